This is an optimization exercise on Yosys and OpenROAD, whose aim is small area, a short achievable clock period and few clock cycles per item, not a production implementation. Where RTL was checked, it was by simulation tests only, not by an equivalence proof against the original. Runs are listed by start time; runs that overlapped did not see each other's results, and the first one shown may already differ from the original design. Some runs may be left out. An edit can pass the tests and still lose a function that they never use. The RTL of runs 6 to 9, 14, 15, 19 and 20 was laid out without a check of its function. Power and IR drop assume default switching activity.

File: run.sh
#!/bin/bash
# synth_recipe.tcl (not shown) runs the flow's synth.tcl, then flattens the netlist and writes it again
# the make line also repeats each setting of config.mk as NAME=value (left out here)
make -C /OpenROAD-flow-scripts/flow DESIGN_CONFIG=/design/flow/config.mk WORK_HOME=/design/flow/orfs CLKGATE_MAP_FILE= SYNTH_SCRIPT=/design/flow/synth_recipe.tcl finish
File: config.mk
export PLATFORM = sky130hd
export DESIGN_NAME = soc_axi_regfile
export DESIGN_NICKNAME = soc_axi_regfile
export VERILOG_FILES = /design/flow/design.v
export SDC_FILE = /design/flow/constraint.sdc
export NUM_CORES = 4
export LEC_CHECK = 0
export CAP_MARGIN = 20
export CORE_MARGIN = 2
export CORE_UTILIZATION = 40
export PLACE_DENSITY = 0.6
export SLEW_MARGIN = 20
File: constraint.sdc
create_clock -name core_clock -period 4.0 [get_ports {aclk}]
set_input_delay 0.8000 -clock core_clock [delete_from_list [all_inputs] [get_ports {aclk}]]
set_output_delay 0.8000 -clock core_clock [all_outputs]
set_load 0.01 [all_outputs]
File: design.v
`default_nettype none
module soc_axi_regfile #(
  parameter int TAGW      = 16,
  parameter int MEM_BYTES = 64,
  parameter int NUM_LOG   = 2,
  parameter int ADDRW     = 13
) (
  input  logic                   aclk,
  input  logic                   rst,
  input  logic                   arvalid,
  output logic                   arready,
  input  logic [31:0]            araddr,
  input  logic [TAGW-1:0]        arid,
  input  logic [7:0]             arlen,
  input  logic [1:0]             arburst,
  input  logic [2:0]             arsize,
  output logic                   rvalid,
  input  logic                   rready,
  output logic [31:0]            rdata,
  output logic [1:0]             rresp,
  output logic [TAGW-1:0]        rid,
  output logic                   rlast,
  input  logic                   awvalid,
  output logic                   awready,
  input  logic [31:0]            awaddr,
  input  logic [TAGW-1:0]        awid,
  input  logic [7:0]             awlen,
  input  logic [1:0]             awburst,
  input  logic [2:0]             awsize,
  input  logic                   wvalid,
  output logic                   wready,
  input  logic [31:0]            wdata,
  input  logic [3:0]             wstrb,
  input  logic                   wlast,
  output logic                   bvalid,
  input  logic                   bready,
  output logic [1:0]             bresp,
  output logic [TAGW-1:0]        bid,
  input  logic [31:0]            gpio_in,
  output logic [31:0]            gpio_out,
  output logic [31:0]            pauser,
  output logic [255:0]           cptra_obf_key,
  input  logic [8*NUM_LOG-1:0]   log_char,
  input  logic [NUM_LOG-1:0]     log_empty,
  input  logic [NUM_LOG-1:0]     log_full,
  output logic [NUM_LOG-1:0]     log_rd
);
  localparam int          MW            = $clog2(MEM_BYTES);
  localparam int          WAW           = ADDRW - 2;
  localparam logic [1:0]  C_RESP_OKAY   = 2'b00;
  localparam logic [1:0]  C_RESP_SLVERR = 2'b10;
  localparam logic [1:0]  C_BURST_FIXED = 2'b00;
  localparam logic [1:0]  C_BURST_WRAP  = 2'b10;
  localparam logic [31:0] C_LOG_BASE    = 32'h0000_1000;
  localparam logic [31:0] C_LOG_END     = C_LOG_BASE + 32'(8 * NUM_LOG);
  typedef enum logic [1:0] {R_IDLE = 2'd0, R_FETCH = 2'd1, R_BEAT = 2'd2} rstate_e;
  typedef enum logic [1:0] {W_IDLE = 2'd0, W_DATA = 2'd1, W_RESP = 2'd2} wstate_e;
  logic [7:0]         mem_q [MEM_BYTES];
  logic [7:0]         mem_d [MEM_BYTES];
  rstate_e            rstate_q, rstate_d;
  logic [TAGW-1:0]    rid_q, rid_d;
  logic [WAW-1:0]     raddr_q, raddr_d;    
  logic [7:0]         rlen_q, rlen_d;
  logic [7:0]         rcnt_q, rcnt_d;
  logic               rfixed_q, rfixed_d;
  logic               rbad_q, rbad_d;
  logic [31:0]        rdata_q, rdata_d;
  logic [1:0]         rresp_q, rresp_d;
  logic               rlast_q, rlast_d;
  logic [NUM_LOG-1:0] rpop_q, rpop_d;      
  logic [NUM_LOG-1:0] log_rd_q, log_rd_d;
  wstate_e            wstate_q, wstate_d;
  logic [TAGW-1:0]    bid_q, bid_d;
  logic [WAW-1:0]     waddr_q, waddr_d;
  logic [7:0]         wlen_q, wlen_d;
  logic [7:0]         wcnt_q, wcnt_d;
  logic               wfixed_q, wfixed_d;
  logic               wbad_q, wbad_d;
  logic               werr_q, werr_d;
  logic [1:0]         bresp_q, bresp_d;
  logic [31:0]        w_ra;
  logic [31:0]        w_wa;
  logic [31:0]        w_rd_data;
  logic [1:0]         w_rd_resp;
  logic [NUM_LOG-1:0] w_rd_pop;
  logic               w_wr_err;
  logic               w_unused;
  assign w_unused = ^{araddr[31:ADDRW], araddr[1:0], awaddr[31:ADDRW], awaddr[1:0], wlast};
  assign w_ra     = 32'({raddr_q, 2'b00});
  assign w_wa     = 32'({waddr_q, 2'b00});
  assign w_wr_err = wbad_q | (w_wa >= 32'(MEM_BYTES));
  always_comb begin
    w_rd_data = 32'h0;
    w_rd_resp = C_RESP_SLVERR;
    w_rd_pop  = '0;
    if (!rbad_q) begin
      if (w_ra < 32'(MEM_BYTES)) begin
        w_rd_resp = C_RESP_OKAY;
        if (w_ra == 32'h8) begin
          w_rd_data = gpio_in;
        end else begin
          for (int b = 0; b < 4; b++) begin
            w_rd_data[8*b +: 8] = mem_q[{raddr_q[MW-3:0], 2'(b)}];
          end
        end
      end else if (w_ra >= C_LOG_BASE && w_ra < C_LOG_END) begin
        w_rd_resp = C_RESP_OKAY;
        for (int n = 0; n < NUM_LOG; n++) begin
          if (w_ra[5:3] == 3'(n)) begin
            if (w_ra[2]) begin
              w_rd_data = {30'h0, log_full[n], log_empty[n]};
            end else begin
              w_rd_data   = {23'h0, ~log_empty[n], log_char[8*n +: 8]};
              w_rd_pop[n] = ~log_empty[n];
            end
          end
        end
      end
    end
  end
  always_comb begin
    rstate_d = rstate_q;
    rid_d    = rid_q;
    raddr_d  = raddr_q;
    rlen_d   = rlen_q;
    rcnt_d   = rcnt_q;
    rfixed_d = rfixed_q;
    rbad_d   = rbad_q;
    rdata_d  = rdata_q;
    rresp_d  = rresp_q;
    rlast_d  = rlast_q;
    rpop_d   = rpop_q;
    log_rd_d = '0;
    arready  = 1'b0;
    rvalid   = 1'b0;
    case (rstate_q)
      R_IDLE: begin
        arready = 1'b1;
        if (arvalid) begin
          rid_d    = arid;
          raddr_d  = araddr[ADDRW-1:2];
          rlen_d   = arlen;
          rcnt_d   = 8'h0;
          rfixed_d = (arburst == C_BURST_FIXED);
          rbad_d   = (arsize != 3'd2) || (arburst == C_BURST_WRAP);
          rstate_d = R_FETCH;
        end
      end
      R_FETCH: begin
        if (log_rd_q == '0) begin
          rdata_d  = w_rd_data;
          rresp_d  = w_rd_resp;
          rpop_d   = w_rd_pop;
          rlast_d  = (rcnt_q == rlen_q);
          rstate_d = R_BEAT;
        end
      end
      R_BEAT: begin
        rvalid = 1'b1;
        if (rready) begin
          log_rd_d = rpop_q;
          if (rlast_q) begin
            rlast_d  = 1'b0;
            rstate_d = R_IDLE;
          end else begin
            rcnt_d   = rcnt_q + 8'd1;
            if (!rfixed_q) raddr_d = raddr_q + WAW'(1);
            rstate_d = R_FETCH;
          end
        end
      end
      default: rstate_d = R_IDLE;
    endcase
  end
  always_comb begin
    wstate_d = wstate_q;
    bid_d    = bid_q;
    waddr_d  = waddr_q;
    wlen_d   = wlen_q;
    wcnt_d   = wcnt_q;
    wfixed_d = wfixed_q;
    wbad_d   = wbad_q;
    werr_d   = werr_q;
    bresp_d  = bresp_q;
    for (int i = 0; i < MEM_BYTES; i++) mem_d[i] = mem_q[i];
    awready  = 1'b0;
    wready   = 1'b0;
    bvalid   = 1'b0;
    case (wstate_q)
      W_IDLE: begin
        awready = 1'b1;
        if (awvalid) begin
          bid_d    = awid;
          waddr_d  = awaddr[ADDRW-1:2];
          wlen_d   = awlen;
          wcnt_d   = 8'h0;
          wfixed_d = (awburst == C_BURST_FIXED);
          wbad_d   = (awsize != 3'd2) || (awburst == C_BURST_WRAP);
          werr_d   = 1'b0;
          wstate_d = W_DATA;
        end
      end
      W_DATA: begin
        wready = 1'b1;
        if (wvalid) begin
          if (!w_wr_err) begin
            for (int b = 0; b < 4; b++) begin
              if (wstrb[b]) mem_d[{waddr_q[MW-3:0], 2'(b)}] = wdata[8*b +: 8];
            end
          end
          werr_d = werr_q | w_wr_err;
          if (wcnt_q == wlen_q) begin
            bresp_d  = (werr_q | w_wr_err) ? C_RESP_SLVERR : C_RESP_OKAY;
            wstate_d = W_RESP;
          end else begin
            wcnt_d = wcnt_q + 8'd1;
            if (!wfixed_q) waddr_d = waddr_q + WAW'(1);
          end
        end
      end
      W_RESP: begin
        bvalid = 1'b1;
        if (bready) wstate_d = W_IDLE;
      end
      default: wstate_d = W_IDLE;
    endcase
  end
  always_ff @(posedge aclk) begin
    if (rst) begin
      rstate_q <= R_IDLE;
      rid_q    <= '0;
      raddr_q  <= '0;
      rlen_q   <= 8'h0;
      rcnt_q   <= 8'h0;
      rfixed_q <= 1'b0;
      rbad_q   <= 1'b0;
      rdata_q  <= 32'h0;
      rresp_q  <= 2'b00;
      rlast_q  <= 1'b0;
      rpop_q   <= '0;
      log_rd_q <= '0;
      wstate_q <= W_IDLE;
      bid_q    <= '0;
      waddr_q  <= '0;
      wlen_q   <= 8'h0;
      wcnt_q   <= 8'h0;
      wfixed_q <= 1'b0;
      wbad_q   <= 1'b0;
      werr_q   <= 1'b0;
      bresp_q  <= 2'b00;
      for (int i = 0; i < MEM_BYTES; i++) mem_q[i] <= 8'h00;
    end else begin
      rstate_q <= rstate_d;
      rid_q    <= rid_d;
      raddr_q  <= raddr_d;
      rlen_q   <= rlen_d;
      rcnt_q   <= rcnt_d;
      rfixed_q <= rfixed_d;
      rbad_q   <= rbad_d;
      rdata_q  <= rdata_d;
      rresp_q  <= rresp_d;
      rlast_q  <= rlast_d;
      rpop_q   <= rpop_d;
      log_rd_q <= log_rd_d;
      wstate_q <= wstate_d;
      bid_q    <= bid_d;
      waddr_q  <= waddr_d;
      wlen_q   <= wlen_d;
      wcnt_q   <= wcnt_d;
      wfixed_q <= wfixed_d;
      wbad_q   <= wbad_d;
      werr_q   <= werr_d;
      bresp_q  <= bresp_d;
      for (int i = 0; i < MEM_BYTES; i++) mem_q[i] <= mem_d[i];
    end
  end
  assign rdata    = rdata_q;
  assign rresp    = rresp_q;
  assign rid      = rid_q;
  assign rlast    = rlast_q;
  assign bresp    = bresp_q;
  assign bid      = bid_q;
  assign log_rd   = log_rd_q;
  assign gpio_out = {mem_q[3], mem_q[2], mem_q[1], mem_q[0]};
  assign pauser   = {mem_q[15], mem_q[14], mem_q[13], mem_q[12]};
  for (genvar gi = 0; gi < 32; gi++) begin : g_key
    assign cptra_obf_key[8*gi +: 8] = mem_q[32+gi];
  end
endmodule
`default_nettype wire
==> out/metrics.csv, run 1 <==
metric,value,unit
cts_buffers,72,
critPathKind,register to register,
grt_first_pass_wirelength,188,mm
htree_levels,3,
power_frac_clock,42.8,%
cts_hold_buf,0,
finalSetupTns,0,ps
syn-mean-instance-area,8.57,um2
dp_hpwl,95.4,mm
cts_resized,0,
port_buffers,568,
min_path_cells,2,
vias,28973,
p_seq_share,42.2,%
clock_skew,17.8,ps
detail_route.wl_per_cell,27.2,um
synth_area_leader_cell,dfxtp_1,
p_sw,4.53,mW
r2r-end,rdata_q[6],
ys_warn_count,3,
maxSlewHeadroom,19.1,%
crit_chain,inv_1 -> ha_4 -> buf_4 -> a222oi_1 -> o211ai_1 -> a211oi_1 -> o22ai_1,
ios,614,
clock.fmax,275,MHz
syn_inst,3349,
share_comb_of_total_power,15.0,%
setup_viol,0,
drt_iter0_markers,3952,
rows,98,
hp-start,bid_q[15],
cp_num_buf_inv,2,
run_status,timing/DRC/antenna clean,
period_needed,3640,ps
fin_nets,4050,
netlist_area,28700,um2
cp.required,4450,ps
place_congestion,0.909,
synth_area_leaders,"dfxtp_1 45%, mux2i_1 8.8%, nand2_1 6.1%",
power.density,413,nW/um2
seq_area_frac_synth,44.6,%
syn_to_final_growth,32.3,%
power.total,15.7,mW
drive_gt1_share,9.77,%
fin_crit_sh,90.9,%
peakVddDrop,0.296,mV
cpPeakStageDelay,800,ps
cp.depth,7,
core,71200,um2
grt_use_total,34.1,%
yosys.cell_types.count,85,
fp.dieW,272,um
clk_path_buf_depth,3,
synth_edf_count,0,
cp_max_fo,31,
drv_cap,0,
swShare,28.9,%
drc,0,
firstDrtPassIters,6,
fill_cells,6692,
cellLeakagePower,13.5,nW
max_slew.worst_pin.slew,1210,ps
async_reset_ff_share,0,%
r2r-start,raddr_q[1],
postRouteAntennaNets,0,
drv_slew,0,
grt_pass1_vias,26399,
cts_root_buf,clkbuf_16,
rsz0062_at_grt,no,
synthFlopType,dfxtp_1,
layout_commonest_cell,dfxtp_1,
dieArea,73900,um2
antenna_found_initial,6,
tritoncts,built,
start_util,40.3,%
final_cell_mix,"637 x dfxtp_1, 567 x clkdlybuf4s50_1, 465 x nand2_1",
viasPerCell,6.00,
worst_r2r_path_depth,7,
clkLatencyLatePin,620,ps
crit_family,compound AO/OA/AOI/OAI gates,
hold_violations,0,
crit_arrival,4090,ps
ys_ff_latch,639,
slowest_stage,a211oi_1,
end_kind,register,
numClockSinks,639,
r2r_slack,360,ps
post-cts-setup-buffers,0,
clkSlewWorstSetupHoldPaths,60,ps
grt_max_degree,154,
grt-ovfl-total,0,
synth.top_cell.area_share,44.6,%
power.internal,11.2,mW
start_kind,register,
drt_wl_total,131,mm
die_h,272,um
hold_path_class,register to register,
min_to,bid_q[15],
[stage by stage]
step                      worst slack [ps]  cells  cell area, um2  hold WS, ps  util (%)
after detailed placement               526   4698           35600          446      50.0
after CTS                              639   4820           38000          454      53.3
final                                  363   4825           38000          454      53.3
after global routing                   279   4824           38000          467      53.3
after floorplan                       1350   3350           28700          432         -
after global placement                 563   4698           35600          439      50.0
[cell usage after synthesis (8+ instances only)]
cell / instances
and3_1: 23
a31oi_1: 16
dfxtp_1: 639
o211ai_1: 15
a311oi_1: 8
a22o_1: 28
xor2_1: 12
a221oi_1: 41
mux2_2: 9
nand4_1: 30
o221ai_1: 15
xnor2_1: 10
ha_1: 10
inv_1: 15
nand2_1: 466
a31o_1: 10
mux2i_1: 251
o2bb2ai_1: 9
o22ai_1: 20
a221o_1: 9
a21oi_1: 282
a2111oi_4: 8
buf_1: 40
nor2b_1: 12
buf_2: 21
clkbuf_1: 240
a211oi_1: 21
nor2_1: 318
nand2b_1: 12
nand3_1: 109
a32oi_1: 10
a222oi_1: 29
nor3_1: 20
o21ai_0: 284
or3_1: 12
a31o_2: 67
a22oi_1: 82
mux4_2: 10
o2111ai_1: 8
[worst reg2reg max path, delay by kind of cell, from the launching register on]
family / cells / cell delay, ps
flops: 1 / 670
compound gates: 4 / 1880
buf+inv: 2 / 550
fa+ha+maj: 1 / 380
[registers in the layout, summed over array words and instances, names as in the netlist, 8 cells and up]
name / count
rdata_q: 32
raddr_q: 11
bid_q: 16
rlen_q: 8
rid_q: 16
rcnt_q: 8
wcnt_q: 8
mem_q: 505
wlen_q: 8
waddr_q: 11
[layer usage]
layer  wire length [um]  GRT usage, %
met2              53600          47.4
met3              16600          12.3
met5                 26             0
met1              56900          48.5
met4               4230          11.2
[power groups by stage]
stage / clock [mW] / combinational (mW) / sequential, mW
final: 6.71 / 2.36 / 6.61
after global routing: 7.01 / 2.46 / 6.63
after CTS: 6.76 / 2.30 / 6.61
after detailed placement: 0 / 2.29 / 6.75
after global placement: 0 / 2.28 / 6.75
after floorplan: 0 / 1.19 / 6.71
[area by class of cell]
cell class	count	area [um2]	area share (%)
diodes	5	12.5	0.0330
clock inverters	21	230	0.606
inverters	17	68.8	0.181
flip-flops and latches	639	12800	33.7
clock buffers	101	2090	5.52
multi-input cells	2387	14700	38.8
repair buffers	705	6840	18.0
well taps	950	1190	3.13
[worst max-delay path by stage]
stage	from	end	slack (ps)
final	raddr_q[1]	rdata_q[6]	360
after global routing	raddr_q[1]	rdata_q[6]	280
after CTS	raddr_q[1]	rdata_q[6]	640
after detailed placement	wvalid	mem_q[0][1]	530
after global placement	wvalid	mem_q[0][1]	560
after floorplan	waddr_q[0]	mem_q[4][7]	1350
[cell families after synthesis]
kind of cell	after synthesis	synth area share [%]
fa+ha+maj	10	0.436
buf+inv	324	4.40
other cells	1	0.0131
simple gates	1054	16.0
flops	639	44.6
compound gates	1029	24.0
mux	270	9.89
xor+xnor	22	0.671
Testbench counts, summed over its fixed seeds: cycles 19,840, items 2,560.
==> run 2, diff against run 1 <==
==> design.v (replaced) <==
`default_nettype none
module soc_axi_regfile #(
  parameter int TAGW      = 16,
  parameter int MEM_BYTES = 64,
  parameter int NUM_LOG   = 2,
  parameter int ADDRW     = 13
) (
  input  logic                   aclk,
  input  logic                   rst,
  input  logic                   arvalid,
  output logic                   arready,
  input  logic [31:0]            araddr,
  input  logic [TAGW-1:0]        arid,
  input  logic [7:0]             arlen,
  input  logic [1:0]             arburst,
  input  logic [2:0]             arsize,
  output logic                   rvalid,
  input  logic                   rready,
  output logic [31:0]            rdata,
  output logic [1:0]             rresp,
  output logic [TAGW-1:0]        rid,
  output logic                   rlast,
  input  logic                   awvalid,
  output logic                   awready,
  input  logic [31:0]            awaddr,
  input  logic [TAGW-1:0]        awid,
  input  logic [7:0]             awlen,
  input  logic [1:0]             awburst,
  input  logic [2:0]             awsize,
  input  logic                   wvalid,
  output logic                   wready,
  input  logic [31:0]            wdata,
  input  logic [3:0]             wstrb,
  input  logic                   wlast,
  output logic                   bvalid,
  input  logic                   bready,
  output logic [1:0]             bresp,
  output logic [TAGW-1:0]        bid,
  input  logic [31:0]            gpio_in,
  output logic [31:0]            gpio_out,
  output logic [31:0]            pauser,
  output logic [255:0]           cptra_obf_key,
  input  logic [8*NUM_LOG-1:0]   log_char,
  input  logic [NUM_LOG-1:0]     log_empty,
  input  logic [NUM_LOG-1:0]     log_full,
  output logic [NUM_LOG-1:0]     log_rd
);
  localparam int          NW            = MEM_BYTES / 4;    
  localparam int          WAW           = ADDRW - 2;        
  localparam int          MWW           = $clog2(NW);
  localparam logic [1:0]  C_BURST_FIXED = 2'b00;
  localparam logic [1:0]  C_BURST_WRAP  = 2'b10;
  localparam logic [WAW-1:0] C_LOG_WBASE = WAW'(32'h1000 >> 2);
  logic w_unused;
  assign w_unused = ^{araddr[31:ADDRW], araddr[1:0], awaddr[31:ADDRW], awaddr[1:0], wlast};
  logic [NW-1:0][31:0] mem_q;
  logic            rh_v_q, rt_v_q;
  logic [WAW-1:0]  rh_addr_q, rt_addr_q;
  logic [7:0]      rh_rem_q, rt_len_q;
  logic            rh_fixed_q, rt_fixed_q;
  logic            rh_bad_q, rt_bad_q;
  logic [TAGW-1:0] rh_id_q, rt_id_q;
  logic            arready_q;
  logic            rvalid_q;
  logic [31:0]     rdata_q;
  logic            rerr_q;
  logic [TAGW-1:0] rid_q;
  logic            rlast_q;
  logic [NUM_LOG-1:0] rpop_q;
  logic [NUM_LOG-1:0] log_rd_q;
  logic            ar_hs;
  logic            ar_bad;
  logic            r_free;
  logic            r_gen;
  logic            r_hlast;
  logic            r_adv;
  logic [31:0]     r_data;
  logic            r_err;
  logic [NUM_LOG-1:0] r_pop;
  logic            r_block;
  assign ar_hs  = arvalid & arready_q;
  assign ar_bad = (arsize != 3'd2) || (arburst == C_BURST_WRAP);
  assign r_free = ~rvalid_q | rready;
  always_comb begin
    r_data  = 32'h0;
    r_err   = 1'b1;
    r_pop   = '0;
    r_block = 1'b0;
    if (!rh_bad_q) begin
      if (rh_addr_q[WAW-1:MWW] == '0) begin
        r_err = 1'b0;
        if (rh_addr_q[MWW-1:0] == MWW'(2)) r_data = gpio_in;
        else                                r_data = mem_q[rh_addr_q[MWW-1:0]];
      end else begin
        for (int n = 0; n < NUM_LOG; n++) begin
          if (rh_addr_q[WAW-1:1] == (C_LOG_WBASE[WAW-1:1] | (WAW-1)'(n))) begin
            r_err = 1'b0;
            if (rh_addr_q[0]) begin
              r_data = {30'h0, log_full[n], log_empty[n]};
            end else begin
              r_data   = {23'h0, ~log_empty[n], log_char[8*n +: 8]};
              r_pop[n] = ~log_empty[n];
              r_block  = (rvalid_q & rpop_q[n]) | log_rd_q[n];
            end
          end
        end
      end
    end
  end
  assign r_gen   = rh_v_q & r_free & ~r_block;
  assign r_hlast = (rh_rem_q == 8'h0);
  assign r_adv   = ~rh_v_q | (r_gen & r_hlast);    
  always_ff @(posedge aclk) begin
    if (rst) begin
      rh_v_q    <= 1'b0;
      rt_v_q    <= 1'b0;
      arready_q <= 1'b1;
      rvalid_q  <= 1'b0;
      rpop_q    <= '0;
      log_rd_q  <= '0;
    end else begin
      if (r_adv) begin
        rh_v_q <= rt_v_q | ar_hs;
        rt_v_q <= rt_v_q & ar_hs;
        arready_q <= ~(rt_v_q & ar_hs);
      end else begin
        rt_v_q <= rt_v_q | ar_hs;
        arready_q <= ~(rt_v_q | ar_hs);
      end
      if (r_free) rvalid_q <= r_gen;
      if (r_gen) rpop_q <= r_pop;
      else if (r_free) rpop_q <= '0;
      log_rd_q <= (rvalid_q & rready) ? rpop_q : '0;
    end
  end
  always_ff @(posedge aclk) begin
    if (r_adv) begin
      if (rt_v_q) begin
        rh_addr_q  <= rt_addr_q;
        rh_rem_q   <= rt_len_q;
        rh_fixed_q <= rt_fixed_q;
        rh_bad_q   <= rt_bad_q;
        rh_id_q    <= rt_id_q;
      end else begin
        rh_addr_q  <= araddr[ADDRW-1:2];
        rh_rem_q   <= arlen;
        rh_fixed_q <= (arburst == C_BURST_FIXED);
        rh_bad_q   <= ar_bad;
        rh_id_q    <= arid;
      end
    end else if (r_gen) begin
      rh_rem_q <= rh_rem_q - 8'h1;
      if (!rh_fixed_q) rh_addr_q <= rh_addr_q + WAW'(1);
    end
    if (ar_hs) begin
      rt_addr_q  <= araddr[ADDRW-1:2];
      rt_len_q   <= arlen;
      rt_fixed_q <= (arburst == C_BURST_FIXED);
      rt_bad_q   <= ar_bad;
      rt_id_q    <= arid;
    end
    if (r_gen) begin
      rdata_q <= r_data;
      rerr_q  <= r_err;
      rid_q   <= rh_id_q;
      rlast_q <= r_hlast;
    end
  end
  logic            wh_v_q, wt_v_q;
  logic [WAW-1:0]  wh_addr_q, wt_addr_q;
  logic [7:0]      wh_rem_q, wt_len_q;
  logic            wh_fixed_q, wt_fixed_q;
  logic            wh_bad_q, wt_bad_q;
  logic            wh_err_q;
  logic [TAGW-1:0] wh_id_q, wt_id_q;
  logic            awready_q;
  logic            wready_q;
  logic            bvalid_q;
  logic            berr_q;
  logic [TAGW-1:0] bid_q;
  logic            aw_hs;
  logic            aw_bad;
  logic            w_hs;
  logic            w_hlast;
  logic            w_adv;
  logic            w_inrange;
  logic            w_wr;
  logic            wh_v_d, wt_v_d, bvalid_d;
  logic [7:0]      wh_rem_d;
  assign aw_hs     = awvalid & awready_q;
  assign aw_bad    = (awsize != 3'd2) || (awburst == C_BURST_WRAP);
  assign w_hs      = wvalid & wready_q;
  assign w_hlast   = (wh_rem_q == 8'h0);
  assign w_adv     = ~wh_v_q | (w_hs & w_hlast);
  assign w_inrange = (wh_addr_q[WAW-1:MWW] == '0);
  assign w_wr      = w_hs & ~wh_bad_q & w_inrange;
  always_comb begin
    if (w_adv) begin
      wh_v_d   = wt_v_q | aw_hs;
      wt_v_d   = wt_v_q & aw_hs;
      wh_rem_d = wt_v_q ? wt_len_q : awlen;
    end else begin
      wh_v_d   = wh_v_q;
      wt_v_d   = wt_v_q | aw_hs;
      wh_rem_d = w_hs ? wh_rem_q - 8'h1 : wh_rem_q;
    end
    bvalid_d = (bvalid_q & ~bready) | (w_hs & w_hlast);
  end
  always_ff @(posedge aclk) begin
    if (rst) begin
      wh_v_q    <= 1'b0;
      wt_v_q    <= 1'b0;
      awready_q <= 1'b1;
      wready_q  <= 1'b0;
      bvalid_q  <= 1'b0;
    end else begin
      wh_v_q    <= wh_v_d;
      wt_v_q    <= wt_v_d;
      awready_q <= ~wt_v_d;
      wready_q  <= wh_v_d & ((wh_rem_d != 8'h0) | ~bvalid_d);
      bvalid_q  <= bvalid_d;
    end
  end
  always_ff @(posedge aclk) begin
    wh_rem_q <= wh_rem_d;
    if (w_adv) begin
      wh_err_q <= 1'b0;
      if (wt_v_q) begin
        wh_addr_q  <= wt_addr_q;
        wh_fixed_q <= wt_fixed_q;
        wh_bad_q   <= wt_bad_q;
        wh_id_q    <= wt_id_q;
      end else begin
        wh_addr_q  <= awaddr[ADDRW-1:2];
        wh_fixed_q <= (awburst == C_BURST_FIXED);
        wh_bad_q   <= aw_bad;
        wh_id_q    <= awid;
      end
    end else if (w_hs) begin
      wh_err_q <= wh_err_q | wh_bad_q | ~w_inrange;
      if (!wh_fixed_q) wh_addr_q <= wh_addr_q + WAW'(1);
    end
    if (aw_hs) begin
      wt_addr_q  <= awaddr[ADDRW-1:2];
      wt_len_q   <= awlen;
      wt_fixed_q <= (awburst == C_BURST_FIXED);
      wt_bad_q   <= aw_bad;
      wt_id_q    <= awid;
    end
    if (w_hs & w_hlast) begin
      berr_q <= wh_err_q | wh_bad_q | ~w_inrange;
      bid_q  <= wh_id_q;
    end
  end
  logic [31:0] w_lane;
  assign w_lane = rst ? 32'h0 : wdata;
  for (genvar gw = 0; gw < NW; gw++) begin : g_word
    if (gw == 2) begin : g_hole
      assign mem_q[gw] = 32'h0;
    end else begin : g_store
      for (genvar gb = 0; gb < 4; gb++) begin : g_byte
        logic en;
        assign en = rst | (w_wr & wstrb[gb] & (wh_addr_q[MWW-1:0] == MWW'(gw)));
        always_ff @(posedge aclk) begin
          if (en) mem_q[gw][8*gb +: 8] <= w_lane[8*gb +: 8];
        end
      end
    end
  end
  assign arready  = arready_q;
  assign rvalid   = rvalid_q;
  assign rdata    = rdata_q;
  assign rresp    = {rerr_q, 1'b0};
  assign rid      = rid_q;
  assign rlast    = rlast_q;
  assign log_rd   = log_rd_q;
  assign awready  = awready_q;
  assign wready   = wready_q;
  assign bvalid   = bvalid_q;
  assign bresp    = {berr_q, 1'b0};
  assign bid      = bid_q;
  assign gpio_out = mem_q[0];
  assign pauser   = mem_q[3];
  for (genvar gi = 0; gi < 8; gi++) begin : g_key
    assign cptra_obf_key[32*gi +: 32] = mem_q[8+gi];
  end
endmodule
`default_nettype wire
==> run 2 against run 1 <==
Against the previous run:
- still clean
- synthesized cell count fell by 42%
- via count fell by 39%
- sequential cell count up 70
- utilization down 3.3 points
==> out/metrics.csv, run 2 <==
metric,value,unit,change
maxSlewHeadroom,20.5,%,was 19.1%
synth_edf_count,687,,was 0
layout_commonest_cell,edfxtp_1,,was dfxtp_1
die_h,283,um,was 272 um
grt_first_pass_wirelength,129,mm,was 188 mm
detail_route.wl_per_cell,27.0,um,was 27.2 um
vias,17813,,was 28973
drt_wl_total,91.3,mm,was 131 mm
max_slew.worst_pin.slew,1190,ps,was 1210 ps
clk_path_buf_depth,3,,unchanged
clock.fmax,316,MHz,was 275 MHz
period_needed,3160,ps,was 3640 ps
cts_root_buf,clkbuf_16,,unchanged
port_buffers,568,,unchanged
clkSlewWorstSetupHoldPaths,60,ps,about the same
drv_cap,0,,unchanged
hold_path_class,register to register,,unchanged
cellLeakagePower,13.2,nW,was 13.5 nW
setup_viol,0,,unchanged
clock_skew,32.3,ps,was 17.8 ps
post-cts-setup-buffers,0,,unchanged
firstDrtPassIters,5,,was 6
ys_warn_count,2,,was 3
grt_pass1_vias,18145,,was 26399
drt_iter0_markers,1772,,was 3952
end_kind,register,,unchanged
fill_cells,6522,,was 6692
ys_ff_latch,709,,was 639
rsz0062_at_grt,no,,unchanged
synth_area_leaders,"edfxtp_1 66%, buf_4 8.2%, mux4_2 6.7%",,"was dfxtp_1 45%, mux2i_1 8.8%, nand2_1 6.1%"
crit_arrival,3450,ps,was 4090 ps
multiInputGateArea,7140,um2,was 14700 um2
power_frac_clock,35.6,%,was 42.8%
swShare,25.9,%,was 28.9%
crit_chain,buf_12 -> nor2b_1 -> a221oi_1 -> o211ai_1 -> inv_2 -> buf_4,,was inv_1 -> ha_4 -> buf_4 -> a222oi_1 -> o211ai_1 -> a211oi_1 -> o22ai_1
yosysMostFrequentCell,edfxtp_1,,was dfxtp_1
share_comb_of_total_power,17.9,%,was 15.0%
placed_area,36100,um2,was 35600 um2
syn_inst,1936,,was 3349
postRouteAntennaNets,0,,unchanged
fp.dieW,283,um,was 272 um
final_util,50.0,%,was 53.3%
cts_buffers,78,,was 72
core,77300,um2,was 71200 um2
synth.top_cell.area_share,66.2,%,was 44.6%
antenna_found_initial,6,,unchanged
largest_reg_flops,480,,was 505
regArea,21100,um2,was 12800 um2
run_status,timing/DRC/antenna clean,,unchanged
hold_slack,415,ps,was 454 ps
dp.cells,3238,,was 4698
netlist_area,31200,um2,was 28700 um2
drc,0,,unchanged
rows,102,,was 98
grt_max_degree,95,,was 154
grt_use_total,22.2,%,was 34.1%
p_sw,5.13,mW,was 4.53 mW
syn_to_final_growth,24.1,%,was 32.3%
drive_gt1_share,17.6,%,was 9.77%
synthFlopType,edfxtp_1,,was dfxtp_1
critPathKind,register to register,,unchanged
async_reset_ff_share,0,%,unchanged
fin_nets,2504,,was 4050
drv_slew,0,,unchanged
cts_hold_buf,0,,unchanged
reg.largest.list,"mem_q x480, rdata_q x32",,"was mem_q x505, rdata_q x32"
tritoncts,built,,unchanged
place_congestion,0.814,,was 0.909
synth_commonest_cells,"687 x edfxtp_1, 339 x buf_4, 95 x mux2i_1, 95 x o21ai_0, 93 x mux4_2",,"was 639 x dfxtp_1, 466 x nand2_1, 318 x nor2_1"
viasPerCell,5.26,,was 6.00
htree_levels,3,,unchanged
power.density,512,nW/um2,was 413 nW/um2
fin_crit_sh,79.1,%,was 90.9%
regMostFlops,mem_q,,unchanged
hold_violations,0,,unchanged
clkLatencyLatePin,620,ps,about the same
ios,614,,unchanged
start_kind,register,,unchanged
power.internal,14.7,mW,was 11.2 mW
cp.required,4290,ps,was 4450 ps
start_util,40.3,%,about the same
peakVddDrop,0.355,mV,was 0.296 mV
numClockSinks,709,,was 639
final_cell_mix,"687 x edfxtp_1, 567 x clkdlybuf4s50_1, 106 x buf_4",,"was 637 x dfxtp_1, 567 x clkdlybuf4s50_1, 465 x nand2_1"
cts_resized,0,,unchanged
slowest_stage,inv_2,,was a211oi_1
p_seq_share,46.5,%,was 42.2%
syn-mean-instance-area,16.1,um2,was 8.57 um2
seq_area_frac_synth,67.6,%,was 44.6%
cpPeakStageDelay,700,ps,was 800 ps
yosys.cell_types.count,66,,was 85
finalSetupTns,0,ps,unchanged
dp_hpwl,64.6,mm,was 95.4 mm
dieArea,80100,um2,was 73900 um2
synth_area_leader_cell,edfxtp_1,,was dfxtp_1
final_cell_area,38700,um2,was 38000 um2
stdcell_count,3386,,was 4825
grt-ovfl-total,0,,unchanged
cp_max_fo,39,,was 31
run 2: changes by cell type after synthesis, sizes merged, moves of 156 or more:
| cell | before | now |
|---|---|---|
| dfxtp | 639 | 22 |
| nor2 | 318 | 42 |
| clkbuf | 241 | 45 |
| buf | 66 | 372 |
| a21oi | 282 | 33 |
| mux2i | 251 | 95 |
| nand2 | 466 | 64 |
| edfxtp | 0 | 687 |
| o21ai | 286 | 99 |
run 2: critical path: cells and delay by family (launching register included):
family	cells	cell delay (ps)
buf+inv	3	1430
compound gates	2	680
flops	1	590
simple gates	1	80
run 2: power by group through the flow:
stage	Clock, mW	Combinational (mW)	Sequential, mW
2_1_floorplan	0	2.27	9.21
3_3_place_gp	0	3.53	9.33
3_5_place_dp	0	3.56	9.37
4_1_cts	7.20	3.58	9.21
5_1_grt	7.49	3.75	9.28
6_report	7.06	3.54	9.21
run 2: area by class of cell:
| type | instances | share of cell area [%] |
|---|---|---|
| flip-flops and latches | 709 | 54.5 |
| multi-input cells | 788 | 18.5 |
| repair buffers | 678 | 17.0 |
| clock buffers | 101 | 5.38 |
| well taps | 1040 | 3.37 |
| clock inverters | 42 | 1.06 |
| inverters | 23 | 0.223 |
| diodes | 5 | 0.0324 |
run 2: cell families after synthesis:
logic type	share of synthesized area, %
AOI/OAI and AO/OA	5.10
xor gates and xnor gates	0.843
adders and majority gates	0.353
buffers and inverters	9.59
DFF	67.6
muxes	12.3
other	0.0120
and+or+nand+nor	4.14
run 2: final timing paths:
| path | startpoint | endpoint | slack (ps) | depth (start not counted) |
|---|---|---|---|---|
| max reg2reg | rh_addr_q[1] | rid_q[0] | 840 | 6 |
| min reg2reg | wh_id_q[8] | bid_q[8] | 420 | 0 |
| min | wh_id_q[8] | bid_q[8] | 420 | 0 |
| max | rh_addr_q[1] | rid_q[0] | 840 | 6 |
run 2: per-layer routing:
| metal | track usage (%) | part of all wire, % |
|---|---|---|
| met5 | 0 | 0.027 |
| met4 | 6.93 | 2.5 |
| met3 | 6.51 | 8.9 |
| met2 | 37.2 | 50 |
| met1 | 27.8 | 39 |
run 2: through the flow:
stage / total power, mW / setup WS (ps)
after detailed placement: 12.9 / 739
after CTS: 20.0 / 803
final: 19.8 / 837
after global placement: 12.9 / 842
after global routing: 20.5 / 672
after floorplan: 11.5 / 924
Testbench counts for the RTL of run 2, summed over its fixed seeds: cycles 11,516, items 2,560.
==> run 3, diff against run 2 <==
--- a/design.v
+++ b/design.v
@@ -81,21 +81,33 @@
   assign ar_hs  = arvalid & arready_q;
   assign ar_bad = (arsize != 3'd2) || (arburst == C_BURST_WRAP);
   assign r_free = ~rvalid_q | rready;
+  logic            s_v;
+  logic [WAW-1:0]  s_addr;
+  logic [7:0]      s_rem;
+  logic            s_fixed, s_bad;
+  logic [TAGW-1:0] s_id;
+  always_comb begin
+    if (rh_v_q) begin
+      s_v = 1'b1; s_addr = rh_addr_q; s_rem = rh_rem_q; s_fixed = rh_fixed_q; s_bad = rh_bad_q; s_id = rh_id_q;
+    end else begin
+      s_v = ar_hs; s_addr = araddr[ADDRW-1:2]; s_rem = arlen; s_fixed = (arburst == C_BURST_FIXED); s_bad = ar_bad; s_id = arid;
+    end
+  end
   always_comb begin
     r_data  = 32'h0;
     r_err   = 1'b1;
     r_pop   = '0;
     r_block = 1'b0;
-    if (!rh_bad_q) begin
-      if (rh_addr_q[WAW-1:MWW] == '0) begin
+    if (!s_bad) begin
+      if (s_addr[WAW-1:MWW] == '0) begin
         r_err = 1'b0;
-        if (rh_addr_q[MWW-1:0] == MWW'(2)) r_data = gpio_in;
-        else                                r_data = mem_q[rh_addr_q[MWW-1:0]];
+        if (s_addr[MWW-1:0] == MWW'(2)) r_data = gpio_in;
+        else                                r_data = mem_q[s_addr[MWW-1:0]];
       end else begin
         for (int n = 0; n < NUM_LOG; n++) begin
-          if (rh_addr_q[WAW-1:1] == (C_LOG_WBASE[WAW-1:1] | (WAW-1)'(n))) begin
+          if (s_addr[WAW-1:1] == (C_LOG_WBASE[WAW-1:1] | (WAW-1)'(n))) begin
             r_err = 1'b0;
-            if (rh_addr_q[0]) begin
+            if (s_addr[0]) begin
               r_data = {30'h0, log_full[n], log_empty[n]};
             end else begin
               r_data   = {23'h0, ~log_empty[n], log_char[8*n +: 8]};
@@ -107,9 +119,9 @@
       end
     end
   end
-  assign r_gen   = rh_v_q & r_free & ~r_block;
-  assign r_hlast = (rh_rem_q == 8'h0);
-  assign r_adv   = ~rh_v_q | (r_gen & r_hlast);    
+  assign r_gen   = s_v & r_free & ~r_block;
+  assign r_hlast = (s_rem == 8'h0);
+  assign r_adv   = rh_v_q & r_gen & r_hlast;       
   always_ff @(posedge aclk) begin
     if (rst) begin
       rh_v_q    <= 1'b0;
@@ -119,7 +131,10 @@
       rpop_q    <= '0;
       log_rd_q  <= '0;
     end else begin
-      if (r_adv) begin
+      if (!rh_v_q) begin
+        rh_v_q <= ar_hs & ~(r_gen & r_hlast);
+        arready_q <= 1'b1;
+      end else if (r_adv) begin
         rh_v_q <= rt_v_q | ar_hs;
         rt_v_q <= rt_v_q & ar_hs;
         arready_q <= ~(rt_v_q & ar_hs);
@@ -134,7 +149,13 @@
     end
   end
   always_ff @(posedge aclk) begin
-    if (r_adv) begin
+    if (!rh_v_q) begin
+      rh_addr_q  <= (r_gen && !s_fixed) ? s_addr + WAW'(1) : s_addr;
+      rh_rem_q   <= r_gen ? s_rem - 8'h1 : s_rem;
+      rh_fixed_q <= s_fixed;
+      rh_bad_q   <= s_bad;
+      rh_id_q    <= s_id;
+    end else if (r_adv) begin
       if (rt_v_q) begin
         rh_addr_q  <= rt_addr_q;
         rh_rem_q   <= rt_len_q;
@@ -162,7 +183,7 @@
     if (r_gen) begin
       rdata_q <= r_data;
       rerr_q  <= r_err;
-      rid_q   <= rh_id_q;
+      rid_q   <= s_id;
       rlast_q <= r_hlast;
     end
   end
==> run 3 against run 2 <==
Against the previous run:
- still clean on timing, DRC and antenna
- synthesized area is 3.0% higher
- design area is 3.2% higher
- global-route usage is 1.5 points higher
- sequential power hardly changed
- fmax is 3.3% lower
- critical path type unchanged
- critical endpoint is now rdata_q[2]
- largest cell class unchanged
- largest power group unchanged
==> out/metrics.csv, run 3 <==
metric,value,unit,change
synth_area_leader_cell,edfxtp_1,,unchanged
cts_buffers,79,,was 78
cts_hold_buf,0,,unchanged
syn_inst,2304,,was 1936
dp.cells,3617,,was 3238
regMostFlops,mem_q,,unchanged
drt_iter0_markers,1868,,was 1772
port_buffers,568,,unchanged
drive_gt1_share,14.4,%,was 17.6%
cellLeakagePower,14.0,nW,was 13.2 nW
synth_xor_area_share,1.28,%,was 0.843%
synthMuxAreaShare,8.59,%,was 12.3%
largest_reg_flops,480,,unchanged
fin_nets,2877,,was 2504
tritoncts,built,,unchanged
async_reset_ff_share,0,%,unchanged
synth_compound_area_share,6.91,%,was 5.10%
drv_slew,0,,unchanged
synth_comb_area_leader,buffers and inverters,,was multiplexers
dp_hpwl,70.8,mm,was 64.6 mm
rows,103,,was 102
multiInputGateArea,8020,um2,was 7140 um2
place_congestion,0.846,,was 0.814
max_slew.worst_pin.slew,1110,ps,was 1190 ps
synthFlopType,edfxtp_1,,unchanged
syn_to_final_growth,24.3,%,was 24.1%
drc,0,,unchanged
ys_warn_count,2,,unchanged
start_util,40.5,%,was 40.3%
peakVddDrop,0.354,mV,was 0.355 mV
fill_cells,6707,,was 6522
syn-mean-instance-area,13.9,um2,was 16.1 um2
seq_area_frac_synth,65.7,%,was 67.6%
setup_viol,0,,unchanged
critPathKind,register to register,,unchanged
drv_cap,0,,unchanged
synthAdderAreaFrac,0.421,%,was 0.353%
start_kind,register,,unchanged
synth_commonest_cells,"687 x edfxtp_1, 328 x buf_4, 231 x nand2_1",,"was 687 x edfxtp_1, 339 x buf_4, 95 x mux2i_1, 95 x o21ai_0, 93 x mux4_2"
grt-ovfl-total,0,,unchanged
yosys.area_share.simple,7.53,%,was 4.14%
period_needed,3270,ps,was 3160 ps
hold_violations,0,,unchanged
die_h,287,um,was 283 um
cp_max_fo,26,,was 39
yosysMostFrequentCell,edfxtp_1,,unchanged
viasPerCell,5.39,,was 5.26
synth_edf_count,687,,unchanged
layout_commonest_cell,edfxtp_1,,unchanged
ys_ff_latch,709,,unchanged
fp.dieW,287,um,was 283 um
rsz0062_at_grt,no,,unchanged
grt_pass1_vias,20676,,was 18145
core,79300,um2,was 77300 um2
cts_root_buf,clkbuf_16,,unchanged
numClockSinks,709,,unchanged
postRouteAntennaNets,0,,unchanged
fin_crit_sh,81.8,%,was 79.1%
grt_max_degree,92,,was 95
clock_skew,59.7,ps,was 32.3 ps
firstDrtPassIters,5,,unchanged
clock.fmax,306,MHz,was 316 MHz
grt_use_total,23.7,%,was 22.2%
maxSlewHeadroom,26.0,%,was 20.5%
synth_area_leaders,"edfxtp_1 64%, buf_4 7.7%, mux2i_1 3.5%",,"was edfxtp_1 66%, buf_4 8.2%, mux4_2 6.7%"
finalSetupTns,0,ps,unchanged
run_status,timing/DRC/antenna clean,,unchanged
yosys.cell_types.count,78,,was 66
hold_path_class,register to register,,unchanged
antenna_found_initial,7,,was 6
final_cell_mix,"687 x edfxtp_1, 567 x clkdlybuf4s50_1, 231 x nand2_1",,"was 687 x edfxtp_1, 567 x clkdlybuf4s50_1, 106 x buf_4"
clk_path_buf_depth,3,,unchanged
ios,614,,unchanged
drt_wl_total,101,mm,was 91.3 mm
post-cts-setup-buffers,0,,unchanged
clkLatencyLatePin,650,ps,was 620 ps
clkSlewWorstSetupHoldPaths,60,ps,about the same
synth.top_cell.area_share,64.3,%,was 66.2%
grt_first_pass_wirelength,142,mm,was 129 mm
cts_resized,0,,unchanged
netlist_area,32100,um2,was 31200 um2
stdcell_count,3761,,was 3386
end_kind,register,,unchanged
reg.largest.list,"mem_q x480, rdata_q x32",,unchanged
htree_levels,3,,unchanged
dieArea,82500,um2,was 80100 um2
power.density,494,nW/um2,was 512 nW/um2
regArea,21100,um2,unchanged
detail_route.wl_per_cell,26.8,um,was 27.0 um
vias,20286,,was 17813
crit_arrival,3630,ps,was 3450 ps
cp.required,4360,ps,was 4290 ps
[run 3: kinds of logic after synthesis]
kind of cell               Yosys count
AOI/OAI and AO/OA                  343
xor gates and xnor gates            47
adders and majority gates           11
buffers and inverters              465
DFF                                709
muxes                              217
other                                1
and+or+nand+nor                    511
[run 3: worst max-delay path, stage by stage (launching register included)]
cell      delay [ps]
dfxtp_2          690
inv_1            390
a21boi_4         260
inv_4             50
ha_1             210
o21ai_1          110
nand2b_1         390
a211oi_1         440
nor2_1           120
o221ai_1         230
o22ai_1           90
[run 3: metal layers]
layer	global-route usage (%)	up-vias	part of all wire (%)
met2	40.2	859	50
met1	29.8	10241	40
met5	0	-	0.060
li1	-	8991	-
met4	8.39	10	3.3
met3	5.37	185	7.3
[run 3: area by class of cell]
| class | count | area share [%] |
|---|---|---|
| Antenna cell | 2 | 0.0125 |
| Timing Repair Buffer | 707 | 17.2 |
| Clock buffer | 95 | 5.13 |
| Sequential cell | 709 | 52.8 |
| Multi-Input combinational cell | 1131 | 20.1 |
| Tap cell | 1050 | 3.29 |
| Inverter | 21 | 0.229 |
| Clock inverter | 46 | 1.19 |
[run 3: path summary, 6_finish.rpt]
check / startpoint / end / slack, ps / depth (start not counted)
worst max register to register: rh_v_q / rdata_q[2] / 730 / 10
worst max-delay path: rh_v_q / rdata_q[2] / 730 / 10
worst min register to register: wh_id_q[9] / bid_q[9] / 420 / 0
worst min-delay path: wh_id_q[9] / bid_q[9] / 420 / 0
[run 3: per-stage QoR]
stage / hold WS (ps) / area (um2) / util (%) / setup slack [ps] / total power [mW]
2_1_floorplan: 400 / 32100 / - / 354 / 11.2
3_3_place_gp: 404 / 37300 / 47.1 / 162 / 12.7
3_5_place_dp: 405 / 37300 / 47.1 / 136 / 12.7
4_1_cts: 419 / 39900 / 50.3 / 718 / 19.8
5_1_grt: 429 / 39900 / 50.3 / 497 / 20.4
6_report: 417 / 39900 / 50.3 / 728 / 19.7
[run 3: report_power, final]
| group | switching, mW | leakage, nW | total (mW) | internal, mW |
|---|---|---|---|---|
| sequential | 0.362 | 6.85 | 9.23 | 8.87 |
| clock | 3.04 | 1.22 | 7.11 | 4.07 |
| combinational | 1.86 | 5.89 | 3.34 | 1.49 |
| total | 5.26 | 14.0 | 19.7 | 14.4 |
Testbench counts for the RTL of run 3, summed over its fixed seeds: cycles 11,226, items 2,560.
==> run 4, diff against run 3 <==
==> design.v: back to that of run 2 <==
==> flow/run.sh (new file) <==
#!/bin/bash
# Standard ORFS layout; only the port buffers use a small plain buffer cell.
set -euo pipefail
export BUFFER_PORTS_ARGS="-buffer_cell sky130_fd_sc_hd__buf_1"
bash standard.sh > flow.log 2>&1
==> standard.sh (new file) <==
#!/bin/bash
# synth_recipe.tcl (not shown) runs the flow's synth.tcl, then flattens the netlist and writes it again
# the make line also repeats each setting of config.mk as NAME=value (left out here)
make -C /OpenROAD-flow-scripts/flow DESIGN_CONFIG=/design/flow/config.mk WORK_HOME=/design/flow/orfs CLKGATE_MAP_FILE= SYNTH_SCRIPT=/design/flow/synth_recipe.tcl "${@:-finish}"
--- a/config.mk
+++ b/config.mk
@@ -9,4 +9,5 @@
 export CORE_MARGIN = 2
 export CORE_UTILIZATION = 40
 export PLACE_DENSITY = 0.6
+export SETUP_SLACK_MARGIN = 2.0
 export SLEW_MARGIN = 20
removed: run.sh
==> run 4 against run 3 <==
Against the previous run:
- final cell count decreased by 2.4%
- non-clock buffer count increased by 260
- worst setup slack improved by 780 ps
- critical path type unchanged
- synthesized area decreased by 2.9%
- largest power group unchanged
- fmax increased by 31%
==> out/metrics.csv, run 4 <==
metric,value,unit,change
ys_ff_latch,709,,unchanged
port_buffers,568,,unchanged
cpPeakStageDelay,560,ps,was 690 ps
synth_commonest_cells,"687 x edfxtp_1, 339 x buf_4, 95 x mux2i_1, 95 x o21ai_0, 93 x mux4_2",,"was 687 x edfxtp_1, 328 x buf_4, 231 x nand2_1"
power_frac_clock,33.7,%,was 36.1%
worst_r2r_path_depth,7,,was 10
rsz0062_at_grt,yes,,was no
synth_area_leader_cell,edfxtp_1,,unchanged
crit_arrival,2860,ps,was 3630 ps
grt_pass1_vias,19702,,was 20676
use_met3,6.74,%,was 5.37%
drc,0,,unchanged
fill_cells,6277,,was 6707
regArea,21100,um2,about the same
r2r-start,rh_addr_q[1],,was rh_v_q
slowest_stage,mux4_2,,was dfxtp_2
cts_root_buf,clkbuf_16,,unchanged
rows,102,,was 103
swShare,28.0,%,was 26.7%
start_util,40.3,%,was 40.5%
vias,19443,,was 20286
drive_gt1_share,44.0,%,was 14.4%
firstDrtPassIters,8,,was 5
clk_path_buf_depth,3,,unchanged
yosys.cell_types.count,66,,was 78
critPathKind,register to register,,unchanged
multiInputGateArea,8670,um2,was 8020 um2
finalSetupTns,0,ps,unchanged
power.density,507,nW/um2,was 494 nW/um2
placed_area,32800,um2,was 37300 um2
viasPerCell,5.30,,was 5.39
hp-start,awid[3],,was wh_id_q[9]
final_cell_mix,"687 x edfxtp_1, 301 x buf_1, 206 x buf_4",,"was 687 x edfxtp_1, 567 x clkdlybuf4s50_1, 231 x nand2_1"
syn-mean-instance-area,16.1,um2,was 13.9 um2
largest_reg_flops,480,,unchanged
use_met1,29.2,%,was 29.8%
layout_commonest_cell,edfxtp_1,,unchanged
fp.dieW,283,um,was 287 um
core,77300,um2,was 79300 um2
max_slew.worst_pin.slew,1100,ps,was 1110 ps
detail_route.wl_per_cell,27.6,um,was 26.8 um
final_cell_area,41900,um2,was 39900 um2
htree_levels,3,,unchanged
antenna_found_initial,3,,was 7
netlist_area,31200,um2,was 32100 um2
clock.fmax,401,MHz,was 306 MHz
peakVddDrop,0.418,mV,was 0.354 mV
grt_max_degree,44,,was 92
grt_use_total,23.9,%,was 23.7%
p_sw,5.95,mW,was 5.26 mW
reg.largest.list,"mem_q x480, rdata_q x32",,unchanged
dieArea,80100,um2,was 82500 um2
numClockSinks,709,,unchanged
drt_iter0_markers,1508,,was 1868
share_comb_of_total_power,22.9,%,was 17.0%
postRouteAntennaNets,0,,unchanged
hold_path_class,input pin to register,,was register to register
synthFlopType,edfxtp_1,,unchanged
dp_hpwl,62.9,mm,was 70.8 mm
tritoncts,built,,unchanged
cp.required,4370,ps,was 4360 ps
r2r_slack,1510,ps,was 730 ps
end_kind,register,,unchanged
grt_first_pass_wirelength,139,mm,was 142 mm
run_status,timing/DRC/antenna clean,,unchanged
cp_max_fo,5,,was 26
synth_edf_count,687,,unchanged
pre_cts_slack,811,ps,was 136 ps
setup_viol,0,,unchanged
async_reset_ff_share,0,%,unchanged
ys_warn_count,2,,unchanged
syn_inst,1936,,was 2304
drv_cap,0,,unchanged
p_seq_share,43.4,%,was 46.9%
regMostFlops,mem_q,,unchanged
fin_crit_sh,62.4,%,was 81.8%
clock_skew,37.9,ps,was 59.7 ps
drv_slew,0,,unchanged
hold_slack,359,ps,was 417 ps
grt_busiest_layer,met2,,unchanged
drt_wl_total,101,mm,about the same
yosysMostFrequentCell,edfxtp_1,,unchanged
synth.top_cell.area_share,66.2,%,was 64.3%
die_h,283,um,was 287 um
min_path_cells,1,,was 0
place_congestion,0.860,,was 0.846
maxSlewHeadroom,26.3,%,was 26.0%
min_to,wt_id_q[3],,was bid_q[9]
start_kind,register,,unchanged
fin_nets,2795,,was 2877
r2r-end,rdata_q[2],,unchanged
power.total,21.2,mW,was 19.7 mW
power.internal,15.3,mW,was 14.4 mW
post-route-worst-setup-slack,1510,ps,was 728 ps
hold_violations,0,,unchanged
grt-ovfl-total,0,,unchanged
cts_buffers,78,,was 79
grtUsageMet2,41.1,%,was 40.2%
crit_chain,buf_8 -> buf_16 -> mux2_2 -> a221o_1 -> mux4_2 -> o211ai_1 -> o21ai_1,,was inv_1 -> a21boi_4 -> inv_4 -> ha_1 -> o21ai_1 -> nand2b_1 -> a211oi_1 -> nor2_1 -> o221ai_1 -> o22ai_1
clkLatencyLatePin,640,ps,was 650 ps
synth_area_leaders,"edfxtp_1 66%, buf_4 8.2%, mux4_2 6.7%",,"was edfxtp_1 64%, buf_4 7.7%, mux2i_1 3.5%"
period_needed,2490,ps,was 3270 ps
syn_to_final_growth,34.4,%,was 24.3%
seq_area_frac_synth,67.6,%,was 65.7%
clkSlewWorstSetupHoldPaths,60,ps,about the same
ios,614,,unchanged
cellLeakagePower,15.1,nW,was 14.0 nW
## run 4: cell types whose count changed in the layout (fill, tap and decap cells not counted), moves of 65 or more
cell,change
clkdlybuf4s50_1,-567
buf_1,+301
nand2_1,-183
buf_6,+141
clkbuf_2,+129
buf_4,+78
buf_12,+77
a21oi_1,-66
o21ai_4,+65
## run 4: routing by layer
layer / up-vias / share of wire (%)
met5: - / 0.013
li1: 8430 / -
met1: 9965 / 37
met4: 2 / 3.0
met3: 152 / 8.6
met2: 894 / 51
## run 4: power groups by stage
stage / combinational (mW) / clock, mW / sequential (mW)
after floorplan: 2.42 / 0 / 9.21
final: 4.86 / 7.14 / 9.21
after CTS: 4.30 / 7.25 / 9.19
after global routing: 5.09 / 7.53 / 9.27
after global placement: 3.10 / 0 / 9.33
after detailed placement: 3.13 / 0 / 9.37
## run 4: worst max-delay path by stage
stage | startpoint | to | slack, ps | cells past startpoint
global placement | wvalid | mem_q[279] | 880 | 6
global route | rh_addr_q[1] | rh_addr_q[2] | 1450 | 11
CTS | rh_addr_q[1] | rdata_q[2] | 1530 | 7
finish | rh_addr_q[1] | rdata_q[2] | 1510 | 7
detailed placement | wvalid | mem_q[273] | 810 | 6
floorplan | rh_addr_q[2] | rdata_q[0] | 1440 | 5
## run 4: logic make-up after synthesis
| group | after synthesis | share of synthesized area, % |
|---|---|---|
| AOI/OAI and AO/OA | 242 | 5.10 |
| xor gates and xnor gates | 30 | 0.843 |
| adders and majority gates | 9 | 0.353 |
| buffers and inverters | 440 | 9.59 |
| DFF | 709 | 67.6 |
| muxes | 259 | 12.3 |
| other | 1 | 0.0120 |
| and+or+nand+nor | 246 | 4.14 |
## run 4: stage by stage
step,cells,utilization [%]
2_1_floorplan,1937,-
5_1_grt,3669,54.1
6_report,3670,54.1
4_1_cts,3571,51.7
3_5_place_dp,3177,42.4
3_3_place_gp,3177,42.4
## run 4: worst max-delay path, delay by kind of cell (launching register included)
kind,cells,cell delay (ps)
multiplexers,2,890
buffers and inverters,2,290
AO/OA/AOI/OAI,3,610
flip-flops,1,420
## run 4: final cells by class
class / instances / area share [%]
clock inverter: 44 / 1.17
timing repair inverter: 1 / 0.0179
inverter: 23 / 0.278
timing repair buffer: 967 / 19.4
multi-input combinational: 789 / 20.7
clock buffer: 95 / 4.86
tap: 1040 / 3.11
sequential: 709 / 50.4
antenna: 2 / 0.0120
## run 4: what timing repair did
item                                    4_1_cts  5_1_grt
hold buffers                                  0        0
setup buffers                               231       86
endpoints found under the setup margin      956      943
pin swaps                                    93       83
gates resized for setup                     475      289
gates cloned                                 24       10
Testbench counts for the RTL of run 4, summed over its fixed seeds: cycles 11,516, items 2,560.
==> run 5, diff against run 4 <==
==> run.sh (new file) <==
#!/bin/bash
# synth_recipe.tcl (not shown) runs the flow's synth.tcl, then flattens the netlist and writes it again
# the make line also repeats each setting of config.mk as NAME=value (left out here)
make -C /OpenROAD-flow-scripts/flow DESIGN_CONFIG=/design/flow/config.mk WORK_HOME=/design/flow/orfs CLKGATE_MAP_FILE= SYNTH_SCRIPT=/design/flow/synth_recipe.tcl finish
removed: flow/run.sh
removed: standard.sh
==> run 5 against run 4 <==
Against the previous run:
- still clean on timing, DRC and antenna
- combinational power is 3% higher
- final cell count is 0.11% lower
- count of clock-buffer cells in the layout stayed put
==> out/metrics.csv, run 5 <==
metric,value,unit,change
run_status,timing/DRC/antenna clean,,unchanged
synth_area_leaders,"edfxtp_1 66%, buf_4 8.2%, mux4_2 6.7%",,unchanged
fin_nets,2788,,was 2795
synth_commonest_cells,"687 x edfxtp_1, 339 x buf_4, 95 x mux2i_1, 95 x o21ai_0, 93 x mux4_2",,unchanged
netlist_area,31200,um2,unchanged
die_h,283,um,unchanged
end_kind,register,,unchanged
firstDrtPassIters,5,,was 8
final_cell_mix,"687 x edfxtp_1, 299 x buf_2, 213 x buf_4",,"was 687 x edfxtp_1, 301 x buf_1, 206 x buf_4"
ys_warn_count,2,,unchanged
detail_route.wl_per_cell,28.2,um,was 27.6 um
reg.largest.list,"mem_q x480, rdata_q x32",,unchanged
start_kind,register,,unchanged
hold_violations,0,,unchanged
syn-mean-instance-area,16.1,um2,unchanged
largest_reg_flops,480,,unchanged
htree_levels,3,,unchanged
vias,19363,,was 19443
clkSlewWorstSetupHoldPaths,60,ps,about the same
max_slew.worst_pin.slew,1070,ps,was 1100 ps
seq_area_frac_synth,67.6,%,unchanged
clkLatencyLatePin,620,ps,was 640 ps
drive_gt1_share,49.7,%,was 44.0%
grt_max_degree,51,,was 44
placed_area,36300,um2,was 32800 um2
dp_hpwl,64.5,mm,was 62.9 mm
grt_use_total,24.6,%,was 23.9%
synth_area_leader_cell,edfxtp_1,,unchanged
drt_iter0_markers,1757,,was 1508
viasPerCell,5.28,,was 5.30
synth.top_cell.area_share,66.2,%,unchanged
drt_wl_total,103,mm,was 101 mm
finalSetupTns,0,ps,unchanged
cp_max_fo,50,,was 5
fp.dieW,283,um,unchanged
start_util,40.3,%,unchanged
syn_to_final_growth,37.8,%,was 34.4%
numClockSinks,709,,unchanged
clock.fmax,413,MHz,was 401 MHz
tritoncts,built,,unchanged
regMostFlops,mem_q,,unchanged
layout_commonest_cell,edfxtp_1,,unchanged
grtUsageMet2,42.9,%,was 41.1%
yosys.cell_types.count,66,,unchanged
drv_cap,0,,unchanged
port_buffers,568,,unchanged
peakVddDrop,0.315,mV,was 0.418 mV
cellLeakagePower,15.8,nW,was 15.1 nW
place_congestion,0.834,,was 0.860
maxSlewHeadroom,28.7,%,was 26.3%
rows,102,,unchanged
drc,0,,unchanged
synthFlopType,edfxtp_1,,unchanged
antenna_found_initial,5,,was 3
fin_crit_sh,60.6,%,was 62.4%
cp.required,4300,ps,was 4370 ps
ys_ff_latch,709,,unchanged
hold_slack,420,ps,was 359 ps
power.total,21.2,mW,about the same
cts_hold_buf,0,,unchanged
crit_arrival,2720,ps,was 2860 ps
final_util,55.5,%,was 54.1%
clk_path_buf_depth,3,,unchanged
core,77300,um2,unchanged
async_reset_ff_share,0,%,unchanged
period_needed,2420,ps,was 2490 ps
yosysMostFrequentCell,edfxtp_1,,unchanged
dieArea,80100,um2,unchanged
clock_skew,32.5,ps,was 37.9 ps
setup_viol,0,,unchanged
rsz0062_at_grt,yes,,unchanged
synth_edf_count,687,,unchanged
fill_cells,6171,,was 6277
grt_first_pass_wirelength,142,mm,was 139 mm
cts_buffers,76,,was 78
cts_root_buf,clkbuf_16,,unchanged
syn_inst,1936,,unchanged
ios,614,,unchanged
critPathKind,register to register,,unchanged
postRouteAntennaNets,0,,unchanged
grt_pass1_vias,19725,,was 19702
use_met1,30.1,%,was 29.2%
hold_path_class,register to register,,was input pin to register
power.density,493,nW/um2,was 507 nW/um2
use_met3,6.72,%,was 6.74%
final_cell_area,42900,um2,was 41900 um2
drv_slew,0,,unchanged
grt_busiest_layer,met2,,unchanged
grt-ovfl-total,0,,unchanged
run 5: timing repair:
action,CTS,global route
resized for setup,1951,142
cloned,30,8
pin swaps,120,76
endpoints found under the hold margin,0,0
setup endpoints to repair,1191,983
setup buffers,228,82
run 5: routing by layer:
| layer | vias up | part of all wire (%) |
|---|---|---|
| li1 | 8422 | - |
| met1 | 9988 | 38 |
| met2 | 809 | 51 |
| met3 | 142 | 7.8 |
| met4 | 2 | 2.8 |
| met5 | - | 0.012 |
run 5: power by group:
part / total [mW] / switching (mW) / internal [mW]
logic: 5.01 / 2.53 / 2.48
registers: 9.23 / 0.372 / 8.86
clock network: 6.91 / 2.95 / 3.97
run 5: through the flow:
stage | std cells | setup slack, ps
floorplan | 1937 | 1440
global placement | 3176 | 620
detailed placement | 3176 | 631
CTS | 3572 | 1610
global route | 3665 | 1460
finish | 3666 | 1580
run 5: worst paths after layout:
check,depth (start not counted),to,from,slack (ps)
setup / recovery,9,rdata_q[24],rh_addr_q[0],1580
hold / removal,0,rid_q[8],rh_id_q[8],420
setup reg to reg,9,rdata_q[24],rh_addr_q[0],1580
hold reg to reg,0,rid_q[8],rh_id_q[8],420
run 5: area by class of cell:
class | count | area, um2 | share of cell area (%)
diodes | 4 | 10.0 | 0.0233
clock buffers | 95 | 2050 | 4.76
clock inverters | 43 | 383 | 0.892
inverters | 23 | 110 | 0.256
multi-input cells | 789 | 8680 | 20.2
flip-flops and latches | 709 | 21100 | 49.1
well taps | 1040 | 1300 | 3.03
repair buffers | 962 | 9310 | 21.7
repair inverters | 1 | 7.51 | 0.0175
run 5: cell families (layout without fill, tap and decap cells):
group	Yosys count	in the layout	synth area share, %
AO/OA/AOI/OAI	242	242	5.10
XOR/XNOR	30	30	0.843
adder cells (fa/ha/maj)	9	9	0.353
buffers and inverters	440	1124	9.59
flip-flops	709	709	67.6
multiplexers	259	259	12.3
other	1	6	0.0120
AND/OR/NAND/NOR	246	247	4.14
run 5: critical path, cell delays in order, from the launching register on:
cell        delay, ps
edfxtp_1          440
buf_4             170
buf_6             120
buf_16            140
nor4b_4           280
nand4_1           200
o211ai_1          220
buf_4             170
clkinvlp_4         90
buf_12            190
==> run 6, diff against run 5 <==
--- a/design.v
+++ b/design.v
@@ -53,13 +53,38 @@
   localparam logic [WAW-1:0] C_LOG_WBASE = WAW'(32'h1000 >> 2);
   logic w_unused;
   assign w_unused = ^{araddr[31:ADDRW], araddr[1:0], awaddr[31:ADDRW], awaddr[1:0], wlast};
-  logic [NW-1:0][31:0] mem_q;
+  logic [NW-1:0][31:0] mem_q;    
+  localparam int DW = NW + 2 * NUM_LOG + 1;
+  function automatic logic [DW-1:0] rdec(input logic [WAW-1:0] a, input logic bad);
+    logic [NW-1:0]      sel;
+    logic [NUM_LOG-1:0] ld, ls;
+    logic               ok;
+    sel = '0; ld = '0; ls = '0; ok = 1'b0;
+    if (!bad) begin
+      if (a[WAW-1:MWW] == '0) begin
+        ok = 1'b1;
+        sel[a[MWW-1:0]] = 1'b1;
+      end
+      for (int n = 0; n < NUM_LOG; n++) begin
+        if (a[WAW-1:1] == (C_LOG_WBASE[WAW-1:1] | (WAW-1)'(n))) begin
+          ok = 1'b1;
+          if (a[0]) ls[n] = 1'b1;
+          else      ld[n] = 1'b1;
+        end
+      end
+    end
+    rdec = {ok, ls, ld, sel};
+  endfunction
   logic            rh_v_q, rt_v_q;
   logic [WAW-1:0]  rh_addr_q, rt_addr_q;
   logic [7:0]      rh_rem_q, rt_len_q;
+  logic            rh_last_q;
   logic            rh_fixed_q, rt_fixed_q;
   logic            rh_bad_q, rt_bad_q;
   logic [TAGW-1:0] rh_id_q, rt_id_q;
+  logic [NW-1:0]   rh_sel_q;
+  logic [NUM_LOG-1:0] rh_ld_q, rh_ls_q;
+  logic            rh_ok_q;
   logic            arready_q;
   logic            rvalid_q;
   logic [31:0]     rdata_q;
@@ -70,46 +95,39 @@
   logic [NUM_LOG-1:0] log_rd_q;
   logic            ar_hs;
   logic            ar_bad;
+  logic            ar_fixed;
   logic            r_free;
   logic            r_gen;
-  logic            r_hlast;
   logic            r_adv;
   logic [31:0]     r_data;
-  logic            r_err;
   logic [NUM_LOG-1:0] r_pop;
   logic            r_block;
-  assign ar_hs  = arvalid & arready_q;
-  assign ar_bad = (arsize != 3'd2) || (arburst == C_BURST_WRAP);
-  assign r_free = ~rvalid_q | rready;
+  logic [DW-1:0]   r_dec_nxt;    
+  logic [DW-1:0]   r_dec_new;    
+  logic [WAW-1:0]  r_addr_nxt;
+  assign ar_hs    = arvalid & arready_q;
+  assign ar_bad   = (arsize != 3'd2) || (arburst == C_BURST_WRAP);
+  assign ar_fixed = (arburst == C_BURST_FIXED);
+  assign r_free   = ~rvalid_q | rready;
   always_comb begin
-    r_data  = 32'h0;
-    r_err   = 1'b1;
-    r_pop   = '0;
+    r_data = 32'h0;
+    for (int w = 0; w < NW; w++) begin
+      if (w == 2) r_data = r_data | ({32{rh_sel_q[w]}} & gpio_in);
+      else        r_data = r_data | ({32{rh_sel_q[w]}} & mem_q[w]);
+    end
     r_block = 1'b0;
-    if (!rh_bad_q) begin
-      if (rh_addr_q[WAW-1:MWW] == '0) begin
-        r_err = 1'b0;
-        if (rh_addr_q[MWW-1:0] == MWW'(2)) r_data = gpio_in;
-        else                                r_data = mem_q[rh_addr_q[MWW-1:0]];
-      end else begin
-        for (int n = 0; n < NUM_LOG; n++) begin
-          if (rh_addr_q[WAW-1:1] == (C_LOG_WBASE[WAW-1:1] | (WAW-1)'(n))) begin
-            r_err = 1'b0;
-            if (rh_addr_q[0]) begin
-              r_data = {30'h0, log_full[n], log_empty[n]};
-            end else begin
-              r_data   = {23'h0, ~log_empty[n], log_char[8*n +: 8]};
-              r_pop[n] = ~log_empty[n];
-              r_block  = (rvalid_q & rpop_q[n]) | log_rd_q[n];
-            end
-          end
-        end
-      end
+    for (int n = 0; n < NUM_LOG; n++) begin
+      r_data[8:0] = r_data[8:0] | ({9{rh_ld_q[n]}} & {~log_empty[n], log_char[8*n +: 8]});
+      r_data[1:0] = r_data[1:0] | ({2{rh_ls_q[n]}} & {log_full[n], log_empty[n]});
+      r_pop[n]    = rh_ld_q[n] & ~log_empty[n];
+      r_block     = r_block | (rh_ld_q[n] & ((rvalid_q & rpop_q[n]) | log_rd_q[n]));
     end
   end
-  assign r_gen   = rh_v_q & r_free & ~r_block;
-  assign r_hlast = (rh_rem_q == 8'h0);
-  assign r_adv   = ~rh_v_q | (r_gen & r_hlast);    
+  assign r_gen      = rh_v_q & r_free & ~r_block;
+  assign r_adv      = ~rh_v_q | (r_gen & rh_last_q);    
+  assign r_addr_nxt = rh_fixed_q ? rh_addr_q : rh_addr_q + WAW'(1);
+  assign r_dec_nxt  = rdec(r_addr_nxt, rh_bad_q);
+  assign r_dec_new  = rt_v_q ? rdec(rt_addr_q, rt_bad_q) : rdec(araddr[ADDRW-1:2], ar_bad);
   always_ff @(posedge aclk) begin
     if (rst) begin
       rh_v_q    <= 1'b0;
@@ -135,35 +153,40 @@
   end
   always_ff @(posedge aclk) begin
     if (r_adv) begin
+      {rh_ok_q, rh_ls_q, rh_ld_q, rh_sel_q} <= r_dec_new;
       if (rt_v_q) begin
         rh_addr_q  <= rt_addr_q;
         rh_rem_q   <= rt_len_q;
+        rh_last_q  <= (rt_len_q == 8'h0);
         rh_fixed_q <= rt_fixed_q;
         rh_bad_q   <= rt_bad_q;
         rh_id_q    <= rt_id_q;
       end else begin
         rh_addr_q  <= araddr[ADDRW-1:2];
         rh_rem_q   <= arlen;
-        rh_fixed_q <= (arburst == C_BURST_FIXED);
+        rh_last_q  <= (arlen == 8'h0);
+        rh_fixed_q <= ar_fixed;
         rh_bad_q   <= ar_bad;
         rh_id_q    <= arid;
       end
     end else if (r_gen) begin
-      rh_rem_q <= rh_rem_q - 8'h1;
-      if (!rh_fixed_q) rh_addr_q <= rh_addr_q + WAW'(1);
+      rh_rem_q  <= rh_rem_q - 8'h1;
+      rh_last_q <= (rh_rem_q == 8'h1);
+      rh_addr_q <= r_addr_nxt;
+      {rh_ok_q, rh_ls_q, rh_ld_q, rh_sel_q} <= r_dec_nxt;
     end
     if (ar_hs) begin
       rt_addr_q  <= araddr[ADDRW-1:2];
       rt_len_q   <= arlen;
-      rt_fixed_q <= (arburst == C_BURST_FIXED);
+      rt_fixed_q <= ar_fixed;
       rt_bad_q   <= ar_bad;
       rt_id_q    <= arid;
     end
     if (r_gen) begin
       rdata_q <= r_data;
-      rerr_q  <= r_err;
+      rerr_q  <= ~rh_ok_q;
       rid_q   <= rh_id_q;
-      rlast_q <= r_hlast;
+      rlast_q <= rh_last_q;
     end
   end
   logic            wh_v_q, wt_v_q;
@@ -258,13 +281,15 @@
     if (gw == 2) begin : g_hole
       assign mem_q[gw] = 32'h0;
     end else begin : g_store
+      logic [31:0] word_q;
       for (genvar gb = 0; gb < 4; gb++) begin : g_byte
         logic en;
         assign en = rst | (w_wr & wstrb[gb] & (wh_addr_q[MWW-1:0] == MWW'(gw)));
         always_ff @(posedge aclk) begin
-          if (en) mem_q[gw][8*gb +: 8] <= w_lane[8*gb +: 8];
+          if (en) word_q[8*gb +: 8] <= w_lane[8*gb +: 8];
         end
       end
+      assign mem_q[gw] = word_q;
     end
   end
   assign arready  = arready_q;
==> flow/run.sh (new file) <==
#!/bin/bash
# Standard ORFS layout; only the port buffers use a small plain buffer cell.
set -euo pipefail
export BUFFER_PORTS_ARGS="-buffer_cell sky130_fd_sc_hd__buf_1"
bash standard.sh > flow.log 2>&1
==> standard.sh (new file) <==
#!/bin/bash
# synth_recipe.tcl (not shown) runs the flow's synth.tcl, then flattens the netlist and writes it again
# the make line also repeats each setting of config.mk as NAME=value (left out here)
make -C /OpenROAD-flow-scripts/flow DESIGN_CONFIG=/design/flow/config.mk WORK_HOME=/design/flow/orfs CLKGATE_MAP_FILE= SYNTH_SCRIPT=/design/flow/synth_recipe.tcl "${@:-finish}"
removed: run.sh
==> run 6 against run 5 <==
Against the previous run:
- still clean
- utilization up 3.2 points
- sequential share of layout area increased by 2.7 points
- count of clock-buffer cells in the layout increased by 5
- final cell count up 3.3%
- worst setup slack better by 170 ps
- combinational power decreased by 37%
- sequential power increased by 3.9%
- total power down 7.5%
- fmax increased by 7.8%
- clock skew increased by 2.4 ps
- die area is 7.2% lower
- synthesized cell count shrank 9.9%
- critical path type unchanged
- largest power group unchanged
- highest routed layer unchanged
==> out/metrics.csv, run 6 <==
metric,value,unit,change
run_status,timing/DRC/antenna clean,,unchanged
fp.dieW,273,um,was 283 um
syn_to_final_growth,45.2,%,was 37.8%
drv_slew,0,,unchanged
synthFlopType,edfxtp_1,,unchanged
ys_ff_latch,731,,was 709
cellLeakagePower,15.4,nW,was 15.8 nW
hold_path_class,input pin to register,,was register to register
cts_buffers,79,,was 76
maxSlewHeadroom,29.3,%,was 28.7%
drc,0,,unchanged
start_util,40.4,%,was 40.3%
numClockSinks,731,,was 709
vias,21468,,was 19363
start_kind,register,,unchanged
yosys.area_share.simple,5.97,%,was 4.14%
synth_xor_area_share,1.15,%,was 0.843%
synth_comb_area_leader,compound AO/OA/AOI/OAI gates,,was multiplexers
synth_compound_area_share,12.4,%,was 5.10%
clk_path_buf_depth,3,,unchanged
grt-ovfl-total,0,,unchanged
dp_hpwl,68.2,mm,was 64.5 mm
yosysMostFrequentCell,edfxtp_1,,unchanged
rsz0062_at_grt,yes,,unchanged
drive_gt1_share,41.0,%,was 49.7%
rows,98,,was 102
cp_max_fo,9,,was 50
clkLatencyLatePin,650,ps,was 620 ps
drt_iter0_markers,2308,,was 1757
synth.top_cell.area_share,73.7,%,was 66.2%
tritoncts,built,,unchanged
dieArea,74400,um2,was 80100 um2
core,71500,um2,was 77300 um2
clock_skew,35.0,ps,was 32.5 ps
dp.cells,3205,,was 3176
firstDrtPassIters,5,,unchanged
finalSetupTns,0,ps,unchanged
synth_area_leaders,"edfxtp_1 74%, a22o_1 3.6%, a221oi_1 3.6%",,"was edfxtp_1 66%, buf_4 8.2%, mux4_2 6.7%"
ios,614,,unchanged
synth_commonest_cells,"709 x edfxtp_1, 120 x a22o_1, 119 x a221oi_1",,"was 687 x edfxtp_1, 339 x buf_4, 95 x mux2i_1, 95 x o21ai_0, 93 x mux4_2"
peakVddDrop,0.381,mV,was 0.315 mV
seq_area_frac_synth,75.2,%,was 67.6%
drt_wl_total,108,mm,was 103 mm
fill_cells,5466,,was 6171
stdcell_count,3787,,was 3666
cts_root_buf,clkbuf_16,,unchanged
netlist_area,28900,um2,was 31200 um2
synth_area_leader_cell,edfxtp_1,,unchanged
synth_edf_count,709,,was 687
hold_slack,364,ps,was 420 ps
clock.fmax,445,MHz,was 413 MHz
period_needed,2250,ps,was 2420 ps
detail_route.wl_per_cell,28.6,um,was 28.2 um
grt_first_pass_wirelength,147,mm,was 142 mm
hold_violations,0,,unchanged
antenna_found_initial,7,,was 5
synthAdderAreaFrac,0.935,%,was 0.353%
port_buffers,568,,unchanged
drv_cap,0,,unchanged
cp.required,4380,ps,was 4300 ps
synthMuxAreaShare,2.55,%,was 12.3%
place_congestion,0.881,,was 0.834
yosys.cell_types.count,79,,was 66
die_h,273,um,was 283 um
max_slew.worst_pin.slew,1060,ps,was 1070 ps
crit_arrival,2630,ps,was 2720 ps
cts_hold_buf,0,,unchanged
setup_viol,0,,unchanged
async_reset_ff_share,0,%,unchanged
critPathKind,register to register,,unchanged
postRouteAntennaNets,0,,unchanged
reg.largest.list,"g_word.g_store.word_q x480, rdata_q x32",,"was mem_q x480, rdata_q x32"
syn-mean-instance-area,16.6,um2,was 16.1 um2
viasPerCell,5.67,,was 5.28
end_kind,register,,unchanged
fin_crit_sh,56.2,%,was 60.6%
grt_pass1_vias,20846,,was 19725
regMostFlops,g_word.g_store.word_q,,was mem_q
syn_inst,1744,,was 1936
power.density,467,nW/um2,was 493 nW/um2
largest_reg_flops,480,,unchanged
grt_use_total,27.6,%,was 24.6%
clkSlewWorstSetupHoldPaths,60,ps,about the same
htree_levels,3,,unchanged
grt_max_degree,83,,was 51
layout_commonest_cell,edfxtp_1,,unchanged
ys_warn_count,1,,was 2
final_cell_mix,"709 x edfxtp_1, 329 x buf_4, 253 x buf_1",,"was 687 x edfxtp_1, 299 x buf_2, 213 x buf_4"
fin_nets,3011,,was 2788
[run 6: cell types whose count changed after synthesis, moves of 63 or more]
| cell | delta |
|---|---|
| buf_4 | -333 |
| a221oi_1 | +110 |
| a22o_1 | +120 |
| mux4_2 | -93 |
| o21ai_0 | -63 |
| mux2i_1 | -64 |
[run 6: layout make-up]
class / count / area [um2] / area share (%)
flip-flops and latches: 731 / 21800 / 51.9
inverters: 26 / 116 / 0.277
repair inverters: 1 / 6.26 / 0.0149
well taps: 950 / 1190 / 2.83
clock inverters: 43 / 335 / 0.799
repair buffers: 1036 / 8050 / 19.2
clock buffers: 100 / 2060 / 4.90
diodes: 2 / 5.00 / 0.0119
multi-input cells: 898 / 8430 / 20.1
[run 6: worst paths after layout]
kind / from / cells after the start / slack [ps] / to
setup reg to reg: rh_v_q / 6 / 1750 / rh_sel_q[0]
hold / removal: awid[10] / 1 / 360 / wt_id_q[10]
setup / recovery: rh_v_q / 6 / 1750 / rh_sel_q[0]
hold reg to reg: wh_id_q[4] / 0 / 410 / bid_q[4]
[run 6: kinds of logic (layout without fill, tap and decap cells)]
| kind of cell | count (synthesis) | in the layout |
|---|---|---|
| buffers and inverters | 125 | 1206 |
| adders and majority gates | 22 | 22 |
| other | 1 | 4 |
| xor gates and xnor gates | 37 | 37 |
| and+or+nand+nor | 308 | 316 |
| AOI/OAI and AO/OA | 451 | 452 |
| muxes | 69 | 69 |
| DFF | 731 | 731 |
[run 6: critical path, stage by stage (launching register included)]
cell and delay [ps]:
dfxtp_1 770, a21boi_4 460, buf_12 160, clkinvlp_4 110
buf_4 160, buf_4 120, a22o_1 210
[run 6: repair_timing]
| item | 4_1_cts | 5_1_grt |
|---|---|---|
| resized for setup | 472 | 307 |
| setup buffers | 290 | 126 |
| endpoints found under the hold margin | 0 | 0 |
| cloned | 9 | 12 |
| endpoints found under the setup margin | 1199 | 1011 |
| pin swaps | 90 | 70 |
[run 6: stage by stage]
stage / setup WS, ps / power, mW / utilization [%] / instance area, um2
global route: 1670 / 20.2 / 58.7 / 41900
finish: 1750 / 19.6 / 58.7 / 41900
floorplan: 1550 / 10.7 / - / 29800
CTS: 1690 / 19.2 / 55.8 / 39900
global placement: 841 / 11.6 / 46.0 / 32900
detailed placement: 797 / 11.6 / 46.0 / 32900
[run 6: where the power goes]
part | switching, mW | internal [mW]
clock network | 3.07 | 3.75
logic | 1.68 | 1.47
registers | 0.415 | 9.18
total | 5.17 | 14.4
[run 6: metal layers]
layer / vias up / part of all wire [%] / track usage, %
met1: 10867 / 38 / 35.0
met3: 222 / 10 / 8.43
met5: - / 0.047 / 0
met4: 8 / 3.4 / 8.53
met2: 1149 / 48 / 45.4
li1: 9222 / - / -
==> run 7, diff against run 6 <==
--- a/config.mk
+++ b/config.mk
@@ -9,5 +9,5 @@
 export CORE_MARGIN = 2
 export CORE_UTILIZATION = 40
 export PLACE_DENSITY = 0.6
-export SETUP_SLACK_MARGIN = 2.0
+export SETUP_SLACK_MARGIN = 1.6
 export SLEW_MARGIN = 20
==> run 7 against run 6 <==
Against the previous run:
- global-route usage shrank 1.2 points
- hold slack lost 4.0 ps
- fmax shrank 6.4%
- design area shrank 15%
- critical path depth grew 1
- total power shrank 3.6%
- die area is the same
- non-clock buffer count shrank 335
- routed wire length shrank 6.3%
- combinational power shrank 37%
- sequential share of layout area grew 9.0 points
- sequential cell count is the same
==> out/metrics.csv, run 7 <==
metric,value,unit,change
syn-mean-instance-area,16.6,um2,unchanged
largest_reg_flops,480,,unchanged
max_slew.worst_pin.slew,1100,ps,was 1060 ps
power.total,18.9,mW,was 19.6 mW
clkLatencyLatePin,650,ps,about the same
clkSlewWorstSetupHoldPaths,60,ps,about the same
start_util,40.4,%,unchanged
vias,20036,,was 21468
min_to,wt_id_q[1],,was wt_id_q[10]
r2r-start,rh_addr_q[1],,was rh_v_q
grt_max_degree,75,,was 83
hold_path_class,input pin to register,,unchanged
seq_area_frac_synth,75.2,%,unchanged
power.density,528,nW/um2,was 467 nW/um2
grt-ovfl-total,0,,unchanged
synthFlopType,edfxtp_1,,unchanged
multiInputGateArea,6900,um2,was 8430 um2
hp-start,awid[1],,was awid[10]
drv_cap,0,,unchanged
fill_cells,6118,,was 5466
final_cell_mix,"709 x edfxtp_1, 567 x buf_1, 123 x buf_4",,"was 709 x edfxtp_1, 329 x buf_4, 253 x buf_1"
tritoncts,built,,unchanged
crit_arrival,2840,ps,was 2630 ps
drv_slew,0,,unchanged
htree_levels,3,,unchanged
syn_inst,1744,,unchanged
grt_pass1_vias,19484,,was 20846
antenna_found_initial,10,,was 7
fp.dieW,273,um,unchanged
run_status,timing/DRC/antenna clean,,unchanged
min_path_cells,1,,unchanged
finalSetupTns,0,ps,unchanged
cts_root_buf,clkbuf_16,,unchanged
ys_ff_latch,731,,unchanged
core,71500,um2,unchanged
critPathKind,register to register,,unchanged
regArea,21700,um2,was 21800 um2
worst_r2r_path_depth,7,,was 6
start_kind,register,,unchanged
clock.fmax,416,MHz,was 445 MHz
r2r-end,rh_ls_q[1],,was rh_sel_q[0]
firstDrtPassIters,5,,unchanged
fin_crit_sh,60.1,%,was 56.2%
synth_area_leader_cell,edfxtp_1,,unchanged
cpPeakStageDelay,430,ps,was 770 ps
cp-startpoint,rh_addr_q[1],,was rh_v_q
cellLeakagePower,11.9,nW,was 15.4 nW
die_h,273,um,unchanged
synth_area_leaders,"edfxtp_1 74%, a22o_1 3.6%, a221oi_1 3.6%",,unchanged
synth_edf_count,709,,unchanged
end_kind,register,,unchanged
grt_first_pass_wirelength,140,mm,was 147 mm
maxSlewHeadroom,26.7,%,was 29.3%
hold_violations,0,,unchanged
placed_area,32700,um2,was 32900 um2
slowest_stage,edfxtp_1,,was dfxtp_1
regMostFlops,g_word.g_store.word_q,,unchanged
fin_nets,2666,,was 3011
cp_max_fo,5,,was 9
dieArea,74400,um2,unchanged
numClockSinks,731,,unchanged
clock_skew,36.8,ps,was 35.0 ps
async_reset_ff_share,0,%,unchanged
layout_commonest_cell,edfxtp_1,,unchanged
postRouteAntennaNets,0,,unchanged
reg.largest.list,"g_word.g_store.word_q x480, rdata_q x32",,unchanged
final_cell_area,35700,um2,was 41900 um2
drive_gt1_share,14.7,%,was 41.0%
place_congestion,0.900,,was 0.881
yosysMostFrequentCell,edfxtp_1,,unchanged
cp_num_buf_inv,0,,was 4
viasPerCell,5.81,,was 5.67
rows,98,,unchanged
crit_family,simple AND/OR/NAND/NOR gates,,was flip-flops
cts_hold_buf,0,,unchanged
cts_buffers,78,,was 79
synth.top_cell.area_share,73.7,%,unchanged
ys_warn_count,1,,unchanged
port_buffers,568,,unchanged
detail_route.wl_per_cell,29.4,um,was 28.6 um
synth_commonest_cells,"709 x edfxtp_1, 120 x a22o_1, 119 x a221oi_1",,unchanged
grt_use_total,26.4,%,was 27.6%
cp.required,4430,ps,was 4380 ps
rsz0062_at_grt,yes,,unchanged
period_needed,2400,ps,was 2250 ps
r2r_slack,1600,ps,was 1750 ps
netlist_area,28900,um2,unchanged
clk_path_buf_depth,3,,unchanged
dp_hpwl,68.6,mm,was 68.2 mm
stdcell_count,3446,,was 3787
peakVddDrop,0.329,mV,was 0.381 mV
dp.cells,3268,,was 3205
drc,0,,unchanged
drt_iter0_markers,2429,,was 2308
crit_chain,ha_2 -> and2b_1 -> or3_1 -> o211ai_1 -> nor2b_2 -> nand4_1 -> o32ai_1,,was a21boi_4 -> buf_12 -> clkinvlp_4 -> buf_4 -> buf_4 -> a22o_1
drt_wl_total,101,mm,was 108 mm
syn_to_final_growth,23.6,%,was 45.2%
setup_viol,0,,unchanged
yosys.cell_types.count,79,,unchanged
ios,614,,unchanged
## run 7: cell counts after synthesis
No cell type changed its count.
## run 7: metrics by stage
stage               setup WS [ps]  util, %  hold slack (ps)
floorplan                    1550        -              400
global placement              999     45.7              402
detailed placement            937     45.7              405
CTS                          1600     49.6              327
global route                 1510     50.0              347
finish                       1600     50.0              360
## run 7: routing by layer
layer | part of all wire [%] | global-route usage [%] | wire length [um] | up-vias
li1 | - | - | - | 8523
met1 | 39 | 34.5 | 39900 | 10091
met4 | 3.1 | 9.33 | 3170 | 8
met5 | 0.048 | 0 | 49 | -
met2 | 47 | 42.4 | 47900 | 1215
met3 | 10 | 7.18 | 10300 | 199
## run 7: cell families after synthesis
logic type,synth area share (%)
xor gates and xnor gates,1.15
muxes,2.55
buffers and inverters,1.78
AOI/OAI and AO/OA,12.4
and+or+nand+nor,5.97
adders and majority gates,0.935
DFF,75.2
other,0.0130
## run 7: how the worst max path moves through the flow
stage | endpoint | slack [ps] | cells after the start
finish | rh_ls_q[1] | 1600 | 7
global route | rh_ld_q[1] | 1510 | 7
CTS | g_word[8].g_store.word_q[4] | 1600 | 7
detailed placement | rh_rem_q[5] | 940 | 5
global placement | rh_sel_q[13] | 1000 | 5
floorplan | wh_addr_q[0] | 1550 | 7
## run 7: timing repair
item / CTS / global route
resized for setup: 10 / 35
pin swaps: 2 / 2
setup buffers: 14 / 14
setup endpoints to repair: 177 / 316
gates cloned: 1 / 0
## run 7: cell type report
cell class,instances,share of cell area (%)
Sequential cell,731,60.8
Multi-Input combinational cell,890,19.3
Timing Repair Buffer,701,8.88
Clock buffer,93,5.82
Tap cell,950,3.33
Clock inverter,50,1.51
Inverter,26,0.284
Antenna cell,5,0.0350
## run 7: report_power, final
part / internal [mW] / switching, mW / total [mW]
Combinational: 0.646 / 1.33 / 1.97
Clock: 4.22 / 3.11 / 7.33
Sequential: 9.18 / 0.391 / 9.57
Total: 14.0 / 4.82 / 18.9
==> run 8, diff against run 7 <==
--- a/design.v
+++ b/design.v
@@ -126,7 +126,29 @@
   assign r_gen      = rh_v_q & r_free & ~r_block;
   assign r_adv      = ~rh_v_q | (r_gen & rh_last_q);    
   assign r_addr_nxt = rh_fixed_q ? rh_addr_q : rh_addr_q + WAW'(1);
-  assign r_dec_nxt  = rdec(r_addr_nxt, rh_bad_q);
+  logic r_at_top, r_at_logm1;
+  logic [2*NUM_LOG-1:0] r_lw, r_lw_nxt;
+  logic [NW-1:0] r_sel_nxt;
+  assign r_at_top   = ~rh_bad_q & (rh_addr_q == '1);
+  assign r_at_logm1 = ~rh_bad_q & (rh_addr_q == C_LOG_WBASE - WAW'(1));
+  always_comb begin
+    for (int n = 0; n < NUM_LOG; n++) begin
+      r_lw[2*n]   = rh_ld_q[n];
+      r_lw[2*n+1] = rh_ls_q[n];
+    end
+    r_lw_nxt  = {r_lw[2*NUM_LOG-2:0], r_at_logm1};
+    r_sel_nxt = {rh_sel_q[NW-2:0], r_at_top};
+    if (rh_fixed_q) begin
+      r_dec_nxt = {rh_ok_q, rh_ls_q, rh_ld_q, rh_sel_q};
+    end else begin
+      r_dec_nxt[NW-1:0] = r_sel_nxt;
+      for (int n = 0; n < NUM_LOG; n++) begin
+        r_dec_nxt[NW+n]         = r_lw_nxt[2*n];
+        r_dec_nxt[NW+NUM_LOG+n] = r_lw_nxt[2*n+1];
+      end
+      r_dec_nxt[DW-1] = (rh_ok_q & ~rh_sel_q[NW-1] & ~r_lw[2*NUM_LOG-1]) | r_at_top | r_at_logm1;
+    end
+  end
   assign r_dec_new  = rt_v_q ? rdec(rt_addr_q, rt_bad_q) : rdec(araddr[ADDRW-1:2], ar_bad);
   always_ff @(posedge aclk) begin
     if (rst) begin
--- a/config.mk
+++ b/config.mk
@@ -9,5 +9,5 @@
 export CORE_MARGIN = 2
 export CORE_UTILIZATION = 40
 export PLACE_DENSITY = 0.6
-export SETUP_SLACK_MARGIN = 1.6
+export SETUP_SLACK_MARGIN = 1.9
 export SLEW_MARGIN = 20
==> run 8 against run 7 <==
Against the previous run:
- sequential power hardly changed
- sequential cell count stayed put
- critical path type unchanged
- critical path depth is 2 higher
- first-iteration DRC count is 5.0% lower
- worst setup slack better by 190 ps
- critical endpoint is now g_word[14].g_store.word_q[12]
- final cell count is 0.84% higher
- utilization is 2.6 points higher
- fmax is 8.6% higher
- global-route usage is 0.45 points higher
- routed wire length hardly changed
- sequential share of layout area is 2.7 points lower
- design area is 4.7% higher
==> out/metrics.csv, run 8 <==
metric,value,unit,change
end_kind,register,,unchanged
dp_hpwl,68.3,mm,was 68.6 mm
final_util,52.6,%,was 50.0%
synth_edf_count,709,,unchanged
crit_chain,nor4_2 -> nand2_1 -> nor2_4 -> buf_8 -> buf_6 -> nand2_4 -> buf_12 -> o21bai_4 -> buf_12,,was ha_2 -> and2b_1 -> or3_1 -> o211ai_1 -> nor2b_2 -> nand4_1 -> o32ai_1
dp.cells,3210,,was 3268
ys_warn_count,1,,unchanged
cts_hold_buf,0,,unchanged
cellLeakagePower,12.5,nW,was 11.9 nW
placed_area,32400,um2,was 32700 um2
syn_to_final_growth,30.7,%,was 23.6%
syn-mean-instance-area,16.5,um2,was 16.6 um2
clk_path_buf_depth,3,,unchanged
share_comb_of_total_power,15.2,%,was 10.5%
synth.top_cell.area_share,74.4,%,was 73.7%
multiInputGateArea,7280,um2,was 6900 um2
viasPerCell,5.75,,was 5.81
detail_route.wl_per_cell,29.1,um,was 29.4 um
drv_slew,0,,unchanged
ys_ff_latch,731,,unchanged
drc,0,,unchanged
peakVddDrop,0.327,mV,was 0.329 mV
syn_inst,1730,,was 1744
fin_crit_sh,55.3,%,was 60.1%
power.internal,14.4,mW,was 14.0 mW
grt_pass1_vias,19733,,was 19484
core,71100,um2,was 71500 um2
yosys.cell_types.count,62,,was 79
cp_max_fo,8,,was 5
setup_viol,0,,unchanged
p_seq_share,48.7,%,was 50.7%
crit_top_cell,buf_12,,
start_kind,register,,unchanged
hold_path_class,input pin to register,,unchanged
clock_skew,31.8,ps,was 36.8 ps
synth_commonest_cells,"709 x edfxtp_1, 124 x a22o_1, 119 x a221oi_1",,"was 709 x edfxtp_1, 120 x a22o_1, 119 x a221oi_1"
rsz0062_at_grt,yes,,unchanged
swShare,27.1,%,was 25.6%
r2r-end,g_word[14].g_store.word_q[12],,was rh_ls_q[1]
run_status,timing/DRC/antenna clean,,unchanged
largest_reg_flops,480,,unchanged
ios,614,,unchanged
grt_max_degree,57,,was 75
critPathKind,register to register,,unchanged
htree_levels,3,,unchanged
numClockSinks,731,,unchanged
fin_nets,2690,,was 2666
regArea,21700,um2,about the same
hold_violations,0,,unchanged
seq_area_frac_synth,76.0,%,was 75.2%
port_buffers,568,,unchanged
worst_r2r_path_depth,9,,was 7
tritoncts,built,,unchanged
die_h,271,um,was 273 um
antenna_found_initial,12,,was 10
max_slew.worst_pin.slew,1050,ps,was 1100 ps
drt_iter0_markers,2308,,was 2429
grt-ovfl-total,0,,unchanged
fp.dieW,271,um,was 273 um
dieArea,73700,um2,was 74400 um2
fill_cells,5929,,was 6118
synth_area_leaders,"edfxtp_1 74%, a22o_1 3.8%, a221oi_1 3.6%",,"was edfxtp_1 74%, a22o_1 3.6%, a221oi_1 3.6%"
postRouteAntennaNets,0,,unchanged
stdcell_count,3475,,was 3446
finalSetupTns,0,ps,unchanged
vias,19973,,was 20036
cts_root_buf,clkbuf_16,,unchanged
drive_gt1_share,19.1,%,was 14.7%
cpPeakStageDelay,400,ps,was 430 ps
clock.fmax,452,MHz,was 416 MHz
clkLatencyLatePin,630,ps,was 650 ps
slowest_stage,edfxtp_1,,unchanged
grt_first_pass_wirelength,142,mm,was 140 mm
netlist_area,28600,um2,was 28900 um2
rows,98,,unchanged
layout_commonest_cell,edfxtp_1,,unchanged
cp.required,4350,ps,was 4430 ps
drt_wl_total,101,mm,about the same
cts_buffers,78,,unchanged
synthFlopType,edfxtp_1,,unchanged
power.density,526,nW/um2,was 528 nW/um2
synth_area_leader_cell,edfxtp_1,,unchanged
p_sw,5.32,mW,was 4.82 mW
crit_arrival,2560,ps,was 2840 ps
r2r_slack,1790,ps,was 1600 ps
worstSetupEndpoint,g_word[14].g_store.word_q[12],,was rh_ls_q[1]
cp-startpoint,wh_addr_q[6],,was rh_addr_q[1]
final_cell_mix,"709 x edfxtp_1, 537 x buf_1, 124 x a22o_1",,"was 709 x edfxtp_1, 567 x buf_1, 123 x buf_4"
grt_use_total,26.8,%,was 26.4%
power.total,19.7,mW,was 18.9 mW
power_frac_clock,36.1,%,was 38.9%
reg.largest.list,"g_word.g_store.word_q x480, rdata_q x32",,unchanged
r2r-start,wh_addr_q[6],,was rh_addr_q[1]
regMostFlops,g_word.g_store.word_q,,unchanged
yosysMostFrequentCell,edfxtp_1,,unchanged
maxSlewHeadroom,29.7,%,was 26.7%
place_congestion,0.912,,was 0.900
period_needed,2210,ps,was 2400 ps
start_util,40.2,%,was 40.4%
clkSlewWorstSetupHoldPaths,60,ps,about the same
async_reset_ff_share,0,%,unchanged
firstDrtPassIters,5,,unchanged
final_cell_area,37400,um2,was 35700 um2
drv_cap,0,,unchanged
-- run 8: layer usage --
metal	routed length (um)	GRT usage, %	share of wire [%]	vias up
li1	-	-	-	8541
met2	50000	45.3	49	1069
met5	77	0	0.076	-
met3	9290	7.39	9.2	195
met4	3670	10.2	3.6	12
met1	38200	32.9	38	10156
-- run 8: area by class of cell --
type | instances | share of cell area [%]
antenna | 7 | 0.0468
clock inverter | 45 | 1.17
inverter | 24 | 0.328
multi-input combinational | 875 | 19.5
sequential | 731 | 58.1
tap | 950 | 3.18
clock buffer | 97 | 5.55
timing repair buffer | 746 | 12.1
-- run 8: power by group through the flow --
stage,registers [mW],clock network [mW],logic [mW]
5_1_grt,9.64,7.50,3.16
3_3_place_gp,9.83,0,2.46
2_1_floorplan,9.75,0,1.30
3_5_place_dp,9.86,0,2.50
4_1_cts,9.59,7.21,2.92
6_report,9.58,7.11,2.99
-- run 8: timing repair --
action	in CTS	in global routing
endpoints found under the setup margin	692	686
pin swaps	61	17
hold endpoints to repair	0	0
setup buffers	100	12
gates cloned	4	0
resized for setup	133	58
-- run 8: worst max-delay path, delay by kind of cell (launching register included) --
kind / cells / cell delay (ps)
and+or+nand+nor: 4 / 720
DFF: 1 / 400
AOI/OAI and AO/OA: 1 / 170
buffers and inverters: 4 / 620
-- run 8: how the worst min path moves through the flow --
stage	from	endpoint	slack, ps	depth (start not counted)
3_3_place_gp	rh_id_q[6]	rid_q[6]	400	0
4_1_cts	awid[2]	wt_id_q[2]	330	1
3_5_place_dp	wh_id_q[1]	bid_q[1]	400	0
2_1_floorplan	wh_id_q[0]	bid_q[0]	400	0
5_1_grt	awid[10]	wt_id_q[10]	360	1
6_report	awid[14]	wt_id_q[14]	370	1
-- run 8: cells by family after synthesis --
group,Yosys count,synth area share [%]
AO/OA/AOI/OAI,441,12.2
XOR/XNOR,24,0.735
adder cells (fa/ha/maj),17,0.735
buffers and inverters,125,1.74
flip-flops,731,76.0
multiplexers,65,2.43
other,1,0.0131
AND/OR/NAND/NOR,326,6.17
-- run 8: stage by stage --
step                      hold slack (ps)  worst slack [ps]
after floorplan                       400              1630
after global placement                403               771
after detailed placement              405               750
after CTS                             331              1800
after global routing                  358              1740
final                                 367              1790
==> run 9, diff against run 8 <==
--- a/config.mk
+++ b/config.mk
@@ -7,7 +7,9 @@
 export LEC_CHECK = 0
 export CAP_MARGIN = 20
 export CORE_MARGIN = 2
-export CORE_UTILIZATION = 40
-export PLACE_DENSITY = 0.6
+export CORE_UTILIZATION = 55
+export CTS_CLUSTER_DIAMETER = 100
+export CTS_CLUSTER_SIZE = 30
+export PLACE_DENSITY = 0.7
 export SETUP_SLACK_MARGIN = 1.9
 export SLEW_MARGIN = 20
==> run 9 against run 8 <==
Against the previous run:
- still clean on timing, DRC and antenna
- via count down 0.39%
- non-clock buffer count rose by 5
- worst setup slack worse by 42 ps
- global-route usage rose by 6.1 points
- routed wire length fell by 9.1%
- design area fell by 5.2%
- sequential power about the same
- clock skew down 14 ps
- final cell count decreased by 10%
- clock power shrank 48%
- critical path type unchanged
- highest routed layer unchanged
==> out/metrics.csv, run 9 <==
metric,value,unit,change
drive_gt1_share,16.9,%,was 19.1%
rows,83,,was 98
cp_max_fo,8,,unchanged
p_seq_share,59.0,%,was 48.7%
stdcell_count,3120,,was 3475
reg.largest.list,"g_word.g_store.word_q x480, rdata_q x32",,unchanged
drt_iter0_markers,2467,,was 2308
ys_ff_latch,731,,unchanged
synth_edf_count,709,,unchanged
regMostFlops,g_word.g_store.word_q,,unchanged
clkSlewWorstSetupHoldPaths,120,ps,was 60 ps
antenna_found_initial,7,,was 12
viasPerCell,6.38,,was 5.75
final_util,69.0,%,was 52.6%
syn_to_final_growth,23.9,%,was 30.7%
fp.dieW,232,um,was 271 um
cellLeakagePower,11.7,nW,was 12.5 nW
tritoncts,built,,unchanged
die_h,232,um,was 271 um
clock.fmax,444,MHz,was 452 MHz
start_util,55.7,%,was 40.2%
postRouteAntennaNets,0,,unchanged
dp_hpwl,61.3,mm,was 68.3 mm
power_frac_clock,22.7,%,was 36.1%
dieArea,53900,um2,was 73700 um2
placed_area,32000,um2,was 32400 um2
synth_area_leader_cell,edfxtp_1,,unchanged
fin_crit_sh,56.3,%,was 55.3%
seq_area_frac_synth,76.0,%,unchanged
swShare,27.7,%,was 27.1%
met2WireLength,45.0,mm,was 50.0 mm
finalSetupTns,0,ps,unchanged
place_congestion,0.931,,was 0.912
synth_area_leaders,"edfxtp_1 74%, a22o_1 3.8%, a221oi_1 3.6%",,unchanged
fin_nets,2650,,was 2690
cts_buffers,28,,was 78
synth_commonest_cells,"709 x edfxtp_1, 124 x a22o_1, 119 x a221oi_1",,unchanged
p_sw,4.49,mW,was 5.32 mW
drc,0,,unchanged
core,51400,um2,was 71100 um2
cts_root_buf,clkbuf_16,,unchanged
syn_inst,1730,,unchanged
drv_slew,0,,unchanged
clk_path_buf_depth,3,,unchanged
largest_reg_flops,480,,unchanged
peakVddDrop,0.374,mV,was 0.327 mV
power.internal,11.7,mW,was 14.4 mW
start_kind,register,,unchanged
hold_violations,0,,unchanged
htree_levels,1,,was 3
cp.required,4330,ps,was 4350 ps
grt_pass1_vias,19072,,was 19733
max_slew.worst_pin.slew,1160,ps,was 1050 ps
numClockSinks,731,,unchanged
rsz0062_at_grt,yes,,unchanged
hold_path_class,input pin to register,,unchanged
grt-ovfl-total,0,,unchanged
clkLatencyLatePin,610,ps,was 630 ps
grt_first_pass_wirelength,127,mm,was 142 mm
period_needed,2250,ps,was 2210 ps
setup_viol,0,,unchanged
synthFlopType,edfxtp_1,,unchanged
route.met3.wl,10.3,mm,was 9.29 mm
grt_use_total,32.9,%,was 26.8%
detail_route.wl_per_cell,29.5,um,was 29.1 um
crit_arrival,2580,ps,was 2560 ps
run_status,timing/DRC/antenna clean,,unchanged
yosys.cell_types.count,62,,unchanged
drt_wl_total,92.0,mm,was 101 mm
power.density,458,nW/um2,was 526 nW/um2
routedLengthMet1,33.3,mm,was 38.2 mm
ys_warn_count,1,,unchanged
port_buffers,568,,unchanged
vias,19895,,was 19973
post-route-worst-setup-slack,1750,ps,was 1790 ps
firstDrtPassIters,5,,unchanged
share_comb_of_total_power,18.2,%,was 15.2%
final_cell_area,35500,um2,was 37400 um2
routed.top_layer,met5,,unchanged
ios,614,,unchanged
critPathKind,register to register,,unchanged
dp.cells,2922,,was 3210
netlist_area,28600,um2,unchanged
final_cell_mix,"709 x edfxtp_1, 542 x buf_1, 124 x a22o_1",,"was 709 x edfxtp_1, 537 x buf_1, 124 x a22o_1"
end_kind,register,,unchanged
cts_hold_buf,0,,unchanged
layout_commonest_cell,edfxtp_1,,unchanged
drv_cap,0,,unchanged
yosysMostFrequentCell,edfxtp_1,,unchanged
async_reset_ff_share,0,%,unchanged
syn-mean-instance-area,16.5,um2,unchanged
pre_cts_slack,696,ps,was 750 ps
grt_max_degree,62,,was 57
clock_skew,18.3,ps,was 31.8 ps
maxSlewHeadroom,22.7,%,was 29.7%
synth.top_cell.area_share,74.4,%,unchanged
-- run 9: per-stage QoR --
stage               hold WS [ps]  power, mW
floorplan                    400       11.1
global placement             402       12.2
detailed placement           405       12.2
CTS                          348       16.1
global route                 363       16.7
finish                       368       16.2
-- run 9: what timing repair did --
action,in CTS,in global routing
setup endpoints to repair,722,729
setup buffers,113,24
cloned,4,3
pin swaps,59,14
gates resized for setup,88,79
-- run 9: cell type report --
type	count	area, um2
repair inverters	2	13.8
diodes	2	5.00
well taps	680	851
clock buffers	51	853
flip-flops and latches	731	21700
multi-input cells	878	7380
fillers	3475	16000
clock inverters	1	11.3
repair buffers	751	4480
inverters	24	116
-- run 9: worst max-delay path, stage by stage, from the launching register on --
cell,delay (ps)
edfxtp_1,580
nor2b_1,460
nand2_1,450
o21bai_4,300
buf_12,180
-- run 9: final timing paths --
kind                                    from                      endpoint  slack (ps)  depth (start not counted)
worst max-delay path            wh_addr_q[3]  g_word[8].g_store.word_q[14]        1750                          4
worst min-delay path                arid[15]                   rt_id_q[15]         370                          1
worst max register to register  wh_addr_q[3]  g_word[8].g_store.word_q[14]        1750                          4
worst min register to register   rh_id_q[10]                     rid_q[10]         430                          0
-- run 9: metal layers --
metal | up-vias | GRT usage [%]
met5 | - | 0
met4 | 10 | 11.5
met3 | 197 | 8.60
met2 | 1329 | 54.6
met1 | 9940 | 42.2
li1 | 8419 | -
-- run 9: power by group through the flow --
stage	registers (mW)	clock network, mW	logic (mW)
2_1_floorplan	9.75	0	1.30
3_3_place_gp	9.87	0	2.30
3_5_place_dp	9.91	0	2.33
4_1_cts	9.57	3.72	2.81
5_1_grt	9.62	3.96	3.11
6_report	9.57	3.69	2.96
-- run 9: kinds of logic (layout without fill, tap and decap cells) --
| logic type | Yosys count | in the layout | synth area share [%] |
|---|---|---|---|
| flops | 731 | 731 | 76.0 |
| compound gates | 441 | 443 | 12.2 |
| simple gates | 326 | 327 | 6.17 |
| buf+inv | 125 | 829 | 1.74 |
| mux | 65 | 65 | 2.43 |
| xor+xnor | 24 | 24 | 0.735 |
| fa+ha+maj | 17 | 17 | 0.735 |
| other cells | 1 | 4 | 0.0131 |
==> run 10, diff against run 9 <==
--- a/design.v
+++ b/design.v
@@ -214,6 +214,8 @@
   logic            wh_v_q, wt_v_q;
   logic [WAW-1:0]  wh_addr_q, wt_addr_q;
   logic [7:0]      wh_rem_q, wt_len_q;
+  logic            wh_last_q;
+  logic            wh_ok_q;        
   logic            wh_fixed_q, wt_fixed_q;
   logic            wh_bad_q, wt_bad_q;
   logic            wh_err_q;
@@ -225,31 +227,33 @@
   logic [TAGW-1:0] bid_q;
   logic            aw_hs;
   logic            aw_bad;
+  logic            aw_fixed;
   logic            w_hs;
-  logic            w_hlast;
   logic            w_adv;
-  logic            w_inrange;
   logic            w_wr;
-  logic            wh_v_d, wt_v_d, bvalid_d;
+  logic            wh_v_d, wt_v_d, wh_last_d, bvalid_d;
   logic [7:0]      wh_rem_d;
-  assign aw_hs     = awvalid & awready_q;
-  assign aw_bad    = (awsize != 3'd2) || (awburst == C_BURST_WRAP);
-  assign w_hs      = wvalid & wready_q;
-  assign w_hlast   = (wh_rem_q == 8'h0);
-  assign w_adv     = ~wh_v_q | (w_hs & w_hlast);
-  assign w_inrange = (wh_addr_q[WAW-1:MWW] == '0);
-  assign w_wr      = w_hs & ~wh_bad_q & w_inrange;
+  logic [WAW-1:0]  w_addr_nxt;
+  assign aw_hs      = awvalid & awready_q;
+  assign aw_bad     = (awsize != 3'd2) || (awburst == C_BURST_WRAP);
+  assign aw_fixed   = (awburst == C_BURST_FIXED);
+  assign w_hs       = wvalid & wready_q;
+  assign w_adv      = ~wh_v_q | (w_hs & wh_last_q);
+  assign w_wr       = w_hs & wh_ok_q;
+  assign w_addr_nxt = wh_addr_q + WAW'(1);
   always_comb begin
     if (w_adv) begin
-      wh_v_d   = wt_v_q | aw_hs;
-      wt_v_d   = wt_v_q & aw_hs;
-      wh_rem_d = wt_v_q ? wt_len_q : awlen;
+      wh_v_d    = wt_v_q | aw_hs;
+      wt_v_d    = wt_v_q & aw_hs;
+      wh_rem_d  = wt_v_q ? wt_len_q : awlen;
+      wh_last_d = (wh_rem_d == 8'h0);
     end else begin
-      wh_v_d   = wh_v_q;
-      wt_v_d   = wt_v_q | aw_hs;
-      wh_rem_d = w_hs ? wh_rem_q - 8'h1 : wh_rem_q;
+      wh_v_d    = wh_v_q;
+      wt_v_d    = wt_v_q | aw_hs;
+      wh_rem_d  = w_hs ? wh_rem_q - 8'h1 : wh_rem_q;
+      wh_last_d = w_hs ? (wh_rem_q == 8'h1) : wh_last_q;
     end
-    bvalid_d = (bvalid_q & ~bready) | (w_hs & w_hlast);
+    bvalid_d = (bvalid_q & ~bready) | (w_hs & wh_last_q);
   end
   always_ff @(posedge aclk) begin
     if (rst) begin
@@ -262,43 +266,51 @@
       wh_v_q    <= wh_v_d;
       wt_v_q    <= wt_v_d;
       awready_q <= ~wt_v_d;
-      wready_q  <= wh_v_d & ((wh_rem_d != 8'h0) | ~bvalid_d);
+      wready_q  <= wh_v_d & (~wh_last_d | ~bvalid_d);
       bvalid_q  <= bvalid_d;
     end
   end
   always_ff @(posedge aclk) begin
-    wh_rem_q <= wh_rem_d;
+    wh_rem_q  <= wh_rem_d;
+    wh_last_q <= wh_last_d;
     if (w_adv) begin
       wh_err_q <= 1'b0;
       if (wt_v_q) begin
         wh_addr_q  <= wt_addr_q;
+        wh_ok_q    <= ~wt_bad_q & (wt_addr_q[WAW-1:MWW] == '0);
         wh_fixed_q <= wt_fixed_q;
         wh_bad_q   <= wt_bad_q;
         wh_id_q    <= wt_id_q;
       end else begin
         wh_addr_q  <= awaddr[ADDRW-1:2];
-        wh_fixed_q <= (awburst == C_BURST_FIXED);
+        wh_ok_q    <= ~aw_bad & (awaddr[ADDRW-1:MWW+2] == '0);
+        wh_fixed_q <= aw_fixed;
         wh_bad_q   <= aw_bad;
         wh_id_q    <= awid;
       end
     end else if (w_hs) begin
-      wh_err_q <= wh_err_q | wh_bad_q | ~w_inrange;
-      if (!wh_fixed_q) wh_addr_q <= wh_addr_q + WAW'(1);
+      wh_err_q <= wh_err_q | ~wh_ok_q;
+      if (!wh_fixed_q) begin
+        wh_addr_q <= w_addr_nxt;
+        wh_ok_q   <= ~wh_bad_q & (w_addr_nxt[WAW-1:MWW] == '0);
+      end
     end
     if (aw_hs) begin
       wt_addr_q  <= awaddr[ADDRW-1:2];
       wt_len_q   <= awlen;
-      wt_fixed_q <= (awburst == C_BURST_FIXED);
+      wt_fixed_q <= aw_fixed;
       wt_bad_q   <= aw_bad;
       wt_id_q    <= awid;
     end
-    if (w_hs & w_hlast) begin
-      berr_q <= wh_err_q | wh_bad_q | ~w_inrange;
+    if (w_hs & wh_last_q) begin
+      berr_q <= wh_err_q | ~wh_ok_q;
       bid_q  <= wh_id_q;
     end
   end
   logic [31:0] w_lane;
+  logic [3:0]  w_go;
   assign w_lane = rst ? 32'h0 : wdata;
+  assign w_go   = {4{w_wr}} & wstrb;
   for (genvar gw = 0; gw < NW; gw++) begin : g_word
     if (gw == 2) begin : g_hole
       assign mem_q[gw] = 32'h0;
@@ -306,7 +318,7 @@
       logic [31:0] word_q;
       for (genvar gb = 0; gb < 4; gb++) begin : g_byte
         logic en;
-        assign en = rst | (w_wr & wstrb[gb] & (wh_addr_q[MWW-1:0] == MWW'(gw)));
+        assign en = rst | (w_go[gb] & (wh_addr_q[MWW-1:0] == MWW'(gw)));
         always_ff @(posedge aclk) begin
           if (en) word_q[8*gb +: 8] <= w_lane[8*gb +: 8];
         end
--- a/config.mk
+++ b/config.mk
@@ -9,7 +9,7 @@
 export CORE_MARGIN = 2
 export CORE_UTILIZATION = 55
 export CTS_CLUSTER_DIAMETER = 100
-export CTS_CLUSTER_SIZE = 30
+export CTS_CLUSTER_SIZE = 20
 export PLACE_DENSITY = 0.7
 export SETUP_SLACK_MARGIN = 1.9
 export SLEW_MARGIN = 20
==> run 10 against run 9 <==
Against the previous run:
- still clean on timing, DRC and antenna
- hold slack improved by 24 ps
- sequential cell count increased by 2
- sequential share of layout area up 2.4 points
- critical path type is now input pin to register
- largest cell class unchanged
- largest power group unchanged
- highest routed layer unchanged
==> out/metrics.csv, run 10 <==
metric,value,unit,change
layout_commonest_cell,edfxtp_1,,unchanged
postRouteAntennaNets,0,,unchanged
ys_warn_count,1,,unchanged
period_needed,2170,ps,was 2250 ps
cts_hold_buf,0,,unchanged
final_cell_mix,"718 x edfxtp_1, 563 x buf_1, 123 x a221oi_1",,"was 709 x edfxtp_1, 542 x buf_1, 124 x a22o_1"
setup_viol,0,,unchanged
place_congestion,0.890,,was 0.931
fin_crit_sh,54.3,%,was 56.3%
min_path_cells,1,,unchanged
tritoncts,built,,unchanged
crit_arrival,2600,ps,was 2580 ps
grt_pass1_vias,18992,,was 19072
reg.largest.list,"g_word.g_store.word_q x480, rdata_q x32",,unchanged
start_kind,input pin,,was register
grt_use_total,33.4,%,was 32.9%
rsz0062_at_grt,yes,,unchanged
peakVddDrop,0.401,mV,was 0.374 mV
post-route-worst-setup-slack,1830,ps,was 1750 ps
syn_inst,1732,,was 1730
numClockSinks,733,,was 731
start_util,55.8,%,was 55.7%
core,51500,um2,was 51400 um2
synth.top_cell.area_share,75.0,%,was 74.4%
pre_cts_slack,686,ps,was 696 ps
synthFlopType,edfxtp_1,,unchanged
power.density,487,nW/um2,was 458 nW/um2
fp.dieW,233,um,was 232 um
synth_area_leader_cell,edfxtp_1,,unchanged
drv_cap,0,,unchanged
viasPerCell,6.47,,was 6.38
yosysMostFrequentCell,edfxtp_1,,unchanged
finalSetupTns,0,ps,unchanged
clk_path_buf_depth,3,,unchanged
dieArea,54100,um2,was 53900 um2
maxSlewHeadroom,28.3,%,was 22.7%
dp_hpwl,62.5,mm,was 61.3 mm
clock.fmax,461,MHz,was 444 MHz
cp_max_fo,4,,was 8
drv_slew,0,,unchanged
grt-ovfl-total,0,,unchanged
yosys.area_share.simple,6.01,%,was 6.17%
firstDrtPassIters,5,,unchanged
drive_gt1_share,12.3,%,was 16.9%
clkSlewWorstSetupHoldPaths,80,ps,was 120 ps
cellLeakagePower,11.5,nW,was 11.7 nW
multiInputGateArea,7140,um2,was 7380 um2
largest_reg_flops,480,,unchanged
cp.required,4430,ps,was 4330 ps
port_buffers,568,,unchanged
htree_levels,2,,was 1
synthMuxAreaShare,2.35,%,was 2.43%
drt_iter0_markers,2243,,was 2467
synth_comb_area_leader,compound AO/OA/AOI/OAI gates,,unchanged
syn_to_final_growth,19.4,%,was 23.9%
fill_cells,3722,,was 3475
detail_route.wl_per_cell,30.4,um,was 29.5 um
hold_path_class,input pin to register,,unchanged
clock_skew,16.1,ps,was 18.3 ps
ios,614,,unchanged
netlist_area,28700,um2,was 28600 um2
cts_root_buf,clkbuf_16,,unchanged
drc,0,,unchanged
ys_ff_latch,733,,was 731
yosys.cell_types.count,56,,was 62
hold_violations,0,,unchanged
vias,19705,,was 19895
synth_edf_count,718,,was 709
syn-mean-instance-area,16.6,um2,was 16.5 um2
regArea,21900,um2,was 21700 um2
worst_r2r_path_depth,4,,unchanged
drt_wl_total,92.7,mm,was 92.0 mm
power.total,16.7,mW,was 16.2 mW
synth_compound_area_share,12.0,%,was 12.2%
clkLatencyLatePin,600,ps,was 610 ps
synth_area_leaders,"edfxtp_1 75%, a221oi_1 3.7%, a22o_1 3.7%",,"was edfxtp_1 74%, a22o_1 3.8%, a221oi_1 3.6%"
synth_xor_area_share,1.04,%,was 0.735%
rows,83,,unchanged
antenna_found_initial,5,,was 7
critPathKind,input pin to register,,was register to register
cts_buffers,42,,was 28
grt_first_pass_wirelength,129,mm,was 127 mm
run_status,timing/DRC/antenna clean,,unchanged
regMostFlops,g_word.g_store.word_q,,unchanged
synth_commonest_cells,"718 x edfxtp_1, 123 x a221oi_1, 120 x a22o_1",,"was 709 x edfxtp_1, 124 x a22o_1, 119 x a221oi_1"
synthAdderAreaFrac,0.775,%,was 0.735%
fin_nets,2580,,was 2650
max_slew.worst_pin.slew,1070,ps,was 1160 ps
die_h,233,um,was 232 um
seq_area_frac_synth,76.1,%,was 76.0%
async_reset_ff_share,0,%,unchanged
grt_max_degree,78,,was 62
end_kind,register,,unchanged
-- run 10: logic make-up (layout without fill, tap and decap cells) --
family                     count (synthesis)  in the layout
buffers and inverters                    127            757
other                                      1              6
and+or+nand+nor                          317            317
AOI/OAI and AO/OA                        439            439
adders and majority gates                 18             18
xor gates and xnor gates                  34             34
muxes                                     63             63
DFF                                      733            733
-- run 10: power by group --
group          internal [mW]  switching (mW)  leakage [nW]
Combinational          0.918            1.79          3.50
Sequential              9.14           0.383          7.40
Clock                   2.10            2.38         0.589
Total                   12.2            4.55          11.5
-- run 10: final timing paths --
path	from	endpoint	slack (ps)
setup / recovery	araddr[9]	rh_sel_q[8]	1830
hold / removal	awid[9]	wt_id_q[9]	390
setup reg to reg	wh_addr_q[0]	g_word[4].g_store.word_q[27]	1920
hold reg to reg	wh_id_q[3]	bid_q[3]	410
-- run 10: repair_timing --
action                                  CTS  global route
setup buffers                            42             6
endpoints found under the setup margin  592           156
resized for setup                        80            29
gates cloned                              0             1
pin swaps                                23            10
-- run 10: cell type report --
cell class,count,share of cell area [%]
clock inverters,1,0.0146
inverters,22,0.241
repair buffers,673,9.21
multi-input cells,873,20.8
flip-flops and latches,733,63.7
well taps,680,2.48
diodes,4,0.0292
clock buffers,61,3.52
-- run 10: critical path, cell delays in order --
cell	delay, ps
buf_6	90
or4_4	540
or3_4	400
buf_12	150
nor4_4	230
nand3_1	170
a31oi_1	220
-- run 10: metrics by stage --
step,utilization [%],hold WS (ps),instance area [um2],cells
floorplan,-,400,29000,1733
global placement,62.0,402,31900,2931
detailed placement,62.1,405,32000,2932
CTS,66.1,379,34100,3036
global route,66.6,398,34300,3047
finish,66.6,392,34300,3047
-- run 10: layer usage --
layer | vias to the layer above | track usage [%] | share of wire, %
met1 | 9882 | 45.2 | 37
met4 | 2 | 10.1 | 3.1
met2 | 1370 | 55.8 | 49
met3 | 191 | 5.86 | 10
met5 | - | 0 | 0.017
li1 | 8260 | - | -
Testbench counts for the RTL of run 10, summed over its fixed seeds: cycles 11,516, items 2,560.
==> run 11, diff against run 10 <==
--- a/config.mk
+++ b/config.mk
@@ -11,5 +11,5 @@
 export CTS_CLUSTER_DIAMETER = 100
 export CTS_CLUSTER_SIZE = 20
 export PLACE_DENSITY = 0.7
-export SETUP_SLACK_MARGIN = 1.9
+export SETUP_SLACK_MARGIN = 2.1
 export SLEW_MARGIN = 20
==> run 11 against run 10 <==
Against the previous run:
- still clean on timing, DRC and antenna
- non-clock buffer count up 291
- final cell count up 9.9%
- global-route usage up 1.3 points
- design area up 13%
- sequential share of layout area down 7.2 points
- sequential power about the same
- count of clock-buffer cells in the layout up 4
- register-to-register slack better by 20 ps
- clock skew up 4.7 ps
- clock power down 2%
- critical path type unchanged
==> out/metrics.csv, run 11 <==
metric,value,unit,change
seq_area_frac_synth,76.1,%,unchanged
drc,0,,unchanged
dieArea,54100,um2,unchanged
reg.largest.list,"g_word.g_store.word_q x480, rdata_q x32",,unchanged
grt_first_pass_wirelength,134,mm,was 129 mm
r2r-start,rt_addr_q[1],,was wh_addr_q[0]
cts_hold_buf,0,,unchanged
crit_chain,buf_6 -> or4_4 -> or3_4 -> buf_6 -> or4_4 -> a31oi_4,,was buf_6 -> or4_4 -> or3_4 -> buf_12 -> nor4_4 -> nand3_1 -> a31oi_1
min_path_cells,1,,unchanged
cp_num_buf_inv,2,,unchanged
die_h,233,um,unchanged
synth_area_leaders,"edfxtp_1 75%, a221oi_1 3.7%, a22o_1 3.7%",,unchanged
synth_commonest_cells,"718 x edfxtp_1, 123 x a221oi_1, 120 x a22o_1",,unchanged
cpPeakStageDelay,540,ps,about the same
drv_cap,0,,unchanged
fp.dieW,233,um,unchanged
maxSlewHeadroom,28.2,%,was 28.3%
antenna_found_initial,8,,was 5
synth_area_leader_cell,edfxtp_1,,unchanged
syn_to_final_growth,34.7,%,was 19.4%
rsz0062_at_grt,yes,,unchanged
netlist_area,28700,um2,unchanged
firstDrtPassIters,5,,unchanged
final_cell_area,38700,um2,was 34300 um2
r2r-end,rh_sel_q[3],,was g_word[4].g_store.word_q[27]
crit_family,simple AND/OR/NAND/NOR gates,,unchanged
rows,83,,unchanged
fin_nets,2874,,was 2580
postRouteAntennaNets,0,,unchanged
tritoncts,built,,unchanged
cellLeakagePower,14.7,nW,was 11.5 nW
worst_r2r_path_depth,7,,was 4
cp.required,4460,ps,was 4430 ps
detail_route.wl_per_cell,30.2,um,was 30.4 um
drive_gt1_share,38.6,%,was 12.3%
end_kind,register,,unchanged
syn-mean-instance-area,16.6,um2,unchanged
min_to,rt_addr_q[8],,was wt_id_q[9]
synth_edf_count,718,,unchanged
yosys.cell_types.count,56,,unchanged
fill_cells,3127,,was 3722
drt_iter0_markers,3047,,was 2243
clock.fmax,456,MHz,was 461 MHz
r2r_slack,1940,ps,was 1920 ps
cts_root_buf,clkbuf_16,,unchanged
grt_max_degree,67,,was 78
dp_hpwl,62.7,mm,was 62.5 mm
hp-start,araddr[10],,was awid[9]
start_kind,input pin,,unchanged
drt_wl_total,101,mm,was 92.7 mm
htree_levels,2,,unchanged
ys_ff_latch,733,,unchanged
crit_arrival,2660,ps,was 2600 ps
fin_crit_sh,54.8,%,was 54.3%
place_congestion,0.916,,was 0.890
cts_buffers,42,,unchanged
max_slew.worst_pin.slew,1080,ps,was 1070 ps
final_cell_mix,"718 x edfxtp_1, 321 x buf_4, 230 x clkbuf_2",,"was 718 x edfxtp_1, 563 x buf_1, 123 x a221oi_1"
clkSlewWorstSetupHoldPaths,90,ps,was 80 ps
drv_slew,0,,unchanged
period_needed,2190,ps,was 2170 ps
clk_path_buf_depth,3,,unchanged
yosysMostFrequentCell,edfxtp_1,,unchanged
syn_inst,1732,,unchanged
viasPerCell,6.37,,was 6.47
cp_max_fo,2,,was 4
layout_commonest_cell,edfxtp_1,,unchanged
setup_viol,0,,unchanged
finalSetupTns,0,ps,unchanged
clkLatencyLatePin,620,ps,was 600 ps
async_reset_ff_share,0,%,unchanged
placed_area,32200,um2,was 32000 um2
grt_use_total,34.7,%,was 33.4%
numClockSinks,733,,unchanged
slowest_stage,or4_4,,unchanged
run_status,timing/DRC/antenna clean,,unchanged
hold_path_class,input pin to register,,unchanged
core,51500,um2,unchanged
critPathKind,input pin to register,,unchanged
port_buffers,568,,unchanged
vias,21340,,was 19705
grt-ovfl-total,0,,unchanged
synth.top_cell.area_share,75.0,%,unchanged
synthFlopType,edfxtp_1,,unchanged
start_util,55.8,%,unchanged
largest_reg_flops,480,,unchanged
clock_skew,20.8,ps,was 16.1 ps
ios,614,,unchanged
grt_pass1_vias,19786,,was 18992
regMostFlops,g_word.g_store.word_q,,unchanged
peakVddDrop,0.384,mV,was 0.401 mV
ys_warn_count,1,,unchanged
hold_violations,0,,unchanged
power.density,448,nW/um2,was 487 nW/um2
[run 11: cell counts after synthesis]
No cell type changed its count.
[run 11: timing repair]
item,in CTS,in global routing
setup endpoints to repair,1449,839
pin swaps,62,38
cloned,2,5
setup buffers,239,124
gates resized for setup,332,372
[run 11: worst max-delay path by stage]
stage / slack, ps / depth (start not counted) / start / endpoint
final: 1810 / 6 / araddr[11] / rh_ls_q[1]
after global routing: 1810 / 6 / araddr[11] / rh_ls_q[1]
after CTS: 1880 / 4 / wh_addr_q[0] / g_word[12].g_store.word_q[29]
after detailed placement: 860 / 4 / wvalid / g_word[11].g_store.word_q[21]
after global placement: 900 / 4 / wvalid / g_word[13].g_store.word_q[18]
after floorplan: 1530 / 5 / araddr[11] / rh_sel_q[12]
[run 11: cell type report]
type | instances | area [um2] | share of cell area [%]
well taps | 680 | 851 | 2.20
repair buffers | 964 | 7030 | 18.2
flip-flops and latches | 733 | 21900 | 56.5
clock buffers | 65 | 1140 | 2.94
clock inverters | 5 | 43.8 | 0.113
multi-input cells | 874 | 7640 | 19.7
repair inverters | 2 | 16.3 | 0.0420
inverters | 22 | 98.8 | 0.255
diodes | 5 | 12.5 | 0.0323
[run 11: layer usage]
layer / wire [um] / GRT usage, % / part of all wire, %
met1: 36100 / 45.5 / 36
met2: 49000 / 56.4 / 49
met3: 11400 / 7.78 / 11
met4: 4510 / 14.6 / 4.5
met5: 51 / 0 / 0.050
[run 11: stage by stage]
stage	power [mW]	hold slack, ps	instances	util [%]	worst slack, ps
2_1_floorplan	11.0	400	1733	-	1530
3_3_place_gp	12.1	402	2904	62.5	896
3_5_place_dp	12.2	406	2904	62.5	862
4_1_cts	16.9	354	3215	70.9	1880
5_1_grt	17.8	352	3348	75.1	1810
6_report	17.4	366	3350	75.2	1810
[run 11: worst register-to-register path, cell delays in order (launching register included)]
cell      delay, ps
edfxtp_1        470
inv_1           120
ha_1            280
xnor2_2         260
nand4_1         240
nor2_2          270
a32oi_2          80
a21oi_1         190
[run 11: report_power, final]
part / internal [mW] / switching [mW] / total [mW]
clock: 1.98 / 2.42 / 4.40
sequential: 9.14 / 0.394 / 9.54
combinational: 1.39 / 2.02 / 3.42
total: 12.5 / 4.83 / 17.4
[run 11: cells by family (layout without fill, tap and decap cells)]
logic type	after synthesis	after routing	share of synthesized area, %
AOI/OAI and AO/OA	439	440	12.0
xor gates and xnor gates	34	34	1.04
adders and majority gates	18	18	0.775
buffers and inverters	127	1058	1.72
DFF	733	733	76.1
muxes	63	63	2.35
other	1	7	0.0130
and+or+nand+nor	317	317	6.01
==> run 12, diff against run 11 <==
--- a/config.mk
+++ b/config.mk
@@ -5,11 +5,12 @@
 export SDC_FILE = /design/flow/constraint.sdc
 export NUM_CORES = 4
 export LEC_CHECK = 0
+export ABC_CLOCK_PERIOD_IN_PS = 2000
 export CAP_MARGIN = 20
 export CORE_MARGIN = 2
 export CORE_UTILIZATION = 55
 export CTS_CLUSTER_DIAMETER = 100
 export CTS_CLUSTER_SIZE = 20
 export PLACE_DENSITY = 0.7
-export SETUP_SLACK_MARGIN = 2.1
+export SETUP_SLACK_MARGIN = 1.9
 export SLEW_MARGIN = 20
==> run 12 against run 11 <==
Against the previous run:
- design area down 11%
- global-route usage decreased by 1.3 points
- critical path type unchanged
- clock skew shrank 4.7 ps
- largest power group unchanged
==> out/metrics.csv, run 12 <==
metric,value,unit,change
run_status,timing/DRC/antenna clean,,unchanged
synthFlopType,edfxtp_1,,unchanged
max_slew.worst_pin.slew,1070,ps,was 1080 ps
grt_first_pass_wirelength,129,mm,was 134 mm
ys_warn_count,1,,unchanged
fp.dieW,233,um,unchanged
worst_r2r_path_depth,4,,was 7
port_buffers,568,,unchanged
die_h,233,um,unchanged
postRouteAntennaNets,0,,unchanged
synth_commonest_cells,"718 x edfxtp_1, 123 x a221oi_1, 120 x a22o_1",,unchanged
clock.fmax,461,MHz,was 456 MHz
cts_root_buf,clkbuf_16,,unchanged
place_congestion,0.890,,was 0.916
cellLeakagePower,11.5,nW,was 14.7 nW
cp.required,4430,ps,was 4460 ps
rsz0062_at_grt,yes,,unchanged
cts_buffers,42,,unchanged
numClockSinks,733,,unchanged
min_path_cells,1,,unchanged
period_needed,2170,ps,was 2190 ps
grt_use_total,33.4,%,was 34.7%
drt_iter0_markers,2243,,was 3047
synth_area_leader_cell,edfxtp_1,,unchanged
largest_reg_flops,480,,unchanged
clkLatencyLatePin,600,ps,was 620 ps
detail_route.wl_per_cell,30.4,um,was 30.2 um
drc,0,,unchanged
hold_slack,392,ps,was 366 ps
syn_to_final_growth,19.4,%,was 34.7%
crit_arrival,2600,ps,was 2660 ps
grt_pass1_vias,18992,,was 19786
finalSetupTns,0,ps,unchanged
netlist_area,28700,um2,unchanged
dp_hpwl,62.5,mm,was 62.7 mm
hold_violations,0,,unchanged
ys_ff_latch,733,,unchanged
syn-mean-instance-area,16.6,um2,unchanged
dieArea,54100,um2,unchanged
post-route-worst-setup-slack,1830,ps,was 1810 ps
critPathKind,input pin to register,,unchanged
end_kind,register,,unchanged
ios,614,,unchanged
power.density,487,nW/um2,was 448 nW/um2
final_util,66.6,%,was 75.2%
grt_max_degree,78,,was 67
setup_viol,0,,unchanged
yosysMostFrequentCell,edfxtp_1,,unchanged
drt_wl_total,92.7,mm,was 101 mm
antenna_found_initial,5,,was 8
async_reset_ff_share,0,%,unchanged
start_kind,input pin,,unchanged
fin_nets,2580,,was 2874
maxSlewHeadroom,28.3,%,was 28.2%
clkSlewWorstSetupHoldPaths,80,ps,was 90 ps
layout_commonest_cell,edfxtp_1,,unchanged
drv_slew,0,,unchanged
peakVddDrop,0.401,mV,was 0.384 mV
viasPerCell,6.47,,was 6.37
core,51500,um2,unchanged
start_util,55.8,%,unchanged
grt-ovfl-total,0,,unchanged
synth.top_cell.area_share,75.0,%,unchanged
seq_area_frac_synth,76.1,%,unchanged
syn_inst,1732,,unchanged
drv_cap,0,,unchanged
final_cell_mix,"718 x edfxtp_1, 563 x buf_1, 123 x a221oi_1",,"was 718 x edfxtp_1, 321 x buf_4, 230 x clkbuf_2"
firstDrtPassIters,5,,unchanged
regMostFlops,g_word.g_store.word_q,,unchanged
htree_levels,2,,unchanged
cp_max_fo,4,,was 2
vias,19705,,was 21340
drive_gt1_share,12.3,%,was 38.6%
tritoncts,built,,unchanged
clk_path_buf_depth,3,,unchanged
reg.largest.list,"g_word.g_store.word_q x480, rdata_q x32",,unchanged
synth_edf_count,718,,unchanged
fin_crit_sh,54.3,%,was 54.8%
clock_skew,16.1,ps,was 20.8 ps
hold_path_class,input pin to register,,unchanged
pre_cts_slack,686,ps,was 862 ps
yosys.cell_types.count,56,,unchanged
synth_area_leaders,"edfxtp_1 75%, a221oi_1 3.7%, a22o_1 3.7%",,unchanged
rows,83,,unchanged
==> run 12: critical path, stage by stage <==
cell and delay, ps:
buf_6 90, or4_4 540, or3_4 400, buf_12 150, nor4_4 230, nand3_1 170, a31oi_1 220
==> run 12: layout make-up <==
class / instances / area [um2]
flip-flops and latches: 733 / 21900
clock inverters: 1 / 5.00
clock buffers: 61 / 1210
repair buffers: 673 / 3160
fillers: 3722 / 17200
inverters: 22 / 82.6
multi-input cells: 873 / 7140
well taps: 680 / 851
diodes: 4 / 10.0
==> run 12: final timing paths <==
| kind | startpoint | endpoint | slack, ps |
|---|---|---|---|
| worst max-delay path | araddr[9] | rh_sel_q[8] | 1830 |
| worst min-delay path | awid[9] | wt_id_q[9] | 390 |
| worst max register to register | wh_addr_q[0] | g_word[4].g_store.word_q[27] | 1920 |
| worst min register to register | wh_id_q[3] | bid_q[3] | 410 |
==> run 12: what timing repair did <==
action	4_1_cts	5_1_grt
cloned	0	1
hold buffers	0	0
setup endpoints to repair	592	156
endpoints found under the hold margin	0	0
setup buffers	42	6
pin swaps	23	10
resized for setup	80	29
==> run 12: metal layers <==
metal / GRT usage, % / vias up / routed length, um
li1: - / 8260 / -
met1: 45.2 / 9882 / 34600
met2: 55.8 / 1370 / 45700
met3: 5.86 / 191 / 9500
met4: 10.1 / 2 / 2900
met5: 0 / - / 16
==> run 12: cells by family (layout without fill, tap and decap cells) <==
family / count (synthesis) / count (layout) / synth area share (%)
buffers and inverters: 127 / 757 / 1.72
AND/OR/NAND/NOR: 317 / 317 / 6.01
XOR/XNOR: 34 / 34 / 1.04
AO/OA/AOI/OAI: 439 / 439 / 12.0
flip-flops: 733 / 733 / 76.1
other: 1 / 6 / 0.0130
multiplexers: 63 / 63 / 2.35
adder cells (fa/ha/maj): 18 / 18 / 0.775
==> run 12: report_power, final <==
part | switching, mW | total, mW | internal [mW]
clock | 2.38 | 4.48 | 2.10
sequential | 0.383 | 9.53 | 9.14
combinational | 1.79 | 2.70 | 0.918
total | 4.55 | 16.7 | 12.2
==> run 12: per-stage QoR <==
stage | cells | power (mW) | instance area (um2)
after global routing | 3047 | 17.2 | 34300
after global placement | 2931 | 12.1 | 31900
final | 3047 | 16.7 | 34300
after detailed placement | 2932 | 12.1 | 32000
after floorplan | 1733 | 11.0 | 29000
after CTS | 3036 | 16.6 | 34100
==> run 13, diff against run 12 <==
--- a/config.mk
+++ b/config.mk
@@ -9,8 +9,8 @@
 export CAP_MARGIN = 20
 export CORE_MARGIN = 2
 export CORE_UTILIZATION = 55
-export CTS_CLUSTER_DIAMETER = 100
-export CTS_CLUSTER_SIZE = 20
+export CTS_CLUSTER_DIAMETER = 60
+export CTS_CLUSTER_SIZE = 30
 export PLACE_DENSITY = 0.7
 export SETUP_SLACK_MARGIN = 1.9
 export SLEW_MARGIN = 20
==> run 13 against run 12 <==
Against the previous run:
- clock power up 17%
- worst setup slack better by 83 ps
- still clean
- clock skew up 8.5 ps
- via count down 0.18%
- sequential share of layout area down 0.68 points
- die area unchanged
- total power up 4.6%
==> out/metrics.csv, run 13 <==
metric,value,unit,change
grt_max_degree,78,,unchanged
tritoncts,built,,unchanged
finalSetupTns,0,ps,unchanged
r2r-start,wh_addr_q[1],,was wh_addr_q[0]
ys_ff_latch,733,,unchanged
final_cell_area,34700,um2,was 34300 um2
final_cell_mix,"718 x edfxtp_1, 564 x buf_1, 123 x a221oi_1",,"was 718 x edfxtp_1, 563 x buf_1, 123 x a221oi_1"
drt_wl_total,91.9,mm,was 92.7 mm
vias,19670,,was 19705
ys_warn_count,1,,unchanged
crit_family,flip-flops,,was simple AND/OR/NAND/NOR gates
start_kind,register,,was input pin
drc,0,,unchanged
reg.largest.list,"g_word.g_store.word_q x480, rdata_q x32",,unchanged
port_buffers,568,,unchanged
grt_busiest_layer,met2,,unchanged
grt_use_total,33.4,%,about the same
synth_commonest_cells,"718 x edfxtp_1, 123 x a221oi_1, 120 x a22o_1",,unchanged
period_needed,2090,ps,was 2170 ps
slowest_stage,edfxtp_1,,was or4_4
rsz0062_at_grt,yes,,unchanged
drive_gt1_share,13.1,%,was 12.3%
cts_buffers,44,,was 42
multiInputGateArea,7100,um2,was 7140 um2
grt-ovfl-total,0,,unchanged
viasPerCell,6.42,,was 6.47
clkLatencyLatePin,610,ps,was 600 ps
postRouteAntennaNets,0,,unchanged
ios,614,,unchanged
clkSlewWorstSetupHoldPaths,100,ps,was 80 ps
peakVddDrop,0.389,mV,was 0.401 mV
dieArea,54100,um2,unchanged
fill_cells,3675,,was 3722
crit_chain,clkbuf_2,,was buf_6 -> or4_4 -> or3_4 -> buf_12 -> nor4_4 -> nand3_1 -> a31oi_1
syn_to_final_growth,20.7,%,was 19.4%
syn-mean-instance-area,16.6,um2,unchanged
start_util,55.8,%,unchanged
largest_reg_flops,480,,unchanged
syn_inst,1732,,unchanged
cp.required,3200,ps,was 4430 ps
cellLeakagePower,11.7,nW,was 11.5 nW
placed_area,32000,um2,unchanged
clock_skew,24.7,ps,was 16.1 ps
dp_hpwl,62.5,mm,unchanged
seq_area_frac_synth,76.1,%,unchanged
cp_num_buf_inv,1,,was 2
cpPeakStageDelay,500,ps,was 540 ps
place_congestion,0.890,,unchanged
grt_pass1_vias,19146,,was 18992
async_reset_ff_share,0,%,unchanged
htree_levels,2,,unchanged
netlist_area,28700,um2,unchanged
setup_viol,0,,unchanged
grtUsageMet2,55.4,%,was 55.8%
cp.depth,1,,was 7
yosysMostFrequentCell,edfxtp_1,,unchanged
crit_arrival,1290,ps,was 2600 ps
antenna_found_initial,4,,was 5
critPathKind,register to output pin,,was input pin to register
cts_hold_buf,0,,unchanged
detail_route.wl_per_cell,30.0,um,was 30.4 um
drt_iter0_markers,2323,,was 2243
max_slew.worst_pin.slew,1060,ps,was 1070 ps
drv_cap,0,,unchanged
synth_edf_count,718,,unchanged
fp.dieW,233,um,unchanged
fin_nets,2584,,was 2580
hp-start,arid[8],,was awid[9]
cp-startpoint,g_word[0].g_store.word_q[0],,was araddr[9]
maxSlewHeadroom,28.9,%,was 28.3%
regArea,21900,um2,unchanged
grt_first_pass_wirelength,129,mm,about the same
end_kind,output pin,,was register
synth_area_leader_cell,edfxtp_1,,unchanged
synth.top_cell.area_share,75.0,%,unchanged
yosys.cell_types.count,56,,unchanged
clock.fmax,479,MHz,was 461 MHz
die_h,233,um,unchanged
run_status,timing/DRC/antenna clean,,unchanged
worst_r2r_path_depth,3,,was 4
hold_path_class,input pin to register,,unchanged
rows,83,,unchanged
cts_root_buf,clkbuf_16,,unchanged
layout_commonest_cell,edfxtp_1,,unchanged
use_met1,44.7,%,was 45.2%
min_path_cells,1,,unchanged
regMostFlops,g_word.g_store.word_q,,unchanged
drv_slew,0,,unchanged
fin_crit_sh,52.2,%,was 54.3%
hold_violations,0,,unchanged
numClockSinks,733,,unchanged
use_met3,6.18,%,was 5.86%
clk_path_buf_depth,3,,unchanged
cp_max_fo,2,,was 4
synth_area_leaders,"edfxtp_1 75%, a221oi_1 3.7%, a22o_1 3.7%",,unchanged
core,51500,um2,unchanged
firstDrtPassIters,6,,was 5
synthFlopType,edfxtp_1,,unchanged
power.density,504,nW/um2,was 487 nW/um2
run 13: changes by cell type in the layout (fill, tap and decap cells not counted), sizes merged:
cell and change:
buf +3, bufinv +2, clkbuf -17, clkinv +14, diode -1, inv +18
run 13: cells by family after synthesis:
logic type                 count (synthesis)  synth area share (%)
DFF                                      733                  76.1
AOI/OAI and AO/OA                        439                  12.0
and+or+nand+nor                          317                  6.01
buffers and inverters                    127                  1.72
muxes                                     63                  2.35
xor gates and xnor gates                  34                  1.04
adders and majority gates                 18                 0.775
other                                      1                0.0130
run 13: final cells by class:
| cell class | instances | area share [%] |
|---|---|---|
| Timing Repair Buffer | 675 | 9.10 |
| Sequential cell | 733 | 63.0 |
| Multi-Input combinational cell | 873 | 20.5 |
| Clock inverter | 35 | 1.44 |
| Inverter | 22 | 0.238 |
| Tap cell | 680 | 2.45 |
| Antenna cell | 3 | 0.0216 |
| Clock buffer | 45 | 3.25 |
run 13: path summary, 6_finish.rpt:
| kind | slack, ps | endpoint |
|---|---|---|
| setup / recovery | 1910 | gpio_out[0] |
| hold reg to reg | 430 | rid_q[13] |
| setup reg to reg | 1940 | g_word[3].g_store.word_q[7] |
| hold / removal | 390 | rt_id_q[8] |
run 13: routing by layer:
layer  up-vias  part of all wire [%]  wire length, um
met5         -                 0.017               16
met2      1362                    49            45200
met3       201                    10             9530
met4         2                   3.6             3310
li1       8314                     -                -
met1      9791                    37            33900
run 13: repair_timing:
item | in CTS | in global routing
resized for setup | 75 | 24
setup buffers | 44 | 7
endpoints found under the setup margin | 596 | 163
pin swaps | 10 | 13
run 13: per-stage QoR:
step / instances / utilization [%] / setup slack, ps / hold slack (ps) / power (mW)
floorplan: 1733 / - / 1530 / 400 / 11.0
global placement: 2931 / 62.0 / 708 / 402 / 12.1
detailed placement: 2932 / 62.1 / 686 / 405 / 12.1
CTS: 3056 / 66.9 / 1800 / 358 / 17.5
global route: 3066 / 67.4 / 1850 / 370 / 18.0
finish: 3066 / 67.4 / 1910 / 385 / 17.5
run 13: where the power goes:
| group | switching, mW | internal, mW |
|---|---|---|
| Sequential | 0.379 | 9.14 |
| Clock | 2.84 | 2.41 |
| Combinational | 1.78 | 0.915 |
==> run 14, diff against run 13 <==
--- a/design.v
+++ b/design.v
@@ -92,7 +92,6 @@
   logic [TAGW-1:0] rid_q;
   logic            rlast_q;
   logic [NUM_LOG-1:0] rpop_q;
-  logic [NUM_LOG-1:0] log_rd_q;
   logic            ar_hs;
   logic            ar_bad;
   logic            ar_fixed;
@@ -120,7 +119,7 @@
       r_data[8:0] = r_data[8:0] | ({9{rh_ld_q[n]}} & {~log_empty[n], log_char[8*n +: 8]});
       r_data[1:0] = r_data[1:0] | ({2{rh_ls_q[n]}} & {log_full[n], log_empty[n]});
       r_pop[n]    = rh_ld_q[n] & ~log_empty[n];
-      r_block     = r_block | (rh_ld_q[n] & ((rvalid_q & rpop_q[n]) | log_rd_q[n]));
+      r_block     = r_block | (rh_ld_q[n] & rvalid_q & rpop_q[n]);
     end
   end
   assign r_gen      = rh_v_q & r_free & ~r_block;
@@ -157,7 +156,6 @@
       arready_q <= 1'b1;
       rvalid_q  <= 1'b0;
       rpop_q    <= '0;
-      log_rd_q  <= '0;
     end else begin
       if (r_adv) begin
         rh_v_q <= rt_v_q | ar_hs;
@@ -170,7 +168,6 @@
       if (r_free) rvalid_q <= r_gen;
       if (r_gen) rpop_q <= r_pop;
       else if (r_free) rpop_q <= '0;
-      log_rd_q <= (rvalid_q & rready) ? rpop_q : '0;
     end
   end
   always_ff @(posedge aclk) begin
@@ -332,7 +329,7 @@
   assign rresp    = {rerr_q, 1'b0};
   assign rid      = rid_q;
   assign rlast    = rlast_q;
-  assign log_rd   = log_rd_q;
+  assign log_rd   = {NUM_LOG{rvalid_q & rready & ~rst}} & rpop_q;
   assign awready  = awready_q;
   assign wready   = wready_q;
   assign bvalid   = bvalid_q;
==> run 14 against run 13 <==
Against the previous run:
- still clean on timing, DRC and antenna
- sequential power about the same
- worst setup slack worse by 44 ps
- utilization decreased by 0.84 points
- largest cell class unchanged
==> out/metrics.csv, run 14 <==
metric,value,unit,change
run_status,timing/DRC/antenna clean,,unchanged
grt_pass1_vias,19520,,was 19146
synth.top_cell.area_share,74.7,%,was 75.0%
hold_violations,0,,unchanged
clkLatencyLatePin,610,ps,about the same
seq_area_frac_synth,75.6,%,was 76.1%
regMostFlops,g_word.g_store.word_q,,unchanged
firstDrtPassIters,7,,was 6
ios,614,,unchanged
clkSlewWorstSetupHoldPaths,100,ps,about the same
grt-ovfl-total,0,,unchanged
htree_levels,2,,unchanged
period_needed,2130,ps,was 2090 ps
viasPerCell,6.47,,was 6.42
tritoncts,built,,unchanged
slowest_stage,and4b_1,,was edfxtp_1
grt_max_degree,59,,was 78
hp-start,awid[9],,was arid[8]
dieArea,54300,um2,was 54100 um2
numClockSinks,731,,was 733
ys_ff_latch,731,,was 733
synthFlopType,edfxtp_1,,unchanged
cellLeakagePower,11.6,nW,was 11.7 nW
yosys.cell_types.count,61,,was 56
rows,83,,unchanged
port_buffers,568,,unchanged
synth_area_leader_cell,edfxtp_1,,unchanged
dp_hpwl,65.5,mm,was 62.5 mm
yosysMostFrequentCell,edfxtp_1,,unchanged
async_reset_ff_share,0,%,unchanged
r2r-start,rh_ld_q[0],,was wh_addr_q[1]
setup_viol,0,,unchanged
min_path_cells,1,,unchanged
detail_route.wl_per_cell,31.3,um,was 30.0 um
finalSetupTns,0,ps,unchanged
dp.cells,2963,,was 2932
hold_slack,381,ps,was 385 ps
die_h,233,um,about the same
drt_iter0_markers,2523,,was 2323
worst_r2r_path_depth,6,,was 3
start_util,55.9,%,was 55.8%
fin_nets,2615,,was 2584
drv_slew,0,,unchanged
postRouteAntennaNets,0,,unchanged
fin_crit_sh,53.3,%,was 52.2%
max_slew.worst_pin.slew,1150,ps,was 1060 ps
r2r-end,rh_rem_q[6],,was g_word[3].g_store.word_q[7]
grt_first_pass_wirelength,135,mm,was 129 mm
synth_area_leaders,"edfxtp_1 75%, a221oi_1 3.6%, a22o_1 3.6%",,"was edfxtp_1 75%, a221oi_1 3.7%, a22o_1 3.7%"
crit_chain,clkbuf_16 -> and4b_1 -> buf_2,,was clkbuf_2
min_to,wt_id_q[9],,was rt_id_q[8]
critPathKind,input pin to output pin,,was register to output pin
met2WireLength,46.1,mm,was 45.2 mm
netlist_area,28800,um2,was 28700 um2
rsz0062_at_grt,yes,,unchanged
end_kind,output pin,,unchanged
largest_reg_flops,480,,unchanged
cp.required,3200,ps,about the same
routedLengthMet1,35.4,mm,was 33.9 mm
r2r_slack,1890,ps,was 1940 ps
synth_edf_count,718,,unchanged
ys_warn_count,1,,unchanged
hold_path_class,input pin to register,,unchanged
final_cell_mix,"718 x edfxtp_1, 550 x buf_1, 130 x buf_4",,"was 718 x edfxtp_1, 564 x buf_1, 123 x a221oi_1"
drc,0,,unchanged
drt_wl_total,97.3,mm,was 91.9 mm
grt_use_total,35.2,%,was 33.4%
cp_num_buf_inv,2,,was 1
syn-mean-instance-area,16.7,um2,was 16.6 um2
place_congestion,0.905,,was 0.890
core,51600,um2,was 51500 um2
peakVddDrop,0.420,mV,was 0.389 mV
routed.top_layer,met5,,unchanged
crit_arrival,1330,ps,was 1290 ps
syn_inst,1729,,was 1732
cp_max_fo,3,,was 2
start_kind,input pin,,was register
clk_path_buf_depth,3,,unchanged
cts_buffers,45,,was 44
power.total,17.3,mW,was 17.5 mW
stdcell_count,3106,,was 3066
clock.fmax,469,MHz,was 479 MHz
route.met3.wl,11.5,mm,was 9.53 mm
power.density,504,nW/um2,about the same
cts_root_buf,clkbuf_16,,unchanged
clock_skew,24.9,ps,was 24.7 ps
cp.depth,3,,was 1
crit_family,buffers and inverters,,was flip-flops
antenna_found_initial,12,,was 4
drv_cap,0,,unchanged
fp.dieW,233,um,about the same
maxSlewHeadroom,23.0,%,was 28.9%
synth_commonest_cells,"718 x edfxtp_1, 120 x a221oi_1, 120 x a22o_1",,"was 718 x edfxtp_1, 123 x a221oi_1, 120 x a22o_1"
cpPeakStageDelay,240,ps,was 500 ps
drive_gt1_share,13.2,%,was 13.1%
syn_to_final_growth,19.0,%,was 20.7%
vias,20094,,was 19670
layout_commonest_cell,edfxtp_1,,unchanged
reg.largest.list,"g_word.g_store.word_q x480, rdata_q x32",,unchanged
run 14: layer usage:
metal  global-route usage (%)  up-vias
li1                         -     8370
met1                     46.6    10034
met2                     56.4     1449
met3                     8.77      233
met4                     14.2        8
met5                        0        -
run 14: cell families after synthesis:
logic type | share of synthesized area [%]
buf+inv | 2.02
flops | 75.6
xor+xnor | 1.00
fa+ha+maj | 0.807
compound gates | 11.9
simple gates | 6.26
mux | 2.31
other cells | 0.0130
run 14: layout make-up:
cell class / instances / area [um2]
Antenna cell: 9 / 22.5
Clock buffer: 49 / 1180
Clock inverter: 35 / 462
Fill cell: 3761 / 17300
Inverter: 28 / 111
Multi-Input combinational cell: 867 / 6570
Sequential cell: 731 / 21800
Tap cell: 680 / 851
Timing Repair Buffer: 706 / 3290
Timing Repair inverter: 1 / 7.51
run 14: what timing repair did:
item	in CTS	in global routing
pin swaps	5	7
gates resized for setup	27	18
cloned	4	0
setup endpoints to repair	220	69
setup buffers	32	14
hold buffers	0	0
run 14: power breakdown:
part	switching [mW]	internal, mW	total [mW]
Clock	2.89	2.41	5.30
Combinational	1.66	0.836	2.50
Sequential	0.378	9.14	9.51
run 14: metrics by stage:
| step | worst slack, ps | utilization (%) | area (um2) |
|---|---|---|---|
| final | 1870 | 66.5 | 34300 |
| after global routing | 1850 | 66.5 | 34300 |
| after CTS | 1870 | 66.1 | 34100 |
| after detailed placement | 1080 | 62.2 | 32100 |
| after global placement | 1150 | 62.2 | 32100 |
| after floorplan | 1830 | - | 28900 |
run 14: how the worst max path moves through the flow:
| stage | from | slack (ps) | to |
|---|---|---|---|
| 2_1_floorplan | wvalid | 1830 | g_word[1].g_store.word_q[0] |
| 3_3_place_gp | wvalid | 1150 | g_word[13].g_store.word_q[8] |
| 3_5_place_dp | rh_ld_q[0] | 1080 | rh_sel_q[1] |
| 4_1_cts | rst | 1870 | log_rd[1] |
| 5_1_grt | rh_ld_q[0] | 1850 | rh_addr_q[5] |
| 6_report | rst | 1870 | log_rd[1] |
==> run 15, diff against run 14 <==
--- a/config.mk
+++ b/config.mk
@@ -5,12 +5,11 @@
 export SDC_FILE = /design/flow/constraint.sdc
 export NUM_CORES = 4
 export LEC_CHECK = 0
-export ABC_CLOCK_PERIOD_IN_PS = 2000
 export CAP_MARGIN = 20
 export CORE_MARGIN = 2
 export CORE_UTILIZATION = 55
 export CTS_CLUSTER_DIAMETER = 60
 export CTS_CLUSTER_SIZE = 30
 export PLACE_DENSITY = 0.7
-export SETUP_SLACK_MARGIN = 1.9
+export SETUP_SLACK_MARGIN = 2.05
 export SLEW_MARGIN = 20
==> run 15 against run 14 <==
Against the previous run:
- still clean
- first-iteration DRC count rose by 12%
- clock skew grew 2.8 ps
- synthesized area did not move
- total power increased by 4.2%
- via count grew 9.3%
- hold slack worse by 11 ps
- fmax fell by 1.3%
- clock power increased by 4%
- sequential cell count is the same
- combinational power is 22% higher
- global-route usage increased by 0.96 points
- sequential share of layout area down 6.2 points
- critical endpoint unchanged
==> out/metrics.csv, run 15 <==
metric,value,unit,change
clkLatencyLatePin,640,ps,was 610 ps
cp_max_fo,3,,unchanged
numClockSinks,731,,unchanged
yosysMostFrequentCell,edfxtp_1,,unchanged
cp_num_buf_inv,2,,unchanged
die_h,233,um,unchanged
slowest_stage,and4b_1,,unchanged
routedLengthMet1,36.0,mm,was 35.4 mm
postRouteAntennaNets,0,,unchanged
p_seq_share,52.8,%,was 55.0%
place_congestion,0.934,,was 0.905
synthMuxAreaShare,2.31,%,unchanged
async_reset_ff_share,0,%,unchanged
syn_to_final_growth,31.8,%,was 19.0%
cellLeakagePower,14.4,nW,was 11.6 nW
drt_iter0_markers,2820,,was 2523
share_comb_of_total_power,16.8,%,was 14.4%
crit_family,buffers and inverters,,unchanged
synth_xor_area_share,1.00,%,unchanged
seq_area_frac_synth,75.6,%,unchanged
max_slew.worst_pin.slew,1200,ps,was 1150 ps
rsz0062_at_grt,yes,,unchanged
grt_pass1_vias,20541,,was 19520
synth_compound_area_share,11.9,%,unchanged
grt_use_total,36.2,%,was 35.2%
clkSlewWorstSetupHoldPaths,100,ps,about the same
met2WireLength,49.2,mm,was 46.1 mm
grt-ovfl-total,0,,unchanged
end_kind,output pin,,unchanged
drt_wl_total,104,mm,was 97.3 mm
drv_cap,0,,unchanged
synth_commonest_cells,"718 x edfxtp_1, 120 x a221oi_1, 120 x a22o_1",,unchanged
ys_ff_latch,731,,unchanged
viasPerCell,6.49,,was 6.47
core,51600,um2,unchanged
layout_commonest_cell,edfxtp_1,,unchanged
firstDrtPassIters,7,,unchanged
setup_viol,0,,unchanged
clk_path_buf_depth,3,,unchanged
syn-mean-instance-area,16.7,um2,unchanged
rows,83,,unchanged
fin_nets,2896,,was 2615
ys_warn_count,1,,unchanged
grt_max_degree,59,,unchanged
period_needed,2160,ps,was 2130 ps
crit_arrival,1360,ps,was 1330 ps
tritoncts,built,,unchanged
finalSetupTns,0,ps,unchanged
fp.dieW,233,um,unchanged
cp.required,3200,ps,about the same
regMostFlops,g_word.g_store.word_q,,unchanged
synth_comb_area_leader,compound AO/OA/AOI/OAI gates,,unchanged
route.met3.wl,13.3,mm,was 11.5 mm
synth.top_cell.area_share,74.7,%,unchanged
reg.largest.list,"g_word.g_store.word_q x480, rdata_q x32",,unchanged
clock_skew,27.8,ps,was 24.9 ps
cts_hold_buf,0,,unchanged
power_frac_clock,30.4,%,was 30.6%
fill_cells,3193,,was 3761
post-route-worst-setup-slack,1840,ps,was 1870 ps
critPathKind,input pin to output pin,,unchanged
swShare,28.5,%,was 28.4%
drive_gt1_share,37.3,%,was 13.2%
synthFlopType,edfxtp_1,,unchanged
port_buffers,568,,unchanged
synth_area_leaders,"edfxtp_1 75%, a221oi_1 3.6%, a22o_1 3.6%",,unchanged
power.internal,12.9,mW,was 12.4 mW
run_status,timing/DRC/antenna clean,,unchanged
htree_levels,2,,unchanged
final_cell_mix,"718 x edfxtp_1, 393 x buf_4, 196 x buf_1",,"was 718 x edfxtp_1, 550 x buf_1, 130 x buf_4"
grt_first_pass_wirelength,140,mm,was 135 mm
start_util,55.9,%,unchanged
yosys.area_share.simple,6.26,%,unchanged
ios,614,,unchanged
antenna_found_initial,10,,was 12
synth_edf_count,718,,unchanged
vias,21965,,was 20094
hold_path_class,input pin to register,,unchanged
peakVddDrop,0.429,mV,was 0.420 mV
drv_slew,0,,unchanged
detail_route.wl_per_cell,30.9,um,was 31.3 um
dieArea,54300,um2,unchanged
cpPeakStageDelay,270,ps,was 240 ps
power.density,475,nW/um2,was 504 nW/um2
cts_buffers,46,,was 45
clock.fmax,463,MHz,was 469 MHz
hold_violations,0,,unchanged
synthAdderAreaFrac,0.807,%,unchanged
synth_area_leader_cell,edfxtp_1,,unchanged
routed.top_layer,met5,,unchanged
netlist_area,28800,um2,unchanged
crit_chain,clkbuf_16 -> and4b_1 -> buf_2,,unchanged
drc,0,,unchanged
largest_reg_flops,480,,unchanged
dp_hpwl,65.3,mm,was 65.5 mm
cts_root_buf,clkbuf_16,,unchanged
maxSlewHeadroom,19.7,%,was 23.0%
yosys.cell_types.count,61,,unchanged
syn_inst,1729,,unchanged
fin_crit_sh,54.0,%,was 53.3%
p_sw,5.15,mW,was 4.93 mW
start_kind,input pin,,unchanged
pre_cts_slack,964,ps,was 1080 ps
==> run 15: cell counts after synthesis <==
No cell type changed its count.
==> run 15: kinds of logic after synthesis <==
family | Yosys count
simple gates | 315
flops | 731
compound gates | 436
fa+ha+maj | 19
other cells | 1
xor+xnor | 33
buf+inv | 133
mux | 61
==> run 15: what timing repair did <==
action	CTS	global route
endpoints found under the hold margin	0	0
setup endpoints to repair	967	789
setup buffers	195	130
gates cloned	6	3
resized for setup	354	316
pin swaps	20	28
==> run 15: layer usage <==
metal  GRT usage (%)  vias to the layer above
li1                -                     8928
met1            47.2                    10845
met2            58.1                     1801
met3            9.67                      387
met4            14.7                        4
met5               0                        -
==> run 15: power by group through the flow <==
stage,clock network [mW],registers (mW),logic [mW]
after floorplan,0,9.66,1.21
final,5.49,9.52,3.04
after CTS,5.47,9.48,2.70
after global placement,0,9.73,2.19
after global routing,5.73,9.56,3.15
after detailed placement,0,9.75,2.25
==> run 15: path summary, 6_finish.rpt <==
kind / from / end / slack [ps] / depth (start not counted)
hold reg to reg: rh_id_q[5] / rid_q[5] / 430 / 0
hold / removal: awaddr[4] / wt_addr_q[2] / 370 / 1
setup reg to reg: rh_ld_q[0] / rh_rem_q[5] / 1920 / 7
setup / recovery: rst / log_rd[1] / 1840 / 3
==> run 15: metrics by stage <==
step,instance area (um2),power (mW),hold slack [ps],util (%),cells
global route,38000,18.4,366,73.7,3384
CTS,36200,17.7,343,70.2,3246
finish,38000,18.0,371,73.7,3386
detailed placement,32100,12.0,405,62.2,2959
global placement,32100,11.9,402,62.1,2958
floorplan,28900,10.9,400,-,1730
==> run 15: layout make-up <==
type,count,area (um2),share of cell area [%]
antenna,7,17.5,0.0461
clock inverter,38,533,1.40
sequential,731,21800,57.4
multi-input combinational,869,6890,18.1
inverter,28,114,0.299
clock buffer,48,1180,3.10
tap,680,851,2.24
timing repair buffer,983,6590,17.3
timing repair inverter,2,12.5,0.0329
==> run 15: worst reg2reg max path, stage by stage (launching register included) <==
cell	delay (ps)
edfxtp_1	490
a22oi_2	320
a311oi_4	170
buf_6	160
buf_6	140
buf_16	160
a211oi_1	310
a21oi_1	80
==> run 16, diff against run 15 <==
--- a/design.v
+++ b/design.v
@@ -208,15 +208,15 @@
       rlast_q <= rh_last_q;
     end
   end
-  logic            wh_v_q, wt_v_q;
-  logic [WAW-1:0]  wh_addr_q, wt_addr_q;
-  logic [7:0]      wh_rem_q, wt_len_q;
+  logic            wh_v_q;
+  logic [WAW-1:0]  wh_addr_q;
+  logic [7:0]      wh_rem_q;
   logic            wh_last_q;
   logic            wh_ok_q;        
-  logic            wh_fixed_q, wt_fixed_q;
-  logic            wh_bad_q, wt_bad_q;
+  logic            wh_fixed_q;
+  logic            wh_bad_q;
   logic            wh_err_q;
-  logic [TAGW-1:0] wh_id_q, wt_id_q;
+  logic [TAGW-1:0] wh_id_q;
   logic            awready_q;
   logic            wready_q;
   logic            bvalid_q;
@@ -228,7 +228,7 @@
   logic            w_hs;
   logic            w_adv;
   logic            w_wr;
-  logic            wh_v_d, wt_v_d, wh_last_d, bvalid_d;
+  logic            wh_v_d, wh_last_d, bvalid_d;
   logic [7:0]      wh_rem_d;
   logic [WAW-1:0]  w_addr_nxt;
   assign aw_hs      = awvalid & awready_q;
@@ -240,13 +240,11 @@
   assign w_addr_nxt = wh_addr_q + WAW'(1);
   always_comb begin
     if (w_adv) begin
-      wh_v_d    = wt_v_q | aw_hs;
-      wt_v_d    = wt_v_q & aw_hs;
-      wh_rem_d  = wt_v_q ? wt_len_q : awlen;
+      wh_v_d    = aw_hs;
+      wh_rem_d  = awlen;
       wh_last_d = (wh_rem_d == 8'h0);
     end else begin
       wh_v_d    = wh_v_q;
-      wt_v_d    = wt_v_q | aw_hs;
       wh_rem_d  = w_hs ? wh_rem_q - 8'h1 : wh_rem_q;
       wh_last_d = w_hs ? (wh_rem_q == 8'h1) : wh_last_q;
     end
@@ -255,14 +253,12 @@
   always_ff @(posedge aclk) begin
     if (rst) begin
       wh_v_q    <= 1'b0;
-      wt_v_q    <= 1'b0;
       awready_q <= 1'b1;
       wready_q  <= 1'b0;
       bvalid_q  <= 1'b0;
     end else begin
       wh_v_q    <= wh_v_d;
-      wt_v_q    <= wt_v_d;
-      awready_q <= ~wt_v_d;
+      awready_q <= ~wh_v_d;
       wready_q  <= wh_v_d & (~wh_last_d | ~bvalid_d);
       bvalid_q  <= bvalid_d;
     end
@@ -272,19 +268,11 @@
     wh_last_q <= wh_last_d;
     if (w_adv) begin
       wh_err_q <= 1'b0;
-      if (wt_v_q) begin
-        wh_addr_q  <= wt_addr_q;
-        wh_ok_q    <= ~wt_bad_q & (wt_addr_q[WAW-1:MWW] == '0);
-        wh_fixed_q <= wt_fixed_q;
-        wh_bad_q   <= wt_bad_q;
-        wh_id_q    <= wt_id_q;
-      end else begin
-        wh_addr_q  <= awaddr[ADDRW-1:2];
-        wh_ok_q    <= ~aw_bad & (awaddr[ADDRW-1:MWW+2] == '0);
-        wh_fixed_q <= aw_fixed;
-        wh_bad_q   <= aw_bad;
-        wh_id_q    <= awid;
-      end
+      wh_addr_q  <= awaddr[ADDRW-1:2];
+      wh_ok_q    <= ~aw_bad & (awaddr[ADDRW-1:MWW+2] == '0);
+      wh_fixed_q <= aw_fixed;
+      wh_bad_q   <= aw_bad;
+      wh_id_q    <= awid;
     end else if (w_hs) begin
       wh_err_q <= wh_err_q | ~wh_ok_q;
       if (!wh_fixed_q) begin
@@ -292,13 +280,6 @@
         wh_ok_q   <= ~wh_bad_q & (w_addr_nxt[WAW-1:MWW] == '0);
       end
     end
-    if (aw_hs) begin
-      wt_addr_q  <= awaddr[ADDRW-1:2];
-      wt_len_q   <= awlen;
-      wt_fixed_q <= aw_fixed;
-      wt_bad_q   <= aw_bad;
-      wt_id_q    <= awid;
-    end
     if (w_hs & wh_last_q) begin
       berr_q <= wh_err_q | ~wh_ok_q;
       bid_q  <= wh_id_q;
--- a/config.mk
+++ b/config.mk
@@ -11,5 +11,5 @@
 export CTS_CLUSTER_DIAMETER = 60
 export CTS_CLUSTER_SIZE = 30
 export PLACE_DENSITY = 0.7
-export SETUP_SLACK_MARGIN = 2.05
+export SETUP_SLACK_MARGIN = 1.8
 export SLEW_MARGIN = 20
==> run 16 against run 15 <==
Against the previous run:
- clock power fell by 5.8%
- routed wire length fell by 13%
- worst setup slack got worse by 42 ps
- combinational power fell by 24%
==> out/metrics.csv, run 16 <==
metric,value,unit,change
firstDrtPassIters,6,,was 7
synth_area_leader_cell,edfxtp_1,,unchanged
setup_viol,0,,unchanged
clock_skew,28.9,ps,was 27.8 ps
max_slew.worst_pin.slew,1090,ps,was 1200 ps
antenna_found_initial,9,,was 10
power_frac_clock,31.4,%,was 30.4%
rsz0062_at_grt,yes,,unchanged
crit_arrival,2450,ps,was 1360 ps
cts_root_buf,clkbuf_16,,unchanged
drv_slew,0,,unchanged
peakVddDrop,0.319,mV,was 0.429 mV
viasPerCell,6.40,,was 6.49
place_congestion,0.913,,was 0.934
tritoncts,built,,unchanged
grt_max_degree,61,,was 59
hold_path_class,input pin to register,,unchanged
fin_nets,2502,,was 2896
layout_commonest_cell,edfxtp_1,,unchanged
final_cell_mix,"681 x edfxtp_1, 563 x buf_1, 122 x a22o_1",,"was 718 x edfxtp_1, 393 x buf_4, 196 x buf_1"
core,48800,um2,was 51600 um2
grt-ovfl-total,0,,unchanged
finalSetupTns,0,ps,unchanged
yosysMostFrequentCell,edfxtp_1,,unchanged
r2r-end,g_word[6].g_store.word_q[14],,was rh_rem_q[5]
start_util,55.6,%,was 55.9%
largest_reg_flops,480,,unchanged
ys_warn_count,1,,unchanged
die_h,226,um,was 233 um
grt_pass1_vias,18236,,was 20541
synth_edf_count,681,,was 718
placed_area,30300,um2,was 32100 um2
pre_cts_slack,896,ps,was 964 ps
p_seq_share,54.6,%,was 52.8%
grt_first_pass_wirelength,126,mm,was 140 mm
drv_cap,0,,unchanged
clkSlewWorstSetupHoldPaths,100,ps,about the same
cp_max_fo,15,,was 3
hold_slack,353,ps,was 371 ps
htree_levels,2,,unchanged
syn_to_final_growth,19.4,%,was 31.8%
dieArea,51200,um2,was 54300 um2
ios,614,,unchanged
numClockSinks,693,,was 731
final_util,66.4,%,was 73.7%
end_kind,register,,was output pin
drive_gt1_share,11.0,%,was 37.3%
reg.largest.list,"g_word.g_store.word_q x480, rdata_q x32",,unchanged
drt_wl_total,91.2,mm,was 104 mm
cts_buffers,43,,was 46
ys_ff_latch,693,,was 731
p_sw,4.70,mW,was 5.15 mW
worstSetupEndpoint,g_word[6].g_store.word_q[14],,was log_rd[1]
drc,0,,unchanged
cellLeakagePower,11.0,nW,was 14.4 nW
cts_hold_buf,0,,unchanged
post-route-worst-setup-slack,1800,ps,was 1840 ps
regMostFlops,g_word.g_store.word_q,,unchanged
yosys.cell_types.count,66,,was 61
grt_use_total,34.8,%,was 36.2%
clkLatencyLatePin,610,ps,was 640 ps
power.density,508,nW/um2,was 475 nW/um2
seq_area_frac_synth,76.2,%,was 75.6%
postRouteAntennaNets,0,,unchanged
vias,19008,,was 21965
fp.dieW,226,um,was 233 um
synth.top_cell.area_share,75.3,%,was 74.7%
synth_commonest_cells,"681 x edfxtp_1, 122 x a22o_1, 120 x a221oi_1",,"was 718 x edfxtp_1, 120 x a221oi_1, 120 x a22o_1"
drt_iter0_markers,2346,,was 2820
start_kind,register,,was input pin
r2r-start,wh_ok_q,,was rh_ld_q[0]
detail_route.wl_per_cell,30.7,um,was 30.9 um
run_status,timing/DRC/antenna clean,,unchanged
r2r_slack,1800,ps,was 1920 ps
clk_path_buf_depth,3,,unchanged
syn-mean-instance-area,16.5,um2,was 16.7 um2
swShare,28.5,%,about the same
dp_hpwl,61.9,mm,was 65.3 mm
fin_crit_sh,55.0,%,was 54.0%
synthFlopType,edfxtp_1,,unchanged
async_reset_ff_share,0,%,unchanged
final_cell_area,32400,um2,was 38000 um2
cp.required,4240,ps,was 3200 ps
port_buffers,568,,unchanged
cp-startpoint,wh_ok_q,,was rst
share_comb_of_total_power,14.0,%,was 16.8%
power.internal,11.8,mW,was 12.9 mW
clock.fmax,454,MHz,was 463 MHz
worst_r2r_path_depth,3,,was 7
synth_area_leaders,"edfxtp_1 75%, a22o_1 3.9%, a221oi_1 3.9%",,"was edfxtp_1 75%, a221oi_1 3.6%, a22o_1 3.6%"
rows,81,,was 83
critPathKind,register to register,,was input pin to output pin
syn_inst,1645,,was 1729
maxSlewHeadroom,27.0,%,was 19.7%
hold_violations,0,,unchanged
period_needed,2200,ps,was 2160 ps
netlist_area,27200,um2,was 28800 um2
==> run 16: worst min-delay path by stage <==
stage / startpoint / endpoint / cells past startpoint
4_1_cts: awid[8] / wh_id_q[8] / 1
3_3_place_gp: wh_id_q[4] / bid_q[4] / 0
6_report: awid[8] / wh_id_q[8] / 1
5_1_grt: awid[8] / wh_id_q[8] / 1
2_1_floorplan: wh_id_q[0] / bid_q[0] / 0
3_5_place_dp: wh_id_q[2] / bid_q[2] / 0
==> run 16: metal layers <==
metal	share of wire (%)	GRT usage (%)	routed length [um]	vias up
met5	0.061	0	56	-
met4	4.8	15.8	4400	8
met3	12	9.59	10600	244
met2	47	54.7	42700	1383
met1	37	45.5	33500	9428
li1	-	-	-	7945
==> run 16: area by class of cell <==
type / count / area, um2
clock buffers: 45 / 1130
repair buffers: 671 / 2950
well taps: 664 / 831
inverters: 22 / 85.1
multi-input cells: 836 / 6250
clock inverters: 34 / 497
flip-flops and latches: 693 / 20700
fillers: 3550 / 16400
diodes: 5 / 12.5
==> run 16: timing repair <==
item,4_1_cts,5_1_grt
resized for setup,16,37
setup buffers,16,6
cloned,2,0
endpoints found under the setup margin,162,171
==> run 16: power groups by stage <==
| stage | registers [mW] | logic (mW) | clock network [mW] |
|---|---|---|---|
| 6_report | 9.00 | 2.32 | 5.17 |
| 5_1_grt | 9.04 | 2.44 | 5.45 |
| 4_1_cts | 9.00 | 2.24 | 5.20 |
| 3_5_place_dp | 9.23 | 2.11 | 0 |
| 3_3_place_gp | 9.21 | 2.08 | 0 |
| 2_1_floorplan | 9.14 | 1.11 | 0 |
==> run 16: logic make-up after synthesis <==
logic type,synth area share (%)
AOI/OAI and AO/OA,12.5
xor gates and xnor gates,1.03
adders and majority gates,0.825
buffers and inverters,1.79
DFF,76.2
muxes,1.27
other,0.0138
and+or+nand+nor,6.37
==> run 16: metrics by stage <==
step                power (mW)  std cells
floorplan                 10.2       1646
global placement          11.3       2862
detailed placement        11.3       2862
CTS                       16.4       2959
global route              16.9       2969
finish                    16.5       2970
==> run 16: critical path, cell delays in order (launching register included) <==
cell      delay (ps)
edfxtp_1         390
and3_1           440
nand2_1          410
o21bai_2         590
Testbench counts for the RTL of run 16, summed over its fixed seeds: cycles 11,649, items 2,560.
==> run 17, diff against run 16 <==
==> flow/run.sh (replaced) <==
#!/bin/bash
# Standard ORFS layout; the port buffers use a small plain buffer cell and
# clock tree synthesis clusters more sinks per buffer without dummy loads.
set -euo pipefail
export BUFFER_PORTS_ARGS="-buffer_cell sky130_fd_sc_hd__buf_1"
export CTS_ARGS="-sink_clustering_enable -repair_clock_nets -sink_clustering_size 30 -sink_clustering_max_diameter 60 -dont_use_dummy_load"
bash standard.sh > flow.log 2>&1
--- a/config.mk
+++ b/config.mk
@@ -8,8 +8,6 @@
 export CAP_MARGIN = 20
 export CORE_MARGIN = 2
 export CORE_UTILIZATION = 55
-export CTS_CLUSTER_DIAMETER = 60
-export CTS_CLUSTER_SIZE = 30
 export PLACE_DENSITY = 0.7
-export SETUP_SLACK_MARGIN = 1.8
+export SETUP_SLACK_MARGIN = 1.9
 export SLEW_MARGIN = 20
==> run 17 against run 16 <==
Against the previous run:
- global-route usage is 0.099 points lower
- utilization fell by 0.93 points
- sequential cell count is the same
- design area shrank 1.4%
- non-clock buffer count increased by 23
- sequential share of layout area increased by 0.92 points
- critical endpoint is now wh_ok_q
- largest power group unchanged
==> out/metrics.csv, run 17 <==
metric,value,unit,change
start_kind,register,,unchanged
yosys.cell_types.count,66,,unchanged
detail_route.wl_per_cell,30.7,um,about the same
yosysMostFrequentCell,edfxtp_1,,unchanged
clk_path_buf_depth,3,,unchanged
period_needed,2200,ps,about the same
critPathKind,register to register,,unchanged
dp_hpwl,62.2,mm,was 61.9 mm
layout_commonest_cell,edfxtp_1,,unchanged
max_slew.worst_pin.slew,1130,ps,was 1090 ps
port_buffers,568,,unchanged
cp_max_fo,7,,was 15
fin_nets,2524,,was 2502
synth_edf_count,681,,unchanged
rsz0062_at_grt,yes,,unchanged
drv_cap,0,,unchanged
synthFlopType,edfxtp_1,,unchanged
grt_max_degree,61,,unchanged
synth_area_leader_cell,edfxtp_1,,unchanged
end_kind,register,,unchanged
async_reset_ff_share,0,%,unchanged
seq_area_frac_synth,76.2,%,unchanged
maxSlewHeadroom,24.6,%,was 27.0%
largest_reg_flops,480,,unchanged
vias,19022,,was 19008
drv_slew,0,,unchanged
final_util,65.5,%,was 66.4%
tritoncts,built,,unchanged
fill_cells,3639,,was 3550
clock.fmax,455,MHz,was 454 MHz
finalSetupTns,0,ps,unchanged
synth.top_cell.area_share,75.3,%,unchanged
htree_levels,2,,unchanged
synth_commonest_cells,"681 x edfxtp_1, 122 x a22o_1, 120 x a221oi_1",,unchanged
fp.dieW,226,um,unchanged
power.density,481,nW/um2,was 508 nW/um2
grt-ovfl-total,0,,unchanged
final_cell_mix,"681 x edfxtp_1, 560 x buf_1, 122 x a22o_1",,"was 681 x edfxtp_1, 563 x buf_1, 122 x a22o_1"
postRouteAntennaNets,0,,unchanged
regMostFlops,g_word.g_store.word_q,,unchanged
peakVddDrop,0.322,mV,was 0.319 mV
cts_root_buf,clkbuf_16,,unchanged
cp.required,4380,ps,was 4240 ps
hold_violations,0,,unchanged
ys_warn_count,1,,unchanged
firstDrtPassIters,6,,unchanged
regArea,20700,um2,about the same
clkLatencyLatePin,610,ps,about the same
numClockSinks,693,,unchanged
power.total,15.4,mW,was 16.5 mW
setup_viol,0,,unchanged
dieArea,51200,um2,unchanged
cts_buffers,41,,was 43
drc,0,,unchanged
cts_hold_buf,0,,unchanged
drt_wl_total,90.7,mm,was 91.2 mm
netlist_area,27200,um2,unchanged
reg.largest.list,"g_word.g_store.word_q x480, rdata_q x32",,unchanged
core,48800,um2,unchanged
syn_inst,1645,,unchanged
crit_arrival,2580,ps,was 2450 ps
clkSlewWorstSetupHoldPaths,80,ps,was 100 ps
ios,614,,unchanged
synth_area_leaders,"edfxtp_1 75%, a22o_1 3.9%, a221oi_1 3.9%",,unchanged
syn_to_final_growth,17.8,%,was 19.4%
grt_use_total,34.7,%,was 34.8%
grt_pass1_vias,17932,,was 18236
start_util,55.6,%,unchanged
rows,81,,unchanged
drive_gt1_share,10.1,%,was 11.0%
drt_iter0_markers,2796,,was 2346
grt_first_pass_wirelength,125,mm,was 126 mm
viasPerCell,6.43,,was 6.40
clock_skew,52.5,ps,was 28.9 ps
multiInputGateArea,6160,um2,was 6250 um2
hold_path_class,input pin to register,,unchanged
cellLeakagePower,10.8,nW,was 11.0 nW
die_h,226,um,unchanged
run_status,timing/DRC/antenna clean,,unchanged
syn-mean-instance-area,16.5,um2,unchanged
fin_crit_sh,54.9,%,was 55.0%
ys_ff_latch,693,,unchanged
place_congestion,0.967,,was 0.913
antenna_found_initial,8,,was 9
-- run 17: cell counts after synthesis --
Identical to the previous run, type by type.
-- run 17: what timing repair did --
action,in CTS,in global routing
resized for setup,12,25
pin swaps,0,1
cloned,2,1
endpoints found under the setup margin,175,110
setup buffers,28,8
-- run 17: cell type report --
cell class                 instances  area share [%]
sequential                       693            64.7
timing repair buffer             694            9.89
tap                              664            2.60
inverter                          22           0.274
multi-input combinational        837            19.3
antenna                            6          0.0469
clock buffer                      41            3.21
-- run 17: routing by layer --
layer	up-vias	GRT usage (%)	share of wire [%]	wire, um
met5	-	0.880	0.022	20
li1	7955	-	-	-
met4	4	13.1	3.9	3540
met2	1409	55.8	47	43000
met1	9442	46.7	37	33400
met3	212	7.48	12	10700
-- run 17: logic make-up (layout without fill, tap and decap cells) --
| group | Yosys count | after routing | share of synthesized area, % |
|---|---|---|---|
| AND/OR/NAND/NOR | 320 | 320 | 6.37 |
| XOR/XNOR | 32 | 32 | 1.03 |
| adder cells (fa/ha/maj) | 18 | 18 | 0.825 |
| multiplexers | 32 | 32 | 1.27 |
| other | 1 | 8 | 0.0138 |
| flip-flops | 693 | 693 | 76.2 |
| buffers and inverters | 117 | 757 | 1.79 |
| AO/OA/AOI/OAI | 432 | 433 | 12.5 |
-- run 17: path summary, 6_finish.rpt --
check	startpoint	endpoint	slack, ps	cells after the start
max	wh_addr_q[1]	wh_ok_q	1800	6
min reg2reg	rh_id_q[13]	rid_q[13]	410	0
min	awid[3]	wh_id_q[3]	390	1
max reg2reg	wh_addr_q[1]	wh_ok_q	1800	6
-- run 17: power by group --
group	leakage [nW]	total, mW	switching, mW	internal, mW
sequential	7.05	8.98	0.339	8.64
combinational	3.26	2.38	1.59	0.796
clock	0.505	4.02	2.19	1.83
total	10.8	15.4	4.12	11.3
-- run 17: through the flow --
| step | instance area [um2] | setup WS [ps] | hold slack [ps] | cells |
|---|---|---|---|---|
| floorplan | 27200 | 1830 | 400 | 1646 |
| global placement | 30500 | 1070 | 401 | 2871 |
| detailed placement | 30500 | 1040 | 405 | 2871 |
| CTS | 31800 | 1620 | 362 | 2942 |
| global route | 32000 | 1750 | 372 | 2956 |
| finish | 32000 | 1800 | 386 | 2957 |
-- run 17: critical path, stage by stage, from the launching register on --
cell and delay [ps]:
edfxtp_1 490, ha_2 350, nand3_4 220, nor2_2 210, mux2_1 350, a2bb2oi_1 130
o31ai_1 260
==> run 18, diff against run 17 <==
==> flow/run.sh (replaced) <==
#!/bin/bash
# Standard ORFS layout; only the port buffers use a small plain buffer cell.
set -euo pipefail
export BUFFER_PORTS_ARGS="-buffer_cell sky130_fd_sc_hd__buf_1"
bash standard.sh > flow.log 2>&1
--- a/config.mk
+++ b/config.mk
@@ -5,9 +5,12 @@
 export SDC_FILE = /design/flow/constraint.sdc
 export NUM_CORES = 4
 export LEC_CHECK = 0
+export ABC_CLOCK_PERIOD_IN_PS = 2000
 export CAP_MARGIN = 20
 export CORE_MARGIN = 2
 export CORE_UTILIZATION = 55
+export CTS_CLUSTER_DIAMETER = 60
+export CTS_CLUSTER_SIZE = 30
 export PLACE_DENSITY = 0.7
 export SETUP_SLACK_MARGIN = 1.9
 export SLEW_MARGIN = 20
==> run 18 against run 17 <==
Against the previous run:
- clock power up 19%
- largest cell class unchanged
- fmax grew 4.3%
- total power rose by 5.0%
- sequential cell count did not move
- critical path depth is 5 lower
- highest routed layer unchanged
- sequential power barely moved
- routed wire length is 0.24% higher
- via count rose by 0.52%
- critical endpoint is now cptra_obf_key[229]
- non-clock buffer count grew 6
- combinational power hardly changed
- synthesized cell count unchanged
==> out/metrics.csv, run 18 <==
metric,value,unit,change
drt_iter0_markers,2712,,was 2796
detail_route.wl_per_cell,30.3,um,was 30.7 um
synth_area_leaders,"edfxtp_1 75%, a22o_1 3.9%, a221oi_1 3.9%",,unchanged
maxSlewHeadroom,22.5,%,was 24.6%
syn_to_final_growth,19.5,%,was 17.8%
grt_first_pass_wirelength,126,mm,was 125 mm
core,48800,um2,unchanged
peakVddDrop,0.355,mV,was 0.322 mV
power.density,498,nW/um2,was 481 nW/um2
final_cell_mix,"681 x edfxtp_1, 557 x buf_1, 125 x buf_4",,"was 681 x edfxtp_1, 560 x buf_1, 122 x a22o_1"
synthFlopType,edfxtp_1,,unchanged
synth_commonest_cells,"681 x edfxtp_1, 122 x a22o_1, 120 x a221oi_1",,unchanged
cp.required,3200,ps,was 4380 ps
max_slew.worst_pin.slew,1160,ps,was 1130 ps
vias,19120,,was 19022
viasPerCell,6.38,,was 6.43
period_needed,2110,ps,was 2200 ps
run_status,timing/DRC/antenna clean,,unchanged
reg.largest.list,"g_word.g_store.word_q x480, rdata_q x32",,unchanged
cts_buffers,41,,unchanged
routedLengthMet1,33.2,mm,was 33.4 mm
hp-start,awid[6],,was awid[3]
drv_cap,0,,unchanged
clk_path_buf_depth,3,,unchanged
met2WireLength,43.0,mm,about the same
yosys.cell_types.count,66,,unchanged
hold_violations,0,,unchanged
end_kind,output pin,,was register
drt_wl_total,90.9,mm,was 90.7 mm
drv_slew,0,,unchanged
numClockSinks,693,,unchanged
async_reset_ff_share,0,%,unchanged
dieArea,51200,um2,unchanged
dp_hpwl,62.2,mm,unchanged
cp_max_fo,2,,was 7
r2r_slack,1920,ps,was 1800 ps
hold_path_class,input pin to register,,unchanged
syn_inst,1645,,unchanged
regMostFlops,g_word.g_store.word_q,,unchanged
drc,0,,unchanged
setup_viol,0,,unchanged
seq_area_frac_synth,76.2,%,unchanged
postRouteAntennaNets,0,,unchanged
cp-startpoint,g_word[15].g_store.word_q[5],,was wh_addr_q[1]
drive_gt1_share,11.7,%,was 10.1%
cts_hold_buf,0,,unchanged
ys_ff_latch,693,,unchanged
fin_nets,2530,,was 2524
clkSlewWorstSetupHoldPaths,100,ps,was 80 ps
crit_chain,buf_1,,was ha_2 -> nand3_4 -> nor2_2 -> mux2_1 -> a2bb2oi_1 -> o31ai_1
power.total,16.1,mW,was 15.4 mW
grt_pass1_vias,17994,,was 17932
clkLatencyLatePin,610,ps,about the same
clock_skew,42.1,ps,was 52.5 ps
yosysMostFrequentCell,edfxtp_1,,unchanged
fin_crit_sh,52.7,%,was 54.9%
finalSetupTns,0,ps,unchanged
grt_max_degree,61,,unchanged
clock.fmax,475,MHz,was 455 MHz
ios,614,,unchanged
cellLeakagePower,11.0,nW,was 10.8 nW
port_buffers,568,,unchanged
start_util,55.6,%,unchanged
dp.cells,2871,,unchanged
largest_reg_flops,480,,unchanged
final_util,66.4,%,was 65.5%
die_h,226,um,unchanged
r2r-start,wh_ok_q,,was wh_addr_q[1]
ys_warn_count,1,,unchanged
crit_family,flip-flops,,unchanged
antenna_found_initial,8,,unchanged
fp.dieW,226,um,unchanged
rows,81,,unchanged
critPathKind,register to output pin,,was register to register
firstDrtPassIters,6,,unchanged
stdcell_count,2995,,was 2957
start_kind,register,,unchanged
grt-ovfl-total,0,,unchanged
rsz0062_at_grt,yes,,unchanged
layout_commonest_cell,edfxtp_1,,unchanged
synth.top_cell.area_share,75.3,%,unchanged
slowest_stage,edfxtp_1,,unchanged
syn-mean-instance-area,16.5,um2,unchanged
netlist_area,27200,um2,unchanged
synth_edf_count,681,,unchanged
place_congestion,0.967,,unchanged
cp_num_buf_inv,1,,was 0
grt_use_total,34.9,%,was 34.7%
tritoncts,built,,unchanged
crit_arrival,1310,ps,was 2580 ps
cts_root_buf,clkbuf_16,,unchanged
htree_levels,2,,unchanged
synth_area_leader_cell,edfxtp_1,,unchanged
fill_cells,3583,,was 3639
route.met3.wl,10.9,mm,was 10.7 mm
routed.top_layer,met5,,unchanged
cpPeakStageDelay,520,ps,was 490 ps
run 18: kinds of logic (layout without fill, tap and decap cells):
family                     after synthesis  in the layout  share of synthesized area, %
xor gates and xnor gates                32             32                          1.03
other                                    1              8                        0.0138
adders and majority gates               18             18                         0.825
and+or+nand+nor                        320            320                          6.37
DFF                                    693            693                          76.2
muxes                                   32             32                          1.27
AOI/OAI and AO/OA                      432            433                          12.5
buffers and inverters                  117            795                          1.79
run 18: through the flow:
| stage | worst slack [ps] | instance area, um2 | hold WS [ps] |
|---|---|---|---|
| 2_1_floorplan | 1830 | 27200 | 400 |
| 3_3_place_gp | 1070 | 30500 | 401 |
| 3_5_place_dp | 1040 | 30500 | 405 |
| 4_1_cts | 1590 | 32300 | 340 |
| 5_1_grt | 1860 | 32500 | 350 |
| 6_report | 1890 | 32500 | 364 |
run 18: power by group:
part | total [mW] | switching (mW) | internal (mW)
logic | 2.40 | 1.59 | 0.807
clock network | 4.77 | 2.65 | 2.13
registers | 8.97 | 0.338 | 8.64
total | 16.1 | 4.58 | 11.6
run 18: cell type report:
| class | count | area [um2] | share of cell area [%] |
|---|---|---|---|
| inverters | 22 | 87.6 | 0.270 |
| repair buffers | 700 | 3210 | 9.88 |
| clock inverters | 31 | 405 | 1.25 |
| clock buffers | 42 | 1030 | 3.17 |
| flip-flops and latches | 693 | 20700 | 63.8 |
| multi-input cells | 837 | 6180 | 19.0 |
| well taps | 664 | 831 | 2.56 |
| diodes | 6 | 15.0 | 0.0463 |
run 18: path summary, 6_finish.rpt:
| check | endpoint | depth (start not counted) |
|---|---|---|
| hold / removal | wh_id_q[6] | 1 |
| setup reg to reg | g_word[5].g_store.word_q[15] | 4 |
| hold reg to reg | rid_q[13] | 0 |
| setup / recovery | cptra_obf_key[229] | 1 |
run 18: repair_timing:
item,4_1_cts,5_1_grt
resized for setup,18,26
setup buffers,35,7
pin swaps,0,3
endpoints found under the setup margin,177,119
cloned,2,1
run 18: per-layer routing:
layer / global-route usage (%) / vias up
met4: 14.2 / 6
met5: 0.880 / -
met3: 8.00 / 224
met1: 46.8 / 9489
li1: - / 8002
met2: 55.4 / 1399
==> run 19, diff against run 18 <==
--- a/design.v
+++ b/design.v
@@ -277,7 +277,7 @@
       wh_err_q <= wh_err_q | ~wh_ok_q;
       if (!wh_fixed_q) begin
         wh_addr_q <= w_addr_nxt;
-        wh_ok_q   <= ~wh_bad_q & (w_addr_nxt[WAW-1:MWW] == '0);
+        wh_ok_q   <= ~wh_bad_q & ((wh_ok_q & (wh_addr_q[MWW-1:0] != '1)) | (wh_addr_q == '1));
       end
     end
     if (w_hs & wh_last_q) begin
==> run 19 against run 18 <==
Against the previous run:
- still clean
- clock power up 5.0%
- design area rose by 0.43%
- sequential power about the same
- register-to-register slack worse by 40 ps
- non-clock buffer count decreased by 2
- count of clock-buffer cells in the layout up 2
- worst setup slack lost 26 ps
- clock skew is 8.2 ps lower
- hold slack lost 11 ps
- global-route usage is essentially flat
- largest cell class unchanged
- highest routed layer unchanged
==> out/metrics.csv, run 19 <==
metric,value,unit,change
run_status,timing/DRC/antenna clean,,unchanged
critPathKind,input pin to output pin,,was register to output pin
start_kind,input pin,,was register
grt_use_total,34.9,%,about the same
clk_path_buf_depth,3,,unchanged
fp.dieW,226,um,about the same
largest_reg_flops,480,,unchanged
grt-ovfl-total,0,,unchanged
setup_viol,0,,unchanged
regMostFlops,g_word.g_store.word_q,,unchanged
async_reset_ff_share,0,%,unchanged
numClockSinks,693,,unchanged
synth_edf_count,681,,unchanged
grt_first_pass_wirelength,125,mm,was 126 mm
regArea,20700,um2,unchanged
grt_pass1_vias,18233,,was 17994
synth_area_leaders,"edfxtp_1 76%, a221oi_1 3.9%, a22o_1 3.9%",,"was edfxtp_1 75%, a22o_1 3.9%, a221oi_1 3.9%"
fin_nets,2509,,was 2530
start_util,55.5,%,was 55.6%
period_needed,2130,ps,was 2110 ps
netlist_area,27000,um2,was 27200 um2
peakVddDrop,0.376,mV,was 0.355 mV
stdcell_count,2980,,was 2995
hold_violations,0,,unchanged
post-route-worst-setup-slack,1870,ps,was 1890 ps
yosys.cell_types.count,67,,was 66
grt_max_degree,42,,was 61
tritoncts,built,,unchanged
ys_ff_latch,693,,unchanged
clock_skew,33.9,ps,was 42.1 ps
detail_route.wl_per_cell,30.4,um,was 30.3 um
power.density,501,nW/um2,was 498 nW/um2
power_frac_clock,30.6,%,was 29.6%
core,48700,um2,was 48800 um2
syn-mean-instance-area,16.7,um2,was 16.5 um2
ios,614,,unchanged
vias,18987,,was 19120
power.internal,11.8,mW,was 11.6 mW
fin_crit_sh,53.3,%,was 52.7%
crit_arrival,1330,ps,was 1310 ps
firstDrtPassIters,8,,was 6
synth_commonest_cells,"681 x edfxtp_1, 121 x a221oi_1, 121 x a22o_1",,"was 681 x edfxtp_1, 122 x a22o_1, 120 x a221oi_1"
seq_area_frac_synth,76.5,%,was 76.2%
ys_warn_count,1,,unchanged
final_cell_mix,"681 x edfxtp_1, 548 x buf_1, 121 x a22o_1, 121 x a221oi_1, 117 x buf_4",,"was 681 x edfxtp_1, 557 x buf_1, 125 x buf_4"
final_cell_area,32600,um2,was 32500 um2
syn_to_final_growth,20.5,%,was 19.5%
pre_cts_slack,1130,ps,was 1040 ps
cp.required,3200,ps,about the same
drc,0,,unchanged
drv_slew,0,,unchanged
postRouteAntennaNets,0,,unchanged
hold_slack,353,ps,was 364 ps
yosysMostFrequentCell,edfxtp_1,,unchanged
dp_hpwl,60.1,mm,was 62.2 mm
hold_path_class,input pin to register,,unchanged
rsz0062_at_grt,yes,,unchanged
reg.largest.list,"g_word.g_store.word_q x480, rdata_q x32",,unchanged
viasPerCell,6.37,,was 6.38
drive_gt1_share,12.5,%,was 11.7%
cellLeakagePower,11.1,nW,was 11.0 nW
fill_cells,3490,,was 3583
port_buffers,568,,unchanged
cp_max_fo,3,,was 2
clock.fmax,469,MHz,was 475 MHz
cts_hold_buf,0,,unchanged
clkSlewWorstSetupHoldPaths,100,ps,about the same
swShare,27.8,%,was 28.4%
htree_levels,2,,unchanged
layout_commonest_cell,edfxtp_1,,unchanged
synth.top_cell.area_share,75.6,%,was 75.3%
share_comb_of_total_power,14.4,%,was 14.9%
clkLatencyLatePin,610,ps,about the same
drt_wl_total,90.7,mm,was 90.9 mm
maxSlewHeadroom,27.4,%,was 22.5%
antenna_found_initial,11,,was 8
synth_area_leader_cell,edfxtp_1,,unchanged
placed_area,30300,um2,was 30500 um2
drt_iter0_markers,2568,,was 2712
drv_cap,0,,unchanged
dieArea,51000,um2,was 51200 um2
finalSetupTns,0,ps,unchanged
die_h,226,um,about the same
rows,81,,unchanged
dp.cells,2845,,was 2871
synthFlopType,edfxtp_1,,unchanged
place_congestion,0.895,,was 0.967
syn_inst,1624,,was 1645
multiInputGateArea,6070,um2,was 6180 um2
cts_root_buf,clkbuf_16,,unchanged
cts_buffers,41,,unchanged
end_kind,output pin,,unchanged
max_slew.worst_pin.slew,1090,ps,was 1160 ps
p_seq_share,55.0,%,was 55.6%
p_sw,4.55,mW,was 4.58 mW
run 19: cell count changes in the layout (fill, tap and decap cells not counted), moves of 6 or more:
| cell | before | now |
|---|---|---|
| nand3_1 | 32 | 18 |
| buf_1 | 557 | 548 |
| o21ai_0 | 32 | 41 |
| buf_4 | 125 | 117 |
| o211ai_1 | 10 | 2 |
| o21ai_1 | 9 | 2 |
| nand2_1 | 88 | 82 |
| xor2_1 | 17 | 11 |
run 19: kinds of logic after synthesis:
logic type	synth area share (%)
flip-flops	76.5
AO/OA/AOI/OAI	12.7
AND/OR/NAND/NOR	5.89
buffers and inverters	1.76
multiplexers	1.28
XOR/XNOR	0.972
adder cells (fa/ha/maj)	0.824
other	0.0139
run 19: power by group through the flow:
stage | Sequential (mW) | Clock (mW) | Combinational, mW
after global routing | 9.03 | 5.27 | 2.49
final | 8.98 | 5.01 | 2.35
after detailed placement | 9.26 | 0 | 2.01
after floorplan | 9.14 | 0 | 1.08
after CTS | 8.98 | 5.05 | 2.28
after global placement | 9.23 | 0 | 1.98
run 19: per-layer routing:
metal | up-vias | part of all wire, % | wire, um | track usage (%)
met1 | 9493 | 36 | 32700 | 46.1
met5 | - | 0.033 | 30 | 0
li1 | 7939 | - | - | -
met4 | 4 | 3.5 | 3180 | 11.9
met3 | 176 | 12 | 11100 | 8.98
met2 | 1375 | 48 | 43700 | 56.5
run 19: worst max-delay path: stages:
cell	delay, ps
clkbuf_16	140
and4b_1	260
buf_2	140
run 19: area by class of cell:
type                    instances  share of cell area, %
repair buffers                698                   10.2
inverters                      25                  0.326
diodes                          9                 0.0691
clock buffers                  44                   3.31
clock inverters                32                   1.42
well taps                     664                   2.55
flip-flops and latches        693                   63.5
multi-input cells             815                   18.6
run 19: final timing paths:
check | from | endpoint | slack [ps] | depth (start not counted)
max reg2reg | wh_ok_q | g_word[6].g_store.word_q[11] | 1880 | 3
max | rst | log_rd[1] | 1870 | 3
min reg2reg | rh_id_q[3] | rid_q[3] | 420 | 0
min | awid[0] | wh_id_q[0] | 350 | 1
run 19: timing repair:
action                                  4_1_cts  5_1_grt
gates cloned                                  5        1
pin swaps                                     9        4
setup buffers                                34       10
endpoints found under the setup margin      308      113
gates resized for setup                      39       27
run 19: stage by stage:
stage / total power [mW] / util (%)
after floorplan: 10.2 / -
after global placement: 11.2 / 62.1
after detailed placement: 11.3 / 62.1
after CTS: 16.3 / 66.4
after global routing: 16.8 / 66.9
final: 16.3 / 66.9
==> run 20, diff against run 19 <==
==> config.mk (replaced) <==
export PLATFORM = sky130hd
export DESIGN_NAME = soc_axi_regfile
export DESIGN_NICKNAME = soc_axi_regfile
export VERILOG_FILES = /design/flow/design.v
export SDC_FILE = /design/flow/constraint.sdc
export NUM_CORES = 4
export LEC_CHECK = 0
export CAP_MARGIN = 20
export CORE_MARGIN = 2
export CORE_UTILIZATION = 65
export CTS_CLUSTER_DIAMETER = 60
export CTS_CLUSTER_SIZE = 30
export PLACE_DENSITY = 0.75
export SETUP_SLACK_MARGIN = 1.9
export SLEW_MARGIN = 20
==> run 20 against run 19 <==
Against the previous run:
- design area down 1.4%
- sequential cell count stayed put
- routed wire length fell by 1.8%
- largest power group unchanged
- non-clock buffer count is the same
==> out/metrics.csv, run 20 <==
metric,value,unit,change
grt_max_degree,83,,was 42
period_needed,2230,ps,was 2130 ps
numClockSinks,693,,unchanged
share_comb_of_total_power,14.9,%,was 14.4%
critPathKind,register to register,,was input pin to output pin
seq_area_frac_synth,76.5,%,unchanged
start_kind,register,,was input pin
tritoncts,built,,unchanged
antenna_found_initial,10,,was 11
final_cell_area,32100,um2,was 32600 um2
die_h,208,um,was 226 um
synth_commonest_cells,"681 x edfxtp_1, 121 x a221oi_1, 121 x a22o_1",,unchanged
clk_path_buf_depth,3,,unchanged
fill_cells,2430,,was 3490
drc,0,,unchanged
use_met3,10.6,%,was 8.98%
drive_gt1_share,12.2,%,was 12.5%
rows,74,,was 81
fin_crit_sh,55.7,%,was 53.3%
dp.cells,2711,,was 2845
grt_use_total,40.1,%,was 34.9%
setup_viol,0,,unchanged
pre_cts_slack,1030,ps,was 1130 ps
drt_wl_total,89.1,mm,was 90.7 mm
rsz0062_at_grt,yes,,unchanged
drv_cap,0,,unchanged
cts_buffers,37,,was 41
regMostFlops,g_word.g_store.word_q,,unchanged
ys_ff_latch,693,,unchanged
grt_pass1_vias,18358,,was 18233
vias,19429,,was 18987
grtUsageMet2,62.9,%,was 56.5%
yosys.cell_types.count,67,,unchanged
yosysMostFrequentCell,edfxtp_1,,unchanged
swShare,27.8,%,about the same
clkSlewWorstSetupHoldPaths,100,ps,about the same
largest_reg_flops,480,,unchanged
netlist_area,27000,um2,unchanged
end_kind,register,,was output pin
cellLeakagePower,10.9,nW,was 11.1 nW
syn_to_final_growth,18.8,%,was 20.5%
power_frac_clock,28.3,%,was 30.6%
finalSetupTns,0,ps,unchanged
viasPerCell,6.85,,was 6.37
start_util,66.1,%,was 55.5%
power.density,492,nW/um2,was 501 nW/um2
firstDrtPassIters,5,,was 8
crit_chain,and3_1 -> nand2_1 -> o21bai_4 -> buf_4,,was clkbuf_16 -> and4b_1 -> buf_2
place_congestion,0.945,,was 0.895
peakVddDrop,0.417,mV,was 0.376 mV
crit_arrival,2530,ps,was 1330 ps
reg.largest.list,"g_word.g_store.word_q x480, rdata_q x32",,unchanged
cp_max_fo,15,,was 3
fp.dieW,208,um,was 226 um
detail_route.wl_per_cell,31.4,um,was 30.4 um
synthFlopType,edfxtp_1,,unchanged
cpPeakStageDelay,420,ps,was 260 ps
grt_first_pass_wirelength,124,mm,was 125 mm
p_sw,4.39,mW,was 4.55 mW
p_seq_share,56.8,%,was 55.0%
core,40900,um2,was 48700 um2
cp.required,4300,ps,was 3200 ps
power.internal,11.4,mW,was 11.8 mW
maxSlewHeadroom,21.4,%,was 27.4%
htree_levels,2,,unchanged
fin_nets,2507,,was 2509
layout_commonest_cell,edfxtp_1,,unchanged
drv_slew,0,,unchanged
post-route-worst-setup-slack,1770,ps,was 1870 ps
dp_hpwl,59.3,mm,was 60.1 mm
synth_edf_count,681,,unchanged
async_reset_ff_share,0,%,unchanged
run_status,timing/DRC/antenna clean,,unchanged
synth_area_leader_cell,edfxtp_1,,unchanged
port_buffers,568,,unchanged
hold_violations,0,,unchanged
postRouteAntennaNets,0,,unchanged
placed_area,30100,um2,was 30300 um2
ios,614,,unchanged
final_cell_mix,"681 x edfxtp_1, 558 x buf_1, 121 x a22o_1, 121 x buf_4, 120 x a221oi_1",,"was 681 x edfxtp_1, 548 x buf_1, 121 x a22o_1, 121 x a221oi_1, 117 x buf_4"
clkLatencyLatePin,600,ps,was 610 ps
hold_slack,370,ps,was 353 ps
hold_path_class,input pin to register,,unchanged
cts_root_buf,clkbuf_16,,unchanged
synth_area_leaders,"edfxtp_1 76%, a221oi_1 3.9%, a22o_1 3.9%",,unchanged
max_slew.worst_pin.slew,1180,ps,was 1090 ps
clock.fmax,449,MHz,was 469 MHz
drt_iter0_markers,2954,,was 2568
use_met1,53.3,%,was 46.1%
slowest_stage,edfxtp_1,,was and4b_1
ys_warn_count,1,,unchanged
clock_skew,18.6,ps,was 33.9 ps
dieArea,43200,um2,was 51000 um2
grt-ovfl-total,0,,unchanged
syn_inst,1624,,unchanged
grt_busiest_layer,met2,,unchanged
cts_hold_buf,0,,unchanged
synth.top_cell.area_share,75.6,%,unchanged
stdcell_count,2836,,was 2980
syn-mean-instance-area,16.7,um2,unchanged
-- run 20: path summary, 6_finish.rpt --
kind / from / end / slack [ps] / cells past startpoint
worst max-delay path: wh_ok_q / g_word[15].g_store.word_q[5] / 1770 / 4
worst min-delay path: awid[3] / wh_id_q[3] / 370 / 1
worst max register to register: wh_ok_q / g_word[15].g_store.word_q[5] / 1770 / 4
worst min register to register: rh_id_q[9] / rid_q[9] / 430 / 0
-- run 20: area by class of cell --
type	count	area, um2	share of cell area [%]
Antenna cell	7	17.5	0.0545
Inverter	25	96.3	0.300
Tap cell	532	666	2.07
Clock buffer	38	930	2.89
Timing Repair Buffer	698	3250	10.1
Multi-Input combinational cell	817	6130	19.1
Clock inverter	26	340	1.06
Sequential cell	693	20700	64.4
-- run 20: worst max-delay path: cells and delay by family (launching register included) --
family	cells	cell delay, ps
buffers and inverters	1	260
flip-flops	1	420
AND/OR/NAND/NOR	2	840
AO/OA/AOI/OAI	1	420
-- run 20: logic make-up after synthesis --
group	share of synthesized area (%)
flops	76.5
compound gates	12.7
simple gates	5.89
buf+inv	1.76
mux	1.28
xor+xnor	0.972
fa+ha+maj	0.824
other cells	0.0139
-- run 20: power by group through the flow --
stage	sequential [mW]	clock [mW]	combinational, mW
floorplan	9.14	0	1.08
global placement	9.20	0	1.99
detailed placement	9.23	0	2.03
CTS	8.98	4.47	2.22
global route	9.01	4.73	2.46
finish	8.98	4.47	2.36
-- run 20: timing repair --
| action | 4_1_cts | 5_1_grt |
|---|---|---|
| resized for setup | 27 | 34 |
| pin swaps | 6 | 2 |
| setup endpoints to repair | 179 | 195 |
| gates cloned | 4 | 2 |
| setup buffers | 31 | 17 |
-- run 20: metrics by stage --
step                util (%)  power [mW]
floorplan                  -        10.2
global placement        73.6        11.2
detailed placement      73.6        11.3
CTS                     77.7        15.7
global route            78.5        16.2
finish                  78.5        15.8
-- run 20: per-layer routing --
metal | part of all wire, % | routed length, um
met1 | 33 | 29700
met2 | 47 | 41500
met3 | 14 | 12900
met4 | 5.6 | 5030
met5 | 0.047 | 42
==> run 21, diff against run 20 <==
--- a/design.v
+++ b/design.v
@@ -75,17 +75,17 @@
     end
     rdec = {ok, ls, ld, sel};
   endfunction
-  logic            rh_v_q, rt_v_q;
-  logic [WAW-1:0]  rh_addr_q, rt_addr_q;
-  logic [7:0]      rh_rem_q, rt_len_q;
+  logic            rh_v_q;
+  logic [WAW-1:0]  rh_addr_q;
+  logic [7:0]      rh_rem_q;
   logic            rh_last_q;
-  logic            rh_fixed_q, rt_fixed_q;
-  logic            rh_bad_q, rt_bad_q;
-  logic [TAGW-1:0] rh_id_q, rt_id_q;
+  logic            rh_fixed_q;
+  logic            rh_bad_q;
+  logic [TAGW-1:0] rh_id_q;
   logic [NW-1:0]   rh_sel_q;
   logic [NUM_LOG-1:0] rh_ld_q, rh_ls_q;
   logic            rh_ok_q;
-  logic            arready_q;
+  logic            ar_free_q, ar_last_q;
   logic            rvalid_q;
   logic [31:0]     rdata_q;
   logic            rerr_q;
@@ -104,7 +104,8 @@
   logic [DW-1:0]   r_dec_nxt;    
   logic [DW-1:0]   r_dec_new;    
   logic [WAW-1:0]  r_addr_nxt;
-  assign ar_hs    = arvalid & arready_q;
+  assign arready  = ar_free_q | (ar_last_q & rready);
+  assign ar_hs    = arvalid & arready;
   assign ar_bad   = (arsize != 3'd2) || (arburst == C_BURST_WRAP);
   assign ar_fixed = (arburst == C_BURST_FIXED);
   assign r_free   = ~rvalid_q | rready;
@@ -148,59 +149,56 @@
       r_dec_nxt[DW-1] = (rh_ok_q & ~rh_sel_q[NW-1] & ~r_lw[2*NUM_LOG-1]) | r_at_top | r_at_logm1;
     end
   end
-  assign r_dec_new  = rt_v_q ? rdec(rt_addr_q, rt_bad_q) : rdec(araddr[ADDRW-1:2], ar_bad);
+  assign r_dec_new  = rdec(araddr[ADDRW-1:2], ar_bad);
+  logic rh_v_d, rh_last_d, rvalid_d, r_block_d;
+  logic [NUM_LOG-1:0] rh_ld_d, rpop_d;
+  always_comb begin
+    if (r_adv) begin
+      rh_v_d    = ar_hs;
+      rh_last_d = (arlen == 8'h0);
+      rh_ld_d   = r_dec_new[NW +: NUM_LOG];
+    end else if (r_gen) begin
+      rh_v_d    = 1'b1;
+      rh_last_d = (rh_rem_q == 8'h1);
+      rh_ld_d   = r_dec_nxt[NW +: NUM_LOG];
+    end else begin
+      rh_v_d    = 1'b1;
+      rh_last_d = rh_last_q;
+      rh_ld_d   = rh_ld_q;
+    end
+    rvalid_d  = r_free ? r_gen : rvalid_q;
+    rpop_d    = r_gen ? r_pop : (r_free ? '0 : rpop_q);
+    r_block_d = rvalid_d & |(rh_ld_d & rpop_d);
+  end
   always_ff @(posedge aclk) begin
     if (rst) begin
       rh_v_q    <= 1'b0;
-      rt_v_q    <= 1'b0;
-      arready_q <= 1'b1;
+      ar_free_q <= 1'b1;
+      ar_last_q <= 1'b0;
       rvalid_q  <= 1'b0;
       rpop_q    <= '0;
     end else begin
-      if (r_adv) begin
-        rh_v_q <= rt_v_q | ar_hs;
-        rt_v_q <= rt_v_q & ar_hs;
-        arready_q <= ~(rt_v_q & ar_hs);
-      end else begin
-        rt_v_q <= rt_v_q | ar_hs;
-        arready_q <= ~(rt_v_q | ar_hs);
-      end
-      if (r_free) rvalid_q <= r_gen;
-      if (r_gen) rpop_q <= r_pop;
-      else if (r_free) rpop_q <= '0;
+      rh_v_q    <= rh_v_d;
+      ar_free_q <= ~rh_v_d | (rh_last_d & ~rvalid_d & ~r_block_d);
+      ar_last_q <= rh_v_d & rh_last_d & ~r_block_d;
+      rvalid_q  <= rvalid_d;
+      rpop_q    <= rpop_d;
     end
   end
   always_ff @(posedge aclk) begin
+    rh_last_q <= rh_last_d;
     if (r_adv) begin
       {rh_ok_q, rh_ls_q, rh_ld_q, rh_sel_q} <= r_dec_new;
-      if (rt_v_q) begin
-        rh_addr_q  <= rt_addr_q;
-        rh_rem_q   <= rt_len_q;
-        rh_last_q  <= (rt_len_q == 8'h0);
-        rh_fixed_q <= rt_fixed_q;
-        rh_bad_q   <= rt_bad_q;
-        rh_id_q    <= rt_id_q;
-      end else begin
-        rh_addr_q  <= araddr[ADDRW-1:2];
-        rh_rem_q   <= arlen;
-        rh_last_q  <= (arlen == 8'h0);
-        rh_fixed_q <= ar_fixed;
-        rh_bad_q   <= ar_bad;
-        rh_id_q    <= arid;
-      end
+      rh_addr_q  <= araddr[ADDRW-1:2];
+      rh_rem_q   <= arlen;
+      rh_fixed_q <= ar_fixed;
+      rh_bad_q   <= ar_bad;
+      rh_id_q    <= arid;
     end else if (r_gen) begin
       rh_rem_q  <= rh_rem_q - 8'h1;
-      rh_last_q <= (rh_rem_q == 8'h1);
       rh_addr_q <= r_addr_nxt;
       {rh_ok_q, rh_ls_q, rh_ld_q, rh_sel_q} <= r_dec_nxt;
     end
-    if (ar_hs) begin
-      rt_addr_q  <= araddr[ADDRW-1:2];
-      rt_len_q   <= arlen;
-      rt_fixed_q <= ar_fixed;
-      rt_bad_q   <= ar_bad;
-      rt_id_q    <= arid;
-    end
     if (r_gen) begin
       rdata_q <= r_data;
       rerr_q  <= ~rh_ok_q;
@@ -217,7 +215,7 @@
   logic            wh_bad_q;
   logic            wh_err_q;
   logic [TAGW-1:0] wh_id_q;
-  logic            awready_q;
+  logic            aw_free_q, aw_last_q;
   logic            wready_q;
   logic            bvalid_q;
   logic            berr_q;
@@ -231,7 +229,8 @@
   logic            wh_v_d, wh_last_d, bvalid_d;
   logic [7:0]      wh_rem_d;
   logic [WAW-1:0]  w_addr_nxt;
-  assign aw_hs      = awvalid & awready_q;
+  assign awready    = aw_free_q | (aw_last_q & wvalid);
+  assign aw_hs      = awvalid & awready;
   assign aw_bad     = (awsize != 3'd2) || (awburst == C_BURST_WRAP);
   assign aw_fixed   = (awburst == C_BURST_FIXED);
   assign w_hs       = wvalid & wready_q;
@@ -253,12 +252,14 @@
   always_ff @(posedge aclk) begin
     if (rst) begin
       wh_v_q    <= 1'b0;
-      awready_q <= 1'b1;
+      aw_free_q <= 1'b1;
+      aw_last_q <= 1'b0;
       wready_q  <= 1'b0;
       bvalid_q  <= 1'b0;
     end else begin
       wh_v_q    <= wh_v_d;
-      awready_q <= ~wh_v_d;
+      aw_free_q <= ~wh_v_d;
+      aw_last_q <= wh_v_d & wh_last_d & ~bvalid_d;
       wready_q  <= wh_v_d & (~wh_last_d | ~bvalid_d);
       bvalid_q  <= bvalid_d;
     end
@@ -304,14 +305,12 @@
       assign mem_q[gw] = word_q;
     end
   end
-  assign arready  = arready_q;
   assign rvalid   = rvalid_q;
   assign rdata    = rdata_q;
   assign rresp    = {rerr_q, 1'b0};
   assign rid      = rid_q;
   assign rlast    = rlast_q;
   assign log_rd   = {NUM_LOG{rvalid_q & rready & ~rst}} & rpop_q;
-  assign awready  = awready_q;
   assign wready   = wready_q;
   assign bvalid   = bvalid_q;
   assign bresp    = {berr_q, 1'b0};
--- a/config.mk
+++ b/config.mk
@@ -5,11 +5,12 @@
 export SDC_FILE = /design/flow/constraint.sdc
 export NUM_CORES = 4
 export LEC_CHECK = 0
+export ABC_CLOCK_PERIOD_IN_PS = 2000
 export CAP_MARGIN = 20
 export CORE_MARGIN = 2
-export CORE_UTILIZATION = 65
+export CORE_UTILIZATION = 55
 export CTS_CLUSTER_DIAMETER = 60
 export CTS_CLUSTER_SIZE = 30
-export PLACE_DENSITY = 0.75
+export PLACE_DENSITY = 0.7
 export SETUP_SLACK_MARGIN = 1.9
 export SLEW_MARGIN = 20
==> run 21 against run 20 <==
Against the previous run:
- still clean
- via count decreased by 8.0%
- synthesized area shrank 6.6%
- total power down 4.4%
- die area is 10% higher
- global-route usage shrank 4.9 points
- register-to-register slack improved by 150 ps
- critical endpoint is now log_rd[1]
- largest power group unchanged
==> out/metrics.csv, run 21 <==
metric,value,unit,change
detail_route.wl_per_cell,30.9,um,was 31.4 um
rsz0062_at_grt,yes,,unchanged
clkSlewWorstSetupHoldPaths,100,ps,about the same
grt_max_degree,86,,was 83
tritoncts,built,,unchanged
syn_to_final_growth,20.3,%,was 18.8%
clkLatencyLatePin,610,ps,was 600 ps
final_cell_mix,"641 x edfxtp_1, 557 x buf_1, 133 x a22o_1",,"was 681 x edfxtp_1, 558 x buf_1, 121 x a22o_1, 121 x buf_4, 120 x a221oi_1"
ios,614,,unchanged
grt_first_pass_wirelength,118,mm,was 124 mm
syn_inst,1492,,was 1624
viasPerCell,6.47,,was 6.85
synth.top_cell.area_share,76.2,%,was 75.6%
regMostFlops,g_word.g_store.word_q,,unchanged
cts_buffers,40,,was 37
start_kind,input pin,,was register
run_status,timing/DRC/antenna clean,,unchanged
drv_slew,0,,unchanged
synth_area_leaders,"edfxtp_1 76%, a22o_1 4.6%, a221oi_1 4.2%",,"was edfxtp_1 76%, a221oi_1 3.9%, a22o_1 3.9%"
finalSetupTns,0,ps,unchanged
peakVddDrop,0.691,mV,was 0.417 mV
regArea,19600,um2,was 20700 um2
rows,78,,was 74
reg.largest.list,"g_word.g_store.word_q x480, rdata_q x32",,unchanged
htree_levels,2,,unchanged
vias,17878,,was 19429
placed_area,28400,um2,was 30100 um2
start_util,55.6,%,was 66.1%
cp_max_fo,4,,was 15
grt_pass1_vias,17178,,was 18358
drt_wl_total,85.4,mm,was 89.1 mm
setup_viol,0,,unchanged
end_kind,output pin,,was register
maxSlewHeadroom,20.0,%,was 21.4%
yosys.cell_types.count,61,,was 67
postRouteAntennaNets,0,,unchanged
numClockSinks,657,,was 693
grt-ovfl-total,0,,unchanged
antenna_found_initial,6,,was 10
power.density,497,nW/um2,was 492 nW/um2
dieArea,47600,um2,was 43200 um2
port_buffers,568,,unchanged
core,45400,um2,was 40900 um2
firstDrtPassIters,6,,was 5
drive_gt1_share,10.8,%,was 12.2%
final_cell_area,30400,um2,was 32100 um2
fill_cells,3251,,was 2430
multiInputGateArea,5340,um2,was 6130 um2
ys_ff_latch,657,,was 693
hold_violations,0,,unchanged
clk_path_buf_depth,3,,unchanged
critPathKind,input pin to output pin,,was register to register
max_slew.worst_pin.slew,1200,ps,was 1180 ps
fin_crit_sh,53.2,%,was 55.7%
drt_iter0_markers,2733,,was 2954
synth_area_leader_cell,edfxtp_1,,unchanged
syn-mean-instance-area,16.9,um2,was 16.7 um2
drv_cap,0,,unchanged
clock_skew,24.4,ps,was 18.6 ps
synth_commonest_cells,"641 x edfxtp_1, 133 x a22o_1, 120 x a221oi_1",,"was 681 x edfxtp_1, 121 x a221oi_1, 121 x a22o_1"
synthFlopType,edfxtp_1,,unchanged
async_reset_ff_share,0,%,unchanged
crit_arrival,1330,ps,was 2530 ps
synth_edf_count,641,,was 681
dp_hpwl,56.0,mm,was 59.3 mm
cts_hold_buf,0,,unchanged
hold_path_class,input pin to register,,unchanged
seq_area_frac_synth,77.5,%,was 76.5%
place_congestion,0.896,,was 0.945
largest_reg_flops,480,,unchanged
ys_warn_count,1,,unchanged
cts_root_buf,clkbuf_16,,unchanged
layout_commonest_cell,edfxtp_1,,unchanged
drc,0,,unchanged
die_h,218,um,was 208 um
netlist_area,25200,um2,was 27000 um2
fp.dieW,218,um,was 208 um
r2r_slack,1920,ps,was 1770 ps
grt_use_total,35.2,%,was 40.1%
clock.fmax,470,MHz,was 449 MHz
cellLeakagePower,10.4,nW,was 10.9 nW
period_needed,2130,ps,was 2230 ps
fin_nets,2360,,was 2507
power.total,15.1,mW,was 15.8 mW
yosysMostFrequentCell,edfxtp_1,,unchanged
cp.required,3200,ps,was 4300 ps
-- run 21: cell count changes after synthesis, sizes merged, moves of 6 or more --
cell / change
a211oi: -6
a21oi: -11
a221o: -7
a22o: +12
and3: +8
edfxtp: -40
mux2: -18
mux2i: -11
nand2: -7
nor2: -9
nor2b: -8
nor3: -11
-- run 21: timing repair --
| item | in CTS | in global routing |
|---|---|---|
| gates cloned | 1 | 0 |
| gates resized for setup | 23 | 17 |
| endpoints found under the setup margin | 179 | 67 |
| pin swaps | 3 | 4 |
| setup buffers | 29 | 5 |
-- run 21: path summary, 6_finish.rpt --
path,startpoint,end,cells past startpoint
max,rst,log_rd[1],3
min reg2reg,wh_id_q[11],bid_q[11],0
min,arid[1],rh_id_q[1],1
max reg2reg,wh_addr_q[2],g_word[11].g_store.word_q[12],4
-- run 21: cell families (layout without fill, tap and decap cells) --
group	after synthesis	in the layout	share of synthesized area, %
flip-flops	657	657	77.5
AND/OR/NAND/NOR	258	258	5.54
multiplexers	3	3	0.129
XOR/XNOR	32	32	1.11
AO/OA/AOI/OAI	418	419	13.2
adder cells (fa/ha/maj)	13	13	0.644
buffers and inverters	110	777	1.83
other	1	6	0.0149
-- run 21: layer usage --
metal,wire (um),vias up,GRT usage (%)
li1,-,7384,-
met1,31300,8898,47.3
met2,39900,1403,55.2
met3,11000,189,9.66
met4,3080,4,13.3
met5,27,-,0
-- run 21: power breakdown --
part	internal, mW	leakage [nW]	total, mW	switching [mW]
combinational	0.604	3.05	1.86	1.26
sequential	8.09	6.67	8.36	0.268
clock	2.25	0.726	4.89	2.64
total	10.9	10.4	15.1	4.16
-- run 21: area by class of cell --
cell class / count / area share (%)
multi-input cells: 727 / 17.6
clock inverters: 31 / 1.50
flip-flops and latches: 657 / 64.5
well taps: 600 / 2.47
diodes: 4 / 0.0330
clock buffers: 43 / 3.47
repair buffers: 682 / 10.2
inverters: 21 / 0.292
-- run 21: stage by stage --
stage / util [%] / worst slack [ps] / hold WS [ps] / instances
5_1_grt: 66.9 / 1840 / 338 / 2765
2_1_floorplan: - / 1830 / 400 / 1493
3_5_place_dp: 62.7 / 954 / 405 / 2652
6_report: 66.9 / 1870 / 357 / 2765
3_3_place_gp: 62.6 / 989 / 400 / 2651
4_1_cts: 66.7 / 1880 / 332 / 2756
-- run 21: critical path, cell delays in order --
cell and delay (ps):
clkbuf_16 140, and4b_1 260, buf_6 120
Testbench counts for the RTL of run 21, summed over its fixed seeds: cycles 11,332, items 2,560.
==> run 22, diff against run 21 <==
--- a/config.mk
+++ b/config.mk
@@ -5,7 +5,7 @@
 export SDC_FILE = /design/flow/constraint.sdc
 export NUM_CORES = 4
 export LEC_CHECK = 0
-export ABC_CLOCK_PERIOD_IN_PS = 2000
+export ABC_AREA = 1
 export CAP_MARGIN = 20
 export CORE_MARGIN = 2
 export CORE_UTILIZATION = 55
==> run 22 against run 21 <==
Against the previous run:
- worst setup slack better by 2.4 ps
- via count up 5.7%
- count of clock-buffer cells in the layout up 1
- die area up 1.6%
- critical path depth up 2
- combinational power about the same
- non-clock buffer count down 6
- synthesized cell count up 29%
- register-to-register slack about the same
- total power about the same
- hold slack better by 5.7 ps
- critical path type unchanged
- largest power group unchanged
==> out/metrics.csv, run 22 <==
metric,value,unit,change
cp.required,3200,ps,about the same
drt_iter0_markers,2143,,was 2733
synth_edf_count,641,,unchanged
async_reset_ff_share,0,%,unchanged
start_util,55.5,%,was 55.6%
slowest_stage,clkbuf_16,,was and4b_1
max_slew.worst_pin.slew,1100,ps,was 1200 ps
power.density,488,nW/um2,was 497 nW/um2
grt_use_total,33.6,%,was 35.2%
ys_ff_latch,657,,unchanged
ios,614,,unchanged
fp.dieW,220,um,was 218 um
fin_crit_sh,53.2,%,about the same
crit_chain,clkbuf_16 -> inv_8 -> nand3_4 -> nor2_4 -> buf_6,,was clkbuf_16 -> and4b_1 -> buf_6
end_kind,output pin,,unchanged
place_congestion,0.930,,was 0.896
rsz0062_at_grt,yes,,unchanged
multiInputGateArea,5590,um2,was 5340 um2
synth_area_leader_cell,edfxtp_1,,unchanged
cts_root_buf,clkbuf_16,,unchanged
postRouteAntennaNets,0,,unchanged
dp_hpwl,56.6,mm,was 56.0 mm
vias,18900,,was 17878
antenna_found_initial,4,,was 6
clock.fmax,470,MHz,about the same
cts_buffers,42,,was 40
syn_to_final_growth,20.9,%,was 20.3%
fill_cells,3371,,was 3251
syn_inst,1919,,was 1492
clkSlewWorstSetupHoldPaths,100,ps,about the same
hold_path_class,input pin to register,,unchanged
peakVddDrop,0.481,mV,was 0.691 mV
synth_area_leaders,"edfxtp_1 75%, nand2_1 7.5%, a221oi_1 2.1%",,"was edfxtp_1 76%, a22o_1 4.6%, a221oi_1 4.2%"
crit_family,buffers and inverters,,unchanged
die_h,220,um,was 218 um
cp_num_buf_inv,3,,was 2
synthFlopType,edfxtp_1,,unchanged
post-route-worst-setup-slack,1870,ps,about the same
hold_violations,0,,unchanged
detail_route.wl_per_cell,26.2,um,was 30.9 um
grt_first_pass_wirelength,116,mm,was 118 mm
numClockSinks,657,,unchanged
drt_wl_total,83.4,mm,was 85.4 mm
largest_reg_flops,480,,unchanged
htree_levels,2,,unchanged
cpPeakStageDelay,140,ps,was 260 ps
reg.largest.list,"g_word.g_store.word_q x480, rdata_q x32",,unchanged
seq_area_frac_synth,76.3,%,was 77.5%
regArea,19600,um2,about the same
critPathKind,input pin to output pin,,unchanged
cp_max_fo,2,,was 4
clock_skew,45.7,ps,was 24.4 ps
grt_max_degree,62,,was 86
finalSetupTns,0,ps,unchanged
setup_viol,0,,unchanged
drv_cap,0,,unchanged
yosys.cell_types.count,41,,was 61
tritoncts,built,,unchanged
syn-mean-instance-area,13.4,um2,was 16.9 um2
synth_commonest_cells,"641 x edfxtp_1, 510 x nand2_1, 96 x inv_1, 96 x o21ai_0, 91 x nor2_1",,"was 641 x edfxtp_1, 133 x a22o_1, 120 x a221oi_1"
ys_warn_count,1,,unchanged
pre_cts_slack,970,ps,was 954 ps
maxSlewHeadroom,26.5,%,was 20.0%
yosysMostFrequentCell,edfxtp_1,,unchanged
regMostFlops,g_word.g_store.word_q,,unchanged
core,46300,um2,was 45400 um2
final_cell_mix,"641 x edfxtp_1, 563 x buf_1, 505 x nand2_1",,"was 641 x edfxtp_1, 557 x buf_1, 133 x a22o_1"
drv_slew,0,,unchanged
period_needed,2130,ps,about the same
drc,0,,unchanged
drive_gt1_share,9.48,%,was 10.8%
run_status,timing/DRC/antenna clean,,unchanged
cellLeakagePower,11.3,nW,was 10.4 nW
rows,79,,was 78
grt-ovfl-total,0,,unchanged
fin_nets,2773,,was 2360
viasPerCell,5.94,,was 6.47
crit_arrival,1330,ps,about the same
clkLatencyLatePin,610,ps,about the same
netlist_area,25700,um2,was 25200 um2
dieArea,48400,um2,was 47600 um2
grt_pass1_vias,18120,,was 17178
synth.top_cell.area_share,75.0,%,was 76.2%
firstDrtPassIters,5,,was 6
clk_path_buf_depth,3,,unchanged
layout_commonest_cell,edfxtp_1,,unchanged
port_buffers,568,,unchanged
start_kind,input pin,,unchanged
==> run 22: cell count changes in the layout (fill, tap and decap cells not counted), sizes merged, moves of 39 or more <==
cell,before,now
nor2b,39,0
nand2,76,515
a22o,133,27
nand4,36,77
o21ai,46,104
a221oi,120,61
o21bai,60,1
inv,37,119
nor2,27,91
nand3,15,70
==> run 22: cell families (layout without fill, tap and decap cells) <==
family / after synthesis / count (layout) / share of synthesized area (%)
simple gates: 781 / 781 / 12.8
fa+ha+maj: 13 / 13 / 0.634
other cells: 1 / 3 / 0.0146
xor+xnor: 24 / 24 / 0.849
buf+inv: 197 / 852 / 3.16
compound gates: 246 / 246 / 6.26
flops: 657 / 657 / 76.3
==> run 22: path summary, 6_finish.rpt <==
path,start,to,slack [ps],cells past startpoint
max,rst,log_rd[1],1870,5
min,arid[9],rh_id_q[9],360,1
max reg2reg,rh_sel_q[15],rdata_q[29],1920,5
min reg2reg,rh_id_q[6],rid_q[6],420,0
==> run 22: routing by layer <==
layer / vias to the layer above / global-route usage (%) / routed length, um
li1: 8213 / - / -
met1: 9216 / 45.1 / 31000
met2: 1259 / 52.9 / 39100
met3: 206 / 8.03 / 9720
met4: 6 / 14.5 / 3470
met5: - / 0 / 38
==> run 22: layout make-up <==
type,instances,area share [%]
diodes,1,0.00807
clock buffers,44,3.48
clock inverters,33,1.44
inverters,99,1.25
multi-input cells,1066,18.0
flip-flops and latches,657,63.1
well taps,607,2.45
repair buffers,676,10.2
==> run 22: what timing repair did <==
item | CTS | global route
hold buffers | 0 | 0
gates resized for setup | 49 | 14
setup buffers | 33 | 6
setup endpoints to repair | 464 | 204
pin swaps | 13 | 6
==> run 22: per-stage QoR <==
step / instances / cell area, um2 / utilization [%] / power [mW] / hold slack (ps)
4_1_cts: 3176 / 30900 / 66.7 / 15.1 / 338
3_5_place_dp: 3066 / 28700 / 62.1 / 10.2 / 406
2_1_floorplan: 1920 / 25700 / - / 9.38 / 400
5_1_grt: 3183 / 31000 / 67.1 / 15.6 / 346
3_3_place_gp: 3066 / 28700 / 62.1 / 10.2 / 402
6_report: 3183 / 31000 / 67.1 / 15.1 / 363
==> run 22: worst reg2reg max path: cells and delay by family, from the launching register on <==
family,cells,cell delay [ps]
buffers and inverters,2,640
DFF,1,710
AOI/OAI and AO/OA,2,330
and+or+nand+nor,1,110
==> run 22: where the power goes <==
part / total (mW) / switching [mW] / internal [mW]
logic: 1.86 / 1.31 / 0.552
registers: 8.36 / 0.266 / 8.10
clock network: 4.90 / 2.60 / 2.30
==> run 23, diff against run 22 <==
--- a/config.mk
+++ b/config.mk
@@ -5,12 +5,11 @@
 export SDC_FILE = /design/flow/constraint.sdc
 export NUM_CORES = 4
 export LEC_CHECK = 0
-export ABC_AREA = 1
 export CAP_MARGIN = 20
 export CORE_MARGIN = 2
-export CORE_UTILIZATION = 55
+export CORE_UTILIZATION = 50
 export CTS_CLUSTER_DIAMETER = 60
 export CTS_CLUSTER_SIZE = 30
-export PLACE_DENSITY = 0.7
+export PLACE_DENSITY = 0.65
 export SETUP_SLACK_MARGIN = 1.9
 export SLEW_MARGIN = 20
==> run 23 against run 22 <==
Against the previous run:
- fmax shrank 2.6%
- clock skew shrank 10 ps
- synthesized cell count shrank 22%
- clock power grew 6.1%
- via count shrank 6.0%
- hold slack lost 9.1 ps
- sequential cell count is the same
- critical path type unchanged
- largest power group unchanged
==> out/metrics.csv, run 23 <==
metric,value,unit,change
start_util,50.5,%,was 55.5%
power.density,505,nW/um2,was 488 nW/um2
port_buffers,568,,unchanged
crit_chain,clkbuf_16 -> and4b_1 -> buf_2,,was clkbuf_16 -> inv_8 -> nand3_4 -> nor2_4 -> buf_6
end_kind,output pin,,unchanged
ios,614,,unchanged
clk_path_buf_depth,3,,unchanged
syn-mean-instance-area,16.9,um2,was 13.4 um2
clock.fmax,458,MHz,was 470 MHz
syn_to_final_growth,20.9,%,about the same
final_cell_area,30500,um2,was 31000 um2
hp-start,arid[3],,was arid[9]
synth_area_leader_cell,edfxtp_1,,unchanged
slowest_stage,and4b_1,,was clkbuf_16
hold_violations,0,,unchanged
cp.required,3200,ps,about the same
dieArea,52300,um2,was 48400 um2
drive_gt1_share,10.5,%,was 9.48%
finalSetupTns,0,ps,unchanged
r2r-start,wh_ok_q,,was rh_sel_q[15]
cp-startpoint,rst,,unchanged
cts_hold_buf,0,,unchanged
placed_area,28600,um2,was 28700 um2
start_kind,input pin,,unchanged
run_status,timing/DRC/antenna clean,,unchanged
grt_first_pass_wirelength,123,mm,was 116 mm
cts_buffers,45,,was 42
cts_root_buf,clkbuf_16,,unchanged
layout_commonest_cell,edfxtp_1,,unchanged
max_slew.worst_pin.slew,1120,ps,was 1100 ps
postRouteAntennaNets,0,,unchanged
vias,17772,,was 18900
clkSlewWorstSetupHoldPaths,100,ps,about the same
synth_edf_count,641,,unchanged
critPathKind,input pin to output pin,,unchanged
yosysMostFrequentCell,edfxtp_1,,unchanged
drv_slew,0,,unchanged
htree_levels,2,,unchanged
period_needed,2180,ps,was 2130 ps
drt_iter0_markers,2116,,was 2143
grt-ovfl-total,0,,unchanged
rsz0062_at_grt,yes,,unchanged
grt_max_degree,40,,was 62
dp_hpwl,57.6,mm,was 56.6 mm
final_cell_mix,"641 x edfxtp_1, 562 x buf_1, 133 x a22o_1",,"was 641 x edfxtp_1, 563 x buf_1, 505 x nand2_1"
antenna_found_initial,7,,was 4
fin_nets,2361,,was 2773
detail_route.wl_per_cell,30.9,um,was 26.2 um
rows,82,,was 79
numClockSinks,657,,unchanged
drv_cap,0,,unchanged
die_h,229,um,was 220 um
drt_wl_total,87.7,mm,was 83.4 mm
grt_use_total,32.8,%,was 33.6%
ys_warn_count,1,,unchanged
syn_inst,1492,,was 1919
maxSlewHeadroom,25.4,%,was 26.5%
place_congestion,0.904,,was 0.930
cellLeakagePower,10.4,nW,was 11.3 nW
netlist_area,25200,um2,was 25700 um2
cp_num_buf_inv,2,,was 3
async_reset_ff_share,0,%,unchanged
grt_pass1_vias,17179,,was 18120
fp.dieW,229,um,was 220 um
crit_family,buffers and inverters,,unchanged
synth.top_cell.area_share,76.2,%,was 75.0%
hold_path_class,input pin to register,,unchanged
synth_commonest_cells,"641 x edfxtp_1, 133 x a22o_1, 120 x a221oi_1",,"was 641 x edfxtp_1, 510 x nand2_1, 96 x inv_1, 96 x o21ai_0, 91 x nor2_1"
firstDrtPassIters,6,,was 5
seq_area_frac_synth,77.5,%,was 76.3%
synth_area_leaders,"edfxtp_1 76%, a22o_1 4.6%, a221oi_1 4.2%",,"was edfxtp_1 75%, nand2_1 7.5%, a221oi_1 2.1%"
synthFlopType,edfxtp_1,,unchanged
yosys.cell_types.count,61,,was 41
tritoncts,built,,unchanged
cp_max_fo,3,,was 2
regMostFlops,g_word.g_store.word_q,,unchanged
clkLatencyLatePin,610,ps,about the same
drc,0,,unchanged
reg.largest.list,"g_word.g_store.word_q x480, rdata_q x32",,unchanged
core,50000,um2,was 46300 um2
fin_crit_sh,54.6,%,was 53.2%
largest_reg_flops,480,,unchanged
cpPeakStageDelay,290,ps,was 140 ps
clock_skew,35.4,ps,was 45.7 ps
ys_ff_latch,657,,unchanged
fill_cells,3908,,was 3371
peakVddDrop,0.404,mV,was 0.481 mV
crit_arrival,1380,ps,was 1330 ps
setup_viol,0,,unchanged
viasPerCell,6.26,,was 5.94
run 23: cell count changes in the layout (fill, tap and decap cells not counted), moves of 29 or more:
cell	previous run	this run
nor2_1	88	26
inv_1	95	18
a22o_1	27	133
nand4_1	77	36
a21oi_1	38	9
o21ai_1	36	3
a22oi_1	0	29
a221oi_1	61	120
nand2_1	505	74
nor2b_1	0	36
nand3_1	65	14
o21bai_1	1	58
run 23: report_power, final:
| part | switching (mW) | leakage [nW] | internal [mW] |
|---|---|---|---|
| clock network | 2.77 | 0.801 | 2.44 |
| registers | 0.270 | 6.67 | 8.09 |
| logic | 1.27 | 2.97 | 0.588 |
| total | 4.31 | 10.4 | 11.1 |
run 23: stage by stage:
stage | worst slack (ps) | hold slack (ps) | power [mW] | utilization (%) | std cells
floorplan | 1830 | 400 | 9.38 | - | 1493
CTS | 1730 | 325 | 15.4 | 61.0 | 2833
finish | 1820 | 353 | 15.4 | 61.1 | 2841
global route | 1810 | 336 | 15.8 | 61.1 | 2838
global placement | 1110 | 400 | 10.2 | 57.2 | 2732
detailed placement | 997 | 405 | 10.3 | 57.2 | 2732
run 23: cells by family after synthesis:
group	after synthesis	share of synthesized area [%]
flops	657	77.5
other cells	1	0.0149
mux	3	0.129
buf+inv	110	1.83
fa+ha+maj	13	0.644
compound gates	418	13.2
simple gates	258	5.54
xor+xnor	32	1.11
run 23: repair_timing:
action / 4_1_cts / 5_1_grt
cloned: 3 / 1
setup buffers: 17 / 2
pin swaps: 1 / 3
endpoints found under the hold margin: 0 / 0
endpoints found under the setup margin: 190 / 42
gates resized for setup: 17 / 8
run 23: worst paths after layout:
| path | depth (start not counted) | end | slack, ps |
|---|---|---|---|
| setup / recovery | 3 | log_rd[1] | 1820 |
| hold / removal | 1 | rh_id_q[3] | 350 |
| setup reg to reg | 4 | g_word[3].g_store.word_q[7] | 1890 |
| hold reg to reg | 0 | rid_q[0] | 420 |
run 23: cell type report:
class | instances | area (um2) | share of cell area (%)
inverter | 21 | 86.3 | 0.283
sequential | 657 | 19600 | 64.2
timing repair buffer | 676 | 2990 | 9.79
multi-input combinational | 729 | 5340 | 17.5
tap | 672 | 841 | 2.75
antenna | 5 | 12.5 | 0.0410
clock inverter | 35 | 538 | 1.76
clock buffer | 46 | 1130 | 3.70
run 23: layer usage:
metal	up-vias	share of wire (%)	GRT usage, %	wire length [um]
met5	-	0.024	0	21
met4	4	2.9	10.1	2580
met3	140	11	8.20	9730
met2	1163	47	52.1	41500
met1	9074	39	45.0	33900
li1	7391	-	-	-
==> run 24, diff against run 23 <==
--- a/config.mk
+++ b/config.mk
@@ -7,9 +7,9 @@
 export LEC_CHECK = 0
 export CAP_MARGIN = 20
 export CORE_MARGIN = 2
-export CORE_UTILIZATION = 50
+export CORE_UTILIZATION = 55
 export CTS_CLUSTER_DIAMETER = 60
 export CTS_CLUSTER_SIZE = 30
-export PLACE_DENSITY = 0.65
-export SETUP_SLACK_MARGIN = 1.9
+export PLACE_DENSITY = 0.7
+export SETUP_SLACK_MARGIN = 1.95
 export SLEW_MARGIN = 20
==> run 24 against run 23 <==
Against the previous run:
- count of clock-buffer cells in the layout down 1
- via count increased by 0.86%
- utilization increased by 6.6 points
- final cell count decreased by 1.9%
- critical path type unchanged
- critical endpoint is now log_rd[0]
- largest cell class unchanged
==> out/metrics.csv, run 24 <==
metric,value,unit,change
max_slew.worst_pin.slew,1120,ps,about the same
hold_path_class,input pin to register,,unchanged
drt_wl_total,86.5,mm,was 87.7 mm
firstDrtPassIters,6,,unchanged
async_reset_ff_share,0,%,unchanged
die_h,218,um,was 229 um
hold_slack,346,ps,was 353 ps
synth.top_cell.area_share,76.2,%,unchanged
final_util,67.7,%,was 61.1%
cts_root_buf,clkbuf_16,,unchanged
synth_commonest_cells,"641 x edfxtp_1, 133 x a22o_1, 120 x a221oi_1",,unchanged
setup_viol,0,,unchanged
ios,614,,unchanged
ys_ff_latch,657,,unchanged
core,45400,um2,was 50000 um2
clkSlewWorstSetupHoldPaths,100,ps,about the same
numClockSinks,657,,unchanged
rsz0062_at_grt,yes,,unchanged
drv_slew,0,,unchanged
grt_pass1_vias,16981,,was 17179
finalSetupTns,0,ps,unchanged
drive_gt1_share,12.9,%,was 10.5%
pre_cts_slack,1120,ps,was 997 ps
start_util,55.6,%,was 50.5%
grt_max_degree,75,,was 40
cp.required,3200,ps,about the same
yosysMostFrequentCell,edfxtp_1,,unchanged
yosys.cell_types.count,61,,unchanged
grt-ovfl-total,0,,unchanged
period_needed,2180,ps,about the same
drt_iter0_markers,2707,,was 2116
ys_warn_count,1,,unchanged
crit_arrival,1380,ps,about the same
cp_max_fo,3,,unchanged
grt_use_total,35.4,%,was 32.8%
peakVddDrop,0.456,mV,was 0.404 mV
synth_area_leaders,"edfxtp_1 76%, a22o_1 4.6%, a221oi_1 4.2%",,unchanged
route.met3.wl,10.9,mm,was 9.73 mm
synth_area_leader_cell,edfxtp_1,,unchanged
end_kind,output pin,,unchanged
detail_route.wl_per_cell,31.1,um,was 30.9 um
critPathKind,input pin to output pin,,unchanged
final_cell_area,30700,um2,was 30500 um2
viasPerCell,6.43,,was 6.26
cpPeakStageDelay,290,ps,about the same
clkLatencyLatePin,620,ps,was 610 ps
syn_to_final_growth,21.6,%,was 20.9%
run_status,timing/DRC/antenna clean,,unchanged
fin_crit_sh,54.5,%,was 54.6%
dieArea,47600,um2,was 52300 um2
grt_first_pass_wirelength,119,mm,was 123 mm
seq_area_frac_synth,77.5,%,unchanged
htree_levels,2,,unchanged
placed_area,28500,um2,was 28600 um2
clock_skew,31.0,ps,was 35.4 ps
port_buffers,568,,unchanged
postRouteAntennaNets,0,,unchanged
hold_violations,0,,unchanged
drv_cap,0,,unchanged
routed.top_layer,met5,,unchanged
cellLeakagePower,10.6,nW,was 10.4 nW
final_cell_mix,"641 x edfxtp_1, 532 x buf_1, 133 x a22o_1",,"was 641 x edfxtp_1, 562 x buf_1, 133 x a22o_1"
power.total,15.3,mW,was 15.4 mW
drc,0,,unchanged
cts_buffers,43,,was 45
dp.cells,2655,,was 2732
syn-mean-instance-area,16.9,um2,unchanged
synthFlopType,edfxtp_1,,unchanged
power.density,498,nW/um2,was 505 nW/um2
start_kind,input pin,,unchanged
syn_inst,1492,,unchanged
stdcell_count,2786,,was 2841
place_congestion,0.894,,was 0.904
vias,17925,,was 17772
routedLengthMet1,31.9,mm,was 33.9 mm
post-route-worst-setup-slack,1820,ps,about the same
dp_hpwl,55.6,mm,was 57.6 mm
rows,78,,was 82
met2WireLength,40.7,mm,was 41.5 mm
antenna_found_initial,9,,was 7
synth_edf_count,641,,unchanged
reg.largest.list,"g_word.g_store.word_q x480, rdata_q x32",,unchanged
clock.fmax,459,MHz,was 458 MHz
fill_cells,3268,,was 3908
regMostFlops,g_word.g_store.word_q,,unchanged
maxSlewHeadroom,25.4,%,about the same
fin_nets,2378,,was 2361
clk_path_buf_depth,3,,unchanged
crit_chain,clkbuf_16 -> and4b_1 -> buf_2,,unchanged
tritoncts,built,,unchanged
fp.dieW,218,um,was 229 um
largest_reg_flops,480,,unchanged
netlist_area,25200,um2,unchanged
slowest_stage,and4b_1,,unchanged
layout_commonest_cell,edfxtp_1,,unchanged
==> run 24: logic make-up after synthesis <==
| logic type | Yosys count | share of synthesized area, % |
|---|---|---|
| AND/OR/NAND/NOR | 258 | 5.54 |
| other | 1 | 0.0149 |
| adder cells (fa/ha/maj) | 13 | 0.644 |
| flip-flops | 657 | 77.5 |
| XOR/XNOR | 32 | 1.11 |
| multiplexers | 3 | 0.129 |
| buffers and inverters | 110 | 1.83 |
| AO/OA/AOI/OAI | 418 | 13.2 |
==> run 24: report_power, final <==
group / internal [mW] / switching (mW) / total (mW)
logic: 0.630 / 1.27 / 1.90
clock network: 2.29 / 2.74 / 5.03
registers: 8.09 / 0.265 / 8.36
total: 11.0 / 4.28 / 15.3
==> run 24: layout make-up <==
type | count | area, um2 | area share, %
antenna | 5 | 12.5 | 0.0408
clock buffer | 45 | 1130 | 3.67
clock inverter | 34 | 488 | 1.59
inverter | 21 | 86.3 | 0.281
multi-input combinational | 729 | 5380 | 17.5
sequential | 657 | 19600 | 63.8
tap | 600 | 751 | 2.45
timing repair buffer | 695 | 3270 | 10.7
==> run 24: worst max-delay path: cells and delay by family <==
family | cells | cell delay, ps
buffers and inverters | 2 | 290
and+or+nand+nor | 1 | 290
==> run 24: metal layers <==
layer  global-route usage (%)  up-vias
met5                        0        -
met4                     12.7        8
met3                     7.89      188
met2                     56.1     1411
met1                     48.8     8882
li1                         -     7436
==> run 24: worst paths after layout <==
kind,startpoint,to,slack [ps],cells past startpoint
worst max-delay path,rst,log_rd[0],1820,3
worst min-delay path,awid[7],wh_id_q[7],350,1
worst max register to register,rvalid_q,rh_sel_q[8],1930,8
worst min register to register,rh_id_q[5],rid_q[5],430,0
==> run 24: repair_timing <==
item                       in CTS  in global routing
resized for setup              46                 33
hold buffers                    0                  0
cloned                          2                  2
setup endpoints to repair     199                178
pin swaps                       4                  5
setup buffers                  32                 11
==> run 25, diff against run 24 <==
--- a/config.mk
+++ b/config.mk
@@ -11,5 +11,5 @@
 export CTS_CLUSTER_DIAMETER = 60
 export CTS_CLUSTER_SIZE = 30
 export PLACE_DENSITY = 0.7
-export SETUP_SLACK_MARGIN = 1.95
-export SLEW_MARGIN = 20
+export SETUP_SLACK_MARGIN = 1.9
+export SLEW_MARGIN = 60
==> run 25 against run 24 <==
Against the previous run:
- clock skew decreased by 2.9 ps
- total power grew 1.9%
- global-route usage decreased by 0.36 points
- largest power group unchanged
- highest routed layer unchanged
- worst setup slack better by 30 ps
- largest cell class unchanged
- synthesized area stayed put
- first-iteration DRC count is 5.9% lower
- combinational power about the same
- fmax increased by 1.4%
==> out/metrics.csv, run 25 <==
metric,value,unit,change
clock.fmax,465,MHz,was 459 MHz
synth_area_leaders,"edfxtp_1 76%, a22o_1 4.6%, a221oi_1 4.2%",,unchanged
synth.top_cell.area_share,76.2,%,unchanged
regMostFlops,g_word.g_store.word_q,,unchanged
power.total,15.6,mW,was 15.3 mW
rows,78,,unchanged
synth_commonest_cells,"641 x edfxtp_1, 133 x a22o_1, 120 x a221oi_1",,unchanged
syn_inst,1492,,unchanged
grt-ovfl-total,0,,unchanged
die_h,218,um,unchanged
layout_commonest_cell,edfxtp_1,,unchanged
clk_path_buf_depth,3,,unchanged
synth_edf_count,641,,unchanged
fin_nets,2375,,was 2378
period_needed,2150,ps,was 2180 ps
ios,614,,unchanged
cp_max_fo,15,,was 3
seq_area_frac_synth,77.5,%,unchanged
drv_cap,0,,unchanged
vias,18004,,was 17925
run_status,timing/DRC/antenna clean,,unchanged
drive_gt1_share,13.3,%,was 12.9%
syn_to_final_growth,22.4,%,was 21.6%
tritoncts,built,,unchanged
ys_warn_count,1,,unchanged
yosysMostFrequentCell,edfxtp_1,,unchanged
yosys.cell_types.count,61,,unchanged
drc,0,,unchanged
postRouteAntennaNets,0,,unchanged
viasPerCell,6.47,,was 6.43
r2r_slack,1850,ps,was 1930 ps
maxSlewHeadroom,61.3,%,was 25.4%
cp-startpoint,wh_ok_q,,was rst
detail_route.wl_per_cell,30.7,um,was 31.1 um
dp_hpwl,57.6,mm,was 55.6 mm
cts_root_buf,clkbuf_16,,unchanged
r2r-end,g_word[11].g_store.word_q[9],,was rh_sel_q[8]
grt_first_pass_wirelength,119,mm,about the same
numClockSinks,657,,unchanged
worstSetupEndpoint,g_word[11].g_store.word_q[9],,was log_rd[0]
drv_slew,0,,unchanged
end_kind,register,,was output pin
synthFlopType,edfxtp_1,,unchanged
reg.largest.list,"g_word.g_store.word_q x480, rdata_q x32",,unchanged
finalSetupTns,0,ps,unchanged
cp.required,4310,ps,was 3200 ps
place_congestion,0.896,,was 0.894
grt_max_degree,86,,was 75
fp.dieW,218,um,unchanged
antenna_found_initial,6,,was 9
clkSlewWorstSetupHoldPaths,110,ps,was 100 ps
grt_use_total,35.1,%,was 35.4%
crit_arrival,2460,ps,was 1380 ps
peakVddDrop,0.493,mV,was 0.456 mV
syn-mean-instance-area,16.9,um2,unchanged
port_buffers,568,,unchanged
cts_buffers,44,,was 43
power.density,504,nW/um2,was 498 nW/um2
drt_iter0_markers,2546,,was 2707
htree_levels,2,,unchanged
cts_hold_buf,0,,unchanged
grt_pass1_vias,17457,,was 16981
rsz0062_at_grt,yes,,unchanged
synth_area_leader_cell,edfxtp_1,,unchanged
largest_reg_flops,480,,unchanged
setup_viol,0,,unchanged
worst_r2r_path_depth,4,,was 8
netlist_area,25200,um2,unchanged
start_kind,register,,was input pin
drt_wl_total,85.4,mm,was 86.5 mm
firstDrtPassIters,6,,unchanged
cellLeakagePower,10.7,nW,was 10.6 nW
r2r-start,wh_ok_q,,was rvalid_q
fin_crit_sh,53.8,%,was 54.5%
async_reset_ff_share,0,%,unchanged
start_util,55.6,%,unchanged
hold_violations,0,,unchanged
hold_path_class,input pin to register,,unchanged
ys_ff_latch,657,,unchanged
core,45400,um2,unchanged
dieArea,47600,um2,unchanged
max_slew.worst_pin.slew,580,ps,was 1120 ps
critPathKind,register to register,,was input pin to output pin
final_cell_mix,"641 x edfxtp_1, 557 x buf_1, 133 x a22o_1",,"was 641 x edfxtp_1, 532 x buf_1, 133 x a22o_1"
clkLatencyLatePin,620,ps,about the same
clock_skew,28.1,ps,was 31.0 ps
## run 25: cell counts after synthesis
Identical to the previous run, type by type.
## run 25: timing repair
| item | 4_1_cts | 5_1_grt |
|---|---|---|
| setup endpoints to repair | 69 | 177 |
| setup buffers | 11 | 7 |
| resized for setup | 18 | 25 |
| cloned | 0 | 1 |
| pin swaps | 3 | 2 |
## run 25: routing by layer
layer  vias to the layer above  share of wire, %  GRT usage [%]
met5                         -             0.032              0
met4                         4               4.3           14.0
met3                       212                12           8.06
met2                      1419                47           55.6
met1                      8950                37           47.4
li1                       7419                 -              -
## run 25: layout make-up
| type | instances | area (um2) |
|---|---|---|
| flip-flops and latches | 657 | 19600 |
| well taps | 600 | 751 |
| fillers | 3145 | 14500 |
| inverters | 21 | 88.8 |
| multi-input cells | 727 | 5560 |
| diodes | 5 | 12.5 |
| clock inverters | 35 | 578 |
| repair buffers | 693 | 3180 |
| clock buffers | 46 | 1150 |
## run 25: power by group
group | internal (mW) | switching [mW] | leakage [nW]
sequential | 8.09 | 0.269 | 6.67
clock | 2.49 | 2.83 | 0.825
combinational | 0.636 | 1.26 | 3.24
## run 25: worst min-delay path by stage
stage / startpoint / endpoint / slack [ps] / cells past startpoint
finish: awid[9] / wh_id_q[9] / 350 / 1
global route: awid[2] / wh_id_q[2] / 340 / 1
CTS: awid[1] / wh_id_q[1] / 330 / 1
detailed placement: wh_id_q[14] / bid_q[14] / 400 / 0
global placement: rh_id_q[13] / rid_q[13] / 400 / 0
floorplan: wh_id_q[0] / bid_q[0] / 400 / 0
## run 25: worst max-delay path: stages, from the launching register on
cell and delay, ps:
edfxtp_1 430, and3_1 410, nand2_2 340, o21bai_2 390
buf_4 260
## run 25: cell families after synthesis
logic type	share of synthesized area, %
buffers and inverters	1.83
flip-flops	77.5
AO/OA/AOI/OAI	13.2
adder cells (fa/ha/maj)	0.644
AND/OR/NAND/NOR	5.54
multiplexers	0.129
XOR/XNOR	1.11
other	0.0149
## run 25: metrics by stage
stage | util, % | setup WS, ps | cells | instance area [um2] | hold WS [ps]
finish | 68.1 | 1850 | 2784 | 30900 | 346
CTS | 67.5 | 1770 | 2771 | 30700 | 327
global placement | 62.6 | 989 | 2651 | 28400 | 400
global route | 68.1 | 1850 | 2783 | 30900 | 339
floorplan | - | 1830 | 1493 | 25400 | 400
detailed placement | 63.4 | 1160 | 2679 | 28800 | 405
==> run 26, diff against run 25 <==
--- a/config.mk
+++ b/config.mk
@@ -5,11 +5,11 @@
 export SDC_FILE = /design/flow/constraint.sdc
 export NUM_CORES = 4
 export LEC_CHECK = 0
-export CAP_MARGIN = 20
+export CAP_MARGIN = 40
 export CORE_MARGIN = 2
 export CORE_UTILIZATION = 55
 export CTS_CLUSTER_DIAMETER = 60
 export CTS_CLUSTER_SIZE = 30
 export PLACE_DENSITY = 0.7
 export SETUP_SLACK_MARGIN = 1.9
-export SLEW_MARGIN = 60
+export SLEW_MARGIN = 40
==> run 26 against run 25 <==
Against the previous run:
- sequential cell count unchanged
- routed wire length down 0.46%
- synthesized cell count unchanged
- sequential share of layout area up 0.47 points
- hold slack better by 12 ps
- critical path depth down 1
- via count down 0.14%
- clock power down 4.7%
- total power down 1.7%
- register-to-register slack better by 50 ps
- highest routed layer unchanged
==> out/metrics.csv, run 26 <==
metric,value,unit,change
r2r_slack,1900,ps,was 1850 ps
dieArea,47600,um2,unchanged
synth_area_leaders,"edfxtp_1 76%, a22o_1 4.6%, a221oi_1 4.2%",,unchanged
synthFlopType,edfxtp_1,,unchanged
viasPerCell,6.48,,was 6.47
vias,17978,,was 18004
cts_buffers,43,,was 44
grt_use_total,35.0,%,was 35.1%
synthMuxAreaShare,0.129,%,unchanged
synth_edf_count,641,,unchanged
syn_inst,1492,,unchanged
postRouteAntennaNets,0,,unchanged
cp_max_fo,4,,was 15
htree_levels,2,,unchanged
crit_chain,clkbuf_16 -> and4b_1 -> buf_2,,was and3_1 -> nand2_2 -> o21bai_2 -> buf_4
drive_gt1_share,12.6,%,was 13.3%
drt_wl_total,85.1,mm,was 85.4 mm
end_kind,output pin,,was register
synth.top_cell.area_share,76.2,%,unchanged
regMostFlops,g_word.g_store.word_q,,unchanged
start_kind,input pin,,was register
numClockSinks,657,,unchanged
clock_skew,29.2,ps,was 28.1 ps
grt_max_degree,86,,unchanged
async_reset_ff_share,0,%,unchanged
cpPeakStageDelay,250,ps,was 430 ps
ios,614,,unchanged
reg.largest.list,"g_word.g_store.word_q x480, rdata_q x32",,unchanged
rows,78,,unchanged
ys_ff_latch,657,,unchanged
die_h,218,um,unchanged
slowest_stage,and4b_1,,was edfxtp_1
final_util,67.6,%,was 68.1%
fin_nets,2366,,was 2375
setup_viol,0,,unchanged
power.density,499,nW/um2,was 504 nW/um2
synth_compound_area_share,13.2,%,unchanged
run_status,timing/DRC/antenna clean,,unchanged
clkSlewWorstSetupHoldPaths,100,ps,was 110 ps
period_needed,2120,ps,was 2150 ps
multiInputGateArea,5440,um2,was 5560 um2
hold_slack,358,ps,was 346 ps
core,45400,um2,unchanged
yosysMostFrequentCell,edfxtp_1,,unchanged
max_slew.worst_pin.slew,743,ps,was 580 ps
cp_num_buf_inv,2,,was 1
clock.fmax,472,MHz,was 465 MHz
synthAdderAreaFrac,0.644,%,unchanged
cts_hold_buf,0,,unchanged
detail_route.wl_per_cell,30.6,um,was 30.7 um
syn-mean-instance-area,16.9,um2,unchanged
fp.dieW,218,um,unchanged
yosys.cell_types.count,61,,unchanged
clkLatencyLatePin,620,ps,about the same
drv_slew,0,,unchanged
maxSlewHeadroom,50.5,%,was 61.3%
hold_path_class,input pin to register,,unchanged
drc,0,,unchanged
rsz0062_at_grt,yes,,unchanged
layout_commonest_cell,edfxtp_1,,unchanged
fill_cells,3226,,was 3145
crit_arrival,1320,ps,was 2460 ps
yosys.area_share.simple,5.54,%,unchanged
finalSetupTns,0,ps,unchanged
r2r-start,wh_ok_q,,unchanged
drv_cap,0,,unchanged
synth_area_leader_cell,edfxtp_1,,unchanged
place_congestion,0.896,,unchanged
tritoncts,built,,unchanged
critPathKind,input pin to output pin,,was register to register
netlist_area,25200,um2,unchanged
crit_family,buffers and inverters,,was simple AND/OR/NAND/NOR gates
fin_crit_sh,52.9,%,was 53.8%
peakVddDrop,0.391,mV,was 0.493 mV
grt-ovfl-total,0,,unchanged
drt_iter0_markers,2714,,was 2546
grt_first_pass_wirelength,118,mm,was 119 mm
synth_comb_area_leader,compound AO/OA/AOI/OAI gates,,unchanged
seq_area_frac_synth,77.5,%,unchanged
synth_commonest_cells,"641 x edfxtp_1, 133 x a22o_1, 120 x a221oi_1",,unchanged
cp.required,3200,ps,was 4310 ps
cellLeakagePower,10.6,nW,was 10.7 nW
cts_root_buf,clkbuf_16,,unchanged
largest_reg_flops,480,,unchanged
port_buffers,568,,unchanged
grt_pass1_vias,17220,,was 17457
dp_hpwl,56.9,mm,was 57.6 mm
clk_path_buf_depth,3,,unchanged
hp-start,arid[5],,was awid[9]
final_cell_mix,"641 x edfxtp_1, 558 x buf_1, 133 x a22o_1",,"was 641 x edfxtp_1, 557 x buf_1, 133 x a22o_1"
ys_warn_count,1,,unchanged
start_util,55.6,%,unchanged
power.total,15.3,mW,was 15.6 mW
regArea,19600,um2,unchanged
firstDrtPassIters,5,,was 6
hold_violations,0,,unchanged
cp-startpoint,rst,,was wh_ok_q
antenna_found_initial,8,,was 6
syn_to_final_growth,21.5,%,was 22.4%
synth_xor_area_share,1.11,%,unchanged
run 26: cell counts after synthesis:
Identical to the previous run, type by type.
run 26: final timing paths:
check	end	depth (start not counted)
max	log_rd[0]	3
min reg2reg	bid_q[11]	0
min	rh_id_q[5]	1
max reg2reg	g_word[5].g_store.word_q[8]	4
run 26: layer usage:
layer | vias up | part of all wire (%) | global-route usage, %
met4 | 4 | 4.7 | 14.6
met2 | 1424 | 47 | 54.8
li1 | 7396 | - | -
met3 | 243 | 12 | 8.78
met1 | 8911 | 36 | 47.2
met5 | - | 0.032 | 0
run 26: kinds of logic after synthesis:
logic type	Yosys count
XOR/XNOR	32
flip-flops	657
multiplexers	3
AND/OR/NAND/NOR	258
buffers and inverters	110
other	1
adder cells (fa/ha/maj)	13
AO/OA/AOI/OAI	418
run 26: repair_timing:
item / in CTS / in global routing
endpoints found under the setup margin: 171 / 83
gates resized for setup: 25 / 20
setup buffers: 22 / 3
pin swaps: 2 / 3
gates cloned: 0 / 1
run 26: cell type report:
type | count | share of cell area, %
timing repair buffer | 685 | 10.3
antenna | 7 | 0.0571
clock buffer | 47 | 3.69
multi-input combinational | 727 | 17.7
inverter | 21 | 0.290
tap | 600 | 2.45
sequential | 657 | 63.8
clock inverter | 32 | 1.61
run 26: metrics by stage:
step,setup WS (ps),cells,area (um2)
6_report,1880,2776,30700
5_1_grt,1860,2775,30700
2_1_floorplan,1830,1493,25400
3_5_place_dp,1020,2664,28600
3_3_place_gp,989,2651,28400
4_1_cts,1870,2765,30500
run 26: where the power goes:
group | internal (mW) | switching, mW | leakage (nW)
Clock | 2.35 | 2.72 | 0.773
Combinational | 0.629 | 1.26 | 3.12
Sequential | 8.09 | 0.264 | 6.67
==> run 27, diff against run 26 <==
==> flow/run.sh (replaced) <==
#!/bin/bash
# Standard ORFS layout; only the port buffers use a small plain buffer cell.
set -euo pipefail
export BUFFER_PORTS_ARGS="-buffer_cell sky130_fd_sc_hd__buf_2"
bash standard.sh > flow.log 2>&1
--- a/config.mk
+++ b/config.mk
@@ -5,11 +5,12 @@
 export SDC_FILE = /design/flow/constraint.sdc
 export NUM_CORES = 4
 export LEC_CHECK = 0
-export CAP_MARGIN = 40
+export ABC_CLOCK_PERIOD_IN_PS = 2000
+export CAP_MARGIN = 20
 export CORE_MARGIN = 2
 export CORE_UTILIZATION = 55
 export CTS_CLUSTER_DIAMETER = 60
 export CTS_CLUSTER_SIZE = 30
 export PLACE_DENSITY = 0.7
 export SETUP_SLACK_MARGIN = 1.9
-export SLEW_MARGIN = 40
+export SLEW_MARGIN = 20
==> run 27 against run 26 <==
Against the previous run:
- worst setup slack gained 8.7 ps
- largest power group unchanged
- hold slack worse by 2.1 ps
- critical path type is now register to output pin
- clock power is 8.5% lower
- die area is the same
- critical endpoint is now pauser[5]
- synthesized area did not move
==> out/metrics.csv, run 27 <==
metric,value,unit,change
final_cell_area,30900,um2,was 30700 um2
ys_warn_count,1,,unchanged
hold_violations,0,,unchanged
cp_num_buf_inv,1,,was 2
cp_max_fo,2,,was 4
synth_area_leader_cell,edfxtp_1,,unchanged
tritoncts,built,,unchanged
fin_crit_sh,52.7,%,was 52.9%
detail_route.wl_per_cell,31.3,um,was 30.6 um
async_reset_ff_share,0,%,unchanged
grt_pass1_vias,17245,,was 17220
ios,614,,unchanged
port_buffers,568,,unchanged
start_kind,register,,was input pin
critPathKind,register to output pin,,was input pin to output pin
drt_iter0_markers,2654,,was 2714
fill_cells,3185,,was 3226
cts_buffers,39,,was 43
synth_edf_count,641,,unchanged
dp_hpwl,56.5,mm,was 56.9 mm
setup_viol,0,,unchanged
synth_area_leaders,"edfxtp_1 76%, a22o_1 4.6%, a221oi_1 4.2%",,unchanged
drv_slew,0,,unchanged
postRouteAntennaNets,0,,unchanged
synth_commonest_cells,"641 x edfxtp_1, 133 x a22o_1, 120 x a221oi_1",,unchanged
cellLeakagePower,12.0,nW,was 10.6 nW
vias,17951,,was 17978
grt-ovfl-total,0,,unchanged
cts_hold_buf,0,,unchanged
power.density,482,nW/um2,was 499 nW/um2
place_congestion,0.878,,was 0.896
clock_skew,31.9,ps,was 29.2 ps
antenna_found_initial,8,,unchanged
core,45400,um2,unchanged
synth.top_cell.area_share,76.2,%,unchanged
layout_commonest_cell,edfxtp_1,,unchanged
numClockSinks,657,,unchanged
hold_path_class,input pin to register,,unchanged
die_h,218,um,unchanged
final_util,68.2,%,was 67.6%
viasPerCell,6.50,,was 6.48
finalSetupTns,0,ps,unchanged
cts_root_buf,clkbuf_16,,unchanged
synthFlopType,edfxtp_1,,unchanged
final_cell_mix,"641 x edfxtp_1, 565 x buf_2, 133 x a22o_1",,"was 641 x edfxtp_1, 558 x buf_1, 133 x a22o_1"
seq_area_frac_synth,77.5,%,unchanged
clkLatencyLatePin,620,ps,about the same
clkSlewWorstSetupHoldPaths,100,ps,about the same
fp.dieW,218,um,unchanged
maxSlewHeadroom,19.7,%,was 50.5%
cpPeakStageDelay,510,ps,was 250 ps
yosys.cell_types.count,61,,unchanged
hold_slack,356,ps,was 358 ps
cp.required,3200,ps,about the same
rsz0062_at_grt,yes,,unchanged
peakVddDrop,0.441,mV,was 0.391 mV
crit_family,flip-flops,,was buffers and inverters
dieArea,47600,um2,unchanged
period_needed,2110,ps,was 2120 ps
firstDrtPassIters,6,,was 5
grt_first_pass_wirelength,120,mm,was 118 mm
drive_gt1_share,36.5,%,was 12.6%
end_kind,output pin,,unchanged
fin_nets,2357,,was 2366
drc,0,,unchanged
slowest_stage,edfxtp_1,,was and4b_1
crit_chain,buf_2,,was clkbuf_16 -> and4b_1 -> buf_2
run_status,timing/DRC/antenna clean,,unchanged
regMostFlops,g_word.g_store.word_q,,unchanged
netlist_area,25200,um2,unchanged
rows,78,,unchanged
grt_max_degree,36,,was 86
drv_cap,0,,unchanged
start_util,55.6,%,unchanged
syn-mean-instance-area,16.9,um2,unchanged
reg.largest.list,"g_word.g_store.word_q x480, rdata_q x32",,unchanged
clk_path_buf_depth,3,,unchanged
clock.fmax,474,MHz,was 472 MHz
drt_wl_total,86.5,mm,was 85.1 mm
syn_inst,1492,,unchanged
max_slew.worst_pin.slew,1200,ps,was 743 ps
grt_use_total,35.6,%,was 35.0%
yosysMostFrequentCell,edfxtp_1,,unchanged
largest_reg_flops,480,,unchanged
crit_arrival,1310,ps,was 1320 ps
htree_levels,2,,unchanged
ys_ff_latch,657,,unchanged
placed_area,29200,um2,was 28600 um2
syn_to_final_growth,22.6,%,was 21.5%
-- run 27: cell counts after synthesis --
Identical to the previous run, type by type.
-- run 27: final timing paths --
kind	startpoint	to	slack [ps]	cells after the start
worst max-delay path	g_word[3].g_store.word_q[5]	pauser[5]	1890	1
worst min-delay path	awid[11]	wh_id_q[11]	360	1
worst max register to register	rh_ld_q[0]	rid_q[1]	1900	6
worst min register to register	rh_id_q[14]	rid_q[14]	420	0
-- run 27: power by group --
| group | switching [mW] | leakage [nW] | internal [mW] |
|---|---|---|---|
| combinational | 1.26 | 4.69 | 0.677 |
| clock | 2.62 | 0.668 | 2.02 |
| sequential | 0.269 | 6.67 | 8.09 |
| total | 4.14 | 12.0 | 10.8 |
-- run 27: final cells by class --
type	instances	area (um2)	area share, %
diodes	6	15.0	0.0485
clock buffers	39	976	3.15
clock inverters	32	420	1.36
inverters	21	86.3	0.279
multi-input cells	728	5350	17.3
flip-flops and latches	657	19600	63.3
well taps	600	751	2.43
repair buffers	679	3760	12.2
-- run 27: stage by stage --
| stage | setup WS [ps] | power, mW | std cells |
|---|---|---|---|
| floorplan | 1830 | 9.38 | 1493 |
| global placement | 980 | 10.3 | 2655 |
| detailed placement | 954 | 10.3 | 2656 |
| CTS | 1900 | 14.9 | 2751 |
| global route | 1850 | 15.3 | 2760 |
| finish | 1890 | 14.9 | 2762 |
-- run 27: timing repair --
action / CTS / global route
resized for setup: 26 / 5
cloned: 2 / 1
endpoints found under the setup margin: 190 / 43
pin swaps: 1 / 3
setup buffers: 22 / 4
-- run 27: kinds of logic (layout without fill, tap and decap cells) --
group / Yosys count / after routing / synth area share (%)
AO/OA/AOI/OAI: 418 / 419 / 13.2
XOR/XNOR: 32 / 32 / 1.11
adder cells (fa/ha/maj): 13 / 13 / 0.644
buffers and inverters: 110 / 771 / 1.83
flip-flops: 657 / 657 / 77.5
multiplexers: 3 / 3 / 0.129
other: 1 / 8 / 0.0149
AND/OR/NAND/NOR: 258 / 259 / 5.54
-- run 27: metal layers --
metal | track usage [%] | routed length (um) | vias up
met4 | 13.8 | 3410 | 8
met1 | 47.8 | 31900 | 9029
met2 | 56.8 | 41000 | 1329
met3 | 8.41 | 10100 | 202
li1 | - | - | 7383
met5 | 0 | 57 | -
==> run 28, diff against run 27 <==
==> flow/run.sh (replaced) <==
#!/bin/bash
# Standard ORFS layout; only the port buffers use a small plain buffer cell.
set -euo pipefail
export BUFFER_PORTS_ARGS="-buffer_cell sky130_fd_sc_hd__buf_1"
bash standard.sh > flow.log 2>&1
--- a/config.mk
+++ b/config.mk
@@ -5,12 +5,12 @@
 export SDC_FILE = /design/flow/constraint.sdc
 export NUM_CORES = 4
 export LEC_CHECK = 0
-export ABC_CLOCK_PERIOD_IN_PS = 2000
 export CAP_MARGIN = 20
 export CORE_MARGIN = 2
 export CORE_UTILIZATION = 55
 export CTS_CLUSTER_DIAMETER = 60
 export CTS_CLUSTER_SIZE = 30
+export GPL_TIMING_DRIVEN = 0
 export PLACE_DENSITY = 0.7
 export SETUP_SLACK_MARGIN = 1.9
 export SLEW_MARGIN = 20
==> run 28 against run 27 <==
Against the previous run:
- clock power increased by 4.7%
- first-iteration DRC count increased by 18%
- synthesized area unchanged
- critical path depth increased by 3
- design area increased by 2.5%
- sequential power about the same
- register-to-register slack got worse by 210 ps
- final cell count increased by 1.6%
- critical path type is now register to register
- largest power group unchanged
==> out/metrics.csv, run 28 <==
metric,value,unit,change
post-route-worst-setup-slack,1690,ps,was 1890 ps
core,45400,um2,unchanged
cts_hold_buf,0,,unchanged
vias,18771,,was 17951
postRouteAntennaNets,0,,unchanged
detail_route.wl_per_cell,34.9,um,was 31.3 um
synthFlopType,edfxtp_1,,unchanged
rows,78,,unchanged
clk_path_buf_depth,3,,unchanged
synth.top_cell.area_share,76.2,%,unchanged
clock_skew,21.5,ps,was 31.9 ps
fill_cells,3072,,was 3185
share_comb_of_total_power,14.2,%,was 12.9%
drt_iter0_markers,3126,,was 2654
async_reset_ff_share,0,%,unchanged
regMostFlops,g_word.g_store.word_q,,unchanged
die_h,218,um,unchanged
r2r-start,wh_addr_q[1],,was rh_ld_q[0]
layout_commonest_cell,edfxtp_1,,unchanged
synth_commonest_cells,"641 x edfxtp_1, 133 x a22o_1, 120 x a221oi_1",,unchanged
worstSetupEndpoint,g_word[13].g_store.word_q[15],,was pauser[5]
start_util,55.6,%,unchanged
netlist_area,25200,um2,unchanged
power.internal,10.9,mW,was 10.8 mW
regArea,19600,um2,about the same
power_frac_clock,31.5,%,was 31.0%
largest_reg_flops,480,,unchanged
antenna_found_initial,5,,was 8
reg.largest.list,"g_word.g_store.word_q x480, rdata_q x32",,unchanged
yosys.cell_types.count,61,,unchanged
max_slew.worst_pin.slew,1050,ps,was 1200 ps
cts_buffers,40,,was 39
firstDrtPassIters,6,,unchanged
crit_arrival,2550,ps,was 1310 ps
ys_warn_count,1,,unchanged
synth_area_leader_cell,edfxtp_1,,unchanged
hp-start,arid[1],,was awid[11]
r2r-end,g_word[13].g_store.word_q[15],,was rid_q[1]
hold_path_class,input pin to register,,unchanged
end_kind,register,,was output pin
htree_levels,2,,unchanged
cp_max_fo,8,,was 2
multiInputGateArea,6000,um2,was 5350 um2
hold_violations,0,,unchanged
setup_viol,0,,unchanged
critPathKind,register to register,,was register to output pin
cts_root_buf,clkbuf_16,,unchanged
drc,0,,unchanged
clkSlewWorstSetupHoldPaths,110,ps,was 100 ps
drv_cap,0,,unchanged
p_sw,4.48,mW,was 4.14 mW
final_cell_mix,"641 x edfxtp_1, 557 x buf_1, 133 x a22o_1",,"was 641 x edfxtp_1, 565 x buf_2, 133 x a22o_1"
placed_area,28500,um2,was 29200 um2
swShare,29.1,%,was 27.8%
cellLeakagePower,10.9,nW,was 12.0 nW
drt_wl_total,97.8,mm,was 86.5 mm
fin_crit_sh,57.8,%,was 52.7%
clock.fmax,432,MHz,was 474 MHz
clkLatencyLatePin,600,ps,was 620 ps
synth_area_leaders,"edfxtp_1 76%, a22o_1 4.6%, a221oi_1 4.2%",,unchanged
tritoncts,built,,unchanged
maxSlewHeadroom,29.7,%,was 19.7%
r2r_slack,1690,ps,was 1900 ps
dp_hpwl,65.4,mm,was 56.5 mm
syn_inst,1492,,unchanged
drive_gt1_share,14.8,%,was 36.5%
fin_nets,2402,,was 2357
syn_to_final_growth,25.7,%,was 22.6%
worst_r2r_path_depth,4,,was 6
run_status,timing/DRC/antenna clean,,unchanged
ys_ff_latch,657,,unchanged
final_util,69.9,%,was 68.2%
viasPerCell,6.69,,was 6.50
synth_edf_count,641,,unchanged
fp.dieW,218,um,unchanged
power.total,15.4,mW,was 14.9 mW
grt_use_total,39.5,%,was 35.6%
stdcell_count,2806,,was 2762
syn-mean-instance-area,16.9,um2,unchanged
grt_pass1_vias,17725,,was 17245
grt_max_degree,31,,was 36
place_congestion,0.975,,was 0.878
dieArea,47600,um2,unchanged
cp.required,4240,ps,was 3200 ps
pre_cts_slack,641,ps,was 954 ps
seq_area_frac_synth,77.5,%,unchanged
finalSetupTns,0,ps,unchanged
final_cell_area,31700,um2,was 30900 um2
hold_slack,356,ps,about the same
ios,614,,unchanged
drv_slew,0,,unchanged
p_seq_share,54.3,%,was 56.0%
power.density,486,nW/um2,was 482 nW/um2
port_buffers,565,,was 568
cp-startpoint,wh_addr_q[1],,was g_word[3].g_store.word_q[5]
dp.cells,2665,,was 2656
grt-ovfl-total,0,,unchanged
numClockSinks,657,,unchanged
yosysMostFrequentCell,edfxtp_1,,unchanged
start_kind,register,,unchanged
peakVddDrop,0.409,mV,was 0.441 mV
rsz0062_at_grt,yes,,unchanged
period_needed,2310,ps,was 2110 ps
grt_first_pass_wirelength,130,mm,was 120 mm
-- run 28: cell count changes in the layout (fill, tap and decap cells not counted), sizes merged --
cell / change
buf: -21
bufbuf: -1
diode: -3
clkinvlp: -2
inv: -4
clkbuf: +69
nand2b: -1
clkinv: +7
-- run 28: cells by family (layout without fill, tap and decap cells) --
group | Yosys count | in the layout | share of synthesized area [%]
flip-flops | 657 | 657 | 77.5
AO/OA/AOI/OAI | 418 | 419 | 13.2
AND/OR/NAND/NOR | 258 | 258 | 5.54
buffers and inverters | 110 | 819 | 1.83
XOR/XNOR | 32 | 32 | 1.11
adder cells (fa/ha/maj) | 13 | 13 | 0.644
multiplexers | 3 | 3 | 0.129
other | 1 | 5 | 0.0149
-- run 28: what timing repair did --
item | in CTS | in global routing
pin swaps | 21 | 24
setup buffers | 27 | 36
gates resized for setup | 142 | 71
cloned | 0 | 1
setup endpoints to repair | 474 | 743
-- run 28: how the worst min path moves through the flow --
stage | to | depth (start not counted)
6_report | rh_id_q[1] | 1
5_1_grt | rh_id_q[5] | 1
4_1_cts | rh_id_q[1] | 1
3_5_place_dp | bid_q[2] | 0
3_3_place_gp | rid_q[2] | 0
2_1_floorplan | bid_q[0] | 0
-- run 28: area by class of cell --
class | instances | area share [%]
buffer | 89 | 1.85
multi-input combinational | 727 | 18.9
timing repair buffer | 635 | 10.1
antenna | 3 | 0.0237
clock buffer | 41 | 3.23
inverter | 21 | 0.272
tap | 600 | 2.37
clock inverter | 33 | 1.52
sequential | 657 | 61.7
-- run 28: metal layers --
metal,track usage [%],wire (um),vias to the layer above
met5,0,39,-
met4,18.8,5350,6
met3,12.0,13400,279
met2,61.8,45500,1609
met1,50.8,33500,9395
li1,-,-,7482
-- run 28: worst max-delay path, cell delays in order, from the launching register on --
cell and delay (ps):
edfxtp_1 460, inv_1 150, ha_1 260, nand3_1 380, o21bai_2 700
-- run 28: power groups by stage --
stage	combinational [mW]	sequential [mW]	clock, mW
detailed placement	1.87	8.53	0
global route	2.25	8.41	5.09
CTS	2.00	8.37	4.85
global placement	1.81	8.51	0
finish	2.18	8.38	4.86
floorplan	0.843	8.54	0

static timing again, ports no longer ideal:
How much do the figures lean on ideal ports? The routed layouts below were timed once more, with nothing changed but the port constraints. Step 1 (the two cells are an assumption about what drives the block):
set clk [get_ports {aclk}]
set_driving_cell -lib_cell sky130_fd_sc_hd__clkbuf_16 $clk
set_driving_cell -lib_cell sky130_fd_sc_hd__buf_2 [delete_from_list [all_inputs] $clk]
Step 2 moves the port delays by t, midway between the first and last clock arrival at a register: inputs arrive t later, outputs are due t later. That takes back most of the time a late clock gives input paths. a / b / c = ideal ports / drivers / drivers and shift; a / b = the first two.
| run | t, ns | slack for setup (ns) | hold WS [ns] |
|---|---|---|---|
| run 1 | 0.677 | 0.363 / 0.363 / 0.363 | 0.454 / 0.454 / 0.454 |
| run 2 | 0.675 | 0.837 / 0.837 / 0.717 | 0.415 / 0.415 / 0.415 |
| run 3 | 0.681 | 0.728 / 0.728 / 0.147 | 0.417 / 0.417 / 0.417 |
| run 4 | 0.689 | 1.506 / 1.506 / 1.101 | 0.359 / 0.318 / 0.411 |
| run 5 | 0.671 | 1.577 / 1.577 / 1.260 | 0.420 / 0.420 / 0.420 |
| run 6 | 0.696 | 1.752 / 1.752 / 1.212 | 0.364 / 0.321 / 0.412 |
| run 7 | 0.701 | 1.598 / 1.598 / 1.157 | 0.360 / 0.322 / 0.416 |
| run 8 | 0.680 | 1.788 / 1.788 / 1.344 | 0.367 / 0.329 / 0.416 |
| run 9 | 0.661 | 1.746 / 1.746 / 1.247 | 0.368 / 0.338 / 0.426 |
| run 10 | 0.653 | 1.830 / 1.861 / 1.208 | 0.392 / 0.352 / 0.410 |
| run 11 | 0.665 | 1.807 / 1.829 / 1.174 | 0.366 / 0.343 / 0.413 |
| run 12 | 0.653 | 1.830 / 1.861 / 1.208 | 0.392 / 0.352 / 0.410 |
| run 13 | 0.661 | 1.913 / 1.850 / 1.300 | 0.385 / 0.351 / 0.426 |
| run 14 | 0.667 | 1.869 / 1.706 / 1.198 | 0.381 / 0.347 / 0.427 |
| run 15 | 0.683 | 1.840 / 1.693 / 1.308 | 0.371 / 0.339 / 0.428 |
| run 16 | 0.659 | 1.798 / 1.752 / 1.241 | 0.353 / 0.314 / 0.411 |
| run 17 | 0.641 | 1.803 / 1.733 / 1.322 | 0.386 / 0.351 / 0.407 |
| run 18 | 0.653 | 1.893 / 1.722 / 1.320 | 0.364 / 0.329 / 0.390 |
| run 19 | 0.655 | 1.867 / 1.737 / 1.268 | 0.353 / 0.317 / 0.423 |
| run 20 | 0.645 | 1.771 / 1.762 / 1.170 | 0.370 / 0.343 / 0.427 |
| run 21 | 0.657 | 1.870 / 1.824 / 1.286 | 0.357 / 0.320 / 0.418 |
| run 22 | 0.651 | 1.873 / 1.831 / 1.326 | 0.363 / 0.329 / 0.421 |
| run 23 | 0.648 | 1.816 / 1.729 / 1.330 | 0.353 / 0.331 / 0.425 |
| run 24 | 0.665 | 1.820 / 1.722 / 1.255 | 0.346 / 0.310 / 0.426 |
| run 25 | 0.666 | 1.849 / 1.811 / 1.359 | 0.346 / 0.311 / 0.428 |
| run 26 | 0.659 | 1.882 / 1.836 / 1.296 | 0.358 / 0.325 / 0.418 |
| run 27 | 0.662 | 1.891 / 1.805 / 1.237 | 0.356 / 0.321 / 0.424 |
| run 28 | 0.657 | 1.687 / 1.678 / 1.157 | 0.356 / 0.322 / 0.427 |
After both steps setup and hold are still met in every run listed. The setup slack of run 14, which loses most, moves by -0.163 ns with the drivers and by -0.671 ns with both steps.
